Context: an optimization exercise on an open-source flow, tuned for small area, a short achievable clock period and few clock cycles per item. The choices shown serve that exercise and are no tape-out recipe.
At most, simulation tests tie the RTL to the original design; equivalence was not proved.
Runs are listed by start time; runs that overlapped did not see each other's results, and the first one shown may already differ from the original design.
The series may have gaps, and a smaller design here may also do less where the tests do not look.
No functional check of the RTL was part of runs 3 to 7, 9, 11 and 15.
Power figures rest on the tool's default switching activity, not on a simulated workload.

==> config.mk <==
export PLATFORM = sky130hd
export DESIGN_NAME = fixed_chunk_free_list
export DESIGN_NICKNAME = fixed_chunk_free_list
export VERILOG_FILES = /design/flow/design.v
export SDC_FILE = /design/flow/constraint.sdc
export NUM_CORES = 4
export LEC_CHECK = 0
export CAP_MARGIN = 20
export CORE_MARGIN = 2
export CORE_UTILIZATION = 40
export SLEW_MARGIN = 20
==> design.v <==
package fcfl_pkg;
   localparam int OFFSET_W = 24;
   localparam int LENGTH_W = 25;
   localparam int SHIFT_W  = 5;
   localparam int CSR_DATA_W = 32;
   localparam int CSR_ADDR_W = 3;
   localparam logic [1:0] KIND_ALLOC    = 2'd0;
   localparam logic [1:0] KIND_FREE     = 2'd1;
   localparam logic [1:0] KIND_FREE_ALL = 2'd2;
   localparam logic [1:0] STATUS_OK     = 2'd0;
   localparam logic [1:0] STATUS_EMPTY  = 2'd1;
   localparam logic [1:0] STATUS_BOUNDS = 2'd2;
   localparam logic REG_BUFFER_LENGTH = 1'b0;
   localparam logic REG_CHUNK_SHIFT   = 1'b1;
   localparam logic [SHIFT_W-1:0] SHIFT_MIN   = 5'd3;
   localparam logic [SHIFT_W-1:0] SHIFT_MAX   = 5'd16;
   localparam logic [SHIFT_W-1:0] SHIFT_RESET = 5'd6;
   localparam logic [1:0] ST_IDLE       = 2'd0;
   localparam logic [1:0] ST_ALLOC_WAIT = 2'd1;
   localparam logic [1:0] ST_SWEEP      = 2'd2;
endpackage
import fcfl_pkg::*;
module fcfl_csr
(
   input  logic                  clock,
   input  logic                  reset,
   input  logic                  csr_psel,
   input  logic                  csr_penable,
   input  logic                  csr_pwrite,
   input  logic [CSR_ADDR_W-1:0] csr_paddr,
   input  logic [CSR_DATA_W-1:0] csr_pwdata,
   output logic [CSR_DATA_W-1:0] csr_prdata,
   output logic                  csr_pready,
   output logic [LENGTH_W-1:0]   cfg_buffer_length,
   output logic [SHIFT_W-1:0]    cfg_chunk_shift
);
   logic [LENGTH_W-1:0] buffer_length_ff, buffer_length_in;
   logic [SHIFT_W-1:0]  chunk_shift_ff, chunk_shift_in;
   logic                wr_en;
   assign csr_pready = 1'b1;
   assign wr_en      = csr_psel && csr_penable && csr_pwrite;
   always_comb begin
      buffer_length_in = buffer_length_ff;
      chunk_shift_in   = chunk_shift_ff;
      if (wr_en) begin
         unique case (csr_paddr[2])
            REG_BUFFER_LENGTH: buffer_length_in = csr_pwdata[LENGTH_W-1:0];
            REG_CHUNK_SHIFT:   chunk_shift_in   = csr_pwdata[SHIFT_W-1:0];
            default:           buffer_length_in = buffer_length_ff;
         endcase
      end
   end
   always_ff @(posedge clock) begin
      if (reset) begin
         buffer_length_ff <= '0;
         chunk_shift_ff   <= SHIFT_RESET;
      end else begin
         buffer_length_ff <= buffer_length_in;
         chunk_shift_ff   <= chunk_shift_in;
      end
   end
   always_comb begin
      unique case (csr_paddr[2])
         REG_BUFFER_LENGTH: csr_prdata = CSR_DATA_W'(buffer_length_ff);
         REG_CHUNK_SHIFT:   csr_prdata = CSR_DATA_W'(chunk_shift_ff);
         default:           csr_prdata = '0;
      endcase
   end
   assign cfg_buffer_length = buffer_length_ff;
   assign cfg_chunk_shift = chunk_shift_ff;
endmodule
import fcfl_pkg::*;
module fcfl_engine
#(
   parameter int MAX_CHUNKS = 256
)(
   input  logic         clock,
   input  logic         reset,
   input  logic [LENGTH_W-1:0] cfg_buffer_length,
   input  logic [SHIFT_W-1:0]  cfg_chunk_shift,
   input  logic                req_valid,
   output logic                req_ready,
   input  logic [1:0]          req_kind,
   input  logic [OFFSET_W-1:0] req_byte_offset,
   output logic                rsp_valid,
   input  logic                rsp_ready,
   output logic [1:0]          rsp_status,
   output logic [OFFSET_W-1:0] rsp_chunk_offset
);
   localparam int IDX_W    = $clog2(MAX_CHUNKS);
   localparam int LINK_W   = IDX_W + 1;
   localparam int CNT_W    = IDX_W + 1;
   localparam int WIDE_W   = IDX_W + 16;
   localparam logic [LINK_W-1:0] LINK_END = LINK_W'(MAX_CHUNKS);
   logic [1:0]          state_ff, state_in;
   logic [IDX_W-1:0]    head_index_ff, head_index_in;
   logic                head_valid_ff, head_valid_in;
   logic [CNT_W-1:0]    sweep_ff, sweep_in;
   logic [CNT_W-1:0]    count_ff, count_in;
   logic                rsp_valid_ff, rsp_valid_in;
   logic [1:0]          rsp_status_ff, rsp_status_in;
   logic [OFFSET_W-1:0] rsp_offset_ff, rsp_offset_in;
   logic [LINK_W-1:0] link_mem [0:MAX_CHUNKS-1];
   logic [LINK_W-1:0] rd_data_ff;
   logic              mem_wr_en, mem_rd_en;
   logic [IDX_W-1:0]  mem_wr_addr;
   logic [LINK_W-1:0] mem_wr_data;
   logic                accept;
   logic [SHIFT_W-1:0]  shift;
   logic [OFFSET_W-1:0] free_idx;
   logic                free_ok;
   logic [LENGTH_W-1:0] len_chunks;
   logic [CNT_W-1:0]    new_count;
   logic [WIDE_W-1:0]   alloc_wide;
   logic                sweep_last;
   assign req_ready = (state_ff == ST_IDLE) && (!rsp_valid_ff || rsp_ready);
   assign accept       = req_valid && req_ready;
   assign shift        = (cfg_chunk_shift < SHIFT_MIN) ? SHIFT_MIN :
                         (cfg_chunk_shift > SHIFT_MAX) ? SHIFT_MAX : cfg_chunk_shift;
   assign free_idx = req_byte_offset >> shift;
   assign free_ok  = ({1'b0, req_byte_offset} < cfg_buffer_length) &&
                     ({1'b0, free_idx} < LENGTH_W'(MAX_CHUNKS));
   assign len_chunks = cfg_buffer_length >> shift;
   assign new_count  = (len_chunks > LENGTH_W'(MAX_CHUNKS)) ? CNT_W'(MAX_CHUNKS)
                                                            : len_chunks[CNT_W-1:0];
   assign alloc_wide = WIDE_W'(head_index_ff) << shift;
   assign sweep_last = (sweep_ff == count_ff - CNT_W'(1));
   always_comb begin
      state_in = state_ff;
      unique case (state_ff)
         ST_IDLE: begin
            if (accept && req_kind == KIND_ALLOC && head_valid_ff) begin
               state_in = ST_ALLOC_WAIT;
            end else if (accept && req_kind == KIND_FREE_ALL && new_count != '0) begin
               state_in = ST_SWEEP;
            end
         end
         ST_ALLOC_WAIT: state_in = ST_IDLE;
         ST_SWEEP: begin
            if (sweep_last) begin
               state_in = ST_IDLE;
            end
         end
         default: state_in = ST_IDLE;
      endcase
   end
   always_comb begin
      head_index_in = head_index_ff;
      head_valid_in = head_valid_ff;
      sweep_in      = sweep_ff;
      count_in      = count_ff;
      rsp_valid_in  = rsp_valid_ff && !rsp_ready;
      rsp_status_in = rsp_status_ff;
      rsp_offset_in = rsp_offset_ff;
      mem_wr_en     = 1'b0;
      mem_wr_addr   = free_idx[IDX_W-1:0];
      mem_wr_data   = head_valid_ff ? LINK_W'(head_index_ff) : LINK_END;
      mem_rd_en     = 1'b0;
      unique case (state_ff)
         ST_IDLE: begin
            if (accept) begin
               rsp_valid_in  = 1'b1;
               rsp_status_in = STATUS_OK;
               rsp_offset_in = '0;
               case (req_kind)
                  KIND_ALLOC: begin
                     if (head_valid_ff) begin
                        rsp_valid_in = 1'b0;
                        mem_rd_en    = 1'b1;
                     end else begin
                        rsp_status_in = STATUS_EMPTY;
                     end
                  end
                  KIND_FREE: begin
                     if (free_ok) begin
                        mem_wr_en     = 1'b1;
                        head_index_in = free_idx[IDX_W-1:0];
                        head_valid_in = 1'b1;
                     end else begin
                        rsp_status_in = STATUS_BOUNDS;
                     end
                  end
                  KIND_FREE_ALL: begin
                     count_in = new_count;
                     sweep_in = '0;
                     if (new_count == '0) begin
                        head_index_in = '0;
                        head_valid_in = 1'b0;
                     end else begin
                        head_index_in = IDX_W'(new_count - CNT_W'(1));
                        head_valid_in = 1'b1;
                     end
                  end
                  default: rsp_status_in = STATUS_OK;
               endcase
            end
         end
         ST_ALLOC_WAIT: begin
            rsp_valid_in  = 1'b1;
            rsp_status_in = STATUS_OK;
            rsp_offset_in = OFFSET_W'(alloc_wide);
            if (rd_data_ff < LINK_END) begin
               head_index_in = rd_data_ff[IDX_W-1:0];
               head_valid_in = 1'b1;
            end else begin
               head_index_in = '0;
               head_valid_in = 1'b0;
            end
         end
         ST_SWEEP: begin
            mem_wr_en   = 1'b1;
            mem_wr_addr = sweep_ff[IDX_W-1:0];
            mem_wr_data = (sweep_ff == '0) ? LINK_END : LINK_W'(sweep_ff - CNT_W'(1));
            sweep_in    = sweep_ff + CNT_W'(1);
         end
         default: rsp_valid_in = rsp_valid_ff;
      endcase
   end
   always_ff @(posedge clock) begin
      if (reset) begin
         state_ff      <= ST_IDLE;
         head_index_ff <= '0;
         head_valid_ff <= 1'b0;
         rsp_valid_ff  <= 1'b0;
      end else begin
         state_ff      <= state_in;
         head_index_ff <= head_index_in;
         head_valid_ff <= head_valid_in;
         rsp_valid_ff  <= rsp_valid_in;
      end
   end
   always_ff @(posedge clock) begin
      sweep_ff      <= sweep_in;
      count_ff      <= count_in;
      rsp_status_ff <= rsp_status_in;
      rsp_offset_ff <= rsp_offset_in;
   end
   always_ff @(posedge clock) begin
      if (mem_wr_en) begin
         link_mem[mem_wr_addr] <= mem_wr_data;
      end
   end
   always_ff @(posedge clock) begin
      if (mem_rd_en) begin
         rd_data_ff <= link_mem[head_index_ff];
      end
   end
   assign rsp_valid        = rsp_valid_ff;
   assign rsp_status       = rsp_status_ff;
   assign rsp_chunk_offset = rsp_offset_ff;
endmodule
import fcfl_pkg::*;
module fixed_chunk_free_list
#(
   parameter int MAX_CHUNKS = 256
)(
   input  logic                  clock,
   input  logic                  reset,
   input  logic                  req_valid,
   output logic                  req_ready,
   input  logic [1:0]            req_kind,
   input  logic [OFFSET_W-1:0]   req_byte_offset,
   output logic                  rsp_valid,
   input  logic                  rsp_ready,
   output logic [1:0]            rsp_status,
   output logic [OFFSET_W-1:0]   rsp_chunk_offset,
   input  logic                  csr_psel,
   input  logic                  csr_penable,
   input  logic                  csr_pwrite,
   input  logic [CSR_ADDR_W-1:0] csr_paddr,
   input  logic [CSR_DATA_W-1:0] csr_pwdata,
   output logic [CSR_DATA_W-1:0] csr_prdata,
   output logic                  csr_pready
);
   logic [LENGTH_W-1:0] cfg_buffer_length;
   logic [SHIFT_W-1:0]  cfg_chunk_shift;
   fcfl_csr u_csr (
      .clock       (clock),
      .reset       (reset),
      .csr_psel    (csr_psel),
      .csr_penable (csr_penable),
      .csr_pwrite  (csr_pwrite),
      .csr_paddr   (csr_paddr),
      .csr_pwdata  (csr_pwdata),
      .csr_prdata  (csr_prdata),
      .csr_pready  (csr_pready),
      .cfg_buffer_length (cfg_buffer_length),
      .cfg_chunk_shift   (cfg_chunk_shift)
   );
   fcfl_engine #(
      .MAX_CHUNKS (MAX_CHUNKS)
   ) u_engine (
      .clock  (clock),
      .reset  (reset),
      .cfg_buffer_length (cfg_buffer_length),
      .cfg_chunk_shift   (cfg_chunk_shift),
      .req_valid        (req_valid),
      .req_ready        (req_ready),
      .req_kind         (req_kind),
      .req_byte_offset  (req_byte_offset),
      .rsp_valid        (rsp_valid),
      .rsp_ready        (rsp_ready),
      .rsp_status       (rsp_status),
      .rsp_chunk_offset (rsp_chunk_offset)
   );
endmodule
==> run.sh <==
#!/bin/bash
# synth_recipe.tcl (not shown) runs the flow's synth.tcl, then flattens the netlist and writes it again
# the make line also repeats each setting of config.mk as NAME=value (left out here)
make -C /OpenROAD-flow-scripts/flow DESIGN_CONFIG=/design/flow/config.mk WORK_HOME=/design/flow/orfs CLKGATE_MAP_FILE= SYNTH_SCRIPT=/design/flow/synth_recipe.tcl finish
==> constraint.sdc <==
create_clock -name core_clock -period 6.0 [get_ports {clock}]
set_input_delay 1.2000 -clock core_clock [delete_from_list [all_inputs] [get_ports {clock}]]
set_output_delay 1.2000 -clock core_clock [all_outputs]
set_load 0.01 [all_outputs]
==> results.cfg, run 1 <==
[sta]
setup_tns_ps = 0
tightest_slew_ps = 1090
rsz0062_at_grt = no
hold_viol_final = 0
relSlewSlack_pct = 27.4
whs_ps = 466
setup_viol = 0
fmax_mhz = 185
period_needed_ps = 5410
timing.final.crit_share_pct = 90.1
fin_skew_ps = 47.5
slew_viol_final = 0

[global_routing]
overflow = 0
grt_pass1_vias = 48800
grt.total_usage_pct = 19.4
grt_pass1_wl_mm = 347
grt_max_degree = 201
antenna_found_initial = 12

[cells_and_area]
nNetsFinal = 5239
fillers = 19900
drive_above_1_share_pct = 29.7
stdcell_area_mm2 = 0.112
syn_to_final_growth_pct = 15.7

[cts]
clk_pin_slew_ps = 70
cts.htree.levels = 4
cts_made_buffers = 236
clock-root-buffer = clkbuf_16
cts_resized = 0
ctsHoldBuffers = 0
cts.path.max_buffers = 3
postCtsSetupRepairBufs = 0
tritoncts = done
cts_sinks = 2399
clkLatencyLatePin_ps = 890

[detailed_routing]
ant_nets = 0
drtPass1Iterations = 6
drt_first_iter_violations = 5647
routed_via_density = 5.72
drc = 0
wire_per_inst_um = 28.1
via_count = 48700
drt-total-wl_mm = 240

[yosys]
synth_ff_type = edfxtp_1
syn_avg_cell_area_um2 = 20.8
synth_enable_flop_cells = 2357
synthCells = 4658
yosysSeqAreaShare_pct = 73.7
synthArstFlopShare_pct = 0
netlist_area_mm2 = 0.0971
yosys_warnings = 2
synth.distinct_cells = 93
ys_seq_elements = 2399

[placed_design]
dp_hpwl_mm = 148
place_area_mm2 = 0.105
port_buffers = 111
place_congestion = 0.902

[power_and_ir_drop]
leakage_nw = 34.3
powerDensity_mw_per_mm2 = 327
ir_drop_uv = 331

[worst_setup_path]
path_max_fanout = 11
cp_cell_sequence = o21bai_1 -> nand2_1 -> buf_4 -> a211o_1 -> a211oi_1 -> nor2_1 -> a2111oi_2 -> nor2_1 -> nor3_1 -> inv_1 -> ha_1 -> o2111ai_1 -> a2111oi_4 -> or3_1 -> o311ai_1 -> o211a_1
startpoint_type = flop
slowest_delay_ps = 690
cp-end-kind = flop
path_delay_family = compound AO/OA/AOI/OAI gates
slowest_stage = o21bai_1
required_ps = 6830
cp.arrival_ps = 6240
critical_path.most_common_cell = nor2_1
worstSetupPathType = flop to flop
crit_buf_inv = 2

[floorplanning]
dieArea_mm2 = 0.247
dieWidth_um = 497
io_pins = 129
core_area_mm2 = 0.241
placementRows = 180
fp.dieH_um = 497
start_util_pct = 40.3

[run]
drv_cap = 0

[min_path]
hold_path.class = flop to flop

[run_status]
status = no timing/DRC/antenna violations
path summary, 6_finish.rpt:
kind                             start                        end  slack, ps  cells past startpoint
min reg2reg  u_csr.buffer_length_ff[2]  u_csr.buffer_length_ff[2]        470                      2
min          u_csr.buffer_length_ff[2]  u_csr.buffer_length_ff[2]        470                      2
max            u_csr.chunk_shift_ff[3]  u_engine.head_index_ff[4]        590                     16
max reg2reg    u_csr.chunk_shift_ff[3]  u_engine.head_index_ff[4]        590                     16
placed cells by master (no fill, tap or decap), drive strengths merged, types with 7 or more instances in the layout:
master,n
a31oi,12
and3,10
mux2,7
a21o,8
nand3,64
xor2,10
nand2b,13
o211ai,13
bufinv,20
buf,413
nor3,30
conb,11
mux2i,29
dfxtp,42
inv,60
edfxtp,2357
a32oi,18
a21oi,89
nand2,167
mux4,783
a22oi,13
ha,35
and2,15
o21ai,75
xnor2,12
clkdlybuf4s50,111
clkinv,111
nor2b,20
a311oi,9
a211oi,15
nand4,13
clkbuf,288
nor2,345
routing by layer:
metal  global-route usage (%)  share of wire [%]  vias to the layer above
met2                     31.2                 48                     1863
met1                     27.7                 43                    26200
met5                        0                  0                        -
li1                         -                  -                    20400
met4                     4.61                2.1                        0
met3                     3.34                6.8                      280
metrics by stage:
stage	instances	utilization [%]	total power [mW]	setup slack (ps)
3_5_place_dp	8083	43.5	22.8	213
5_1_grt	8516	46.6	37.9	383
3_3_place_gp	8080	43.5	22.7	212
2_1_floorplan	4667	-	21.4	-3030
4_1_cts	8515	46.6	37.1	726
6_report	8521	46.6	36.8	592
registers in the layout (all words and copies together) (netlist names):
name,flops
u_engine.rsp_status_ff,2
u_engine.rd_data_ff,9
u_engine.head_index_ff,8
u_engine.state_ff,2
u_engine.rsp_valid_ff,1
u_csr.buffer_length_ff,25
u_engine.rsp_offset_ff,24
u_engine.head_valid_ff,1
u_csr.chunk_shift_ff,5
u_engine.link_mem,2304
u_engine.count_ff,9
u_engine.sweep_ff,9
worst register-to-register path, stage by stage, from the launching register on:
cell	delay, ps
dfxtp_1	380
o21bai_1	690
nand2_1	520
buf_4	340
a211o_1	320
a211oi_1	200
nor2_1	120
a2111oi_2	400
nor2_1	200
nor3_1	580
inv_1	140
ha_1	280
o2111ai_1	160
a2111oi_4	110
or3_1	380
o311ai_1	340
o211a_1	190
Yosys cell counts (35+ instances only):
cell type	count	area, um^2
buf_2	51	255
dfxtp_1	42	841
o21ai_0	69	345
nor2_1	341	1280
mux4_2	783	17600
nand2_1	166	623
a21oi_1	86	430
nand3_1	59	295
clkbuf_1	152	571
edfxtp_1	2357	70800
buf_1	74	278
ha_1	35	438
inv_1	48	180
power breakdown:
| part | internal (mW) | total, mW | switching, mW |
|---|---|---|---|
| logic | 1.54 | 3.68 | 2.14 |
| clock network | 8.11 | 14.4 | 6.31 |
| registers | 18.6 | 18.7 | 0.110 |
cells by family after synthesis:
| kind of cell | Yosys count | share of synthesized area, % |
|---|---|---|
| other | 2 | 0.00773 |
| AOI/OAI and AO/OA | 336 | 2.37 |
| adders and majority gates | 35 | 0.451 |
| DFF | 2399 | 73.7 |
| muxes | 819 | 18.5 |
| xor gates and xnor gates | 22 | 0.198 |
| buffers and inverters | 345 | 1.47 |
| and+or+nand+nor | 700 | 3.21 |
area by class of cell:
class | count | area [um^2] | area share [%]
antenna | 6 | 15.0 | 0.0134
clock buffer | 288 | 6120 | 5.45
clock inverter | 144 | 1400 | 1.25
inverter | 52 | 195 | 0.174
multi-input combinational | 1923 | 24200 | 21.5
sequential | 2399 | 71600 | 63.8
tap | 3185 | 3990 | 3.55
timing repair buffer | 524 | 4770 | 4.25
Testbench counts, summed over its fixed seeds: cycles 21,118, items 9,624.
==> inputs of run 2 (changes only) <==
==> design.v (replaced) <==
package fcfl_pkg;
   localparam int OFFSET_W = 24;
   localparam int LENGTH_W = 25;
   localparam int SHIFT_W  = 5;
   localparam int CSR_DATA_W = 32;
   localparam int CSR_ADDR_W = 3;
   localparam logic [1:0] KIND_ALLOC    = 2'd0;
   localparam logic [1:0] KIND_FREE     = 2'd1;
   localparam logic [1:0] KIND_FREE_ALL = 2'd2;
   localparam logic [1:0] STATUS_OK     = 2'd0;
   localparam logic [1:0] STATUS_EMPTY  = 2'd1;
   localparam logic [1:0] STATUS_BOUNDS = 2'd2;
   localparam logic REG_BUFFER_LENGTH = 1'b0;
   localparam logic REG_CHUNK_SHIFT   = 1'b1;
   localparam logic [SHIFT_W-1:0] SHIFT_MIN   = 5'd3;
   localparam logic [SHIFT_W-1:0] SHIFT_MAX   = 5'd16;
   localparam logic [SHIFT_W-1:0] SHIFT_RESET = 5'd6;
   localparam logic [1:0] ST_IDLE       = 2'd0;
   localparam logic [1:0] ST_ALLOC_WAIT = 2'd1;
   localparam logic [1:0] ST_SWEEP      = 2'd2;
endpackage
import fcfl_pkg::*;
module fcfl_csr
(
   input  logic                  clock,
   input  logic                  reset,
   input  logic                  csr_psel,
   input  logic                  csr_penable,
   input  logic                  csr_pwrite,
   input  logic [CSR_ADDR_W-1:0] csr_paddr,
   input  logic [CSR_DATA_W-1:0] csr_pwdata,
   output logic [CSR_DATA_W-1:0] csr_prdata,
   output logic                  csr_pready,
   output logic [LENGTH_W-1:0]   cfg_buffer_length,
   output logic [SHIFT_W-1:0]    cfg_chunk_shift
);
   logic [LENGTH_W-1:0] buffer_length_ff, buffer_length_in;
   logic [SHIFT_W-1:0]  chunk_shift_ff, chunk_shift_in;
   logic                wr_en;
   assign csr_pready = 1'b1;
   assign wr_en      = csr_psel && csr_penable && csr_pwrite;
   always_comb begin
      buffer_length_in = buffer_length_ff;
      chunk_shift_in   = chunk_shift_ff;
      if (wr_en) begin
         unique case (csr_paddr[2])
            REG_BUFFER_LENGTH: buffer_length_in = csr_pwdata[LENGTH_W-1:0];
            REG_CHUNK_SHIFT:   chunk_shift_in   = csr_pwdata[SHIFT_W-1:0];
            default:           buffer_length_in = buffer_length_ff;
         endcase
      end
   end
   always_ff @(posedge clock) begin
      if (reset) begin
         buffer_length_ff <= '0;
         chunk_shift_ff   <= SHIFT_RESET;
      end else begin
         buffer_length_ff <= buffer_length_in;
         chunk_shift_ff   <= chunk_shift_in;
      end
   end
   always_comb begin
      unique case (csr_paddr[2])
         REG_BUFFER_LENGTH: csr_prdata = CSR_DATA_W'(buffer_length_ff);
         REG_CHUNK_SHIFT:   csr_prdata = CSR_DATA_W'(chunk_shift_ff);
         default:           csr_prdata = '0;
      endcase
   end
   assign cfg_buffer_length = buffer_length_ff;
   assign cfg_chunk_shift = chunk_shift_ff;
endmodule
import fcfl_pkg::*;
module fcfl_engine
#(
   parameter int MAX_CHUNKS = 256
)(
   input  logic         clock,
   input  logic         reset,
   input  logic [LENGTH_W-1:0] cfg_buffer_length,
   input  logic [SHIFT_W-1:0]  cfg_chunk_shift,
   input  logic                req_valid,
   output logic                req_ready,
   input  logic [1:0]          req_kind,
   input  logic [OFFSET_W-1:0] req_byte_offset,
   output logic                rsp_valid,
   input  logic                rsp_ready,
   output logic [1:0]          rsp_status,
   output logic [OFFSET_W-1:0] rsp_chunk_offset
);
   localparam int IDX_W  = $clog2(MAX_CHUNKS);
   localparam int CNT_W  = IDX_W + 1;
   localparam int WIDE_W = IDX_W + 16;
   logic [SHIFT_W-1:0]  shift;
   assign shift = (cfg_chunk_shift < SHIFT_MIN) ? SHIFT_MIN :
                  (cfg_chunk_shift > SHIFT_MAX) ? SHIFT_MAX : cfg_chunk_shift;
   logic             a_valid_ff;
   logic [1:0]       a_kind_ff;
   logic [IDX_W-1:0] a_idx_ff;
   logic             a_ok_ff;
   logic             q0_valid_ff, q1_valid_ff;
   logic             exec;
   logic             accept;
   logic [OFFSET_W-1:0] free_idx;
   logic                free_ok;
   assign exec      = a_valid_ff && !q1_valid_ff;
   assign req_ready = !a_valid_ff || !q1_valid_ff;
   assign accept    = req_valid && req_ready;
   assign free_idx = req_byte_offset >> shift;
   assign free_ok  = ({1'b0, req_byte_offset} < cfg_buffer_length) &&
                     ({1'b0, free_idx} < LENGTH_W'(MAX_CHUNKS));
   always_ff @(posedge clock) begin
      if (reset) begin
         a_valid_ff <= 1'b0;
      end else if (accept) begin
         a_valid_ff <= 1'b1;
      end else if (exec) begin
         a_valid_ff <= 1'b0;
      end
   end
   always_ff @(posedge clock) begin
      if (accept) begin
         a_kind_ff <= req_kind;
         a_idx_ff  <= free_idx[IDX_W-1:0];
         a_ok_ff   <= free_ok;
      end
   end
   logic [IDX_W-1:0] head_ff;
   logic             hv_ff;
   logic [CNT_W-1:0] w_ff;       
   logic [CNT_W-1:0] lo_ff;      
   logic [IDX_W-1:0] tail_ff;    
   logic             tv_ff;
   logic [IDX_W-1:0] link_mem [0:MAX_CHUNKS-1];
   logic             head_virgin;
   logic             link_end;
   logic [IDX_W-1:0] link_val;
   logic             idx_virgin;
   logic [LENGTH_W-1:0] len_chunks;
   logic [CNT_W-1:0]    new_count;
   logic [WIDE_W-1:0]   alloc_wide;
   assign head_virgin = ({1'b0, head_ff} >= lo_ff) && ({1'b0, head_ff} < w_ff);
   assign idx_virgin  = ({1'b0, a_idx_ff} >= lo_ff) && ({1'b0, a_idx_ff} < w_ff);
   assign link_end    = head_virgin ? (head_ff == '0) : (tv_ff && head_ff == tail_ff);
   assign link_val    = head_virgin ? (head_ff - IDX_W'(1)) : link_mem[head_ff];
   assign len_chunks = cfg_buffer_length >> shift;
   assign new_count  = (len_chunks > LENGTH_W'(MAX_CHUNKS)) ? CNT_W'(MAX_CHUNKS)
                                                            : len_chunks[CNT_W-1:0];
   assign alloc_wide = WIDE_W'(head_ff) << shift;
   logic                do_alloc, do_free, do_free_all;
   logic [1:0]          new_status;
   logic [OFFSET_W-1:0] new_offset;
   assign do_alloc    = exec && a_kind_ff == KIND_ALLOC && hv_ff;
   assign do_free     = exec && a_kind_ff == KIND_FREE && a_ok_ff;
   assign do_free_all = exec && a_kind_ff == KIND_FREE_ALL;
   always_comb begin
      new_status = STATUS_OK;
      new_offset = '0;
      if (a_kind_ff == KIND_ALLOC) begin
         if (hv_ff) new_offset = OFFSET_W'(alloc_wide);
         else       new_status = STATUS_EMPTY;
      end else if (a_kind_ff == KIND_FREE && !a_ok_ff) begin
         new_status = STATUS_BOUNDS;
      end
   end
   always_ff @(posedge clock) begin
      if (reset) begin
         hv_ff <= 1'b0;
         w_ff  <= '0;
         tv_ff <= 1'b0;
      end else if (do_alloc) begin
         hv_ff <= !link_end;
         if (head_virgin) w_ff <= {1'b0, head_ff};
      end else if (do_free) begin
         hv_ff <= 1'b1;
         if (!hv_ff) tv_ff <= 1'b1;
         else if (a_idx_ff == tail_ff) tv_ff <= 1'b0;
      end else if (do_free_all) begin
         hv_ff <= (new_count != '0);
         w_ff  <= new_count;
         tv_ff <= 1'b0;
      end
   end
   always_ff @(posedge clock) begin
      if (do_alloc) begin
         head_ff <= link_val;
      end else if (do_free) begin
         head_ff <= a_idx_ff;
         if (!hv_ff) tail_ff <= a_idx_ff;
         if (idx_virgin) lo_ff <= {1'b0, a_idx_ff} + CNT_W'(1);
      end else if (do_free_all) begin
         head_ff <= IDX_W'(new_count - CNT_W'(1));
         lo_ff   <= '0;
      end
   end
   logic             mem_wr_en;
   logic [IDX_W-1:0] mem_wr_addr;
   logic [IDX_W-1:0] mem_wr_data;
   assign mem_wr_en   = do_free || (do_alloc && head_virgin);
   assign mem_wr_addr = do_free ? a_idx_ff : head_ff;
   assign mem_wr_data = do_free ? head_ff : link_val;
   always_ff @(posedge clock) begin
      if (mem_wr_en) begin
         link_mem[mem_wr_addr] <= mem_wr_data;
      end
   end
   logic [1:0]          q0_status_ff, q1_status_ff;
   logic [OFFSET_W-1:0] q0_offset_ff, q1_offset_ff;
   logic                pop;
   assign pop = q0_valid_ff && rsp_ready;
   always_ff @(posedge clock) begin
      if (reset) begin
         q0_valid_ff <= 1'b0;
         q1_valid_ff <= 1'b0;
      end else begin
         if (q1_valid_ff) begin
            q0_valid_ff <= 1'b1;
            q1_valid_ff <= !pop;
         end else if (q0_valid_ff) begin
            q0_valid_ff <= 1'b1;
            q1_valid_ff <= exec && !pop;
            if (pop && !exec) q0_valid_ff <= 1'b0;
         end else begin
            q0_valid_ff <= exec;
         end
      end
   end
   always_ff @(posedge clock) begin
      if (q1_valid_ff) begin
         if (pop) begin
            q0_status_ff <= q1_status_ff;
            q0_offset_ff <= q1_offset_ff;
         end
      end else if (exec && (!q0_valid_ff || pop)) begin
         q0_status_ff <= new_status;
         q0_offset_ff <= new_offset;
      end
   end
   always_ff @(posedge clock) begin
      if (exec) begin
         q1_status_ff <= new_status;
         q1_offset_ff <= new_offset;
      end
   end
   assign rsp_valid        = q0_valid_ff;
   assign rsp_status       = q0_status_ff;
   assign rsp_chunk_offset = q0_offset_ff;
endmodule
import fcfl_pkg::*;
module fixed_chunk_free_list
#(
   parameter int MAX_CHUNKS = 256
)(
   input  logic                  clock,
   input  logic                  reset,
   input  logic                  req_valid,
   output logic                  req_ready,
   input  logic [1:0]            req_kind,
   input  logic [OFFSET_W-1:0]   req_byte_offset,
   output logic                  rsp_valid,
   input  logic                  rsp_ready,
   output logic [1:0]            rsp_status,
   output logic [OFFSET_W-1:0]   rsp_chunk_offset,
   input  logic                  csr_psel,
   input  logic                  csr_penable,
   input  logic                  csr_pwrite,
   input  logic [CSR_ADDR_W-1:0] csr_paddr,
   input  logic [CSR_DATA_W-1:0] csr_pwdata,
   output logic [CSR_DATA_W-1:0] csr_prdata,
   output logic                  csr_pready
);
   logic [LENGTH_W-1:0] cfg_buffer_length;
   logic [SHIFT_W-1:0]  cfg_chunk_shift;
   fcfl_csr u_csr (
      .clock       (clock),
      .reset       (reset),
      .csr_psel    (csr_psel),
      .csr_penable (csr_penable),
      .csr_pwrite  (csr_pwrite),
      .csr_paddr   (csr_paddr),
      .csr_pwdata  (csr_pwdata),
      .csr_prdata  (csr_prdata),
      .csr_pready  (csr_pready),
      .cfg_buffer_length (cfg_buffer_length),
      .cfg_chunk_shift   (cfg_chunk_shift)
   );
   fcfl_engine #(
      .MAX_CHUNKS (MAX_CHUNKS)
   ) u_engine (
      .clock  (clock),
      .reset  (reset),
      .cfg_buffer_length (cfg_buffer_length),
      .cfg_chunk_shift   (cfg_chunk_shift),
      .req_valid        (req_valid),
      .req_ready        (req_ready),
      .req_kind         (req_kind),
      .req_byte_offset  (req_byte_offset),
      .rsp_valid        (rsp_valid),
      .rsp_ready        (rsp_ready),
      .rsp_status       (rsp_status),
      .rsp_chunk_offset (rsp_chunk_offset)
   );
endmodule
==> run 2 against run 1 <==
Effect of this change:
- fmax up 1.8%
- largest cell class unchanged
- clock-buffer cell count down 18
- global-route usage grew 0.24 points
- power down 5.0%
- non-clock buffer count fell by 255
- synthesized area decreased by 8.3%
- critical path depth is 1 lower
==> results.cfg, run 2 <==
[run_status]
status = no timing/DRC/antenna violations

[sta]
fin_skew_ps = 36.8
timing.final.crit_share_pct = 88.6
setup_viol = 0
relSlewSlack_pct = 22.1
hold_viol_final = 0
rsz0062_at_grt = no
period_needed_ps = 5310
slew_viol_final = 0
setup_tns_ps = 0
whs_ps = 455
fmax_mhz = 188
tightest_slew_ps = 1170

[cells_and_area]
layout_commonest_cell = edfxtp_1
syn_to_final_growth_pct = 13.8
nNetsFinal = 4935
regMostFlops = u_engine.link_mem
post-route-util_pct = 45.7
finalNonFillerCells = 7971
layout_common_cells = edfxtp_1 (2,136), mux4_2 (606), nor2_1 (359), clkbuf_16 (220), nand2_1 (214)
largest_reg_flops = 2048
drive_above_1_share_pct = 22.6
reg_top3 = u_engine.link_mem (2048), u_csr.buffer_length_ff (25)
fillers = 18700
diodes = 0

[global_routing]
overflow = 0
grt_max_degree = 161
grt_pass1_vias = 45700
antenna_found_initial = 4
grt_pass1_wl_mm = 323
grt.total_usage_pct = 19.6

[worst_setup_path]
worstSetupPathType = flop to flop
crit_buf_inv = 2
startpoint = u_csr.chunk_shift_ff[4]
path_max_fanout = 23
timing.rr.start = u_csr.chunk_shift_ff[4]
required_ps = 6760
path_delay_family = compound AO/OA/AOI/OAI gates
worst-path-stages = 15
slowest_delay_ps = 620
slowest_stage = nor2_1
cp-end-kind = flop
cp.arrival_ps = 6070
startpoint_type = flop
r2r_cells = 15
reg2reg_slack_ps = 690
cp_cell_sequence = clkinv_1 -> nand2_1 -> o21ai_0 -> o311ai_0 -> o221ai_1 -> nor3_1 -> a41oi_1 -> nor2_1 -> nand2_1 -> ha_1 -> inv_1 -> a41oi_1 -> a211o_1 -> a32o_1 -> mux2_2

[cts]
tritoncts = done
postCtsSetupRepairBufs = 0
ctsHoldBuffers = 0
cts.path.max_buffers = 3
clk_pin_slew_ps = 60
clkLatencyLatePin_ps = 870
cts_sinks = 2188
cts_resized = 0
cts_made_buffers = 217
cts.htree.levels = 4
clock-root-buffer = clkbuf_16

[run]
drv_cap = 0

[yosys]
synth_top_area_cell = edfxtp_1
ys_seq_elements = 2188
synthXorXnorAreaFrac_pct = 0.305
yosysSeqAreaShare_pct = 73.2
synth.distinct_cells = 74
synthTopCellsByCount = edfxtp_1 (2,136), mux4_2 (606), nor2_1 (363), nand2_1 (218), clkbuf_1 (183)
yosys_warnings = 2
syn_avg_cell_area_um2 = 19.3
synth_most_common_cell = edfxtp_1
synth_comb_area_leader = multiplexers
synthCells = 4614
synth_top_area_share_pct = 72.1
synthArstFlopShare_pct = 0
synth_enable_flop_cells = 2136
synth_ff_type = edfxtp_1
synth_compound_area_share_pct = 3.89
synthSimpleGateAreaFrac_pct = 3.75
synthMuxAreaShare_pct = 16.3
netlist_area_mm2 = 0.0890
yosys-top-cells-area = edfxtp_1 (72%), mux4_2 (15%), nor2_1 (1.5%)
synthAdderAreaFrac_pct = 0.801

[floorplanning]
start_util_pct = 40.2
io_pins = 129
placementRows = 173
dieArea_mm2 = 0.226
dieWidth_um = 476
core_area_mm2 = 0.222
fp.dieH_um = 476

[min_path]
hold_path.class = flop to flop
whs_path_depth = 2

[placed_design]
port_buffers = 111
dp_hpwl_mm = 138
place_congestion = 0.870
dp.cells = 7566

[detailed_routing]
routed_via_density = 5.75
ant_nets = 0
drc = 0
drt-total-wl_mm = 223
via_count = 45900
wire_per_inst_um = 28.0
drt_first_iter_violations = 5345
drtPass1Iterations = 7

[power_and_ir_drop]
powerDensity_mw_per_mm2 = 345
ir_drop_uv = 329
leakage_nw = 31.5
-- run 2: changes by cell type after synthesis, sizes merged, moves of 32 or more --
cell and delta:
a21oi +59, mux4 -177, nand2 +51, clkbuf +32, edfxtp -221, a22oi +104
-- run 2: worst min-delay path by stage --
stage / from / to / slack (ps)
floorplan: u_csr.buffer_length_ff[1] / u_csr.buffer_length_ff[1] / 440
global placement: u_csr.buffer_length_ff[3] / u_csr.buffer_length_ff[3] / 450
detailed placement: u_csr.buffer_length_ff[3] / u_csr.buffer_length_ff[3] / 450
CTS: u_csr.buffer_length_ff[1] / u_csr.buffer_length_ff[1] / 460
global route: u_csr.buffer_length_ff[3] / u_csr.buffer_length_ff[3] / 490
finish: u_csr.buffer_length_ff[1] / u_csr.buffer_length_ff[1] / 460
-- run 2: report_power, final --
part	leakage (nW)	internal, mW	switching (mW)
Clock	3.34	7.37	5.79
Sequential	19.8	18.0	0.104
Combinational	8.40	1.11	2.59
-- run 2: worst reg2reg max path, delay by kind of cell, from the launching register on --
family,cells,cell delay (ps)
flops,1,610
buf+inv,2,690
fa+ha+maj,1,290
compound gates,7,1760
mux,1,260
simple gates,4,1610
-- run 2: per-layer routing --
metal | vias up | wire, um | global-route usage [%] | share of wire (%)
met4 | 0 | 6280 | 5.84 | 2.8
met5 | - | 0 | 0 | 0
met1 | 24300 | 94500 | 28.2 | 42
met3 | 330 | 17100 | 3.43 | 7.7
li1 | 19300 | - | - | -
met2 | 1919 | 106000 | 30.7 | 47
-- run 2: layout make-up --
type	instances	area (um^2)	share of cell area [%]
sequential	2188	65200	64.4
inverter	51	191	0.189
clock buffer	270	5720	5.65
clock inverter	135	1130	1.11
timing repair buffer	269	2780	2.75
multi-input combinational	2083	22500	22.2
tap	2975	3720	3.68
-- run 2: logic make-up after synthesis --
| logic type | after synthesis |
|---|---|
| and+or+nand+nor | 775 |
| AOI/OAI and AO/OA | 520 |
| adders and majority gates | 57 |
| xor gates and xnor gates | 31 |
| other | 2 |
| DFF | 2188 |
| muxes | 689 |
| buffers and inverters | 352 |
-- run 2: metrics by stage --
stage          cell area (um^2)  setup WS [ps]  total power, mW
2_1_floorplan             89100          -1450             20.7
3_3_place_gp              94400            898             22.0
3_5_place_dp              94400            912             22.1
4_1_cts                  101000            895             35.2
5_1_grt                  101000            386             36.0
6_report                 101000            686             35.0
Testbench counts for the RTL of run 2, summed over its fixed seeds: cycles 9,640, items 9,624.
==> inputs of run 3 (changes only) <==
--- a/design.v
+++ b/design.v
@@ -143,7 +143,11 @@
    assign link_end    = head_virgin ? (head_ff == '0) : (tv_ff && head_ff == tail_ff);
    assign link_val    = head_virgin ? (head_ff - IDX_W'(1)) : link_mem[head_ff];
+   logic [CNT_W-1:0] count_ff;
    assign len_chunks = cfg_buffer_length >> shift;
    assign new_count  = (len_chunks > LENGTH_W'(MAX_CHUNKS)) ? CNT_W'(MAX_CHUNKS)
                                                             : len_chunks[CNT_W-1:0];
+   always_ff @(posedge clock) begin
+      count_ff <= new_count;
+   end
    assign alloc_wide = WIDE_W'(head_ff) << shift;
    logic                do_alloc, do_free, do_free_all;
@@ -176,6 +180,6 @@
          else if (a_idx_ff == tail_ff) tv_ff <= 1'b0;
       end else if (do_free_all) begin
-         hv_ff <= (new_count != '0);
-         w_ff  <= new_count;
+         hv_ff <= (count_ff != '0);
+         w_ff  <= count_ff;
          tv_ff <= 1'b0;
       end
@@ -189,5 +193,5 @@
          if (idx_virgin) lo_ff <= {1'b0, a_idx_ff} + CNT_W'(1);
       end else if (do_free_all) begin
-         head_ff <= IDX_W'(new_count - CNT_W'(1));
+         head_ff <= IDX_W'(count_ff - CNT_W'(1));
          lo_ff   <= '0;
       end
@@ -198,5 +202,5 @@
    assign mem_wr_en   = do_free || (do_alloc && head_virgin);
    assign mem_wr_addr = do_free ? a_idx_ff : head_ff;
-   assign mem_wr_data = do_free ? head_ff : link_val;
+   assign mem_wr_data = do_free ? head_ff : (head_ff - IDX_W'(1));
    always_ff @(posedge clock) begin
       if (mem_wr_en) begin
--- a/config.mk
+++ b/config.mk
@@ -9,3 +9,4 @@
 export CORE_MARGIN = 2
 export CORE_UTILIZATION = 40
+export SETUP_SLACK_MARGIN = 2.5
 export SLEW_MARGIN = 20
==> run 3 against run 2 <==
Effect of this change:
- still clean on timing, DRC and antenna
- synthesized area increased by 1.5%
- wire length grew 24%
- critical path depth decreased by 4
- non-clock buffer count rose by 183
- clock power is essentially flat
- core utilization is 2.3 points higher
- fmax grew 45%
- worst setup slack improved by 1600 ps
- combinational power decreased by 22%
- via count grew 16%
- die area is 1.5% higher
==> results.cfg, run 3 <==
[run_status]
status = no timing/DRC/antenna violations

[placed_design]
place_congestion = 0.878
dp_hpwl_mm = 163
place_area_mm2 = 0.0956
port_buffers = 111
dp.cells = 8162

[cts]
clock-root-buffer = clkbuf_16
cts_made_buffers = 221
cts.htree.levels = 4
cts.path.max_buffers = 3
cts_sinks = 2197
clk_pin_slew_ps = 60
ctsHoldBuffers = 0
tritoncts = done
clkLatencyLatePin_ps = 880

[global_routing]
grt_max_degree = 257
antenna_found_initial = 11
overflow = 0
grt_pass1_wl_mm = 388
grt_pass1_vias = 51200
grt.total_usage_pct = 23.5

[cells_and_area]
layout_common_cells = edfxtp_1 (2,136), mux2i_1 (395), mux4_2 (362), clkbuf_16 (224), nand2_1 (218)
reg_top3 = u_engine.link_mem (2048), u_csr.buffer_length_ff (25)
regMostFlops = u_engine.link_mem
largest_reg_flops = 2048
stdcell_area_mm2 = 0.108
syn_to_final_growth_pct = 19.3
nNetsFinal = 5679
finalNonFillerCells = 8738
layout_commonest_cell = edfxtp_1
drive_above_1_share_pct = 25.9

[detailed_routing]
drt-total-wl_mm = 277
drtPass1Iterations = 6
drt_first_iter_violations = 6565
routed_via_density = 6.09
ant_nets = 0
drc = 0
via_count = 53200
wire_per_inst_um = 31.8

[power_and_ir_drop]
internal_power_mw = 25.5
p_sw_share_pct = 23.7
leakage_nw = 34.3
clock_power_share_pct = 40.6
powerDensity_mw_per_mm2 = 310
ir_drop_uv = 315
seqPwrFrac_pct = 50.8
total_power_mw = 33.4
switchingPower_mw = 7.91
p_comb_share_pct = 8.6

[sta]
fin_skew_ps = 54.0
timing.final.crit_share_pct = 61.1
tightest_slew_ps = 1230
hold_viol_final = 0
relSlewSlack_pct = 17.7
period_needed_ps = 3670
setup_viol = 0
fmax_mhz = 273
whs_ps = 463
slew_viol_final = 0
rsz0062_at_grt = yes
setup_tns_ps = 0

[floorplanning]
core_area_mm2 = 0.225
dieWidth_um = 479
dieArea_mm2 = 0.230
io_pins = 129
fp.dieH_um = 479
placementRows = 174
start_util_pct = 40.2

[min_path]
hold_path.class = flop to flop
hold_start = u_csr.buffer_length_ff[4]

[yosys]
synth_enable_flop_cells = 2136
ys_seq_elements = 2197
synthTopCellsByCount = edfxtp_1 (2,136), nor2_1 (431), mux2i_1 (397), mux4_2 (362), nand2_1 (250)
yosys-top-cells-area = edfxtp_1 (71%), mux4_2 (9.0%), mux2i_1 (4.4%)
synthArstFlopShare_pct = 0
yosys_warnings = 2
yosysSeqAreaShare_pct = 72.3
synth_most_common_cell = edfxtp_1
syn_avg_cell_area_um2 = 17.3
netlist_area_mm2 = 0.0904
synth_top_area_share_pct = 71.0
synthCells = 5211
synth_top_area_cell = edfxtp_1
synth_ff_type = edfxtp_1
synth.distinct_cells = 81

[worst_setup_path]
crit_buf_inv = 5
cp.arrival_ps = 4290
startpoint_type = flop
cp_cell_sequence = buf_12 -> buf_12 -> buf_8 -> inv_1 -> o21ai_0 -> o32ai_2 -> a31oi_4 -> nor4_4 -> nor4_4 -> buf_4 -> a221o_1
slowest_delay_ps = 690
path_max_fanout = 19
cp-end-kind = flop
path_delay_family = buffers and inverters
slowest_stage = inv_1
required_ps = 6630
worstSetupPathType = flop to flop

[run]
drv_cap = 0
## run 3: cell families (layout without fill, tap and decap cells)
| group | Yosys count | count (layout) | share of synthesized area, % |
|---|---|---|---|
| buffers and inverters | 400 | 919 | 2.24 |
| xor gates and xnor gates | 40 | 40 | 0.388 |
| adders and majority gates | 56 | 56 | 0.775 |
| muxes | 793 | 793 | 13.8 |
| AOI/OAI and AO/OA | 791 | 792 | 5.97 |
| and+or+nand+nor | 932 | 934 | 4.46 |
| DFF | 2197 | 2197 | 72.3 |
| other | 2 | 15 | 0.00831 |
## run 3: area by class of cell
cell class | instances | area (um^2)
tap | 2992 | 3740
antenna | 4 | 10.0
timing repair buffer | 452 | 5440
clock buffer | 268 | 5730
inverter | 57 | 230
fill | 18600 | 117000
multi-input combinational | 2626 | 26000
clock inverter | 142 | 1330
sequential | 2197 | 65400
## run 3: stage by stage
step,util (%),setup slack [ps]
floorplan,-,1470
global placement,42.5,1130
detailed placement,42.5,1270
CTS,47.5,2270
global route,48.0,2330
finish,48.0,2330
## run 3: per-layer routing
layer | vias up | part of all wire (%) | track usage, %
met1 | 28000 | 40 | 32.9
met4 | 2 | 4.1 | 8.96
met3 | 491 | 9.8 | 4.72
li1 | 21800 | - | -
met5 | - | 0.0047 | 0
met2 | 2988 | 46 | 36.5
## run 3: power groups by stage
stage                     clock (mW)  combinational (mW)  sequential [mW]
after global placement             0                2.44             17.3
final                           13.5                2.88             17.0
after global routing            14.3                2.98             17.0
after CTS                       13.7                2.75             17.0
after floorplan                    0                1.48             17.3
after detailed placement           0                2.47             17.3
## run 3: path summary, 6_finish.rpt
| path | cells past startpoint | slack (ps) | end |
|---|---|---|---|
| worst max-delay path | 11 | 2330 | u_engine.head_ff[2] |
| worst min-delay path | 2 | 460 | u_csr.buffer_length_ff[4] |
| worst max register to register | 11 | 2330 | u_engine.head_ff[2] |
| worst min register to register | 2 | 460 | u_csr.buffer_length_ff[4] |
## run 3: repair_timing
item,CTS,global route
setup endpoints to repair,2091,1976
cloned,13,3
resized for setup,587,139
pin swaps,54,41
setup buffers,109,34
## run 3: tightest hold or removal path, delay by kind of cell (launching register included)
kind | cells | cell delay [ps]
AND/OR/NAND/NOR | 1 | 50
AO/OA/AOI/OAI | 1 | 60
flip-flops | 1 | 310
==> inputs of run 4 (changes only) <==
--- a/design.v
+++ b/design.v
@@ -95,7 +95,9 @@
                   (cfg_chunk_shift > SHIFT_MAX) ? SHIFT_MAX : cfg_chunk_shift;
    logic             a_valid_ff;
-   logic [1:0]       a_kind_ff;
+   logic             a_alloc_ff;    
+   logic             a_push_ff;     
+   logic             a_bounds_ff;   
+   logic             a_fall_ff;     
    logic [IDX_W-1:0] a_idx_ff;
-   logic             a_ok_ff;
    logic             q0_valid_ff, q1_valid_ff;
    logic             exec;
@@ -120,12 +122,15 @@
    always_ff @(posedge clock) begin
       if (accept) begin
-         a_kind_ff <= req_kind;
-         a_idx_ff  <= free_idx[IDX_W-1:0];
-         a_ok_ff   <= free_ok;
+         a_alloc_ff  <= (req_kind == KIND_ALLOC);
+         a_push_ff   <= (req_kind == KIND_FREE) && free_ok;
+         a_bounds_ff <= (req_kind == KIND_FREE) && !free_ok;
+         a_fall_ff   <= (req_kind == KIND_FREE_ALL);
+         a_idx_ff    <= free_idx[IDX_W-1:0];
       end
    end
    logic [IDX_W-1:0] head_ff;
    logic             hv_ff;
-   logic [CNT_W-1:0] w_ff;       
+   logic [IDX_W-1:0] wm1_ff;     
+   logic             vr_ff;      
    logic [CNT_W-1:0] lo_ff;      
    logic [IDX_W-1:0] tail_ff;    
@@ -134,4 +139,5 @@
    logic             head_virgin;
    logic             link_end;
+   logic [IDX_W-1:0] head_m1;
    logic [IDX_W-1:0] link_val;
    logic             idx_virgin;
@@ -139,8 +145,9 @@
    logic [CNT_W-1:0]    new_count;
    logic [WIDE_W-1:0]   alloc_wide;
-   assign head_virgin = ({1'b0, head_ff} >= lo_ff) && ({1'b0, head_ff} < w_ff);
-   assign idx_virgin  = ({1'b0, a_idx_ff} >= lo_ff) && ({1'b0, a_idx_ff} < w_ff);
+   assign head_virgin = vr_ff && (head_ff == wm1_ff);
+   assign idx_virgin  = vr_ff && ({1'b0, a_idx_ff} >= lo_ff) && (a_idx_ff <= wm1_ff);
+   assign head_m1     = head_ff - IDX_W'(1);
    assign link_end    = head_virgin ? (head_ff == '0) : (tv_ff && head_ff == tail_ff);
-   assign link_val    = head_virgin ? (head_ff - IDX_W'(1)) : link_mem[head_ff];
+   assign link_val    = head_virgin ? head_m1 : link_mem[head_ff];
    logic [CNT_W-1:0] count_ff;
    assign len_chunks = cfg_buffer_length >> shift;
@@ -154,14 +161,14 @@
    logic [1:0]          new_status;
    logic [OFFSET_W-1:0] new_offset;
-   assign do_alloc    = exec && a_kind_ff == KIND_ALLOC && hv_ff;
-   assign do_free     = exec && a_kind_ff == KIND_FREE && a_ok_ff;
-   assign do_free_all = exec && a_kind_ff == KIND_FREE_ALL;
+   assign do_alloc    = exec && a_alloc_ff && hv_ff;
+   assign do_free     = exec && a_push_ff;
+   assign do_free_all = exec && a_fall_ff;
    always_comb begin
       new_status = STATUS_OK;
       new_offset = '0;
-      if (a_kind_ff == KIND_ALLOC) begin
+      if (a_alloc_ff) begin
          if (hv_ff) new_offset = OFFSET_W'(alloc_wide);
          else       new_status = STATUS_EMPTY;
-      end else if (a_kind_ff == KIND_FREE && !a_ok_ff) begin
+      end else if (a_bounds_ff) begin
          new_status = STATUS_BOUNDS;
       end
@@ -170,16 +177,17 @@
       if (reset) begin
          hv_ff <= 1'b0;
-         w_ff  <= '0;
+         vr_ff <= 1'b0;
          tv_ff <= 1'b0;
       end else if (do_alloc) begin
          hv_ff <= !link_end;
-         if (head_virgin) w_ff <= {1'b0, head_ff};
+         if (head_virgin) vr_ff <= ({1'b0, head_ff} > lo_ff);
       end else if (do_free) begin
          hv_ff <= 1'b1;
+         if (idx_virgin) vr_ff <= (a_idx_ff < wm1_ff);
          if (!hv_ff) tv_ff <= 1'b1;
          else if (a_idx_ff == tail_ff) tv_ff <= 1'b0;
       end else if (do_free_all) begin
          hv_ff <= (count_ff != '0);
-         w_ff  <= count_ff;
+         vr_ff <= (count_ff != '0);
          tv_ff <= 1'b0;
       end
@@ -188,4 +196,5 @@
       if (do_alloc) begin
          head_ff <= link_val;
+         if (head_virgin) wm1_ff <= head_m1;
       end else if (do_free) begin
          head_ff <= a_idx_ff;
@@ -194,4 +203,5 @@
       end else if (do_free_all) begin
          head_ff <= IDX_W'(count_ff - CNT_W'(1));
+         wm1_ff  <= IDX_W'(count_ff - CNT_W'(1));
          lo_ff   <= '0;
       end
@@ -201,6 +211,6 @@
    logic [IDX_W-1:0] mem_wr_data;
    assign mem_wr_en   = do_free || (do_alloc && head_virgin);
-   assign mem_wr_addr = do_free ? a_idx_ff : head_ff;
-   assign mem_wr_data = do_free ? head_ff : (head_ff - IDX_W'(1));
+   assign mem_wr_addr = a_push_ff ? a_idx_ff : head_ff;
+   assign mem_wr_data = a_push_ff ? head_ff : head_m1;
    always_ff @(posedge clock) begin
       if (mem_wr_en) begin
--- a/config.mk
+++ b/config.mk
@@ -8,5 +8,7 @@
 export CAP_MARGIN = 20
 export CORE_MARGIN = 2
-export CORE_UTILIZATION = 40
+export CORE_UTILIZATION = 60
+export CTS_CLUSTER_DIAMETER = 60
+export CTS_CLUSTER_SIZE = 30
 export SETUP_SLACK_MARGIN = 2.5
 export SLEW_MARGIN = 20
==> run 4 against run 3 <==
Effect of this change:
- still clean on timing, DRC and antenna
- combinational power rose by 26%
- clock power fell by 21%
- die area fell by 33%
- wire length fell by 12%
- global-route usage rose by 8.6 points
- register-to-register slack improved by 90 ps
==> results.cfg, run 4 <==
[cells_and_area]
regMostFlops = u_engine.link_mem
layout_commonest_cell = edfxtp_1
syn_to_final_growth_pct = 14.3
reg_top3 = u_engine.link_mem (2048), u_csr.buffer_length_ff (25)
largest_reg_flops = 2048
layout_common_cells = edfxtp_1 (2,145), mux4_2 (472), nand2_1 (232), buf_4 (208), mux2i_1 (165)
stdcell_area_mm2 = 0.103
drive_above_1_share_pct = 27.8
nNetsFinal = 5251

[worst_setup_path]
worstSetupPathType = flop to flop
required_ps = 6540
cp.arrival_ps = 4120
path_max_fanout = 14
startpoint_type = flop
cp-end-kind = flop

[cts]
cts.htree.levels = 4
clkLatencyLatePin_ps = 830
tritoncts = done
clock-root-buffer = clkbuf_16
clk_pin_slew_ps = 80
cts_made_buffers = 141
cts_sinks = 2198
cts.path.max_buffers = 3

[placed_design]
place_congestion = 0.898
dp_hpwl_mm = 146
dp_slack_ps = 1350
place_area_mm2 = 0.0935
port_buffers = 111

[detailed_routing]
drc = 0
drt-total-wl_mm = 245
wire_per_inst_um = 33.7
drtPass1Iterations = 5
drt_first_iter_violations = 6448
via_count = 49000
routed_via_density = 6.74
ant_nets = 0

[yosys]
netlist_area_mm2 = 0.0900
synthTopCellsByCount = edfxtp_1 (2,145), mux4_2 (470), nor2_1 (393), nand2_1 (255), mux2i_1 (169)
ys_seq_elements = 2198
synth_enable_flop_cells = 2145
yosysSeqAreaShare_pct = 72.8
synth.distinct_cells = 85
synth_most_common_cell = edfxtp_1
yosys-top-cells-area = edfxtp_1 (72%), mux4_2 (12%), mux2i_1 (1.9%)
synthCells = 4842
synthArstFlopShare_pct = 0
synth_ff_type = edfxtp_1
yosys_warnings = 2
synth_top_area_share_pct = 71.6
synth_top_area_cell = edfxtp_1
syn_avg_cell_area_um2 = 18.6

[floorplanning]
fp.dieH_um = 391
dieArea_mm2 = 0.153
placementRows = 142
dieWidth_um = 391
start_util_pct = 60.2
core_area_mm2 = 0.149
io_pins = 129

[run_status]
status = no timing/DRC/antenna violations

[global_routing]
grt_use_met1_pct = 48.4
overflow = 0
use_met2_pct = 48.5
antenna_found_initial = 10
grt_pass1_wl_mm = 346
grt_max_degree = 189
grt-busiest-layer = met2
grt_pass1_vias = 46700
grt.total_usage_pct = 32.1
globalRouteMet3Util_pct = 5.78

[power_and_ir_drop]
ir_drop_uv = 333
powerDensity_mw_per_mm2 = 306
leakage_nw = 32.7

[sta]
setup_tns_ps = 0
relSlewSlack_pct = 20.8
timing.final.crit_share_pct = 59.6
slew_viol_final = 0
timing.final.ws_setup_ps = 2420
hold_viol_final = 0
rsz0062_at_grt = yes
fin_skew_ps = 39.7
fmax_mhz = 280
setup_viol = 0
tightest_slew_ps = 1180
period_needed_ps = 3580

[min_path]
hold_path.class = flop to flop

[run]
drv_cap = 0
[run 4: worst max-delay path, cell delays in order, from the launching register on]
cell and delay, ps:
dfxtp_4 660, nand3b_1 550, buf_6 270, o22ai_1 120, a2111oi_2 480, a21oi_1 180
nand4_1 310, nand3_1 320, a31oi_2 310, o21ai_1 100
[run 4: final timing paths]
kind | cells past startpoint | from | slack, ps | endpoint
worst max-delay path | 9 | flop | 2420 | u_engine.head_ff[7]
worst min-delay path | 2 | u_csr.buffer_length_ff[4] | 470 | u_csr.buffer_length_ff[4]
worst max register to register | 9 | flop | 2420 | u_engine.head_ff[7]
worst min register to register | 2 | u_csr.buffer_length_ff[4] | 470 | u_csr.buffer_length_ff[4]
[run 4: cells by family after synthesis]
| kind of cell | after synthesis | share of synthesized area, % |
|---|---|---|
| buffers and inverters | 363 | 2.32 |
| adder cells (fa/ha/maj) | 50 | 0.695 |
| XOR/XNOR | 49 | 0.477 |
| flip-flops | 2198 | 72.8 |
| AO/OA/AOI/OAI | 581 | 4.45 |
| multiplexers | 705 | 14.9 |
| AND/OR/NAND/NOR | 894 | 4.39 |
| other | 2 | 0.00835 |
[run 4: cell type report]
class                      count  area (um^2)
multi-input combinational   2291        24500
antenna                        2         5.00
tap                         2016         2520
clock inverter                98         1150
fill                        9610        46600
timing repair buffer         441         5150
clock buffer                 163         3800
sequential                  2198        65500
inverter                      60          225
[run 4: where the power goes]
group,switching (mW),total (mW),internal (mW)
clock,5.59,10.7,5.09
sequential,0.0973,17.2,17.1
combinational,2.33,3.62,1.29
[run 4: metrics by stage]
| stage | instances | utilization, % | hold WS [ps] | total power [mW] |
|---|---|---|---|---|
| after CTS | 7203 | 68.0 | 478 | 31.4 |
| after global routing | 7267 | 68.8 | 502 | 32.2 |
| final | 7269 | 68.8 | 473 | 31.5 |
| after global placement | 6829 | 62.6 | 463 | 20.7 |
| after detailed placement | 6831 | 62.6 | 466 | 20.8 |
| after floorplan | 4851 | - | 447 | 19.5 |
[run 4: per-layer routing]
metal	wire length, um	share of wire (%)
met5	57	0.023
met4	8110	3.3
met3	23000	9.4
met2	114000	47
met1	99300	41
[run 4: timing repair]
| action | CTS | global route |
|---|---|---|
| pin swaps | 45 | 21 |
| hold buffers | 0 | 0 |
| setup buffers | 102 | 60 |
| resized for setup | 445 | 97 |
| setup endpoints to repair | 2534 | 2106 |
| gates cloned | 9 | 4 |
==> inputs of run 5 (changes only) <==
--- a/config.mk
+++ b/config.mk
@@ -11,4 +11,4 @@
 export CTS_CLUSTER_DIAMETER = 60
 export CTS_CLUSTER_SIZE = 30
-export SETUP_SLACK_MARGIN = 2.5
+export SETUP_SLACK_MARGIN = 3.2
 export SLEW_MARGIN = 20
==> run 5 against run 4 <==
Effect of this change:
- sequential cell count unchanged
- global-route usage increased by 1.2 points
- clock-buffer cell count unchanged
- via count increased by 5.3%
- worst hold slack improved by 5.8 ps
- power increased by 1.7%
- highest routed layer unchanged
- final area increased by 6.5%
- sequential share of layout area decreased by 3.8 points
- sequential power about the same
- die area unchanged
- wire length increased by 8.1%
==> results.cfg, run 5 <==
[detailed_routing]
wire_per_inst_um = 35.0
via_count = 51600
drt-total-wl_mm = 264
drc = 0
drt_first_iter_violations = 7692
ant_nets = 0
routed_via_density = 6.83
drtPass1Iterations = 6

[floorplanning]
placementRows = 142
dieArea_mm2 = 0.153
start_util_pct = 60.2
core_area_mm2 = 0.149
io_pins = 129
fp.dieH_um = 391
dieWidth_um = 391

[yosys]
yosysSeqAreaShare_pct = 72.8
synth_top_area_cell = edfxtp_1
synth.distinct_cells = 85
synthTopCellsByCount = edfxtp_1 (2,145), mux4_2 (470), nor2_1 (393), nand2_1 (255), mux2i_1 (169)
yosys-top-cells-area = edfxtp_1 (72%), mux4_2 (12%), mux2i_1 (1.9%)
synthCells = 4842
synthArstFlopShare_pct = 0
yosys_warnings = 2
synth_most_common_cell = edfxtp_1
netlist_area_mm2 = 0.0900
synth_top_area_share_pct = 71.6
synth_enable_flop_cells = 2145
syn_avg_cell_area_um2 = 18.6
ys_seq_elements = 2198
synth_ff_type = edfxtp_1

[placed_design]
place_congestion = 0.898
port_buffers = 111
place_area_mm2 = 0.0935
dp_hpwl_mm = 146

[worst_setup_path]
worstSetupPathType = flop to flop
startpoint_type = flop
path_max_fanout = 8
cp.arrival_ps = 4100
slowest_stage = edfxtp_1
cp_cell_sequence = buf_12 -> xnor2_4 -> nand3_2 -> or3_4 -> buf_6 -> or2_4 -> o32a_1 -> buf_4 -> nor2_4 -> buf_12 -> buf_8 -> nand2_8 -> clkbuf_16 -> nor2_4
startpoint = u_engine.head_ff[5]
timing.rr.start = u_engine.head_ff[5]
slowest_delay_ps = 440
cp-end-kind = flop
required_ps = 6500

[power_and_ir_drop]
ir_drop_uv = 334
powerDensity_mw_per_mm2 = 292
leakage_nw = 35.6

[sta]
hold_viol_final = 0
rsz0062_at_grt = yes
setup_viol = 0
relSlewSlack_pct = 22.2
whs_ps = 479
fin_skew_ps = 38.5
fmax_mhz = 278
period_needed_ps = 3600
tightest_slew_ps = 1170
setup_tns_ps = 0
slew_viol_final = 0
timing.final.crit_share_pct = 60.0

[global_routing]
globalRouteMet3Util_pct = 6.51
antenna_found_initial = 7
grt_use_met1_pct = 49.5
overflow = 0
grt_max_degree = 189
grt.total_usage_pct = 33.3
grt_pass1_wl_mm = 357
use_met2_pct = 50.0
grt-busiest-layer = met2
grt_pass1_vias = 47900

[cts]
clock-root-buffer = clkbuf_16
clk_pin_slew_ps = 80
ctsHoldBuffers = 0
cts_made_buffers = 141
cts.htree.levels = 4
tritoncts = done
clkLatencyLatePin_ps = 830
cts.path.max_buffers = 3
cts_sinks = 2198

[min_path]
hold_path.class = flop to flop
hold_start = u_engine.q0_valid_ff

[cells_and_area]
multiInputGateArea_mm2 = 0.0261
largest_reg_flops = 2048
drive_above_1_share_pct = 35.0
layout_commonest_cell = edfxtp_1
layout.area.seq_mm2 = 0.0655
reg_top3 = u_engine.link_mem (2048), u_csr.buffer_length_ff (25)
nNetsFinal = 5538
syn_to_final_growth_pct = 21.7
layout_common_cells = edfxtp_1 (2,145), mux4_2 (478), nor2_4 (265), nand2_1 (222), buf_4 (221)
regMostFlops = u_engine.link_mem
stdcell_area_mm2 = 0.110
post-route-util_pct = 73.3
fillers = 8696

[run_status]
status = no timing/DRC/antenna violations

[run]
drv_cap = 0
==> run 5: cell counts after synthesis <==
Identical to the previous run, type by type.
==> run 5: through the flow <==
stage | std cells | worst slack [ps] | power [mW]
2_1_floorplan | 4851 | 1420 | 19.5
6_report | 7557 | 2400 | 32.0
3_5_place_dp | 6831 | 1350 | 20.8
3_3_place_gp | 6829 | 1300 | 20.7
4_1_cts | 7330 | 2200 | 31.8
5_1_grt | 7554 | 2350 | 32.7
==> run 5: where the power goes <==
| group | internal, mW | total (mW) | switching [mW] |
|---|---|---|---|
| Sequential | 17.1 | 17.1 | 0.0932 |
| Clock | 5.09 | 10.7 | 5.60 |
| Combinational | 1.54 | 4.15 | 2.61 |
| Total | 23.7 | 32.0 | 8.30 |
==> run 5: repair_timing <==
item                                    4_1_cts  5_1_grt
endpoints found under the setup margin     3323     3359
resized for setup                           865      468
setup buffers                               211      203
pin swaps                                    75      237
gates cloned                                 27       21
==> run 5: cell families (layout without fill, tap and decap cells) <==
family	count (synthesis)	count (layout)	synth area share (%)
xor gates and xnor gates	49	50	0.477
AOI/OAI and AO/OA	581	581	4.45
DFF	2198	2198	72.8
other	2	14	0.00835
muxes	705	705	14.9
and+or+nand+nor	894	894	4.39
buffers and inverters	363	1049	2.32
adders and majority gates	50	50	0.695
==> run 5: layout make-up <==
| type | instances | share of cell area [%] |
|---|---|---|
| repair buffers | 728 | 9.27 |
| multi-input cells | 2291 | 23.8 |
| clock inverters | 98 | 1.05 |
| well taps | 2016 | 2.30 |
| flip-flops and latches | 2198 | 59.8 |
| clock buffers | 163 | 3.47 |
| diodes | 3 | 0.00686 |
| inverters | 60 | 0.216 |
==> run 5: worst max-delay path, delay by kind of cell, from the launching register on <==
kind | cells | cell delay, ps
buffers and inverters | 6 | 980
AOI/OAI and AO/OA | 1 | 440
and+or+nand+nor | 6 | 1260
xor gates and xnor gates | 1 | 140
DFF | 1 | 440
==> run 5: final timing paths <==
path	end	slack [ps]	depth (start not counted)
worst max register to register	u_engine.link_mem[88][2]	2400	14
worst min-delay path	u_engine.q1_valid_ff	480	1
worst max-delay path	u_engine.link_mem[88][2]	2400	14
worst min register to register	u_engine.q1_valid_ff	480	1
==> run 5: layer usage <==
metal | wire length, um | share of wire, % | vias to the layer above
met5 | 52 | 0.020 | -
met4 | 11300 | 4.3 | 8
met3 | 28900 | 11 | 566
met2 | 122000 | 46 | 3156
met1 | 102000 | 39 | 27000
li1 | - | - | 20900
==> inputs of run 6 (changes only) <==
--- a/design.v
+++ b/design.v
@@ -138,4 +138,6 @@
    logic [IDX_W-1:0] link_mem [0:MAX_CHUNKS-1];
    logic             head_virgin;
+   logic             pend_v_ff;       
+   logic [IDX_W-1:0] pend_addr_ff;    
    logic             link_end;
    logic [IDX_W-1:0] head_m1;
@@ -210,7 +212,23 @@
    logic [IDX_W-1:0] mem_wr_addr;
    logic [IDX_W-1:0] mem_wr_data;
-   assign mem_wr_en   = do_free || (do_alloc && head_virgin);
-   assign mem_wr_addr = a_push_ff ? a_idx_ff : head_ff;
-   assign mem_wr_data = a_push_ff ? head_ff : head_m1;
+   assign mem_wr_en   = do_free || pend_v_ff;
+   assign mem_wr_addr = do_free ? a_idx_ff : pend_addr_ff;
+   assign mem_wr_data = do_free ? head_ff : (pend_addr_ff - IDX_W'(1));
+   always_ff @(posedge clock) begin
+      if (reset) begin
+         pend_v_ff <= 1'b0;
+      end else if (do_alloc && head_virgin) begin
+         pend_v_ff <= (head_ff != '0);
+      end else if (do_free) begin
+         if (a_idx_ff == pend_addr_ff) pend_v_ff <= 1'b0;
+      end else begin
+         pend_v_ff <= 1'b0;
+      end
+   end
+   always_ff @(posedge clock) begin
+      if (do_alloc && head_virgin) begin
+         pend_addr_ff <= head_ff;
+      end
+   end
    always_ff @(posedge clock) begin
       if (mem_wr_en) begin
--- a/config.mk
+++ b/config.mk
@@ -11,4 +11,4 @@
 export CTS_CLUSTER_DIAMETER = 60
 export CTS_CLUSTER_SIZE = 30
-export SETUP_SLACK_MARGIN = 3.2
+export SETUP_SLACK_MARGIN = 2.5
 export SLEW_MARGIN = 20
==> run 6 against run 5 <==
Effect of this change:
- synthesized cell count rose by 5.4%
- first-iteration DRC count fell by 8.1%
- largest cell class unchanged
- critical path depth fell by 5
- power fell by 4.1%
- sequential power barely moved
- die area rose by 1.6%
- critical endpoint is now u_engine.link_mem[85][3]
- fmax rose by 0.18%
- largest power group unchanged
==> results.cfg, run 6 <==
[min_path]
whs_path_depth = 2
holdPathEnd = u_csr.buffer_length_ff[3]
hold_start = u_csr.buffer_length_ff[3]
hold_path.class = flop to flop

[worst_setup_path]
required_ps = 6470
slowest_delay_ps = 450
r2r_cells = 9
startpoint_type = flop
slowest_stage = buf_4
reg2reg_slack_ps = 2410
reg2reg_to = u_engine.link_mem[85][3]
cp-end-kind = flop
worstSetupPathType = flop to flop
cp.arrival_ps = 4070
critical_path.most_common_cell = buf_4
path_max_fanout = 45
cp_cell_sequence = buf_4 -> nor2b_4 -> buf_6 -> nand2_8 -> or3_1 -> o31ai_2 -> nand2_2 -> buf_4 -> nor2_4
timing.rr.start = u_engine.q1_valid_ff

[yosys]
synth_top_area_share_pct = 70.7
synth_top_area_cell = edfxtp_1
synthArstFlopShare_pct = 0
synthCells = 5105
synth_ff_type = edfxtp_1
syn_avg_cell_area_um2 = 17.9
synthTopCellsByCount = edfxtp_1 (2,153), mux4_2 (456), nor2_1 (414), nand2_1 (332), mux2i_1 (226)
yosysSeqAreaShare_pct = 71.9
netlist_area_mm2 = 0.0914
synth.distinct_cells = 85
synth_most_common_cell = edfxtp_1
ys_seq_elements = 2207
yosys-top-cells-area = edfxtp_1 (71%), mux4_2 (11%), mux2i_1 (2.5%)
yosys_warnings = 2
synth_enable_flop_cells = 2153

[sta]
relSlewSlack_pct = 16.1
rsz0062_at_grt = yes
tightest_slew_ps = 1250
setup_viol = 0
slew_viol_final = 0
period_needed_ps = 3590
timing.final.ws_setup_ps = 2410
whs_ps = 503
hold_viol_final = 0
fmax_mhz = 278
fin_skew_ps = 47.1
timing.final.crit_share_pct = 59.9
setup_tns_ps = 0

[floorplanning]
core_area_mm2 = 0.152
dieArea_mm2 = 0.155
placementRows = 143
dieWidth_um = 394
io_pins = 129
fp.dieH_um = 394
start_util_pct = 60.3

[power_and_ir_drop]
total_power_mw = 30.7
powerDensity_mw_per_mm2 = 297
leakage_nw = 32.8
ir_drop_uv = 311

[detailed_routing]
drt_first_iter_violations = 7069
drtPass1Iterations = 5
ant_nets = 0
via_count = 51300
routed_via_density = 6.92
drc = 0
wire_per_inst_um = 36.1
drt-total-wl_mm = 268

[cts]
cts.path.max_buffers = 3
clk_pin_slew_ps = 100
ctsHoldBuffers = 0
cts.htree.levels = 4
clkLatencyLatePin_ps = 830
clock-root-buffer = clkbuf_16
cts_made_buffers = 142
cts_sinks = 2207
tritoncts = done

[cells_and_area]
regMostFlops = u_engine.link_mem
reg_top3 = u_engine.link_mem (2048), u_csr.buffer_length_ff (25)
nNetsFinal = 5387
post-route-util_pct = 68.1
drive_above_1_share_pct = 26.0
layout_commonest_cell = edfxtp_1
syn_to_final_growth_pct = 12.9
largest_reg_flops = 2048
layout_common_cells = edfxtp_1 (2,153), mux4_2 (459), nand2_1 (296), mux2i_1 (219), nor2_4 (218)

[global_routing]
antenna_found_initial = 9
grt_pass1_wl_mm = 374
grt.total_usage_pct = 34.4
overflow = 0
grt_max_degree = 213
grt_pass1_vias = 49100

[placed_design]
port_buffers = 111
dp_slack_ps = 1450
dp_hpwl_mm = 163
place_congestion = 0.891

[run]
drv_cap = 0

[run_status]
status = no timing/DRC/antenna violations
run 6: cell types whose count changed after synthesis, moves of 11 or more:
cell      previous run  this run
a31oi_1             14        26
nor2b_1             17        31
a221oi_1            18         7
a21oi_1            116       132
o221ai_1             8        31
nand2_1            255       332
a22o_1              23         5
nand3_1             46        62
a22oi_1             87        58
nor4_1              17        28
nor3_1              29        47
mux4_2             470       456
mux2i_1            169       226
nor2_1             393       414
run 6: final cells by class:
type	instances	area, um^2
multi-input cells	2525	25900
fillers	9957	48300
repair buffers	332	3760
diodes	5	12.5
clock buffers	153	3680
inverters	59	240
clock inverters	107	1320
flip-flops and latches	2207	65800
well taps	2030	2540
run 6: how the worst max path moves through the flow:
stage / from / cells after the start / slack (ps) / to
2_1_floorplan: u_engine.a_valid_ff / 7 / 1640 / u_engine.link_mem[0][3]
3_3_place_gp: u_engine.q1_valid_ff / 8 / 1490 / u_engine.link_mem[218][3]
3_5_place_dp: u_engine.q1_valid_ff / 8 / 1450 / u_engine.link_mem[192][2]
4_1_cts: u_engine.q1_valid_ff / 8 / 2310 / u_engine.link_mem[184][1]
5_1_grt: u_engine.q1_valid_ff / 8 / 2310 / u_engine.link_mem[117][0]
6_report: u_engine.q1_valid_ff / 9 / 2410 / u_engine.link_mem[85][3]
run 6: layer usage:
| metal | up-vias | wire, um | GRT usage [%] |
|---|---|---|---|
| met2 | 2915 | 123000 | 51.9 |
| met3 | 573 | 28900 | 7.88 |
| met1 | 26900 | 104000 | 49.5 |
| met4 | 6 | 12000 | 13.5 |
| met5 | - | 37 | 0 |
| li1 | 20900 | - | - |
run 6: logic make-up (layout without fill, tap and decap cells):
family          after synthesis  after routing  share of synthesized area (%)
fa+ha+maj                    52             52                          0.712
mux                         743            743                           14.7
other cells                   2             16                        0.00822
compound gates              602            604                           4.48
buf+inv                     386            651                           2.49
xor+xnor                     56             56                          0.537
flops                      2207           2207                           71.9
simple gates               1057           1059                           5.11
run 6: repair_timing:
action	CTS	global route
endpoints found under the setup margin	2181	1679
pin swaps	4	14
cloned	11	5
gates resized for setup	522	162
setup buffers	35	23
run 6: report_power, final:
part	total [mW]	internal (mW)	leakage [nW]	switching (mW)
clock	10.8	5.18	2.43	5.63
combinational	2.97	1.06	10.6	1.90
sequential	16.9	16.8	19.8	0.0867
run 6: metrics by stage:
stage	instance area [um^2]	instances
floorplan	91600	5114
global placement	94600	7076
detailed placement	94600	7077
CTS	102000	7383
global route	103000	7413
finish	103000	7418
run 6: critical path: cells and delay by family, from the launching register on:
| family | cells | cell delay (ps) |
|---|---|---|
| AOI/OAI and AO/OA | 1 | 190 |
| buffers and inverters | 3 | 1030 |
| DFF | 1 | 300 |
| and+or+nand+nor | 5 | 1650 |
==> inputs of run 7 (changes only) <==
--- a/design.v
+++ b/design.v
@@ -100,11 +100,11 @@
    logic             a_fall_ff;     
    logic [IDX_W-1:0] a_idx_ff;
-   logic             q0_valid_ff, q1_valid_ff;
+   logic             q0_valid_ff;
    logic             exec;
    logic             accept;
    logic [OFFSET_W-1:0] free_idx;
    logic                free_ok;
-   assign exec      = a_valid_ff && !q1_valid_ff;
-   assign req_ready = !a_valid_ff || !q1_valid_ff;
+   assign exec      = a_valid_ff && (!q0_valid_ff || rsp_ready);
+   assign req_ready = !a_valid_ff || !q0_valid_ff || rsp_ready;
    assign accept    = req_valid && req_ready;
    assign free_idx = req_byte_offset >> shift;
@@ -142,5 +142,4 @@
    logic             link_end;
    logic [IDX_W-1:0] head_m1;
-   logic [IDX_W-1:0] link_val;
    logic             idx_virgin;
    logic [LENGTH_W-1:0] len_chunks;
@@ -151,5 +150,4 @@
    assign head_m1     = head_ff - IDX_W'(1);
    assign link_end    = head_virgin ? (head_ff == '0) : (tv_ff && head_ff == tail_ff);
-   assign link_val    = head_virgin ? head_m1 : link_mem[head_ff];
    logic [CNT_W-1:0] count_ff;
    assign len_chunks = cfg_buffer_length >> shift;
@@ -195,14 +193,21 @@
       end
    end
+   logic [IDX_W-1:0] head_alt;
+   logic [IDX_W-1:0] head_nxt;
+   assign head_alt = a_alloc_ff ? head_m1 :
+                     a_push_ff  ? a_idx_ff : IDX_W'(count_ff - CNT_W'(1));
+   assign head_nxt = (a_alloc_ff && !head_virgin) ? link_mem[head_ff] : head_alt;
+   always_ff @(posedge clock) begin
+      if (do_alloc || do_free || do_free_all) begin
+         head_ff <= head_nxt;
+      end
+   end
    always_ff @(posedge clock) begin
       if (do_alloc) begin
-         head_ff <= link_val;
          if (head_virgin) wm1_ff <= head_m1;
       end else if (do_free) begin
-         head_ff <= a_idx_ff;
          if (!hv_ff) tail_ff <= a_idx_ff;
          if (idx_virgin) lo_ff <= {1'b0, a_idx_ff} + CNT_W'(1);
       end else if (do_free_all) begin
-         head_ff <= IDX_W'(count_ff - CNT_W'(1));
          wm1_ff  <= IDX_W'(count_ff - CNT_W'(1));
          lo_ff   <= '0;
@@ -236,42 +241,21 @@
       end
    end
-   logic [1:0]          q0_status_ff, q1_status_ff;
-   logic [OFFSET_W-1:0] q0_offset_ff, q1_offset_ff;
-   logic                pop;
-   assign pop = q0_valid_ff && rsp_ready;
+   logic [1:0]          q0_status_ff;
+   logic [OFFSET_W-1:0] q0_offset_ff;
    always_ff @(posedge clock) begin
       if (reset) begin
          q0_valid_ff <= 1'b0;
-         q1_valid_ff <= 1'b0;
-      end else begin
-         if (q1_valid_ff) begin
-            q0_valid_ff <= 1'b1;
-            q1_valid_ff <= !pop;
-         end else if (q0_valid_ff) begin
-            q0_valid_ff <= 1'b1;
-            q1_valid_ff <= exec && !pop;
-            if (pop && !exec) q0_valid_ff <= 1'b0;
-         end else begin
-            q0_valid_ff <= exec;
-         end
+      end else if (exec) begin
+         q0_valid_ff <= 1'b1;
+      end else if (rsp_ready) begin
+         q0_valid_ff <= 1'b0;
       end
    end
    always_ff @(posedge clock) begin
-      if (q1_valid_ff) begin
-         if (pop) begin
-            q0_status_ff <= q1_status_ff;
-            q0_offset_ff <= q1_offset_ff;
-         end
-      end else if (exec && (!q0_valid_ff || pop)) begin
+      if (exec) begin
          q0_status_ff <= new_status;
          q0_offset_ff <= new_offset;
       end
    end
-   always_ff @(posedge clock) begin
-      if (exec) begin
-         q1_status_ff <= new_status;
-         q1_offset_ff <= new_offset;
-      end
-   end
    assign rsp_valid        = q0_valid_ff;
    assign rsp_status       = q0_status_ff;
--- a/config.mk
+++ b/config.mk
@@ -11,4 +11,4 @@
 export CTS_CLUSTER_DIAMETER = 60
 export CTS_CLUSTER_SIZE = 30
-export SETUP_SLACK_MARGIN = 2.5
+export SETUP_SLACK_MARGIN = 3.0
 export SLEW_MARGIN = 20
==> run 7 against run 6 <==
Effect of this change:
- still clean on timing, DRC and antenna
- combinational power up 54%
- global-route usage up 0.30 points
- clock-buffer cell count up 2
- largest cell class unchanged
==> results.cfg, run 7 <==
[run_status]
status = no timing/DRC/antenna violations

[yosys]
synthTopCellsByCount = edfxtp_1 (2,127), mux4_2 (507), nor2_1 (424), nand2_1 (258), mux2i_1 (234)
syn_avg_cell_area_um2 = 18.4
yosys-top-cells-area = edfxtp_1 (72%), mux4_2 (13%), mux2i_1 (2.6%)
synth_enable_flop_cells = 2127
netlist_area_mm2 = 0.0893
yosys_warnings = 2
synth_most_common_cell = edfxtp_1
ys_seq_elements = 2180
yosysSeqAreaShare_pct = 72.7
synthArstFlopShare_pct = 0
synthCells = 4863
synth_top_area_share_pct = 71.5
synth_ff_type = edfxtp_1
synth_top_area_cell = edfxtp_1
synth.distinct_cells = 73

[detailed_routing]
drc = 0
drtPass1Iterations = 6
drt-total-wl_mm = 263
routed_via_density = 6.84
drt_first_iter_violations = 6901
via_count = 50600
wire_per_inst_um = 35.7
ant_nets = 0

[worst_setup_path]
startpoint_type = flop
crit_buf_inv = 7
required_ps = 6740
critical_path.most_common_cell = buf_12
path_delay_family = simple AND/OR/NAND/NOR gates
slowest_delay_ps = 540
cp.arrival_ps = 4510
cp_cell_sequence = buf_12 -> buf_12 -> buf_16 -> buf_12 -> buf_16 -> buf_12 -> buf_16 -> mux4_2 -> and2_4 -> o22ai_2 -> a32o_2 -> nor3_4 -> nand4_1 -> a31oi_2 -> mux2_2
cp-end-kind = flop
worstSetupPathType = flop to flop
slowest_stage = nand4_1
path_max_fanout = 8

[cts]
clock-root-buffer = clkbuf_16
tritoncts = done
clk_pin_slew_ps = 70
clkLatencyLatePin_ps = 830
cts.path.max_buffers = 3
cts.htree.levels = 4
ctsHoldBuffers = 0
cts_sinks = 2180
cts_made_buffers = 140

[floorplanning]
dieArea_mm2 = 0.152
dieWidth_um = 390
fp.dieH_um = 390
io_pins = 129
start_util_pct = 60.4
core_area_mm2 = 0.148
placementRows = 141

[power_and_ir_drop]
leakage_nw = 33.8
total_power_mw = 31.7
powerDensity_mw_per_mm2 = 301
ir_drop_uv = 247

[sta]
rsz0062_at_grt = yes
slew_viol_final = 0
setup_tns_ps = 0
tightest_slew_ps = 966
timing.final.crit_share_pct = 62.9
period_needed_ps = 3770
fmax_mhz = 265
hold_viol_final = 0
fin_skew_ps = 63.5
setup_viol = 0
relSlewSlack_pct = 35.6

[cells_and_area]
drive_above_1_share_pct = 31.7
nNetsFinal = 5466
reg_top3 = u_engine.link_mem (2048), u_csr.buffer_length_ff (25), u_engine.q0_offset_ff (24)
regMostFlops = u_engine.link_mem
layout_common_cells = edfxtp_1 (2,127), mux4_2 (507), buf_4 (342), nor2_1 (241), nand2_1 (233)
finalNonFillerCells = 7389
largest_reg_flops = 2048
syn_to_final_growth_pct = 17.9
layout_commonest_cell = edfxtp_1

[global_routing]
grt_pass1_wl_mm = 367
grt_use_met1_pct = 49.4
use_met2_pct = 52.8
overflow = 0
grt_pass1_vias = 48600
grt_max_degree = 188
grt.total_usage_pct = 34.7
antenna_found_initial = 10
globalRouteMet3Util_pct = 8.21
grt-busiest-layer = met2

[placed_design]
dp.cells = 6889
place_congestion = 0.920
port_buffers = 111
dp_hpwl_mm = 157

[run]
drv_cap = 0

[min_path]
hold_path.class = flop to flop
==> run 7: final timing paths <==
| path | from | to | slack (ps) | depth (start not counted) |
|---|---|---|---|---|
| max | flop | flop | 2230 | 15 |
| min | u_csr.buffer_length_ff[7] | u_csr.buffer_length_ff[7] | 480 | 2 |
| max reg2reg | flop | flop | 2230 | 15 |
| min reg2reg | u_csr.buffer_length_ff[7] | u_csr.buffer_length_ff[7] | 480 | 2 |
==> run 7: report_power, final <==
group          internal, mW  switching (mW)
Clock                  5.01            5.46
Combinational          1.98            2.59
Sequential             16.6           0.101
==> run 7: area by class of cell <==
cell class	count	area (um^2)
multi-input combinational	2331	25600
sequential	2180	65000
fill	9214	42500
clock inverter	99	1090
inverter	59	265
clock buffer	155	3740
antenna	1	2.50
timing repair buffer	634	7230
tap	1930	2410
==> run 7: logic make-up after synthesis <==
logic type / Yosys count / share of synthesized area (%)
AO/OA/AOI/OAI: 498 / 3.67
XOR/XNOR: 56 / 0.549
adder cells (fa/ha/maj): 52 / 0.728
buffers and inverters: 365 / 2.04
flip-flops: 2180 / 72.7
multiplexers: 759 / 15.6
other: 2 / 0.00841
AND/OR/NAND/NOR: 951 / 4.67
==> run 7: what timing repair did <==
| item | 4_1_cts | 5_1_grt |
|---|---|---|
| endpoints found under the setup margin | 3656 | 2521 |
| cloned | 26 | 6 |
| pin swaps | 57 | 46 |
| gates resized for setup | 779 | 155 |
| setup buffers | 136 | 77 |
| endpoints found under the hold margin | 0 | 0 |
==> run 7: through the flow <==
stage	util, %	hold WS, ps	worst slack [ps]	area [um^2]
3_5_place_dp	63.6	472	871	94000
5_1_grt	71.2	503	2220	105000
4_1_cts	70.3	481	2360	104000
6_report	71.2	483	2230	105000
2_1_floorplan	-	446	581	89500
3_3_place_gp	63.5	472	189	93900
==> run 7: tightest hold or removal path, cell delays in order, from the launching register on <==
cell     delay [ps]
dfxtp_1         330
nand2_1          60
a21oi_1          50
==> run 7: metal layers <==
metal | routed length [um] | vias up | part of all wire [%]
li1 | - | 20600 | -
met1 | 101000 | 26400 | 38
met2 | 122000 | 3013 | 46
met3 | 28900 | 528 | 11
met4 | 12100 | 8 | 4.6
met5 | 49 | - | 0.019
==> inputs of run 8 (changes only) <==
--- a/design.v
+++ b/design.v
@@ -142,4 +142,5 @@
    logic             link_end;
    logic [IDX_W-1:0] head_m1;
+   logic [IDX_W-1:0] link_val;
    logic             idx_virgin;
    logic [LENGTH_W-1:0] len_chunks;
@@ -150,4 +151,5 @@
    assign head_m1     = head_ff - IDX_W'(1);
    assign link_end    = head_virgin ? (head_ff == '0) : (tv_ff && head_ff == tail_ff);
+   assign link_val    = head_virgin ? head_m1 : link_mem[head_ff];
    logic [CNT_W-1:0] count_ff;
    assign len_chunks = cfg_buffer_length >> shift;
@@ -193,21 +195,14 @@
       end
    end
-   logic [IDX_W-1:0] head_alt;
-   logic [IDX_W-1:0] head_nxt;
-   assign head_alt = a_alloc_ff ? head_m1 :
-                     a_push_ff  ? a_idx_ff : IDX_W'(count_ff - CNT_W'(1));
-   assign head_nxt = (a_alloc_ff && !head_virgin) ? link_mem[head_ff] : head_alt;
-   always_ff @(posedge clock) begin
-      if (do_alloc || do_free || do_free_all) begin
-         head_ff <= head_nxt;
-      end
-   end
    always_ff @(posedge clock) begin
       if (do_alloc) begin
+         head_ff <= link_val;
          if (head_virgin) wm1_ff <= head_m1;
       end else if (do_free) begin
+         head_ff <= a_idx_ff;
          if (!hv_ff) tail_ff <= a_idx_ff;
          if (idx_virgin) lo_ff <= {1'b0, a_idx_ff} + CNT_W'(1);
       end else if (do_free_all) begin
+         head_ff <= IDX_W'(count_ff - CNT_W'(1));
          wm1_ff  <= IDX_W'(count_ff - CNT_W'(1));
          lo_ff   <= '0;
==> run 8 against run 7 <==
Effect of this change:
- combinational power fell by 19%
- register-to-register slack improved by 370 ps
- still clean
- cell count rose by 2.3%
- critical path type unchanged
- worst setup slack improved by 370 ps
- synthesized area rose by 1.0%
- worst hold slack got worse by 24 ps
- clock power barely moved
- synthesized cell count rose by 3.6%
- power fell by 1.6%
- sequential share of layout area fell by 0.21 points
==> results.cfg, run 8 <==
[cells_and_area]
reg_top3 = u_engine.link_mem (2048), u_csr.buffer_length_ff (25), u_engine.q0_offset_ff (24)
largest_reg_flops = 2048
layout_commonest_cell = edfxtp_1
nNetsFinal = 5538
regMostFlops = u_engine.link_mem
drive_above_1_share_pct = 29.0
layout_common_cells = edfxtp_1 (2,127), mux4_2 (387), mux2i_1 (322), buf_4 (281), nor2_4 (233)
stdcell_area_mm2 = 0.106
syn_to_final_growth_pct = 17.1
post-route-util_pct = 70.6

[floorplanning]
placementRows = 142
dieWidth_um = 392
fp.dieH_um = 392
core_area_mm2 = 0.150
io_pins = 129
start_util_pct = 60.3
dieArea_mm2 = 0.154

[cts]
cts_made_buffers = 142
clkLatencyLatePin_ps = 820
clock-root-buffer = clkbuf_16
tritoncts = done
cts.htree.levels = 4
clk_pin_slew_ps = 80
cts_sinks = 2180
cts.path.max_buffers = 3

[yosys]
synth_top_area_share_pct = 70.8
synthArstFlopShare_pct = 0
synth_most_common_cell = edfxtp_1
yosys-top-cells-area = edfxtp_1 (71%), mux4_2 (9.5%), mux2i_1 (3.7%)
netlist_area_mm2 = 0.0902
yosys_warnings = 2
synth.distinct_cells = 88
synth_ff_type = edfxtp_1
synthCells = 5037
syn_avg_cell_area_um2 = 17.9
synthTopCellsByCount = edfxtp_1 (2,127), nor2_1 (407), mux4_2 (381), mux2i_1 (331), nand2_1 (255)
synth_top_area_cell = edfxtp_1
ys_seq_elements = 2180
synth_enable_flop_cells = 2127
yosysSeqAreaShare_pct = 72.0

[sta]
fin_skew_ps = 40.0
setup_tns_ps = 0
tightest_slew_ps = 1070
fmax_mhz = 294
timing.final.crit_share_pct = 56.6
hold_viol_final = 0
relSlewSlack_pct = 28.8
setup_viol = 0
whs_ps = 459
rsz0062_at_grt = yes
period_needed_ps = 3400
slew_viol_final = 0

[placed_design]
place_congestion = 0.861
port_buffers = 111
place_area_mm2 = 0.0937
dp_hpwl_mm = 149

[worst_setup_path]
worstSetupPathType = flop to flop
cp.arrival_ps = 3940
startpoint_type = flop
cp-end-kind = flop
path_max_fanout = 8
required_ps = 6540

[power_and_ir_drop]
total_power_mw = 31.2
ir_drop_uv = 319
leakage_nw = 34.5
powerDensity_mw_per_mm2 = 295

[run]
drv_cap = 0

[global_routing]
grt.total_usage_pct = 33.3
grt_pass1_vias = 48800
overflow = 0
antenna_found_initial = 6
grt_pass1_wl_mm = 359
grt_max_degree = 197

[detailed_routing]
via_count = 51200
wire_per_inst_um = 34.1
drt_first_iter_violations = 7011
routed_via_density = 6.77
drtPass1Iterations = 8
ant_nets = 0
drc = 0
drt-total-wl_mm = 258

[run_status]
status = no timing/DRC/antenna violations

[min_path]
hold_path.class = flop to flop
## run 8: cell types whose count changed in the layout (fill, tap and decap cells not counted), moves of 21 or more
| cell | change |
|---|---|
| mux4_2 | -120 |
| nor2_1 | -75 |
| mux2i_1 | +124 |
| o22ai_1 | +34 |
| mux4_1 | +26 |
| nor2_4 | +65 |
| buf_4 | -61 |
| nand4_1 | -21 |
| o221ai_1 | +85 |
| a21oi_1 | +24 |
## run 8: worst max-delay path, stage by stage (launching register included)
cell and delay [ps]:
dfxtp_4 460, buf_12 220, buf_16 170, buf_16 120, mux4_2 540, mux4_2 550
a31oi_4 310, a32o_2 280, nor4b_1 80, buf_4 170, a211o_1 220
## run 8: per-layer routing
metal	track usage (%)	wire (um)	up-vias
met5	0	20	-
met4	9.83	8310	2
met3	5.74	24800	412
met2	51.8	122000	2819
met1	49.1	102000	26800
li1	-	-	21200
## run 8: what timing repair did
action / CTS / global route
gates cloned: 22 / 12
resized for setup: 868 / 167
setup endpoints to repair: 3598 / 1352
hold buffers: 0 / 0
setup buffers: 108 / 106
pin swaps: 41 / 49
## run 8: kinds of logic after synthesis
kind of cell	Yosys count	share of synthesized area [%]
compound gates	677	5.25
xor+xnor	57	0.553
fa+ha+maj	52	0.721
buf+inv	395	2.80
flops	2180	72.0
mux	757	14.3
other cells	2	0.00832
simple gates	917	4.44
## run 8: metrics by stage
stage	instances	setup WS (ps)
4_1_cts	7437	2630
6_report	7557	2600
2_1_floorplan	5046	873
3_3_place_gp	7042	887
5_1_grt	7557	2590
3_5_place_dp	7042	827
## run 8: final cells by class
cell class | count | area (um^2)
diodes | 2 | 5.00
inverters | 57 | 218
multi-input cells | 2475 | 26200
fillers | 9533 | 43900
clock inverters | 111 | 1360
well taps | 2016 | 2520
flip-flops and latches | 2180 | 65000
repair buffers | 562 | 6740
clock buffers | 154 | 3670
## run 8: path summary, 6_finish.rpt
check	start	cells past startpoint	slack [ps]	to
worst max-delay path	flop	10	2600	u_engine.head_ff[2]
worst min-delay path	u_csr.buffer_length_ff[1]	2	460	u_csr.buffer_length_ff[1]
worst max register to register	flop	10	2600	u_engine.head_ff[2]
worst min register to register	u_csr.buffer_length_ff[1]	2	460	u_csr.buffer_length_ff[1]
## run 8: power by group
part           total, mW  internal (mW)  switching [mW]  leakage, nW
Clock               10.8           5.18            5.62         2.43
Combinational       3.72           1.45            2.27         12.5
Sequential          16.7           16.6          0.0963         19.6
Testbench counts for the RTL of run 8, summed over its fixed seeds: cycles 9,640, items 9,624.
==> inputs of run 9 (changes only) <==
--- a/design.v
+++ b/design.v
@@ -142,5 +142,4 @@
    logic             link_end;
    logic [IDX_W-1:0] head_m1;
-   logic [IDX_W-1:0] link_val;
    logic             idx_virgin;
    logic [LENGTH_W-1:0] len_chunks;
@@ -151,5 +150,4 @@
    assign head_m1     = head_ff - IDX_W'(1);
    assign link_end    = head_virgin ? (head_ff == '0) : (tv_ff && head_ff == tail_ff);
-   assign link_val    = head_virgin ? head_m1 : link_mem[head_ff];
    logic [CNT_W-1:0] count_ff;
    assign len_chunks = cfg_buffer_length >> shift;
@@ -195,14 +193,21 @@
       end
    end
+   logic [IDX_W-1:0] head_alt;
+   logic [IDX_W-1:0] head_nxt;
+   assign head_alt = a_alloc_ff ? head_m1 :
+                     a_push_ff  ? a_idx_ff : IDX_W'(count_ff - CNT_W'(1));
+   assign head_nxt = (a_alloc_ff && !head_virgin) ? link_mem[head_ff] : head_alt;
+   always_ff @(posedge clock) begin
+      if (do_alloc || do_free || do_free_all) begin
+         head_ff <= head_nxt;
+      end
+   end
    always_ff @(posedge clock) begin
       if (do_alloc) begin
-         head_ff <= link_val;
          if (head_virgin) wm1_ff <= head_m1;
       end else if (do_free) begin
-         head_ff <= a_idx_ff;
          if (!hv_ff) tail_ff <= a_idx_ff;
          if (idx_virgin) lo_ff <= {1'b0, a_idx_ff} + CNT_W'(1);
       end else if (do_free_all) begin
-         head_ff <= IDX_W'(count_ff - CNT_W'(1));
          wm1_ff  <= IDX_W'(count_ff - CNT_W'(1));
          lo_ff   <= '0;
--- a/config.mk
+++ b/config.mk
@@ -8,7 +8,8 @@
 export CAP_MARGIN = 20
 export CORE_MARGIN = 2
-export CORE_UTILIZATION = 60
+export CORE_UTILIZATION = 70
+export CTS_BUF_LIST = sky130_fd_sc_hd__clkbuf_8
 export CTS_CLUSTER_DIAMETER = 60
-export CTS_CLUSTER_SIZE = 30
+export CTS_CLUSTER_SIZE = 16
 export SETUP_SLACK_MARGIN = 3.0
 export SLEW_MARGIN = 20
==> run 9 against run 8 <==
Effect of this change:
- power is 8.0% lower
- first-iteration DRC count rose by 19%
- die area fell by 15%
- core utilization grew 10 points
- synthesized area decreased by 1.0%
- via count is 0.40% higher
- register-to-register slack worse by 190 ps
- sequential cell count unchanged
- non-clock buffer count down 43
- largest cell class unchanged
- largest power group unchanged
- highest routed layer unchanged
==> results.cfg, run 9 <==
[run_status]
status = no timing/DRC/antenna violations

[detailed_routing]
drc = 0
ant_nets = 0
drt_first_iter_violations = 8344
via_count = 51400
drt-total-wl_mm = 257
routed_via_density = 7.37
drtPass1Iterations = 7
wire_per_inst_um = 36.9

[cells_and_area]
nNetsFinal = 5372
stdcell_area_mm2 = 0.103
syn_to_final_growth_pct = 15.2
post-route-util_pct = 81.0
drive_above_1_share_pct = 32.2
finalNonFillerCells = 6977
fillers = 6157
reg_top3 = u_engine.link_mem (2048), u_csr.buffer_length_ff (25), u_engine.q0_offset_ff (24)
layout_common_cells = edfxtp_1 (2,127), mux4_2 (507), nor2_4 (252), buf_4 (226), nand2_1 (223)
largest_reg_flops = 2048
regMostFlops = u_engine.link_mem
layout_commonest_cell = edfxtp_1

[global_routing]
antenna_found_initial = 5
grt_pass1_vias = 49500
grt_max_degree = 257
overflow = 0
grt_pass1_wl_mm = 359
grt.total_usage_pct = 39.5

[run]
drv_cap = 0

[worst_setup_path]
path_max_fanout = 10
required_ps = 6890
startpoint_type = flop
cp.arrival_ps = 4480
cp-end-kind = flop
worstSetupPathType = flop to flop

[sta]
timing.final.ws_setup_ps = 2410
setup_tns_ps = 0
period_needed_ps = 3590
tightest_slew_ps = 1200
slew_viol_final = 0
hold_viol_final = 0
rsz0062_at_grt = yes
setup_viol = 0
fmax_mhz = 278
fin_skew_ps = 58.3
timing.final.crit_share_pct = 59.8
relSlewSlack_pct = 19.9

[yosys]
synth_enable_flop_cells = 2127
synthTopCellsByCount = edfxtp_1 (2,127), mux4_2 (507), nor2_1 (424), nand2_1 (258), mux2i_1 (234)
yosys_warnings = 2
synth_top_area_share_pct = 71.5
yosysSeqAreaShare_pct = 72.7
synthArstFlopShare_pct = 0
synth_ff_type = edfxtp_1
ys_seq_elements = 2180
synth.distinct_cells = 73
yosys-top-cells-area = edfxtp_1 (72%), mux4_2 (13%), mux2i_1 (2.6%)
synth_most_common_cell = edfxtp_1
syn_avg_cell_area_um2 = 18.4
synthCells = 4863
synth_top_area_cell = edfxtp_1
netlist_area_mm2 = 0.0893

[placed_design]
dp.cells = 6488
place_congestion = 0.912
dp_hpwl_mm = 147
place_area_mm2 = 0.0926
dp_slack_ps = 722
port_buffers = 111

[cts]
tritoncts = done
clkLatencyLatePin_ps = 990
cts.htree.levels = 4
clk_pin_slew_ps = 100
clock-root-buffer = clkbuf_8
cts_sinks = 2180
cts_made_buffers = 160
cts.path.max_buffers = 3
ctsHoldBuffers = 0

[floorplanning]
dieArea_mm2 = 0.130
core_area_mm2 = 0.127
fp.dieH_um = 361
start_util_pct = 70.3
io_pins = 129
placementRows = 131
dieWidth_um = 361

[min_path]
hold_path.class = flop to flop

[power_and_ir_drop]
powerDensity_mw_per_mm2 = 279
leakage_nw = 32.6
ir_drop_uv = 279
## run 9: cell count changes in the layout (fill, tap and decap cells not counted), sizes merged, moves of 24 or more
cell	delta
buf	-24
a21oi	-26
clkinv	-26
clkdlybuf4s50	-24
mux4	+94
o22ai	-26
mux2i	-97
o221ai	-104
## run 9: cells by family after synthesis
kind of cell | Yosys count | share of synthesized area, %
compound gates | 498 | 3.67
xor+xnor | 56 | 0.549
fa+ha+maj | 52 | 0.728
buf+inv | 365 | 2.04
flops | 2180 | 72.7
mux | 759 | 15.6
other cells | 2 | 0.00841
simple gates | 951 | 4.67
## run 9: routing by layer
layer | up-vias | GRT usage, % | routed length, um
met4 | 4 | 18.5 | 13800
met1 | 26100 | 55.1 | 88300
met3 | 790 | 10.3 | 35200
li1 | 20300 | - | -
met5 | - | 0 | 23
met2 | 4174 | 59.6 | 120000
## run 9: power breakdown
group	internal [mW]	leakage, nW	switching (mW)
clock	2.63	1.41	4.69
sequential	16.6	19.6	0.0835
combinational	2.08	11.6	2.63
## run 9: final timing paths
| path | slack (ps) | from | cells after the start | endpoint |
|---|---|---|---|---|
| min | 490 | u_csr.buffer_length_ff[1] | 2 | u_csr.buffer_length_ff[1] |
| max reg2reg | 2410 | flop | 14 | flop |
| max | 2410 | flop | 14 | flop |
| min reg2reg | 490 | u_csr.buffer_length_ff[1] | 2 | u_csr.buffer_length_ff[1] |
## run 9: stage by stage
stage	total power, mW	hold slack [ps]
floorplan	19.3	446
global placement	20.5	466
detailed placement	20.5	467
CTS	28.3	481
global route	29.3	506
finish	28.7	485
## run 9: worst max-delay path, stage by stage, from the launching register on
cell,delay (ps)
dfxtp_4,380
buf_6,120
buf_6,110
buf_12,140
buf_12,130
bufbuf_16,290
mux4_2,250
mux2i_1,110
mux2_2,350
a31oi_1,400
nand4_1,390
nor4_2,350
buf_4,190
a311o_1,130
mux2_2,160
## run 9: final cells by class
type	instances	area, um^2	share of cell area, %
sequential	2180	65000	63.2
multi-input combinational	2331	26300	25.6
timing repair buffer	519	6460	6.28
clock buffer	161	2220	2.15
tap	1662	2080	2.02
clock inverter	58	415	0.404
inverter	59	265	0.258
antenna	6	15.0	0.0146
timing repair inverter	1	8.76	0.00852
## run 9: what timing repair did
action                     4_1_cts  5_1_grt
cloned                          31        5
pin swaps                       56       44
resized for setup             1024      221
setup buffers                  152       74
setup endpoints to repair     3922     1861
==> inputs of run 10 (changes only) <==
--- a/design.v
+++ b/design.v
@@ -142,4 +142,5 @@
    logic             link_end;
    logic [IDX_W-1:0] head_m1;
+   logic [IDX_W-1:0] link_val;
    logic             idx_virgin;
    logic [LENGTH_W-1:0] len_chunks;
@@ -150,4 +151,5 @@
    assign head_m1     = head_ff - IDX_W'(1);
    assign link_end    = head_virgin ? (head_ff == '0) : (tv_ff && head_ff == tail_ff);
+   assign link_val    = head_virgin ? head_m1 : link_mem[head_ff];
    logic [CNT_W-1:0] count_ff;
    assign len_chunks = cfg_buffer_length >> shift;
@@ -193,21 +195,14 @@
       end
    end
-   logic [IDX_W-1:0] head_alt;
-   logic [IDX_W-1:0] head_nxt;
-   assign head_alt = a_alloc_ff ? head_m1 :
-                     a_push_ff  ? a_idx_ff : IDX_W'(count_ff - CNT_W'(1));
-   assign head_nxt = (a_alloc_ff && !head_virgin) ? link_mem[head_ff] : head_alt;
-   always_ff @(posedge clock) begin
-      if (do_alloc || do_free || do_free_all) begin
-         head_ff <= head_nxt;
-      end
-   end
    always_ff @(posedge clock) begin
       if (do_alloc) begin
+         head_ff <= link_val;
          if (head_virgin) wm1_ff <= head_m1;
       end else if (do_free) begin
+         head_ff <= a_idx_ff;
          if (!hv_ff) tail_ff <= a_idx_ff;
          if (idx_virgin) lo_ff <= {1'b0, a_idx_ff} + CNT_W'(1);
       end else if (do_free_all) begin
+         head_ff <= IDX_W'(count_ff - CNT_W'(1));
          wm1_ff  <= IDX_W'(count_ff - CNT_W'(1));
          lo_ff   <= '0;
--- a/config.mk
+++ b/config.mk
@@ -9,7 +9,6 @@
 export CORE_MARGIN = 2
 export CORE_UTILIZATION = 70
-export CTS_BUF_LIST = sky130_fd_sc_hd__clkbuf_8
 export CTS_CLUSTER_DIAMETER = 60
-export CTS_CLUSTER_SIZE = 16
+export CTS_CLUSTER_SIZE = 30
 export SETUP_SLACK_MARGIN = 3.0
 export SLEW_MARGIN = 20
==> run 10 against run 9 <==
Effect of this change:
- still clean on timing, DRC and antenna
- cell count up 2.3%
- sequential cell count unchanged
- sequential power about the same
- worst setup slack better by 220 ps
- non-clock buffer count down 15
- clock power up 45%
- combinational power down 18%
- critical path type unchanged
- largest cell class unchanged
==> results.cfg, run 10 <==
[sta]
timing.final.crit_share_pct = 56.2
fmax_mhz = 297
tightest_slew_ps = 1190
setup_tns_ps = 0
hold_viol_final = 0
relSlewSlack_pct = 20.4
slew_viol_final = 0
timing.final.ws_setup_ps = 2630
period_needed_ps = 3370
rsz0062_at_grt = yes
setup_viol = 0
fin_skew_ps = 39.5

[power_and_ir_drop]
ir_drop_uv = 377
leakage_nw = 34.3
powerDensity_mw_per_mm2 = 297
total_power_mw = 31.2

[detailed_routing]
wire_per_inst_um = 36.7
drc = 0
drtPass1Iterations = 8
drt-total-wl_mm = 262
ant_nets = 0
via_count = 52900
routed_via_density = 7.41
drt_first_iter_violations = 8374

[yosys]
synth_top_area_share_pct = 70.8
netlist_area_mm2 = 0.0902
synth_top_area_cell = edfxtp_1
synthTopCellsByCount = edfxtp_1 (2,127), nor2_1 (407), mux4_2 (381), mux2i_1 (331), nand2_1 (255)
synth.distinct_cells = 88
synth_most_common_cell = edfxtp_1
synth_ff_type = edfxtp_1
yosysSeqAreaShare_pct = 72.0
synthArstFlopShare_pct = 0
syn_avg_cell_area_um2 = 17.9
ys_seq_elements = 2180
synth_enable_flop_cells = 2127
synthCells = 5037
yosys-top-cells-area = edfxtp_1 (71%), mux4_2 (9.5%), mux2i_1 (3.7%)
yosys_warnings = 2

[cts]
clk_pin_slew_ps = 100
cts.htree.levels = 4
cts_sinks = 2180
ctsHoldBuffers = 0
clock-root-buffer = clkbuf_16
cts.path.max_buffers = 3
clkLatencyLatePin_ps = 830
tritoncts = done
cts_made_buffers = 137

[placed_design]
place_congestion = 0.936
port_buffers = 111
place_area_mm2 = 0.0931
dp_slack_ps = 767
dp_hpwl_mm = 145

[worst_setup_path]
startpoint_type = flop
r2r_cells = 11
cp-end-kind = flop
path_max_fanout = 14
required_ps = 6700
worstSetupPathType = flop to flop
cp.arrival_ps = 4070

[global_routing]
grt_pass1_wl_mm = 362
antenna_found_initial = 4
grt_max_degree = 257
overflow = 0
grt_pass1_vias = 50400
grt.total_usage_pct = 39.2

[floorplanning]
io_pins = 129
core_area_mm2 = 0.128
dieArea_mm2 = 0.132
placementRows = 131
dieWidth_um = 363
start_util_pct = 70.7
fp.dieH_um = 363

[cells_and_area]
syn_to_final_growth_pct = 16.3
nNetsFinal = 5479
regMostFlops = u_engine.link_mem
multiInputGateArea_mm2 = 0.0264
fillers = 6061
largest_reg_flops = 2048
layout_commonest_cell = edfxtp_1
reg_top3 = u_engine.link_mem (2048), u_csr.buffer_length_ff (25), u_engine.q0_offset_ff (24)
drive_above_1_share_pct = 28.7
stdcell_area_mm2 = 0.105
layout.area.seq_mm2 = 0.0650
layout_common_cells = edfxtp_1 (2,127), mux4_2 (386), mux2i_1 (322), nor2_4 (239), buf_4 (229)

[min_path]
hold_path.class = flop to flop
whs_path_depth = 2

[run]
drv_cap = 0

[run_status]
status = no timing/DRC/antenna violations
==> run 10: cell count changes after synthesis, sizes merged, moves of 16 or more <==
cell    delta
o22ai     +26
a21oi     +25
mux2i     +97
buf       +17
o221ai   +104
nor2      -16
nand4     -21
mux4      -94
==> run 10: layout make-up <==
type                            count  share of cell area [%]
Antenna cell                        2                 0.00477
Clock buffer                      144                    3.29
Clock inverter                    109                    1.33
Inverter                           57                   0.223
Multi-Input combinational cell   2479                    25.2
Sequential cell                  2180                    62.0
Tap cell                         1662                    1.98
Timing Repair Buffer              504                    6.00
==> run 10: timing repair <==
item,CTS,global route
hold endpoints to repair,0,0
setup endpoints to repair,3878,1621
pin swaps,57,53
gates cloned,32,15
gates resized for setup,856,249
setup buffers,106,64
==> run 10: worst paths after layout <==
kind                                                 from                         to  slack [ps]
worst max register to register                       flop                       flop        2630
worst min register to register  u_csr.buffer_length_ff[4]  u_csr.buffer_length_ff[4]         460
worst min-delay path            u_csr.buffer_length_ff[4]  u_csr.buffer_length_ff[4]         460
worst max-delay path                                 flop                       flop        2630
==> run 10: power breakdown <==
| part | switching (mW) | leakage, nW | internal (mW) |
|---|---|---|---|
| clock | 5.53 | 2.34 | 5.08 |
| sequential | 0.0975 | 19.6 | 16.6 |
| combinational | 2.36 | 12.3 | 1.49 |
==> run 10: metrics by stage <==
stage / instances / util (%) / hold slack [ps]
after global placement: 6662 / 72.9 / 443
after floorplan: 5046 / - / 436
after global routing: 7135 / 82.2 / 493
after CTS: 7055 / 80.6 / 464
final: 7137 / 82.2 / 461
after detailed placement: 6664 / 72.9 / 451
==> run 10: worst max-delay path, stage by stage (launching register included) <==
cell and delay [ps]:
dfxtp_4 380, buf_12 150, buf_12 150, nand2b_4 300, buf_4 310, o22ai_1 220, or4_1 440, a21oi_1 190
a311oi_1 80, o211ai_1 540, o21ai_1 170, mux2_4 280
==> run 10: routing by layer <==
layer	vias to the layer above	wire length [um]	global-route usage, %
li1	21100	-	-
met1	26500	88700	53.2
met2	4413	122000	59.3
met3	837	34600	10.2
met4	6	16900	21.4
met5	-	102	0
==> run 10: cells by family (layout without fill, tap and decap cells) <==
family          Yosys count  in the layout  share of synthesized area (%)
other cells               2             13                        0.00832
simple gates            917            921                           4.44
xor+xnor                 57             57                          0.553
compound gates          677            681                           5.25
flops                  2180           2180                           72.0
fa+ha+maj                52             52                          0.721
mux                     757            757                           14.3
buf+inv                 395            814                           2.80
Testbench counts for the RTL of run 10, summed over its fixed seeds: cycles 9,640, items 9,624.
==> inputs of run 11 (changes only) <==
--- a/design.v
+++ b/design.v
@@ -151,5 +151,9 @@
    assign head_m1     = head_ff - IDX_W'(1);
    assign link_end    = head_virgin ? (head_ff == '0) : (tv_ff && head_ff == tail_ff);
-   assign link_val    = head_virgin ? head_m1 : link_mem[head_ff];
+   logic [IDX_W-1:0] raddr_lo_ff, raddr_hi_ff;
+   logic [IDX_W-1:0] rd_lo, rd_hi;
+   assign rd_lo    = link_mem[raddr_lo_ff];
+   assign rd_hi    = link_mem[raddr_hi_ff];
+   assign link_val = head_virgin ? head_m1 : {rd_hi[IDX_W-1:IDX_W/2], rd_lo[IDX_W/2-1:0]};
    logic [CNT_W-1:0] count_ff;
    assign len_chunks = cfg_buffer_length >> shift;
@@ -195,4 +199,19 @@
       end
    end
+   always_ff @(posedge clock) begin
+      if (reset) begin
+         raddr_lo_ff <= '0;
+         raddr_hi_ff <= '1;
+      end else if (do_alloc) begin
+         raddr_lo_ff <= link_val;
+         raddr_hi_ff <= link_val;
+      end else if (do_free) begin
+         raddr_lo_ff <= a_idx_ff;
+         raddr_hi_ff <= a_idx_ff;
+      end else if (do_free_all) begin
+         raddr_lo_ff <= IDX_W'(count_ff - CNT_W'(1));
+         raddr_hi_ff <= IDX_W'(count_ff - CNT_W'(1));
+      end
+   end
    always_ff @(posedge clock) begin
       if (do_alloc) begin
--- a/config.mk
+++ b/config.mk
@@ -13,2 +13,3 @@
 export SETUP_SLACK_MARGIN = 3.0
 export SLEW_MARGIN = 20
+export TNS_END_PERCENT = 5
==> run 11 against run 10 <==
Effect of this change:
- still clean on timing, DRC and antenna
- final area barely moved
- sequential cell count rose by 24
- sequential share of layout area rose by 0.41 points
- clock power barely moved
- first-iteration DRC count rose by 8.1%
- synthesized cell count fell by 4.0%
- cell count fell by 1.6%
- highest routed layer unchanged
==> results.cfg, run 11 <==
[run_status]
status = no timing/DRC/antenna violations

[floorplanning]
io_pins = 129
core_area_mm2 = 0.128
dieWidth_um = 363
start_util_pct = 70.7
placementRows = 131
fp.dieH_um = 363
dieArea_mm2 = 0.132

[cts]
cts.htree.levels = 4
cts_sinks = 2204
cts_made_buffers = 140
tritoncts = done
cts.path.max_buffers = 3
clkLatencyLatePin_ps = 820
clock-root-buffer = clkbuf_16
ctsHoldBuffers = 0
clk_pin_slew_ps = 80

[sta]
period_needed_ps = 3470
rsz0062_at_grt = yes
whs_ps = 491
relSlewSlack_pct = 27.8
setup_viol = 0
setup_tns_ps = 0
fmax_mhz = 288
fin_skew_ps = 37.5
hold_viol_final = 0
slew_viol_final = 0
timing.final.crit_share_pct = 57.8
tightest_slew_ps = 1080
timing.final.ws_setup_ps = 2530

[worst_setup_path]
worstSetupPathType = flop to flop
cp.arrival_ps = 4030
reg2reg_slack_ps = 2530
path_max_fanout = 6
r2r_cells = 10
startpoint_type = flop
cp-end-kind = flop
reg2reg_to = u_engine.head_ff[5]
required_ps = 6560

[yosys]
syn_avg_cell_area_um2 = 18.7
synth_top_area_share_pct = 70.8
yosysSeqAreaShare_pct = 72.5
synth_most_common_cell = edfxtp_1
synthCells = 4837
synth_enable_flop_cells = 2127
netlist_area_mm2 = 0.0903
synth_ff_type = edfxtp_1
synthArstFlopShare_pct = 0
yosys_warnings = 2
synth.distinct_cells = 90
synthTopCellsByCount = edfxtp_1 (2,127), mux4_2 (523), nor2_1 (408), nand2_1 (266), mux2i_1 (138)
synth_top_area_cell = edfxtp_1
yosys-top-cells-area = edfxtp_1 (71%), mux4_2 (13%), dfxtp_1 (1.7%)
ys_seq_elements = 2204

[placed_design]
place_congestion = 0.973
port_buffers = 111
dp_hpwl_mm = 154
dp.cells = 6481
dp_slack_ps = 917
place_area_mm2 = 0.0934

[global_routing]
overflow = 0
grt_pass1_wl_mm = 366
grt_max_degree = 257
antenna_found_initial = 14
grt.total_usage_pct = 40.3
grt_pass1_vias = 49300

[cells_and_area]
post-route-util_pct = 82.2
syn_to_final_growth_pct = 16.3
layout_common_cells = edfxtp_1 (2,127), mux4_2 (530), buf_4 (298), nand2_1 (238), nor2_4 (215)
largest_reg_flops = 2048
fillers = 5847
stdcell_area_mm2 = 0.105
nNetsFinal = 5365
layout_commonest_cell = edfxtp_1
drive_above_1_share_pct = 32.4
regMostFlops = u_engine.link_mem
reg_top3 = u_engine.link_mem (2048), u_csr.buffer_length_ff (25), u_engine.q0_offset_ff (24)
finalNonFillerCells = 7025

[detailed_routing]
dr_wl_met2_mm = 124
drt-total-wl_mm = 273
drc = 0
drt_first_iter_violations = 9049
drtPass1Iterations = 6
wl_met3_mm = 40.1
via_count = 52800
wl_met1_mm = 90.8
top_layer = met5
ant_nets = 0
wire_per_inst_um = 38.9
routed_via_density = 7.52

[power_and_ir_drop]
ir_drop_uv = 356
p_sw_share_pct = 23.2
total_power_mw = 29.9
leakage_nw = 33.5
p_comb_share_pct = 7.4
internal_power_mw = 22.9
powerDensity_mw_per_mm2 = 285
switchingPower_mw = 6.94
clock_power_share_pct = 36.2
seqPwrFrac_pct = 56.4

[run]
drv_cap = 0

[min_path]
hold_path.class = flop to flop
whs_path_depth = 2
hold_start = u_csr.buffer_length_ff[2]
holdPathEnd = u_csr.buffer_length_ff[2]
## run 11: changes by cell type in the layout (fill, tap and decap cells not counted), moves of 18 or more
cell,previous run,this run
buf_12,57,79
o22ai_1,67,7
mux4_2,386,530
o221ai_1,87,2
o221ai_2,20,2
a22oi_1,37,85
mux2i_1,322,119
buf_4,229,298
nor2_2,9,37
nor2_4,239,215
## run 11: metal layers
metal / global-route usage (%) / up-vias
li1: - / 20400
met1: 54.7 / 26800
met2: 59.5 / 4614
met3: 13.6 / 962
met4: 20.4 / 14
met5: 0.545 / -
## run 11: power groups by stage
stage	logic (mW)	clock network, mW	registers [mW]
2_1_floorplan	1.11	0	17.2
3_3_place_gp	1.70	0	17.3
3_5_place_dp	1.72	0	17.3
4_1_cts	1.93	10.7	16.9
5_1_grt	2.26	11.3	16.9
6_report	2.22	10.8	16.9
## run 11: logic make-up after synthesis
group | after synthesis | synth area share (%)
AND/OR/NAND/NOR | 967 | 4.77
buffers and inverters | 374 | 2.34
XOR/XNOR | 56 | 0.543
other | 2 | 0.00832
flip-flops | 2204 | 72.5
AO/OA/AOI/OAI | 482 | 3.68
multiplexers | 700 | 15.5
adder cells (fa/ha/maj) | 52 | 0.721
## run 11: cell type report
cell class	count	area, um^2	share of cell area (%)
diodes	10	25.0	0.0238
clock buffers	145	3590	3.41
clock inverters	105	1380	1.31
inverters	63	259	0.247
multi-input cells	2271	25800	24.5
flip-flops and latches	2204	65500	62.4
well taps	1662	2080	1.98
repair buffers	565	6420	6.12
## run 11: worst max path at each step
stage	from	endpoint	slack, ps	depth (start not counted)
6_report	flop	u_engine.head_ff[5]	2530	10
4_1_cts	flop	flop	2730	11
5_1_grt	flop	u_engine.head_ff[4]	2570	11
2_1_floorplan	rsp_ready	u_engine.link_mem[0][1]	640	8
3_3_place_gp	rsp_ready	u_engine.link_mem[124][4]	980	8
3_5_place_dp	rsp_ready	u_engine.link_mem[124][4]	920	8
## run 11: worst max-delay path, cell delays in order, from the launching register on
cell and delay (ps):
dfxtp_4 500, buf_12 220, buf_12 150, mux4_2 510, a22o_4 300, a221oi_4 360
mux4_2 570, and3_4 240, a311oi_2 40, nor2_2 220, nand2_1 70
## run 11: repair_timing
action	in CTS	in global routing
pin swaps	44	52
endpoints found under the setup margin	3577	2897
setup buffers	132	129
cloned	9	13
endpoints found under the hold margin	0	0
resized for setup	722	192
==> inputs of run 12 (changes only) <==
--- a/design.v
+++ b/design.v
@@ -151,9 +151,5 @@
    assign head_m1     = head_ff - IDX_W'(1);
    assign link_end    = head_virgin ? (head_ff == '0) : (tv_ff && head_ff == tail_ff);
-   logic [IDX_W-1:0] raddr_lo_ff, raddr_hi_ff;
-   logic [IDX_W-1:0] rd_lo, rd_hi;
-   assign rd_lo    = link_mem[raddr_lo_ff];
-   assign rd_hi    = link_mem[raddr_hi_ff];
-   assign link_val = head_virgin ? head_m1 : {rd_hi[IDX_W-1:IDX_W/2], rd_lo[IDX_W/2-1:0]};
+   assign link_val    = head_virgin ? head_m1 : link_mem[head_ff];
    logic [CNT_W-1:0] count_ff;
    assign len_chunks = cfg_buffer_length >> shift;
@@ -199,19 +195,4 @@
       end
    end
-   always_ff @(posedge clock) begin
-      if (reset) begin
-         raddr_lo_ff <= '0;
-         raddr_hi_ff <= '1;
-      end else if (do_alloc) begin
-         raddr_lo_ff <= link_val;
-         raddr_hi_ff <= link_val;
-      end else if (do_free) begin
-         raddr_lo_ff <= a_idx_ff;
-         raddr_hi_ff <= a_idx_ff;
-      end else if (do_free_all) begin
-         raddr_lo_ff <= IDX_W'(count_ff - CNT_W'(1));
-         raddr_hi_ff <= IDX_W'(count_ff - CNT_W'(1));
-      end
-   end
    always_ff @(posedge clock) begin
       if (do_alloc) begin
==> run 12 against run 11 <==
Effect of this change:
- largest cell class unchanged
- die area is essentially flat
- combinational power up 64%
- synthesized cell count grew 4.1%
- still clean on timing, DRC and antenna
- clock-buffer cell count unchanged
- worst hold slack lost 28 ps
- largest power group unchanged
- clock skew barely moved
- worst setup slack better by 45 ps
- non-clock buffer count shrank 92
==> results.cfg, run 12 <==
[run_status]
status = no timing/DRC/antenna violations

[cts]
tritoncts = done
cts_made_buffers = 135
cts_sinks = 2180
cts.htree.levels = 4
clock-root-buffer = clkbuf_16
clkLatencyLatePin_ps = 820
clk_pin_slew_ps = 90
cts.path.max_buffers = 3

[sta]
period_needed_ps = 3420
timing.final.crit_share_pct = 57.0
rsz0062_at_grt = yes
relSlewSlack_pct = 25.1
setup_tns_ps = 0
tightest_slew_ps = 1110
whs_ps = 463
hold_viol_final = 0
timing.final.ws_setup_ps = 2580
fin_skew_ps = 37.3
setup_viol = 0
fmax_mhz = 292
slew_viol_final = 0

[detailed_routing]
drt_first_iter_violations = 8890
wire_per_inst_um = 35.8
drtPass1Iterations = 6
via_count = 52100
routed_via_density = 7.34
drt-total-wl_mm = 254
ant_nets = 0
drc = 0

[cells_and_area]
layout_commonest_cell = edfxtp_1
largest_reg_flops = 2048
nNetsFinal = 5445
stdcell_area_mm2 = 0.104
reg_top3 = u_engine.link_mem (2048), u_csr.buffer_length_ff (25), u_engine.q0_offset_ff (24)
finalNonFillerCells = 7094
post-route-util_pct = 81.2
drive_above_1_share_pct = 26.9
layout_common_cells = edfxtp_1 (2,127), mux4_2 (383), mux2i_1 (324), nor2_4 (228), nand2_1 (221)
regMostFlops = u_engine.link_mem
syn_to_final_growth_pct = 14.8

[worst_setup_path]
startpoint_type = flop
required_ps = 6570
path_max_fanout = 15
reg2reg_to = u_engine.head_ff[2]
r2r_cells = 8
worst-path-stages = 8
slowest_delay_ps = 650
cp.arrival_ps = 3990
path_delay_family = compound AO/OA/AOI/OAI gates
crit_buf_inv = 1
cp-end-kind = flop
worstSetupPathType = flop to flop
worstSetupEndpoint = u_engine.head_ff[2]
reg2reg_slack_ps = 2580
slowest_stage = nor2b_1
cp_cell_sequence = buf_4 -> nor2b_1 -> o211ai_1 -> nor3_1 -> o31ai_4 -> a221oi_4 -> nor4b_4 -> a211o_1

[power_and_ir_drop]
total_power_mw = 30.6
leakage_nw = 33.9
ir_drop_uv = 347
powerDensity_mw_per_mm2 = 295

[global_routing]
grt.total_usage_pct = 38.1
antenna_found_initial = 3
overflow = 0
grt_max_degree = 257
grt_pass1_wl_mm = 352
grt_pass1_vias = 49300

[yosys]
ys_seq_elements = 2180
yosys-top-cells-area = edfxtp_1 (71%), mux4_2 (9.5%), mux2i_1 (3.7%)
yosys_warnings = 2
synth_top_area_cell = edfxtp_1
synthTopCellsByCount = edfxtp_1 (2,127), nor2_1 (407), mux4_2 (381), mux2i_1 (331), nand2_1 (255)
netlist_area_mm2 = 0.0902
synth_top_area_share_pct = 70.8
synth.distinct_cells = 88
synth_ff_type = edfxtp_1
synthArstFlopShare_pct = 0
synth_most_common_cell = edfxtp_1
syn_avg_cell_area_um2 = 17.9
synth_enable_flop_cells = 2127
yosysSeqAreaShare_pct = 72.0
synthCells = 5037

[floorplanning]
dieWidth_um = 363
io_pins = 129
core_area_mm2 = 0.128
fp.dieH_um = 363
placementRows = 131
start_util_pct = 70.7
dieArea_mm2 = 0.132

[placed_design]
dp_slack_ps = 814
place_area_mm2 = 0.0929
port_buffers = 111
place_congestion = 0.922
dp.cells = 6637
dp_hpwl_mm = 140

[run]
drv_cap = 0

[min_path]
hold_path.class = flop to flop
-- run 12: changes by cell type after synthesis, sizes merged, moves of 16 or more --
cell,change
a211oi,-20
a22oi,-51
a31oi,+16
clkbuf,+43
dfxtp,-24
mux2i,+193
mux4,-134
o21ai,+21
o221ai,+104
o22ai,+70
xnor2,+17
xor2,-16
-- run 12: logic make-up after synthesis --
family          share of synthesized area, %
simple gates                            4.44
fa+ha+maj                              0.721
xor+xnor                               0.553
buf+inv                                 2.80
other cells                          0.00832
compound gates                          5.25
mux                                     14.3
flops                                   72.0
-- run 12: area by class of cell --
type | instances | area (um^2)
antenna | 4 | 10.0
clock buffer | 145 | 3520
clock inverter | 95 | 1130
fill | 6263 | 24100
inverter | 57 | 218
multi-input combinational | 2478 | 26000
sequential | 2180 | 65000
tap | 1662 | 2080
timing repair buffer | 473 | 5740
-- run 12: how the worst min path moves through the flow --
stage / start / cells past startpoint / end
floorplan: u_csr.buffer_length_ff[1] / 2 / u_csr.buffer_length_ff[1]
global placement: u_csr.buffer_length_ff[3] / 2 / u_csr.buffer_length_ff[3]
detailed placement: u_csr.buffer_length_ff[1] / 2 / u_csr.buffer_length_ff[1]
CTS: u_csr.buffer_length_ff[1] / 2 / u_csr.buffer_length_ff[1]
global route: u_csr.buffer_length_ff[3] / 2 / u_csr.buffer_length_ff[3]
finish: u_csr.buffer_length_ff[1] / 2 / u_csr.buffer_length_ff[1]
-- run 12: power by group --
part / internal, mW / leakage (nW) / total, mW / switching, mW
Combinational: 1.39 / 12.1 / 3.63 / 2.24
Sequential: 16.6 / 19.6 / 16.7 / 0.104
Clock: 4.98 / 2.25 / 10.3 / 5.27
-- run 12: what timing repair did --
item                       in CTS  in global routing
gates cloned                   24                 18
resized for setup             810                 91
hold buffers                    0                  0
setup endpoints to repair    3722               3517
pin swaps                      49                 31
setup buffers                 101                 68
-- run 12: per-layer routing --
layer  wire length (um)  vias to the layer above  track usage (%)
met5                 39                        -            0.145
met4              14700                        4             18.7
met3              32100                      718             9.26
met2             118000                     4070             57.4
met1              89100                    26300             53.3
li1                   -                    21000                -
-- run 12: tightest hold or removal path: stages, from the launching register on --
cell and delay, ps:
dfxtp_1 320, nand2_1 50, a21oi_1 50
Testbench counts for the RTL of run 12, summed over its fixed seeds: cycles 9,640, items 9,624.
==> inputs of run 13 (changes only) <==
--- a/config.mk
+++ b/config.mk
@@ -8,5 +8,5 @@
 export CAP_MARGIN = 20
 export CORE_MARGIN = 2
-export CORE_UTILIZATION = 70
+export CORE_UTILIZATION = 60
 export CTS_CLUSTER_DIAMETER = 60
 export CTS_CLUSTER_SIZE = 30
==> run 13 against run 12 <==
Effect of this change:
- sequential share of layout area decreased by 1.1 points
- still clean on timing, DRC and antenna
- clock power about the same
- global-route usage decreased by 4.7 points
==> results.cfg, run 13 <==
[yosys]
synth_top_area_share_pct = 70.8
yosys-top-cells-area = edfxtp_1 (71%), mux4_2 (9.5%), mux2i_1 (3.7%)
yosys_warnings = 2
yosysSeqAreaShare_pct = 72.0
synth_ff_type = edfxtp_1
synth_top_area_cell = edfxtp_1
synth_enable_flop_cells = 2127
ys_seq_elements = 2180
synth_most_common_cell = edfxtp_1
netlist_area_mm2 = 0.0902
synthTopCellsByCount = edfxtp_1 (2,127), nor2_1 (407), mux4_2 (381), mux2i_1 (331), nand2_1 (255)
synthCells = 5037
synthArstFlopShare_pct = 0
syn_avg_cell_area_um2 = 17.9
synth.distinct_cells = 88

[worst_setup_path]
cp.arrival_ps = 3910
required_ps = 6570
cp-end-kind = flop
crit_buf_inv = 5
worstSetupPathType = flop to flop
slowest_delay_ps = 510
path_delay_family = compound AO/OA/AOI/OAI gates
cp_cell_sequence = buf_4 -> buf_12 -> buf_16 -> buf_16 -> buf_12 -> mux4_2 -> mux2_4 -> nand2_2 -> o21ai_2 -> a22oi_2 -> a32o_2 -> nor4b_4 -> a211o_1
startpoint_type = flop
slowest_stage = mux4_2
path_max_fanout = 8

[detailed_routing]
drt-total-wl_mm = 256
routed_via_density = 6.68
wire_per_inst_um = 33.3
drc = 0
via_count = 51400
drt_first_iter_violations = 6329
drtPass1Iterations = 6
ant_nets = 0

[sta]
period_needed_ps = 3340
setup_viol = 0
setup_tns_ps = 0
fin_skew_ps = 40.7
tightest_slew_ps = 1060
rsz0062_at_grt = yes
slew_viol_final = 0
timing.final.ws_setup_ps = 2660
timing.final.crit_share_pct = 55.7
fmax_mhz = 299
hold_viol_final = 0
relSlewSlack_pct = 29.0

[cells_and_area]
largest_reg_flops = 2048
nNetsFinal = 5671
layout_common_cells = edfxtp_1 (2,127), buf_4 (423), mux4_2 (395), mux2i_1 (320), nor2_1 (265)
reg_top3 = u_engine.link_mem (2048), u_csr.buffer_length_ff (25), u_engine.q0_offset_ff (24)
regMostFlops = u_engine.link_mem
layout_commonest_cell = edfxtp_1
syn_to_final_growth_pct = 17.0
drive_above_1_share_pct = 29.7

[cts]
cts.path.max_buffers = 3
cts_made_buffers = 139
cts.htree.levels = 4
clkLatencyLatePin_ps = 820
clk_pin_slew_ps = 90
tritoncts = done
cts_sinks = 2180
ctsHoldBuffers = 0
clock-root-buffer = clkbuf_16

[power_and_ir_drop]
seqPwrFrac_pct = 54.0
clock_power_share_pct = 33.7
powerDensity_mw_per_mm2 = 293
ir_drop_uv = 331
internal_power_mw = 23.1
leakage_nw = 35.1
switchingPower_mw = 7.88
p_sw_share_pct = 25.4
p_comb_share_pct = 12.4

[global_routing]
grt_pass1_vias = 49200
grt.total_usage_pct = 33.4
grt_pass1_wl_mm = 361
grt_max_degree = 213
overflow = 0
antenna_found_initial = 1

[placed_design]
dp_slack_ps = 982
place_congestion = 0.854
dp_hpwl_mm = 151
port_buffers = 111

[floorplanning]
dieArea_mm2 = 0.154
dieWidth_um = 392
placementRows = 142
fp.dieH_um = 392
core_area_mm2 = 0.150
start_util_pct = 60.3
io_pins = 129

[min_path]
hold_path.class = flop to flop

[run_status]
status = no timing/DRC/antenna violations

[run]
drv_cap = 0
-- run 13: cell count changes in the layout (fill, tap and decap cells not counted), sizes merged, moves of 4 or more --
cell,previous run,this run
clkinv,42,38
inv,88,105
dlygate4sd2,23,4
buf,340,585
bufinv,12,6
clkbuf,157,164
-- run 13: cell families after synthesis --
group / synth area share, %
adder cells (fa/ha/maj): 0.721
AO/OA/AOI/OAI: 5.25
multiplexers: 14.3
flip-flops: 72.0
buffers and inverters: 2.80
other: 0.00832
XOR/XNOR: 0.553
AND/OR/NAND/NOR: 4.44
-- run 13: layout make-up --
class	instances	area, um^2
flip-flops and latches	2180	65000
fillers	9641	44000
multi-input cells	2474	25400
repair buffers	699	7640
clock buffers	154	3680
well taps	2016	2520
clock inverters	102	1120
inverters	57	226
diodes	1	2.50
-- run 13: stage by stage --
| stage | hold slack [ps] | total power, mW | utilization (%) | instances | instance area (um^2) |
|---|---|---|---|---|---|
| after floorplan | 436 | 18.9 | - | 5046 | 90400 |
| after global placement | 446 | 20.0 | 63.2 | 7155 | 94600 |
| after detailed placement | 447 | 20.1 | 63.2 | 7155 | 94600 |
| after CTS | 457 | 30.8 | 69.4 | 7565 | 104000 |
| after global routing | 480 | 31.7 | 70.6 | 7682 | 106000 |
| final | 459 | 31.0 | 70.6 | 7683 | 106000 |
-- run 13: timing repair --
item | 4_1_cts | 5_1_grt
gates cloned | 26 | 9
setup endpoints to repair | 3014 | 995
gates resized for setup | 706 | 156
pin swaps | 48 | 66
setup buffers | 128 | 108
-- run 13: tightest hold or removal path, cell delays in order (launching register included) --
cell     delay, ps
dfxtp_1        310
nand2_1         50
a21oi_1         50
-- run 13: layer usage --
layer / GRT usage [%] / vias to the layer above / share of wire [%]
met5: 0 / - / 0
met4: 12.2 / 0 / 4.0
met3: 6.10 / 453 / 9.7
met2: 51.8 / 2827 / 47
met1: 48.1 / 26600 / 39
li1: - / 21400 / -
-- run 13: power by group through the flow --
stage / sequential [mW] / clock [mW] / combinational, mW
5_1_grt: 16.7 / 11.1 / 3.95
4_1_cts: 16.7 / 10.5 / 3.53
3_3_place_gp: 17.1 / 0 / 2.93
3_5_place_dp: 17.1 / 0 / 2.95
2_1_floorplan: 17.0 / 0 / 1.88
6_report: 16.7 / 10.4 / 3.83
-- run 13: final timing paths --
check / cells past startpoint / slack [ps] / end / from
hold reg to reg: 2 / 460 / u_csr.buffer_length_ff[2] / u_csr.buffer_length_ff[2]
setup reg to reg: 13 / 2660 / u_engine.head_ff[2] / flop
hold / removal: 2 / 460 / u_csr.buffer_length_ff[2] / u_csr.buffer_length_ff[2]
setup / recovery: 13 / 2660 / u_engine.head_ff[2] / flop
==> inputs of run 14 (changes only) <==
--- a/config.mk
+++ b/config.mk
@@ -8,8 +8,8 @@
 export CAP_MARGIN = 20
 export CORE_MARGIN = 2
-export CORE_UTILIZATION = 60
+export CORE_UTILIZATION = 70
 export CTS_CLUSTER_DIAMETER = 60
 export CTS_CLUSTER_SIZE = 30
-export SETUP_SLACK_MARGIN = 3.0
+export SETUP_SLACK_MARGIN = 2.7
 export SLEW_MARGIN = 20
 export TNS_END_PERCENT = 5
==> run 14 against run 13 <==
Effect of this change:
- non-clock buffer count is 328 lower
- clock skew is 1.8 ps lower
- sequential cell count stayed put
- final area is 3.6% lower
- synthesized area stayed put
- sequential share of layout area is 2.3 points higher
- highest routed layer is now met5
- synthesized cell count stayed put
- global-route usage is 4.3 points higher
==> results.cfg, run 14 <==
[run_status]
status = no timing/DRC/antenna violations

[cells_and_area]
finalNonFillerCells = 6990
multiInputGateArea_mm2 = 0.0253
post-route-util_pct = 79.7
regMostFlops = u_engine.link_mem
layout_common_cells = edfxtp_1 (2,127), mux4_2 (386), mux2i_1 (329), nand2_1 (225), nor2_4 (199)
drive_above_1_share_pct = 24.0
reg_top3 = u_engine.link_mem (2048), u_csr.buffer_length_ff (25), u_engine.q0_offset_ff (24)
layout_commonest_cell = edfxtp_1
largest_reg_flops = 2048
syn_to_final_growth_pct = 12.8
nNetsFinal = 5342
layout.area.seq_mm2 = 0.0650
fillers = 6545

[global_routing]
antenna_found_initial = 4
grt_pass1_wl_mm = 349
overflow = 0
grt_pass1_vias = 48900
grt.total_usage_pct = 37.7
grt_max_degree = 257

[cts]
clock-root-buffer = clkbuf_16
cts_made_buffers = 135
cts_sinks = 2180
clk_pin_slew_ps = 90
clkLatencyLatePin_ps = 820
cts.htree.levels = 4
tritoncts = done
cts.path.max_buffers = 3

[run]
drv_cap = 0

[sta]
timing.final.crit_share_pct = 59.1
period_needed_ps = 3550
relSlewSlack_pct = 21.0
slew_viol_final = 0
fin_skew_ps = 38.9
hold_viol_final = 0
tightest_slew_ps = 1180
fmax_mhz = 282
rsz0062_at_grt = yes
setup_tns_ps = 0
setup_viol = 0

[floorplanning]
placementRows = 131
dieArea_mm2 = 0.132
dieWidth_um = 363
fp.dieH_um = 363
io_pins = 129
start_util_pct = 70.7
core_area_mm2 = 0.128

[detailed_routing]
drt_first_iter_violations = 8351
drt-total-wl_mm = 246
drc = 0
top_layer = met5
wl_met1_mm = 88.1
routed_via_density = 7.30
wl_met3_mm = 30.4
via_count = 51000
dr_wl_met2_mm = 113
wire_per_inst_um = 35.2
ant_nets = 0
drtPass1Iterations = 6

[worst_setup_path]
required_ps = 4800
startpoint_type = input pin
worstSetupPathType = input pin to output pin
startpoint = csr_paddr[2]
path_max_fanout = 16
cp-end-kind = output pin
cp.arrival_ps = 2350
r2r_cells = 11

[power_and_ir_drop]
seqPwrFrac_pct = 55.1
internal_power_mw = 22.9
powerDensity_mw_per_mm2 = 298
ir_drop_uv = 349
leakage_nw = 33.2
p_sw_share_pct = 24.6
total_power_mw = 30.3
clock_power_share_pct = 33.7
p_comb_share_pct = 11.2
switchingPower_mw = 7.47

[placed_design]
port_buffers = 111
dp_hpwl_mm = 140
place_congestion = 0.922
dp.cells = 6637

[yosys]
synth_top_area_cell = edfxtp_1
yosys_warnings = 2
ys_seq_elements = 2180
synthCells = 5037
yosysSeqAreaShare_pct = 72.0
yosys-top-cells-area = edfxtp_1 (71%), mux4_2 (9.5%), mux2i_1 (3.7%)
synth_most_common_cell = edfxtp_1
synthTopCellsByCount = edfxtp_1 (2,127), nor2_1 (407), mux4_2 (381), mux2i_1 (331), nand2_1 (255)
synthArstFlopShare_pct = 0
syn_avg_cell_area_um2 = 17.9
synth_ff_type = edfxtp_1
synth_top_area_share_pct = 70.8
synth.distinct_cells = 88
netlist_area_mm2 = 0.0902
synth_enable_flop_cells = 2127

[min_path]
whs_path_depth = 2
hold_path.class = flop to flop
hold_start = u_csr.buffer_length_ff[1]
==> run 14: repair_timing <==
action	4_1_cts	5_1_grt
gates cloned	23	4
pin swaps	26	5
gates resized for setup	666	41
setup buffers	72	9
hold buffers	0	0
endpoints found under the hold margin	0	0
setup endpoints to repair	2952	2472
==> run 14: cell families (layout without fill, tap and decap cells) <==
kind of cell	after synthesis	after routing	synth area share, %
AOI/OAI and AO/OA	677	680	5.25
other	2	14	0.00832
muxes	757	757	14.3
and+or+nand+nor	917	920	4.44
DFF	2180	2180	72.0
buffers and inverters	395	668	2.80
adders and majority gates	52	52	0.721
xor gates and xnor gates	57	57	0.553
==> run 14: per-layer routing <==
| metal | GRT usage (%) | up-vias |
|---|---|---|
| met3 | 9.11 | 644 |
| met2 | 56.3 | 3688 |
| met4 | 18.8 | 4 |
| met5 | 0 | - |
| li1 | - | 20800 |
| met1 | 53.3 | 25900 |
==> run 14: worst paths after layout <==
path                                             endpoint  slack, ps
worst max-delay path                       csr_prdata[15]       2450
worst min-delay path            u_csr.buffer_length_ff[1]        460
worst max register to register                       flop       2460
worst min register to register  u_csr.buffer_length_ff[1]        460
==> run 14: power by group through the flow <==
stage	Clock [mW]	Sequential, mW	Combinational, mW
detailed placement	0	17.1	2.84
CTS	10.2	16.7	3.28
floorplan	0	17.0	1.88
finish	10.2	16.7	3.40
global placement	0	17.1	2.81
global route	10.8	16.7	3.49
==> run 14: area by class of cell <==
cell class | count | share of cell area, %
clock inverter | 95 | 1.11
sequential | 2180 | 63.8
clock buffer | 145 | 3.46
timing repair buffer | 371 | 4.50
inverter | 57 | 0.214
antenna | 3 | 0.00737
multi-input combinational | 2477 | 24.9
tap | 1662 | 2.04
==> run 14: metrics by stage <==
| step | setup WS (ps) | area, um^2 | hold slack [ps] |
|---|---|---|---|
| 5_1_grt | 2390 | 102000 | 482 |
| 2_1_floorplan | 872 | 90400 | 436 |
| 3_5_place_dp | 814 | 92900 | 449 |
| 3_3_place_gp | 961 | 92800 | 442 |
| 6_report | 2450 | 102000 | 462 |
| 4_1_cts | 2440 | 101000 | 462 |
==> run 14: worst max-delay path: stages <==
cell and delay (ps):
clkdlybuf4s15_2 220, bufbuf_16 290, nor2_1 90, clkdlybuf4s50_1 550
==> inputs of run 15 (changes only) <==
--- a/design.v
+++ b/design.v
@@ -237,5 +237,6 @@
    end
    logic [1:0]          q0_status_ff;
-   logic [OFFSET_W-1:0] q0_offset_ff;
+   localparam int OFF_LO = int'(SHIFT_MIN);
+   logic [OFFSET_W-1:OFF_LO] q0_offset_ff;
    always_ff @(posedge clock) begin
       if (reset) begin
@@ -250,10 +251,10 @@
       if (exec) begin
          q0_status_ff <= new_status;
-         q0_offset_ff <= new_offset;
+         q0_offset_ff <= new_offset[OFFSET_W-1:OFF_LO];
       end
    end
    assign rsp_valid        = q0_valid_ff;
    assign rsp_status       = q0_status_ff;
-   assign rsp_chunk_offset = q0_offset_ff;
+   assign rsp_chunk_offset = {q0_offset_ff, OFF_LO'(0)};
 endmodule
 import fcfl_pkg::*;
--- a/config.mk
+++ b/config.mk
@@ -8,8 +8,8 @@
 export CAP_MARGIN = 20
 export CORE_MARGIN = 2
-export CORE_UTILIZATION = 70
+export CORE_UTILIZATION = 60
 export CTS_CLUSTER_DIAMETER = 60
 export CTS_CLUSTER_SIZE = 30
-export SETUP_SLACK_MARGIN = 2.7
+export SETUP_SLACK_MARGIN = 3.0
 export SLEW_MARGIN = 20
 export TNS_END_PERCENT = 5
==> run 15 against run 14 <==
Effect of this change:
- power up 0.66%
- core utilization down 9.9 points
- sequential share of layout area down 1.0 points
- highest routed layer is now met4
- register-to-register slack worse by 60 ps
- wire length up 1.7%
- fmax down 1.4%
==> results.cfg, run 15 <==
[worst_setup_path]
cp_cell_sequence = buf_6 -> buf_12 -> buf_12 -> buf_6 -> buf_12 -> mux4_2 -> mux4_2 -> o22ai_4 -> a31oi_1 -> a31oi_4 -> or4_4 -> o2111ai_4 -> mux2_4
path_delay_family = multiplexers
crit_buf_inv = 5
slowest_stage = mux4_2
path_max_fanout = 6
critical_path.most_common_cell = buf_12
worstSetupPathType = flop to flop
startpoint_type = flop
cp.arrival_ps = 4270
cp-end-kind = flop
required_ps = 6670
slowest_delay_ps = 580

[sta]
tightest_slew_ps = 1160
fin_skew_ps = 47.0
timing.final.ws_setup_ps = 2400
timing.final.crit_share_pct = 60.0
fmax_mhz = 278
period_needed_ps = 3600
hold_viol_final = 0
rsz0062_at_grt = yes
slew_viol_final = 0
setup_viol = 0
setup_tns_ps = 0
relSlewSlack_pct = 22.7

[cells_and_area]
regMostFlops = u_engine.link_mem
post-route-util_pct = 69.8
diodes = 0
fillers = 9386
layout_commonest_cell = edfxtp_1
nNetsFinal = 5275
stdcell_area_mm2 = 0.103
syn_to_final_growth_pct = 15.5
largest_reg_flops = 2048
drive_above_1_share_pct = 29.7
reg_top3 = u_engine.link_mem (2048), u_csr.buffer_length_ff (25), u_engine.q0_offset_ff (21)
layout_common_cells = edfxtp_1 (2,124), mux4_2 (497), nand2_1 (259), mux2i_1 (211), buf_4 (185)

[floorplanning]
dieArea_mm2 = 0.152
fp.dieH_um = 390
dieWidth_um = 390
io_pins = 129
core_area_mm2 = 0.148
start_util_pct = 60.5
placementRows = 141

[placed_design]
place_congestion = 0.895
dp_slack_ps = 867
place_area_mm2 = 0.0931
port_buffers = 108
dp_hpwl_mm = 147

[power_and_ir_drop]
powerDensity_mw_per_mm2 = 295
ir_drop_uv = 309
leakage_nw = 33.1

[detailed_routing]
drt_first_iter_violations = 6182
wire_per_inst_um = 34.8
drtPass1Iterations = 8
routed_via_density = 6.87
drt-total-wl_mm = 250
ant_nets = 0
drc = 0
via_count = 49500

[yosys]
yosys-top-cells-area = edfxtp_1 (71%), mux4_2 (13%), mux2i_1 (2.5%)
synthCells = 4877
ys_seq_elements = 2177
yosysSeqAreaShare_pct = 72.4
netlist_area_mm2 = 0.0895
synth_top_area_share_pct = 71.3
synth_most_common_cell = edfxtp_1
synth.distinct_cells = 77
synth_enable_flop_cells = 2124
synthArstFlopShare_pct = 0
syn_avg_cell_area_um2 = 18.4
synth_top_area_cell = edfxtp_1
synthTopCellsByCount = edfxtp_1 (2,124), mux4_2 (497), nor2_1 (396), nand2_1 (295), mux2i_1 (228)
yosys_warnings = 2
synth_ff_type = edfxtp_1

[cts]
cts.htree.levels = 4
cts_sinks = 2177
clock-root-buffer = clkbuf_16
clkLatencyLatePin_ps = 810
clk_pin_slew_ps = 80
cts.path.max_buffers = 3
cts_made_buffers = 139
tritoncts = done

[min_path]
hold_path.class = flop to flop

[global_routing]
grt_pass1_wl_mm = 357
antenna_found_initial = 0
grt.total_usage_pct = 33.3
overflow = 0
grt_pass1_vias = 48100
grt_max_degree = 225

[run]
drv_cap = 0

[run_status]
status = no timing/DRC/antenna violations
[run 15: repair_timing]
action | CTS | global route
endpoints found under the hold margin | 0 | 0
setup endpoints to repair | 4001 | 2600
hold buffers | 0 | 0
setup buffers | 118 | 31
pin swaps | 36 | 24
resized for setup | 724 | 89
cloned | 23 | 1
[run 15: kinds of logic (layout without fill, tap and decap cells)]
logic type	Yosys count	in the layout	share of synthesized area (%)
AO/OA/AOI/OAI	520	520	4.06
XOR/XNOR	56	56	0.548
adder cells (fa/ha/maj)	52	52	0.727
buffers and inverters	376	759	2.17
flip-flops	2177	2177	72.4
multiplexers	760	760	15.5
other	2	11	0.00839
AND/OR/NAND/NOR	934	936	4.55
[run 15: worst register-to-register path: stages, from the launching register on]
cell	delay, ps
dfxtp_4	400
buf_6	120
buf_12	140
buf_12	140
buf_6	90
buf_12	110
mux4_2	530
mux4_2	580
o22ai_4	280
a31oi_1	120
a31oi_4	300
or4_4	270
o2111ai_4	120
mux2_4	280
[run 15: power by group]
part	switching (mW)	total, mW	internal [mW]	leakage (nW)
Combinational	1.85	3.09	1.23	11.1
Sequential	0.113	16.7	16.6	19.6
Clock	5.48	10.8	5.28	2.43
[run 15: metal layers]
layer  GRT usage, %  vias up  wire (um)
met5              0        -          0
li1               -    20400          -
met3           6.57      490      23200
met1           47.9    26000      98700
met4           10.6        0       9080
met2           52.2     2587     119000
[run 15: metrics by stage]
stage | instances | total power, mW | hold slack (ps)
global route | 7201 | 31.3 | 516
floorplan | 4886 | 18.6 | 446
CTS | 7167 | 30.5 | 480
finish | 7201 | 30.5 | 481
detailed placement | 6769 | 19.6 | 469
global placement | 6769 | 19.6 | 460
[run 15: worst paths after layout]
kind                            depth (start not counted)                 startpoint  slack, ps                        end
worst min register to register                          2  u_csr.buffer_length_ff[2]        480  u_csr.buffer_length_ff[2]
worst min-delay path                                    2  u_csr.buffer_length_ff[2]        480  u_csr.buffer_length_ff[2]
worst max-delay path                                   13                       flop       2400                       flop
worst max register to register                         13                       flop       2400                       flop
[run 15: area by class of cell]
type	instances	area (um^2)	share of cell area, %
Sequential cell	2177	64900	62.8
Multi-Input combinational cell	2335	25400	24.5
Timing Repair Buffer	442	5400	5.22
Clock buffer	155	3730	3.61
Tap cell	1930	2410	2.34
Clock inverter	102	1310	1.27
Inverter	60	235	0.228
==> inputs of run 16 (changes only) <==
--- a/design.v
+++ b/design.v
@@ -237,6 +237,5 @@
    end
    logic [1:0]          q0_status_ff;
-   localparam int OFF_LO = int'(SHIFT_MIN);
-   logic [OFFSET_W-1:OFF_LO] q0_offset_ff;
+   logic [OFFSET_W-1:0] q0_offset_ff;
    always_ff @(posedge clock) begin
       if (reset) begin
@@ -251,10 +250,10 @@
       if (exec) begin
          q0_status_ff <= new_status;
-         q0_offset_ff <= new_offset[OFFSET_W-1:OFF_LO];
+         q0_offset_ff <= new_offset;
       end
    end
    assign rsp_valid        = q0_valid_ff;
    assign rsp_status       = q0_status_ff;
-   assign rsp_chunk_offset = {q0_offset_ff, OFF_LO'(0)};
+   assign rsp_chunk_offset = q0_offset_ff;
 endmodule
 import fcfl_pkg::*;
--- a/config.mk
+++ b/config.mk
@@ -8,6 +8,6 @@
 export CAP_MARGIN = 20
 export CORE_MARGIN = 2
-export CORE_UTILIZATION = 60
-export CTS_CLUSTER_DIAMETER = 60
+export CORE_UTILIZATION = 70
+export CTS_CLUSTER_DIAMETER = 100
 export CTS_CLUSTER_SIZE = 30
 export SETUP_SLACK_MARGIN = 3.0
==> run 16 against run 15 <==
Effect of this change:
- still clean
- wire length increased by 0.96%
- die area decreased by 13%
- sequential share of layout area increased by 1.2 points
- power decreased by 10%
- sequential cell count increased by 3
- sequential power about the same
- non-clock buffer count increased by 24
- synthesized cell count increased by 3.3%
- critical path type unchanged
==> results.cfg, run 16 <==
[worst_setup_path]
crit_buf_inv = 2
slowest_delay_ps = 640
cp.arrival_ps = 4040
slowest_stage = mux4_1
worstSetupPathType = flop to flop
path_delay_family = compound AO/OA/AOI/OAI gates
path_max_fanout = 14
required_ps = 6640
cp_cell_sequence = buf_12 -> buf_4 -> mux4_1 -> a22o_1 -> o21ai_1 -> o21ai_0 -> o31ai_2 -> or4_4 -> o211ai_1 -> mux2_4
cp-end-kind = flop
startpoint_type = flop

[cts]
cts.path.max_buffers = 3
cts_made_buffers = 83
tritoncts = done
clk_pin_slew_ps = 120
cts_sinks = 2180
clock-root-buffer = clkbuf_16
cts.htree.levels = 3
clkLatencyLatePin_ps = 760

[detailed_routing]
wire_per_inst_um = 36.4
drt_first_iter_violations = 8817
ant_nets = 0
drc = 0
drtPass1Iterations = 8
drt-total-wl_mm = 253
routed_via_density = 7.44
via_count = 51700

[cells_and_area]
layout_commonest_cell = edfxtp_1
drive_above_1_share_pct = 26.0
reg_top3 = u_engine.link_mem (2048), u_csr.buffer_length_ff (25), u_engine.q0_offset_ff (24)
fillers = 6546
nNetsFinal = 5387
largest_reg_flops = 2048
multiInputGateArea_mm2 = 0.0262
syn_to_final_growth_pct = 12.5
layout.area.seq_mm2 = 0.0650
finalNonFillerCells = 6951
layout_common_cells = edfxtp_1 (2,127), mux4_2 (383), mux2i_1 (326), nor2_4 (244), nand2_1 (218)
regMostFlops = u_engine.link_mem

[global_routing]
grt_max_degree = 257
grt_pass1_wl_mm = 352
grt_pass1_vias = 48900
antenna_found_initial = 7
grt.total_usage_pct = 38.1
overflow = 0

[yosys]
synth_top_area_cell = edfxtp_1
ys_seq_elements = 2180
yosys_warnings = 2
yosys-top-cells-area = edfxtp_1 (71%), mux4_2 (9.5%), mux2i_1 (3.7%)
synth_enable_flop_cells = 2127
synthArstFlopShare_pct = 0
synth_ff_type = edfxtp_1
yosysSeqAreaShare_pct = 72.0
synth_most_common_cell = edfxtp_1
synthTopCellsByCount = edfxtp_1 (2,127), nor2_1 (407), mux4_2 (381), mux2i_1 (331), nand2_1 (255)
synthCells = 5037
synth.distinct_cells = 88
syn_avg_cell_area_um2 = 17.9
synth_top_area_share_pct = 70.8
netlist_area_mm2 = 0.0902

[run_status]
status = no timing/DRC/antenna violations

[sta]
rsz0062_at_grt = yes
fmax_mhz = 294
hold_viol_final = 0
timing.final.crit_share_pct = 56.7
period_needed_ps = 3400
fin_skew_ps = 35.6
setup_tns_ps = 0
tightest_slew_ps = 1070
relSlewSlack_pct = 28.3
slew_viol_final = 0
setup_viol = 0

[floorplanning]
core_area_mm2 = 0.128
io_pins = 129
placementRows = 131
dieWidth_um = 363
start_util_pct = 70.7
dieArea_mm2 = 0.132
fp.dieH_um = 363

[placed_design]
dp.cells = 6637
port_buffers = 111
place_congestion = 0.922
dp_hpwl_mm = 140

[power_and_ir_drop]
powerDensity_mw_per_mm2 = 270
ir_drop_uv = 257
leakage_nw = 32.8

[run]
drv_cap = 0

[min_path]
hold_path.class = flop to flop
==> run 16: cell types whose count changed after synthesis, moves of 16 or more <==
cell      before  now
buf_8          4   20
mux2_2        35   13
mux4_2       497  381
nor3_1        27   44
o221ai_1      63  109
nand3_1       42   61
clkbuf_1     163  145
nand2_1      295  255
mux2i_1      228  331
a22oi_1       25   52
o22ai_1       50   78
mux4_1         0   32
a21oi_1      116  140
==> run 16: layout make-up <==
cell class                      count  share of cell area (%)
Antenna cell                        5                  0.0123
Clock buffer                       94                    2.11
Clock inverter                      8                   0.108
Inverter                           57                   0.214
Multi-Input combinational cell   2479                    25.8
Sequential cell                  2180                    64.0
Tap cell                         1662                    2.05
Timing Repair Buffer              466                    5.73
==> run 16: stage by stage <==
stage                     utilization (%)  instance area, um^2  hold WS (ps)  worst slack [ps]  total power, mW
after floorplan                         -                90400           436               872             18.9
after global placement               72.7                92800           442               961             19.9
after detailed placement             72.7                92900           449               814             19.9
after CTS                            78.5               100000           463              2660             27.1
after global routing                 79.5               102000           483              2570             27.9
final                                79.5               102000           464              2600             27.4
==> run 16: report_power, final <==
part           leakage [nW]  switching, mW  internal, mW
sequential             19.6         0.0971          16.6
clock                  1.10           4.40          2.60
combinational          12.1           2.26          1.42
==> run 16: final timing paths <==
check | startpoint | cells past startpoint | slack, ps | to
setup / recovery | flop | 10 | 2600 | flop
hold / removal | u_csr.buffer_length_ff[1] | 2 | 460 | u_csr.buffer_length_ff[1]
setup reg to reg | flop | 10 | 2600 | flop
hold reg to reg | u_csr.buffer_length_ff[1] | 2 | 460 | u_csr.buffer_length_ff[1]
==> run 16: cell families (layout without fill, tap and decap cells) <==
group	after synthesis	in the layout	synth area share, %
other	2	16	0.00832
AND/OR/NAND/NOR	917	922	4.44
XOR/XNOR	57	57	0.553
multiplexers	757	757	14.3
AO/OA/AOI/OAI	677	680	5.25
adder cells (fa/ha/maj)	52	52	0.721
buffers and inverters	395	625	2.80
flip-flops	2180	2180	72.0
==> run 16: routing by layer <==
metal	vias up	wire, um	track usage (%)
li1	20700	-	-
met1	26200	88700	53.6
met2	4025	118000	58.0
met3	717	31000	8.30
met4	12	15100	18.2
met5	-	125	0
==> run 16: worst reg2reg max path, delay by kind of cell, from the launching register on <==
kind                   cells  cell delay (ps)
and+or+nand+nor            1              250
DFF                        1              390
buffers and inverters      2              550
muxes                      2              930
AOI/OAI and AO/OA          5             1160
==> run 16: timing repair <==
action / in CTS / in global routing
gates resized for setup: 809 / 222
hold endpoints to repair: 0 / 0
setup endpoints to repair: 3729 / 2136
gates cloned: 33 / 12
setup buffers: 110 / 50
pin swaps: 42 / 51
hold buffers: 0 / 0
Testbench counts for the RTL of run 16, summed over its fixed seeds: cycles 9,640, items 9,624.
==> inputs of run 17 (changes only) <==
--- a/config.mk
+++ b/config.mk
@@ -10,5 +10,5 @@
 export CORE_UTILIZATION = 70
 export CTS_CLUSTER_DIAMETER = 100
-export CTS_CLUSTER_SIZE = 30
+export CTS_CLUSTER_SIZE = 25
 export SETUP_SLACK_MARGIN = 3.0
 export SLEW_MARGIN = 20
==> run 17 against run 16 <==
Effect of this change:
- first-iteration DRC count fell by 6.7%
- clock-buffer cell count up 18
- still clean
- core utilization is 0.32 points lower
==> results.cfg, run 17 <==
[run_status]
status = no timing/DRC/antenna violations

[sta]
slew_viol_final = 0
fmax_mhz = 283
hold_viol_final = 0
period_needed_ps = 3530
setup_tns_ps = 0
tightest_slew_ps = 1160
timing.final.crit_share_pct = 58.8
rsz0062_at_grt = yes
fin_skew_ps = 35.6
setup_viol = 0
relSlewSlack_pct = 21.8
timing.final.ws_setup_ps = 2470

[yosys]
synth.distinct_cells = 88
synth_top_area_cell = edfxtp_1
yosys_warnings = 2
synthTopCellsByCount = edfxtp_1 (2,127), nor2_1 (407), mux4_2 (381), mux2i_1 (331), nand2_1 (255)
synthCells = 5037
synthXorXnorAreaFrac_pct = 0.553
synth_top_area_share_pct = 70.8
yosys-top-cells-area = edfxtp_1 (71%), mux4_2 (9.5%), mux2i_1 (3.7%)
synthArstFlopShare_pct = 0
synthMuxAreaShare_pct = 14.3
yosysSeqAreaShare_pct = 72.0
synth_most_common_cell = edfxtp_1
synth_comb_area_leader = multiplexers
synth_compound_area_share_pct = 5.25
synth_ff_type = edfxtp_1
synthAdderAreaFrac_pct = 0.721
syn_avg_cell_area_um2 = 17.9
synth_enable_flop_cells = 2127
netlist_area_mm2 = 0.0902
ys_seq_elements = 2180
synthSimpleGateAreaFrac_pct = 4.44

[global_routing]
grt.total_usage_pct = 38.0
antenna_found_initial = 5
grt_pass1_vias = 49000
grt_max_degree = 257
globalRouteMet3Util_pct = 8.41
grt_use_met1_pct = 53.5
grt-busiest-layer = met2
use_met2_pct = 58.3
overflow = 0
grt_pass1_wl_mm = 352

[power_and_ir_drop]
p_sw_share_pct = 24.5
switchingPower_mw = 6.83
clock_power_share_pct = 26.9
p_comb_share_pct = 13.1
ir_drop_uv = 253
leakage_nw = 33.2
powerDensity_mw_per_mm2 = 276
seqPwrFrac_pct = 59.9
internal_power_mw = 21.1

[detailed_routing]
drt-total-wl_mm = 249
wire_per_inst_um = 35.8
via_count = 51500
routed_via_density = 7.39
drc = 0
drtPass1Iterations = 7
drt_first_iter_violations = 8227
ant_nets = 0

[cts]
clkLatencyLatePin_ps = 770
cts.htree.levels = 3
cts_made_buffers = 98
clk_pin_slew_ps = 110
cts.path.max_buffers = 3
cts_sinks = 2180
tritoncts = done
clock-root-buffer = clkbuf_16
ctsHoldBuffers = 0

[floorplanning]
dieArea_mm2 = 0.132
placementRows = 131
start_util_pct = 70.7
core_area_mm2 = 0.128
dieWidth_um = 363
fp.dieH_um = 363
io_pins = 129

[placed_design]
dp_hpwl_mm = 140
place_congestion = 0.922
dp_slack_ps = 814
port_buffers = 111

[worst_setup_path]
path_max_fanout = 15
cp-end-kind = flop
startpoint_type = flop
required_ps = 6520
cp.arrival_ps = 4040
worstSetupPathType = flop to flop

[cells_and_area]
regMostFlops = u_engine.link_mem
reg_top3 = u_engine.link_mem (2048), u_csr.buffer_length_ff (25), u_engine.q0_offset_ff (24)
syn_to_final_growth_pct = 12.1
layout_commonest_cell = edfxtp_1
nNetsFinal = 5406
largest_reg_flops = 2048
layout_common_cells = edfxtp_1 (2,127), mux4_2 (385), mux2i_1 (326), nand2_1 (222), buf_4 (218)
drive_above_1_share_pct = 25.6

[min_path]
hold_path.class = flop to flop

[run]
drv_cap = 0
run 17: cell count changes in the layout (fill, tap and decap cells not counted), sizes merged:
cell,delta
dlymetal6s2s,+19
buf,+11
bufbuf,-6
diode,-3
and2,-1
clkbuf,-1
clkinv,+1
inv,-1
run 17: logic make-up (layout without fill, tap and decap cells):
logic type	Yosys count	in the layout
compound gates	677	680
xor+xnor	57	57
fa+ha+maj	52	52
buf+inv	395	648
flops	2180	2180
mux	757	757
other cells	2	13
simple gates	917	921
run 17: path summary, 6_finish.rpt:
kind	from	endpoint	slack, ps	cells after the start
max	flop	u_engine.head_ff[2]	2470	8
min	u_csr.buffer_length_ff[1]	u_csr.buffer_length_ff[1]	460	2
max reg2reg	flop	u_engine.head_ff[2]	2470	8
min reg2reg	u_csr.buffer_length_ff[1]	u_csr.buffer_length_ff[1]	460	2
run 17: critical path, stage by stage, from the launching register on:
cell,delay (ps)
dfxtp_1,520
buf_4,430
nor2b_1,690
o211ai_1,190
nor3_1,350
o31ai_4,150
a221oi_4,520
nor4b_4,140
a211o_1,240
run 17: stage by stage:
stage / util [%] / hold slack, ps / cells / cell area (um^2) / power, mW
after floorplan: - / 436 / 5046 / 90400 / 18.9
after global placement: 72.7 / 442 / 6637 / 92800 / 19.9
after detailed placement: 72.7 / 449 / 6637 / 92900 / 19.9
after CTS: 78.4 / 461 / 6905 / 100000 / 27.7
after global routing: 79.2 / 484 / 6968 / 101000 / 28.4
final: 79.2 / 462 / 6970 / 101000 / 27.9
run 17: area by class of cell:
class                   count  area, um^2
well taps                1662        2080
multi-input cells        2478       25400
fillers                  6665       26600
clock buffers             112        2530
inverters                  57         218
clock inverters             8         128
repair buffers            471        5810
diodes                      2        5.00
flip-flops and latches   2180       65000
run 17: what timing repair did:
item | CTS | global route
resized for setup | 652 | 159
setup buffers | 116 | 53
gates cloned | 32 | 8
pin swaps | 58 | 31
setup endpoints to repair | 3728 | 2772
run 17: power by group through the flow:
stage	Clock (mW)	Sequential, mW	Combinational [mW]
2_1_floorplan	0	17.0	1.88
3_3_place_gp	0	17.1	2.81
3_5_place_dp	0	17.1	2.84
4_1_cts	7.50	16.7	3.46
5_1_grt	7.98	16.7	3.75
6_report	7.51	16.7	3.67
run 17: layer usage:
layer,up-vias,wire length [um]
li1,20800,-
met1,26300,88100
met2,3798,116000
met3,685,31100
met4,8,13800
met5,-,65
==> inputs of run 18 (changes only) <==
--- a/config.mk
+++ b/config.mk
@@ -10,5 +10,5 @@
 export CORE_UTILIZATION = 70
 export CTS_CLUSTER_DIAMETER = 100
-export CTS_CLUSTER_SIZE = 25
+export CTS_CLUSTER_SIZE = 28
 export SETUP_SLACK_MARGIN = 3.0
 export SLEW_MARGIN = 20
==> run 18 against run 17 <==
Effect of this change:
- still clean
- clock skew grew 9.3 ps
- global-route usage shrank 0.26 points
- clock-buffer cell count shrank 11
- clock power shrank 3.3%
- sequential share of layout area shrank 0.50 points
- synthesized cell count is the same
- wire length grew 0.90%
- worst hold slack is essentially flat
- final area grew 0.79%
- critical endpoint is now u_engine.head_ff[6]
- largest cell class unchanged
- largest power group unchanged
==> results.cfg, run 18 <==
[global_routing]
grt_pass1_vias = 48800
overflow = 0
antenna_found_initial = 6
grt_pass1_wl_mm = 350
grt.total_usage_pct = 37.7
grt_max_degree = 257

[floorplanning]
core_area_mm2 = 0.128
placementRows = 131
io_pins = 129
start_util_pct = 70.7
dieArea_mm2 = 0.132
dieWidth_um = 363
fp.dieH_um = 363

[worst_setup_path]
required_ps = 6610
path_max_fanout = 25
startpoint_type = flop
path_delay_family = compound AO/OA/AOI/OAI gates
cp_cell_sequence = buf_12 -> buf_16 -> nand2b_2 -> buf_6 -> o221ai_1 -> o22ai_1 -> a32o_1 -> nor4_1 -> mux2i_4 -> o21ai_1 -> buf_4
cp.arrival_ps = 4150
slowest_delay_ps = 470
crit_buf_inv = 4
slowest_stage = nor4_1
cp-end-kind = flop
worstSetupPathType = flop to flop

[power_and_ir_drop]
seqPwrFrac_pct = 60.3
powerDensity_mw_per_mm2 = 272
ir_drop_uv = 264
internal_power_mw = 20.9
leakage_nw = 33.0
p_comb_share_pct = 13.4
clock_power_share_pct = 26.2
total_power_mw = 27.7
switchingPower_mw = 6.80
p_sw_share_pct = 24.6

[yosys]
synth_top_area_share_pct = 70.8
synthXorXnorAreaFrac_pct = 0.553
yosys-top-cells-area = edfxtp_1 (71%), mux4_2 (9.5%), mux2i_1 (3.7%)
ys_seq_elements = 2180
synthMuxAreaShare_pct = 14.3
synth_comb_area_leader = multiplexers
synth_top_area_cell = edfxtp_1
synth.distinct_cells = 88
synth_most_common_cell = edfxtp_1
netlist_area_mm2 = 0.0902
syn_avg_cell_area_um2 = 17.9
synthAdderAreaFrac_pct = 0.721
synthCells = 5037
yosys_warnings = 2
synthArstFlopShare_pct = 0
synth_enable_flop_cells = 2127
synth_ff_type = edfxtp_1
synthSimpleGateAreaFrac_pct = 4.44
yosysSeqAreaShare_pct = 72.0
synthTopCellsByCount = edfxtp_1 (2,127), nor2_1 (407), mux4_2 (381), mux2i_1 (331), nand2_1 (255)
synth_compound_area_share_pct = 5.25

[placed_design]
place_congestion = 0.922
dp_slack_ps = 814
dp_hpwl_mm = 140
port_buffers = 111

[sta]
setup_viol = 0
fin_skew_ps = 44.9
period_needed_ps = 3530
hold_viol_final = 0
setup_tns_ps = 0
relSlewSlack_pct = 13.0
rsz0062_at_grt = yes
slew_viol_final = 0
fmax_mhz = 283
timing.final.ws_setup_ps = 2470
tightest_slew_ps = 1290
timing.final.crit_share_pct = 58.9

[cts]
clock-root-buffer = clkbuf_16
cts_made_buffers = 89
tritoncts = done
clkLatencyLatePin_ps = 740
cts_sinks = 2180
cts.htree.levels = 3
cts.path.max_buffers = 3
ctsHoldBuffers = 0
clk_pin_slew_ps = 110

[cells_and_area]
regMostFlops = u_engine.link_mem
layout_common_cells = edfxtp_1 (2,127), mux4_2 (387), mux2i_1 (324), nor2_4 (247), buf_4 (240)
reg_top3 = u_engine.link_mem (2048), u_csr.buffer_length_ff (25), u_engine.q0_offset_ff (24)
layout_commonest_cell = edfxtp_1
largest_reg_flops = 2048
drive_above_1_share_pct = 26.6
nNetsFinal = 5421
fillers = 6518
multiInputGateArea_mm2 = 0.0263
layout.area.seq_mm2 = 0.0650
syn_to_final_growth_pct = 12.9

[detailed_routing]
routed_via_density = 7.38
drtPass1Iterations = 6
ant_nets = 0
drt_first_iter_violations = 8256
wire_per_inst_um = 36.0
drc = 0
drt-total-wl_mm = 252
via_count = 51500

[run]
drv_cap = 0

[min_path]
hold_path.class = flop to flop

[run_status]
status = no timing/DRC/antenna violations
run 18: layout make-up:
cell class	count	area share [%]
clock buffer	101	2.27
antenna	1	0.00246
timing repair buffer	496	5.85
clock inverter	7	0.122
tap	1662	2.04
sequential	2180	63.7
multi-input combinational	2477	25.8
inverter	57	0.214
run 18: final timing paths:
path | to | startpoint | cells past startpoint | slack, ps
worst max-delay path | u_engine.head_ff[6] | flop | 11 | 2470
worst min-delay path | u_csr.buffer_length_ff[1] | u_csr.buffer_length_ff[1] | 2 | 460
worst max register to register | u_engine.head_ff[6] | flop | 11 | 2470
worst min register to register | u_csr.buffer_length_ff[1] | u_csr.buffer_length_ff[1] | 2 | 460
run 18: metal layers:
layer	up-vias	global-route usage, %	share of wire [%]
met5	-	0	0.062
met3	705	8.32	13
met1	26000	53.1	35
li1	20800	-	-
met2	3986	57.8	47
met4	12	17.4	5.9
run 18: power groups by stage:
stage	logic [mW]	clock network [mW]	registers, mW
final	3.72	7.26	16.7
after global routing	3.79	7.73	16.7
after CTS	3.43	7.26	16.7
after detailed placement	2.84	0	17.1
after global placement	2.81	0	17.1
after floorplan	1.88	0	17.0
run 18: through the flow:
step | std cells | utilization [%] | hold slack [ps] | cell area (um^2)
5_1_grt | 6981 | 79.8 | 484 | 102000
4_1_cts | 6875 | 78.7 | 463 | 100000
2_1_floorplan | 5046 | - | 436 | 90400
6_report | 6981 | 79.8 | 463 | 102000
3_3_place_gp | 6637 | 72.7 | 442 | 92800
3_5_place_dp | 6637 | 72.7 | 449 | 92900
run 18: worst min-delay path, delay by kind of cell, from the launching register on:
| family | cells | cell delay, ps |
|---|---|---|
| flip-flops | 1 | 320 |
| AND/OR/NAND/NOR | 1 | 50 |
| AO/OA/AOI/OAI | 1 | 50 |
run 18: timing repair:
item,in CTS,in global routing
setup endpoints to repair,3729,2549
setup buffers,97,91
pin swaps,63,45
cloned,33,12
resized for setup,853,199
run 18: kinds of logic (layout without fill, tap and decap cells):
family          after synthesis  in the layout
compound gates              677            680
flops                      2180           2180
fa+ha+maj                    52             52
simple gates                917            920
other cells                   2             12
buf+inv                     395            661
mux                         757            757
xor+xnor                     57             57
==> inputs of run 19 (changes only) <==
--- a/config.mk
+++ b/config.mk
@@ -10,6 +10,5 @@
 export CORE_UTILIZATION = 70
 export CTS_CLUSTER_DIAMETER = 100
-export CTS_CLUSTER_SIZE = 28
+export CTS_CLUSTER_SIZE = 30
 export SETUP_SLACK_MARGIN = 3.0
 export SLEW_MARGIN = 20
-export TNS_END_PERCENT = 5
==> run 19 against run 18 <==
Effect of this change:
- via count grew 0.69%
- power shrank 0.91%
- wire length grew 1.0%
- core utilization shrank 0.18 points
- register-to-register slack gained 90 ps
- sequential power is essentially flat
- non-clock buffer count shrank 20
- critical path depth is the same
- critical path type unchanged
- largest power group unchanged
==> results.cfg, run 19 <==
[power_and_ir_drop]
ir_drop_uv = 308
leakage_nw = 32.8
powerDensity_mw_per_mm2 = 270

[worst_setup_path]
r2r_cells = 11
path_max_fanout = 24
worstSetupPathType = flop to flop
reg2reg_slack_ps = 2560
startpoint_type = flop
required_ps = 6690
cp.arrival_ps = 4130
cp-end-kind = flop

[cells_and_area]
layout_common_cells = edfxtp_1 (2,127), mux4_2 (385), mux2i_1 (323), nor2_4 (238), nand2_1 (221)
finalNonFillerCells = 6963
regMostFlops = u_engine.link_mem
nNetsFinal = 5397
layout_commonest_cell = edfxtp_1
drive_above_1_share_pct = 25.8
reg_top3 = u_engine.link_mem (2048), u_csr.buffer_length_ff (25), u_engine.q0_offset_ff (24)
largest_reg_flops = 2048
syn_to_final_growth_pct = 12.7

[detailed_routing]
routed_via_density = 7.45
drt-total-wl_mm = 254
drtPass1Iterations = 6
drc = 0
wire_per_inst_um = 36.5
drt_first_iter_violations = 8690
ant_nets = 0
via_count = 51900

[yosys]
synth.distinct_cells = 88
synthCells = 5037
synthTopCellsByCount = edfxtp_1 (2,127), nor2_1 (407), mux4_2 (381), mux2i_1 (331), nand2_1 (255)
synth_most_common_cell = edfxtp_1
synth_top_area_share_pct = 70.8
yosysSeqAreaShare_pct = 72.0
synth_ff_type = edfxtp_1
netlist_area_mm2 = 0.0902
yosys-top-cells-area = edfxtp_1 (71%), mux4_2 (9.5%), mux2i_1 (3.7%)
ys_seq_elements = 2180
synth_top_area_cell = edfxtp_1
syn_avg_cell_area_um2 = 17.9
yosys_warnings = 2
synthArstFlopShare_pct = 0
synth_enable_flop_cells = 2127

[cts]
ctsHoldBuffers = 0
tritoncts = done
cts_sinks = 2180
cts.path.max_buffers = 3
cts.htree.levels = 3
cts_made_buffers = 83
clock-root-buffer = clkbuf_16
clkLatencyLatePin_ps = 750
clk_pin_slew_ps = 120

[run]
drv_cap = 0

[sta]
slew_viol_final = 0
tightest_slew_ps = 1060
setup_tns_ps = 0
relSlewSlack_pct = 29.5
period_needed_ps = 3440
fin_skew_ps = 31.7
timing.final.crit_share_pct = 57.4
rsz0062_at_grt = yes
hold_viol_final = 0
fmax_mhz = 291
setup_viol = 0

[global_routing]
overflow = 0
grt.total_usage_pct = 38.2
antenna_found_initial = 7
grt_pass1_wl_mm = 354
grt_pass1_vias = 48800
grt_max_degree = 257

[placed_design]
port_buffers = 111
dp_hpwl_mm = 145
place_congestion = 0.936
dp.cells = 6664

[floorplanning]
core_area_mm2 = 0.128
start_util_pct = 70.7
fp.dieH_um = 363
dieArea_mm2 = 0.132
io_pins = 129
placementRows = 131
dieWidth_um = 363

[min_path]
hold_path.class = flop to flop

[run_status]
status = no timing/DRC/antenna violations
==> run 19: cell types whose count changed in the layout (fill, tap and decap cells not counted), sizes merged, moves of 2 or more <==
cell | previous run | this run
buf | 376 | 343
bufbuf | 12 | 19
clkbuf | 123 | 114
clkdlybuf4s50 | 80 | 78
clkinv | 3 | 5
diode | 1 | 6
dlygate4sd2 | 2 | 9
o21ai | 78 | 80
==> run 19: worst min path at each step <==
stage	startpoint	cells after the start	slack, ps	to
2_1_floorplan	u_csr.buffer_length_ff[1]	2	440	u_csr.buffer_length_ff[1]
3_3_place_gp	u_csr.buffer_length_ff[2]	2	440	u_csr.buffer_length_ff[2]
3_5_place_dp	u_csr.buffer_length_ff[3]	2	450	u_csr.buffer_length_ff[3]
4_1_cts	u_csr.buffer_length_ff[3]	2	470	u_csr.buffer_length_ff[3]
5_1_grt	u_csr.buffer_length_ff[2]	2	490	u_csr.buffer_length_ff[2]
6_report	u_csr.buffer_length_ff[4]	2	470	u_csr.buffer_length_ff[4]
==> run 19: metal layers <==
layer | share of wire [%] | vias to the layer above | wire length (um) | global-route usage (%)
met5 | 0.0091 | - | 23 | 0
met4 | 6.3 | 4 | 15900 | 17.5
met3 | 13 | 704 | 33200 | 8.51
met2 | 46 | 4158 | 117000 | 58.3
met1 | 34 | 26300 | 87600 | 54.0
li1 | - | 20800 | - | -
==> run 19: per-stage QoR <==
| stage | area, um^2 | setup slack (ps) | util [%] | power [mW] | hold WS [ps] |
|---|---|---|---|---|---|
| after global routing | 102000 | 2550 | 79.6 | 28.0 | 495 |
| after CTS | 100000 | 2610 | 78.4 | 27.1 | 466 |
| after detailed placement | 93100 | 767 | 72.9 | 20.0 | 451 |
| after global placement | 93000 | 822 | 72.9 | 19.9 | 443 |
| final | 102000 | 2560 | 79.6 | 27.4 | 465 |
| after floorplan | 90400 | 873 | - | 18.9 | 436 |
==> run 19: report_power, final <==
group	internal, mW	switching [mW]
Combinational	1.43	2.30
Clock	2.62	4.38
Sequential	16.6	0.0979
==> run 19: worst max-delay path: stages, from the launching register on <==
cell and delay, ps:
dfxtp_4 410, buf_12 180, buf_12 150, buf_16 220
mux2i_1 130, o221ai_2 340, o22ai_2 210, o211ai_1 500
a41oi_4 280, or4_4 590, o221ai_1 120, mux2_2 200
==> run 19: kinds of logic after synthesis <==
kind of cell             Yosys count  synth area share, %
AO/OA/AOI/OAI                    677                 5.25
other                              2              0.00832
XOR/XNOR                          57                0.553
multiplexers                     757                 14.3
buffers and inverters            395                 2.80
AND/OR/NAND/NOR                  917                 4.44
adder cells (fa/ha/maj)           52                0.721
flip-flops                      2180                 72.0
==> run 19: final cells by class <==
type | instances | area [um^2]
Multi-Input combinational cell | 2479 | 26200
Antenna cell | 6 | 15.0
Fill cell | 6494 | 26000
Sequential cell | 2180 | 65000
Clock inverter | 9 | 105
Clock buffer | 94 | 2160
Tap cell | 1662 | 2080
Timing Repair Buffer | 476 | 5910
Inverter | 57 | 234
==> run 19: repair_timing <==
item,CTS,global route
resized for setup,893,144
setup endpoints to repair,4035,2002
endpoints found under the hold margin,0,0
pin swaps,44,56
cloned,29,13
setup buffers,74,73
==> inputs of run 20 (changes only) <==
--- a/config.mk
+++ b/config.mk
@@ -9,6 +9,7 @@
 export CORE_MARGIN = 2
 export CORE_UTILIZATION = 70
-export CTS_CLUSTER_DIAMETER = 100
+export CTS_CLUSTER_DIAMETER = 80
 export CTS_CLUSTER_SIZE = 30
 export SETUP_SLACK_MARGIN = 3.0
 export SLEW_MARGIN = 20
+export TNS_END_PERCENT = 5
==> run 20 against run 19 <==
Effect of this change:
- die area stayed put
- clock power rose by 7.7%
- largest power group unchanged
- first-iteration DRC count shrank 3.9%
- worst setup slack improved by 7.3 ps
- synthesized area did not move
- cell count up 0.43%
- combinational power rose by 1%
- still clean
- final area rose by 0.71%
- core utilization grew 0.56 points
- via count is 0.33% lower
==> results.cfg, run 20 <==
[cts]
cts.path.max_buffers = 3
clkLatencyLatePin_ps = 760
cts_made_buffers = 89
cts.htree.levels = 3
cts_sinks = 2180
clk_pin_slew_ps = 100
tritoncts = done
clock-root-buffer = clkbuf_16

[cells_and_area]
regMostFlops = u_engine.link_mem
drive_above_1_share_pct = 26.6
layout_commonest_cell = edfxtp_1
reg_top3 = u_engine.link_mem (2048), u_csr.buffer_length_ff (25), u_engine.q0_offset_ff (24)
largest_reg_flops = 2048
post-route-util_pct = 80.2
stdcell_area_mm2 = 0.102
nNetsFinal = 5414
fillers = 6441
layout_common_cells = edfxtp_1 (2,127), mux4_2 (384), mux2i_1 (327), nor2_4 (245), nand2_1 (223)
syn_to_final_growth_pct = 13.5

[power_and_ir_drop]
powerDensity_mw_per_mm2 = 274
total_power_mw = 28.0
leakage_nw = 33.1
ir_drop_uv = 377

[sta]
setup_viol = 0
fmax_mhz = 291
timing.final.crit_share_pct = 57.2
fin_skew_ps = 44.2
rsz0062_at_grt = yes
hold_viol_final = 0
setup_tns_ps = 0
relSlewSlack_pct = 15.5
slew_viol_final = 0
whs_ps = 465
period_needed_ps = 3430
tightest_slew_ps = 1260

[worst_setup_path]
slowest_stage = nor2b_1
worstSetupPathType = flop to flop
reg2reg_slack_ps = 2570
worstSetupEndpoint = u_engine.head_ff[2]
cp-end-kind = flop
startpoint_type = flop
path_max_fanout = 15
slowest_delay_ps = 650
cp_cell_sequence = buf_4 -> nor2b_1 -> o211ai_1 -> nor3_1 -> o31ai_4 -> a221oi_4 -> nor4b_4 -> a211o_1
r2r_cells = 8
required_ps = 6490
reg2reg_to = u_engine.head_ff[2]
cp.arrival_ps = 3920

[global_routing]
grt_pass1_vias = 48800
grt_pass1_wl_mm = 353
antenna_found_initial = 7
grt_max_degree = 257
overflow = 0
grt.total_usage_pct = 38.1

[detailed_routing]
routed_via_density = 7.40
wire_per_inst_um = 36.1
drtPass1Iterations = 10
drt_first_iter_violations = 8349
ant_nets = 0
via_count = 51700
drc = 0
drt-total-wl_mm = 253

[min_path]
hold_path.class = flop to flop
whs_path_depth = 2

[yosys]
synth_most_common_cell = edfxtp_1
synthCells = 5037
yosys_warnings = 2
yosys-top-cells-area = edfxtp_1 (71%), mux4_2 (9.5%), mux2i_1 (3.7%)
netlist_area_mm2 = 0.0902
synth_top_area_cell = edfxtp_1
synthArstFlopShare_pct = 0
yosysSeqAreaShare_pct = 72.0
synthTopCellsByCount = edfxtp_1 (2,127), nor2_1 (407), mux4_2 (381), mux2i_1 (331), nand2_1 (255)
ys_seq_elements = 2180
synth.distinct_cells = 88
synth_ff_type = edfxtp_1
synth_enable_flop_cells = 2127
synth_top_area_share_pct = 70.8
syn_avg_cell_area_um2 = 17.9

[placed_design]
place_area_mm2 = 0.0929
dp_hpwl_mm = 140
place_congestion = 0.922
port_buffers = 111

[floorplanning]
fp.dieH_um = 363
core_area_mm2 = 0.128
dieWidth_um = 363
start_util_pct = 70.7
dieArea_mm2 = 0.132
io_pins = 129
placementRows = 131

[run]
drv_cap = 0

[run_status]
status = no timing/DRC/antenna violations
[run 20: cell counts after synthesis]
Identical to the previous run, type by type.
[run 20: cells by family after synthesis]
kind of cell	share of synthesized area [%]
other	0.00832
flip-flops	72.0
XOR/XNOR	0.553
multiplexers	14.3
AO/OA/AOI/OAI	5.25
AND/OR/NAND/NOR	4.44
adder cells (fa/ha/maj)	0.721
buffers and inverters	2.80
[run 20: repair_timing]
item | 4_1_cts | 5_1_grt
pin swaps | 49 | 43
hold buffers | 0 | 0
gates resized for setup | 842 | 222
gates cloned | 34 | 11
setup buffers | 98 | 83
setup endpoints to repair | 3730 | 2249
[run 20: cell type report]
type                            count  area (um^2)  area share (%)
Sequential cell                  2180        65000            63.4
Multi-Input combinational cell   2478        26300            25.7
Timing Repair Buffer              488         6140            5.99
Clock buffer                      105         2380            2.33
Tap cell                         1662         2080            2.03
Clock inverter                     21          292           0.285
Inverter                           57          218           0.213
Antenna cell                        2         5.00         0.00489
[run 20: worst min path at each step]
| stage | from | to | slack (ps) |
|---|---|---|---|
| finish | u_csr.buffer_length_ff[1] | u_csr.buffer_length_ff[1] | 460 |
| global route | u_csr.buffer_length_ff[3] | u_csr.buffer_length_ff[3] | 480 |
| CTS | u_csr.buffer_length_ff[1] | u_csr.buffer_length_ff[1] | 460 |
| detailed placement | u_csr.buffer_length_ff[1] | u_csr.buffer_length_ff[1] | 450 |
| global placement | u_csr.buffer_length_ff[3] | u_csr.buffer_length_ff[3] | 440 |
| floorplan | u_csr.buffer_length_ff[1] | u_csr.buffer_length_ff[1] | 440 |
[run 20: layer usage]
metal | routed length, um | GRT usage, % | part of all wire (%)
met5 | 137 | 0 | 0.054
met4 | 14400 | 18.1 | 5.7
met3 | 31500 | 8.56 | 12
met2 | 118000 | 58.6 | 47
met1 | 88500 | 53.1 | 35
[run 20: critical path, delay by kind of cell (launching register included)]
| kind | cells | cell delay (ps) |
|---|---|---|
| compound gates | 4 | 1110 |
| simple gates | 3 | 1120 |
| flops | 1 | 480 |
| buf+inv | 1 | 440 |
[run 20: through the flow]
stage	cells	worst slack (ps)
detailed placement	6637	814
global route	6992	2610
global placement	6637	961
CTS	6895	2650
finish	6993	2570
floorplan	5046	872
[run 20: power by group]
part / switching (mW) / internal (mW) / total, mW / leakage, nW
Combinational: 2.30 / 1.47 / 3.77 / 12.2
Clock: 4.60 / 2.94 / 7.54 / 1.30
Sequential: 0.0974 / 16.6 / 16.7 / 19.6
Total: 6.99 / 21.0 / 28.0 / 33.1

==> afterwards: timing with drivers on the ports <==
No port has a modelled driver above. Below, the same layouts with a new extraction and two added sets of constraints.
Step 1 (the two cells are an assumption about what drives the block):
set clk [get_ports {clock}]
set_driving_cell -lib_cell sky130_fd_sc_hd__clkbuf_16 $clk
set_driving_cell -lib_cell sky130_fd_sc_hd__buf_2 [delete_from_list [all_inputs] $clk]
Step 2 adds t to the input delays and takes it off the output delays; t is the mean of the earliest and latest rising clock arrival at the registers after step 1. Input paths then give back, and output paths get back, about the clock's delay inside the block.
a / b / c = ideal / step 1 / step 2; a / b = the first two.
run	t, ns	setup WS [ns]	hold slack, ns	slew at the worst register clock pin (ns)
run 1	0.964	0.592 / 0.592 / 0.137	0.466 / 0.466 / 0.466	0.07 / 0.07
run 2	0.944	0.686 / 0.686 / 0.686	0.455 / 0.455 / 0.455	0.08 / 0.08
run 3	0.954	2.333 / 2.333 / 2.333	0.463 / 0.463 / 0.463	0.07 / 0.07
run 4	0.888	2.422 / 2.422 / 2.071	0.473 / 0.473 / 0.473	0.10 / 0.10
run 5	0.887	2.399 / 2.399 / 2.399	0.479 / 0.479 / 0.479	0.10 / 0.10
run 6	0.889	2.406 / 2.406 / 1.960	0.503 / 0.503 / 0.503	0.10 / 0.10
run 7	0.881	2.229 / 2.229 / 2.190	0.483 / 0.483 / 0.483	0.10 / 0.10
run 8	0.883	2.602 / 2.602 / 2.194	0.459 / 0.459 / 0.459	0.10 / 0.10
run 9	1.033	2.409 / 2.409 / 1.991	0.485 / 0.485 / 0.485	0.11 / 0.11
run 10	0.893	2.629 / 2.629 / 2.072	0.461 / 0.461 / 0.461	0.10 / 0.10
run 11	0.883	2.533 / 2.533 / 2.091	0.491 / 0.491 / 0.491	0.10 / 0.10
run 12	0.881	2.579 / 2.579 / 1.780	0.463 / 0.463 / 0.463	0.11 / 0.11
run 13	0.875	2.660 / 2.660 / 2.097	0.459 / 0.459 / 0.459	0.10 / 0.10
run 14	0.871	2.451 / 2.431 / 1.657	0.462 / 0.462 / 0.462	0.11 / 0.11
run 15	0.875	2.400 / 2.400 / 2.060	0.481 / 0.481 / 0.481	0.10 / 0.10
run 16	0.828	2.599 / 2.599 / 2.220	0.464 / 0.464 / 0.464	0.12 / 0.12
run 17	0.823	2.473 / 2.473 / 2.007	0.462 / 0.462 / 0.462	0.11 / 0.11
run 18	0.812	2.465 / 2.465 / 1.996	0.463 / 0.463 / 0.463	0.11 / 0.11
run 19	0.812	2.558 / 2.558 / 2.156	0.465 / 0.465 / 0.465	0.12 / 0.12
run 20	0.821	2.565 / 2.565 / 2.026	0.465 / 0.465 / 0.465	0.12 / 0.12
After both steps every run listed still meets setup and hold. The setup slack of run 12, which loses most, moves by 0.000 ns with the drivers and by -0.799 ns with both steps.
